From an optimization exercise on the open Yosys and OpenROAD flow, aimed at small area, a short achievable clock period and few clock cycles; shortcuts taken in it are not production practice. RTL that was checked went through simulation tests only; none was proved equivalent to the original. Runs are listed by start time; runs that overlapped did not see each other's results, and the first one shown may already differ from the original design. Not every run is shown, and edits may drop behaviour that the tests do not exercise. Only the layout flow was run in runs 3, 4 and 7; the RTL was not checked for function there. Power is estimated from default activity; no workload was simulated.

==> design.v <==
module md_unit_iter #(
    parameter int WIDTH   = 32,
    parameter int MUL_LAT = 5
) (
    input  logic             clk,
    input  logic             reset,
    input  logic             start,
    input  logic [3:0]       op,
    input  logic [WIDTH-1:0] rs_val,
    input  logic [WIDTH-1:0] rt_val,
    input  logic             flush,
    output logic             busy,
    output logic             done,
    output logic [WIDTH-1:0] hi,
    output logic [WIDTH-1:0] lo
);
    localparam int CMAX = (WIDTH > MUL_LAT) ? WIDTH : MUL_LAT;
    localparam int CW   = $clog2(CMAX + 1);
    localparam logic [3:0] OP_MULT  = 4'd0;
    localparam logic [3:0] OP_MULTU = 4'd1;
    localparam logic [3:0] OP_DIV   = 4'd2;
    localparam logic [3:0] OP_DIVU  = 4'd3;
    localparam logic [3:0] OP_MADD  = 4'd4;
    localparam logic [3:0] OP_MADDU = 4'd5;
    localparam logic [3:0] OP_MSUB  = 4'd6;
    localparam logic [3:0] OP_MSUBU = 4'd7;
    localparam logic [3:0] OP_MTHI  = 4'd8;
    localparam logic [3:0] OP_MTLO  = 4'd9;
    typedef enum logic [1:0] {S_IDLE, S_MUL, S_DIV, S_FIX} state_t;
    state_t             state, state_nx;
    logic [CW-1:0]      cnt;
    logic [2*WIDTH-1:0] mul_res;
    logic [WIDTH-1:0]   hi_q, lo_q, quo, rem, dvs;
    logic               q_neg, r_neg, div_zero, done_q;
    logic op_mul, op_div, op_signed, op_add, op_sub;
    logic load_mul, load_div, wr_hi, wr_lo, fin_mul, fin_div, div_step, cnt_dec;
    logic [2*WIDTH-1:0] a_ext, b_ext, prod, mul_val;
    logic               a_neg, b_neg;
    logic [WIDTH-1:0]   a_abs, b_abs, q_fix, r_fix;
    logic [WIDTH:0]     r_sh, diff;
    always_comb begin
        op_mul    = (op == OP_MULT) || (op == OP_MULTU) || (op == OP_MADD) ||
                    (op == OP_MADDU) || (op == OP_MSUB) || (op == OP_MSUBU);
        op_div    = (op == OP_DIV) || (op == OP_DIVU);
        op_signed = (op == OP_MULT) || (op == OP_DIV) || (op == OP_MADD) || (op == OP_MSUB);
        op_add    = (op == OP_MADD) || (op == OP_MADDU);
        op_sub    = (op == OP_MSUB) || (op == OP_MSUBU);
    end
    assign a_ext = {{WIDTH{op_signed & rs_val[WIDTH-1]}}, rs_val};
    assign b_ext = {{WIDTH{op_signed & rt_val[WIDTH-1]}}, rt_val};
    assign prod  = a_ext * b_ext;
    always_comb begin
        mul_val = prod;
        if (op_add)
            mul_val = {hi_q, lo_q} + prod;
        else if (op_sub)
            mul_val = {hi_q, lo_q} - prod;
    end
    assign a_neg = op_signed & rs_val[WIDTH-1];
    assign b_neg = op_signed & rt_val[WIDTH-1];
    assign a_abs = a_neg ? -rs_val : rs_val;
    assign b_abs = b_neg ? -rt_val : rt_val;
    assign r_sh  = {rem, quo[WIDTH-1]};
    assign diff  = r_sh - {1'b0, dvs};
    assign q_fix = div_zero ? '1 : (q_neg ? -quo : quo);
    assign r_fix = r_neg ? -rem : rem;
    always_comb begin
        state_nx = state;
        load_mul = 1'b0;
        load_div = 1'b0;
        wr_hi    = 1'b0;
        wr_lo    = 1'b0;
        fin_mul  = 1'b0;
        fin_div  = 1'b0;
        div_step = 1'b0;
        cnt_dec  = 1'b0;
        if (flush) begin
            state_nx = S_IDLE;
        end else begin
            case (state)
                S_IDLE: begin
                    if (start) begin
                        if (op_mul) begin
                            state_nx = S_MUL;
                            load_mul = 1'b1;
                        end else if (op_div) begin
                            state_nx = S_DIV;
                            load_div = 1'b1;
                        end else if (op == OP_MTHI) begin
                            wr_hi = 1'b1;
                        end else if (op == OP_MTLO) begin
                            wr_lo = 1'b1;
                        end
                    end
                end
                S_MUL: begin
                    if (cnt == '0) begin
                        state_nx = S_IDLE;
                        fin_mul  = 1'b1;
                    end else begin
                        cnt_dec = 1'b1;
                    end
                end
                S_DIV: begin
                    div_step = 1'b1;
                    if (cnt == '0)
                        state_nx = S_FIX;
                    else
                        cnt_dec = 1'b1;
                end
                S_FIX: begin
                    state_nx = S_IDLE;
                    fin_div  = 1'b1;
                end
                default: state_nx = S_IDLE;
            endcase
        end
    end
    always_ff @(posedge clk or negedge reset) begin
        if (!reset)
            state <= S_IDLE;
        else
            state <= state_nx;
    end
    always_ff @(posedge clk or negedge reset) begin
        if (!reset) begin
            cnt      <= '0;
            mul_res  <= '0;
            hi_q     <= '0;
            lo_q     <= '0;
            quo      <= '0;
            rem      <= '0;
            dvs      <= '0;
            q_neg    <= 1'b0;
            r_neg    <= 1'b0;
            div_zero <= 1'b0;
            done_q   <= 1'b0;
        end else begin
            done_q <= fin_mul | fin_div;
            if (load_mul) begin
                mul_res <= mul_val;
                cnt     <= CW'(MUL_LAT - 1);
            end
            if (load_div) begin
                quo      <= a_abs;
                rem      <= '0;
                dvs      <= b_abs;
                q_neg    <= a_neg ^ b_neg;
                r_neg    <= a_neg;
                div_zero <= (rt_val == '0);
                cnt      <= CW'(WIDTH - 1);
            end
            if (cnt_dec)
                cnt <= cnt - CW'(1);
            if (div_step) begin
                quo <= {quo[WIDTH-2:0], ~diff[WIDTH]};
                rem <= diff[WIDTH] ? r_sh[WIDTH-1:0] : diff[WIDTH-1:0];
            end
            if (wr_hi)
                hi_q <= rs_val;
            if (wr_lo)
                lo_q <= rs_val;
            if (fin_mul)
                {hi_q, lo_q} <= mul_res;
            if (fin_div) begin
                hi_q <= r_fix;
                lo_q <= q_fix;
            end
        end
    end
    assign busy = (state != S_IDLE);
    assign done = done_q;
    assign hi   = hi_q;
    assign lo   = lo_q;
endmodule
==> run.sh <==
#!/bin/bash
# synth_recipe.tcl (not shown) runs the flow's synth.tcl, then flattens the netlist and writes it again
# the make line also repeats each setting of config.mk as NAME=value (left out here)
make -C /OpenROAD-flow-scripts/flow DESIGN_CONFIG=/design/flow/config.mk WORK_HOME=/design/flow/orfs CLKGATE_MAP_FILE= SYNTH_SCRIPT=/design/flow/synth_recipe.tcl finish
==> config.mk <==
export PLATFORM = sky130hd
export DESIGN_NAME = md_unit_iter
export DESIGN_NICKNAME = md_unit_iter
export VERILOG_FILES = /design/flow/design.v
export SDC_FILE = /design/flow/constraint.sdc
export NUM_CORES = 4
export LEC_CHECK = 0
export CAP_MARGIN = 20
export CORE_MARGIN = 2
export CORE_UTILIZATION = 40
export SLEW_MARGIN = 20
==> constraint.sdc <==
create_clock -name core_clock -period 13.0 [get_ports {clk}]
set_input_delay 2.6000 -clock core_clock [delete_from_list [all_inputs] [get_ports {clk}]]
set_output_delay 2.6000 -clock core_clock [all_outputs]
set_load 0.01 [all_outputs]
==> notes.md, run 1 <==
* Syn Inst Count at 7,255
* Mux share of post-synthesis cell area at 0.850%
* Share of layout cells above drive strength 1 at 14.3%
* DP Cell Count at 9,896
* Die area at 155,000 um2
* CTS root buffer: clkbuf_16
* Simple logic cell fraction of the synthesized area at 16.1%
* Post-synth EDFFs at 0
* Nature of the critical path startpoint: primary input
* Clk_skew at 0.0224 ns
* End of the worst register-to-register path: rem[25]
* Initial antenna violation count at 26
* Later-pin clock latency in the skew report at 0.60 ns
* Max-slew headroom at 26.2%
* Worst Hold Class: register to register
* Dpl ws at -0.755 ns
* CTS tree: built
* Yosys top cell area share at 37.3%
* Num ports at 138
* R2R depth at 17
* Largest net degree at the start of global routing at 163
* Height of the chip at 393 um
* Die X at 393 um
* Vias per cell at 5.33
* Setup CP Type: primary input to register
* DR WL/cell at 21.7 um
* Final period util at 96.8%
* Sequential element share of the synthesized area at 9.74%
* Clk buf depth at 3
* Tmin final at 12.59 ns
* R2R Setup Slk at 8.02 ns
* Crit path arrival time at 13.13 ns
* Setup TNS at 0 ns
* Number of global-route vias before repair at 54,100
* Adder-cell share of the synthesized area at 45.3%
* Total congestion overflow at 0
* Starting utilization of the core area at 40.4%
* GR Util All Layers at 27.9%
* WHS at 0.476 ns
* Post-synth top cells: 1,280 x inv_1, 1,162 x nand2_1, 1,128 x fa_1
* RSZ-0062 raised after global routing: false
* First-pass GRT wire length at 334,000 um
* Drc violations at 0
* Total vias in the final route at 53,100
* Synthesized area at 60,600 um2
* Hold buffer count at cts at 0
* Largest family of logic cells by synthesized area: adder cells
* Most common cell in the netlist: inv_1
* Top post-synthesis cells by area: fa_1 37%, dfrtp_1 9.7%, ha_1 8.0%
* P&R area growth vs syn at 18.6%
* WL final at 216,000 um
* CP endpoint: mul_res[63]
* Clock sink count at 236
* Deepest level of the CTS H-tree at 1
* Core area at 150,000 um2
* Reg2reg start: quo[31]
* XOR/XNOR share of the synthesized area at 4.06%
* CP startpoint: rt_val[1]
* CTS buffer count at 29
* Largest area contributor in the netlist: fa_1
* Mean post-synth cell area at 8.36 um2
* First-iteration detailed-routing DRC count at 4,627
* Async SR Flop Fraction at 100%
* Status: timing/DRC/antenna clean
* Cell Rows at 142
* Max cap viols at 0
* I/O Buffers at 137
* GPL Wtd Cong at 0.954
* Finished Layout Cells at 9,964
* Slowest cell delay on critical path at 0.55 ns
* Worst Setup End Kind: register
* Hold Fails Final Rpt at 0
* Setup ws final at 0.412 ns
* Crit path required time at 13.54 ns
* HPWL after DPL at 183,000 um
* Fmax at 79.4 MHz
* Synth warn at 1
* Compound-gate portion of the synthesized area at 13.2%
* Synth Flop Type: dfrtp_1
* Most frequent CP cell: buf_4
* CP max stage cell: fa_1
* DRT Pass-1 Iters at 6
* Distinct cell type count after synthesis at 94
* Synthesized flop and latch total at 236
* Final net count at 9,504
* Crit Path Max Fanout at 17
* Final ANT Viol Nets at 0
* Final Max Tran Viols at 0
* Slew @ Worst Pin at 1.10 ns
* # setup viols final at 0
* Hold depth at 2
* Clk slew on worst S/H paths at 0.06 ns
==> what timing repair did <==
action / CTS / global route
endpoints found under the hold margin: 0 / 0
pin swaps: 0 / 23
endpoints found under the setup margin: 2 / 23
gates resized for setup: 3 / 71
setup buffers: 0 / 4
==> critical path, delay by kind of cell <==
| kind | cells | cell delay, ns |
|---|---|---|
| simple gates | 5 | 0.85 |
| buf+inv | 14 | 2.19 |
| fa+ha+maj | 10 | 4.42 |
| xor+xnor | 2 | 0.33 |
| compound gates | 13 | 2.44 |
| mux | 1 | 0.24 |
==> registers in the layout, summed over array words and instances, names as in the netlist, 2 cells and up <==
signal and count:
cnt 6, dvs 32, hi_q 32, lo_q 32
mul_res 64, quo 32, rem 32, state 2
==> layer usage <==
metal / routed length (um) / track usage, % / vias to the layer above / part of all wire, %
met4: 5880 / 6.98 / 14 / 2.7
met3: 16200 / 4.34 / 210 / 7.5
li1: - / - / 24100 / -
met2: 94200 / 42.2 / 1881 / 44
met1: 100000 / 41.6 / 27000 / 46
met5: 92 / 0 / - / 0.043
==> area by class of cell <==
type                       instances  area, um2
inverter                        1281       4810
fill                           14600      78200
clock buffer                      39        833
timing repair buffer            1081       9060
multi-input combinational       5287      48500
tap                             2016       2520
antenna                           10       25.0
clock inverter                    14        195
sequential                       236       5910
==> worst min path at each step <==
stage	from	end	slack, ns
after floorplan	mul_res[33]	mul_res[33]	0.44
after global placement	mul_res[33]	mul_res[33]	0.45
after detailed placement	mul_res[33]	mul_res[33]	0.46
after CTS	mul_res[33]	mul_res[33]	0.48
after global routing	mul_res[33]	mul_res[33]	0.49
final	dvs[10]	dvs[10]	0.48
==> metrics by stage <==
step,util (%),area (um2)
after floorplan,-,60600
after global placement,47.0,70500
after detailed placement,47.0,70500
after CTS,47.7,71600
after global routing,47.9,71900
final,47.9,71900
==> kinds of logic (layout without fill, tap and decap cells) <==
logic type | after synthesis | in the layout
and+or+nand+nor | 2163 | 2163
buffers and inverters | 1732 | 2415
adders and majority gates | 1516 | 1516
AOI/OAI and AO/OA | 1278 | 1278
xor gates and xnor gates | 279 | 279
DFF | 236 | 236
muxes | 51 | 51
other | 0 | 10
==> placed cells by master (no fill, tap or decap), types with 41 or more instances in the layout <==
cell type | Yosys | routed
a21o_1 | 109 | 109
a21oi_1 | 413 | 401
and2_1 | 281 | 281
buf_12 | 0 | 56
buf_4 | 1 | 885
clkdlybuf4s50_1 | 0 | 107
dfrtp_1 | 236 | 236
fa_1 | 1128 | 1126
ha_1 | 388 | 384
inv_1 | 1280 | 1276
mux2i_1 | 47 | 47
nand2_1 | 1162 | 1159
nand2b_1 | 44 | 41
nand3_1 | 91 | 90
nor2_1 | 299 | 292
nor3_1 | 52 | 51
o21ai_0 | 336 | 326
o21bai_1 | 55 | 55
xnor2_1 | 195 | 192
xor2_1 | 82 | 79
Testbench counts, summed over its fixed seeds: cycles 34,096.
Power of run 1 is not shown: default switching activity piles up to over one toggle a cycle in this logic, so the estimate is an artifact.
==> run 2: changes to the inputs <==
==> design.v (replaced) <==
module md_unit_iter #(
    parameter int WIDTH   = 32,
    parameter int MUL_LAT = 5
) (
    input  logic             clk,
    input  logic             reset,
    input  logic             start,
    input  logic [3:0]       op,
    input  logic [WIDTH-1:0] rs_val,
    input  logic [WIDTH-1:0] rt_val,
    input  logic             flush,
    output logic             busy,
    output logic             done,
    output logic [WIDTH-1:0] hi,
    output logic [WIDTH-1:0] lo
);
    localparam logic [2:0] S_IDLE  = 3'd0;
    localparam logic [2:0] S_MUL   = 3'd1;
    localparam logic [2:0] S_MFIN  = 3'd2;
    localparam logic [2:0] S_DPREP = 3'd3;
    localparam logic [2:0] S_DALGN = 3'd4;
    localparam logic [2:0] S_DITER = 3'd5;
    localparam logic [63:0] KOFF = 64'hAAAAAAAC00000000;
    logic [2:0]  state;
    logic        busy_q, done_q;
    logic [31:0] hi_q, lo_q;
    logic [1:0]  mcnt;
    logic [5:0]  dcnt;
    logic [32:0] xr;
    logic [34:0] ysh;
    logic        f_sub, f_dsub, a_neg, b_neg;
    logic [2:0]  acc_s;                   
    logic        m_last;                  
    logic [5:0]  b_one, b_two, b_ng;      
    logic [34:0] pa, pb;
    logic [11:0] cs, cc;                  
    logic        cy;                      
    logic in_mul, in_div, in_sgn;
    always_comb begin
        in_mul = (op[3] == 1'b0) && (op[2] || !op[1]);
        in_div = (op[3:1] == 3'b001);
        in_sgn = (op[3] == 1'b0) && (op[0] == 1'b0);
    end
    logic [34:0] xe, x2;
    assign xe = {xr[32], xr[32], xr};
    assign x2 = {xr[32], xr, 1'b0};
    logic [34:0] rw0, rw1, rw2, rw3, rw4, rw5, sel5;
    logic [5:0]  nb;
    function automatic logic [34:0] brow(input logic one, input logic two, input logic ng,
                                         input logic [34:0] x1, input logic [34:0] x2);
        brow = ((({35{one}} & x1) | ({35{two}} & x2)) ^ {35{ng}}) ^ {1'b1, 34'd0};
    endfunction
    assign rw0  = brow(b_one[0], b_two[0], b_ng[0], xe, x2);
    assign rw1  = brow(b_one[1], b_two[1], b_ng[1], xe, x2);
    assign rw2  = brow(b_one[2], b_two[2], b_ng[2], xe, x2);
    assign rw3  = brow(b_one[3], b_two[3], b_ng[3], xe, x2);
    assign rw4  = brow(b_one[4], b_two[4], b_ng[4], xe, x2);
    assign sel5 = brow(b_one[5], b_two[5], b_ng[5], xe, x2);
    localparam logic [34:0] KROW = 35'(KOFF >> 34);
    assign rw5  = m_last ? KROW : sel5;
    assign nb   = {b_ng[5] & ~m_last, b_ng[4:0]};
    function automatic logic [17:0] benc(input logic [12:0] g, input logic neg);
        logic [5:0] o, t, n;
        for (int r = 0; r < 6; r++) begin
            o[r] = g[2*r+1] ^ g[2*r];
            t[r] = (g[2*r+2] & ~g[2*r+1] & ~g[2*r]) | (~g[2*r+2] & g[2*r+1] & g[2*r]);
            n[r] = g[2*r+2] ^ neg;
        end
        benc = {n, t, o};
    endfunction
    logic [39:0] ar;
    assign ar = {{28{acc_s[2]}} & hi_q[31:4],
                 ({12{acc_s[0]}} & lo_q[11:0]) | ({12{acc_s[1]}} & lo_q[23:12]) |
                 ({12{acc_s[2]}} & {hi_q[3:0], lo_q[31:24]})};
    logic [45:0] sum_v, car_v;
    logic [234:0] fs, fc;
    logic [3:0] hs, hc;
    assign fs[0] = nb[0] ^ pa[0] ^ pb[0];
    assign fc[0] = (nb[0] & pa[0]) | (nb[0] & pb[0]) | (pa[0] & pb[0]);
    assign hs[0] = ar[0] ^ fs[0];
    assign hc[0] = ar[0] & fs[0];
    assign fs[1] = pa[1] ^ pb[1] ^ ar[1];
    assign fc[1] = (pa[1] & pb[1]) | (pa[1] & ar[1]) | (pb[1] & ar[1]);
    assign fs[2] = fc[0] ^ rw0[1] ^ hc[0];
    assign fc[2] = (fc[0] & rw0[1]) | (fc[0] & hc[0]) | (rw0[1] & hc[0]);
    assign fs[3] = nb[1] ^ pa[2] ^ pb[2];
    assign fc[3] = (nb[1] & pa[2]) | (nb[1] & pb[2]) | (pa[2] & pb[2]);
    assign fs[4] = ar[2] ^ fs[3] ^ rw0[2];
    assign fc[4] = (ar[2] & fs[3]) | (ar[2] & rw0[2]) | (fs[3] & rw0[2]);
    assign fs[5] = rw1[0] ^ fc[1] ^ fs[4];
    assign fc[5] = (rw1[0] & fc[1]) | (rw1[0] & fs[4]) | (fc[1] & fs[4]);
    assign fs[6] = pa[3] ^ pb[3] ^ ar[3];
    assign fc[6] = (pa[3] & pb[3]) | (pa[3] & ar[3]) | (pb[3] & ar[3]);
    assign fs[7] = fc[3] ^ rw0[3] ^ rw1[1];
    assign fc[7] = (fc[3] & rw0[3]) | (fc[3] & rw1[1]) | (rw0[3] & rw1[1]);
    assign fs[8] = fs[6] ^ fc[4] ^ fs[7];
    assign fc[8] = (fs[6] & fc[4]) | (fs[6] & fs[7]) | (fc[4] & fs[7]);
    assign fs[9] = nb[2] ^ pa[4] ^ pb[4];
    assign fc[9] = (nb[2] & pa[4]) | (nb[2] & pb[4]) | (pa[4] & pb[4]);
    assign fs[10] = ar[4] ^ fs[9] ^ rw0[4];
    assign fc[10] = (ar[4] & fs[9]) | (ar[4] & rw0[4]) | (fs[9] & rw0[4]);
    assign fs[11] = rw1[2] ^ rw2[0] ^ fc[6];
    assign fc[11] = (rw1[2] & rw2[0]) | (rw1[2] & fc[6]) | (rw2[0] & fc[6]);
    assign fs[12] = fc[7] ^ fs[10] ^ fs[11];
    assign fc[12] = (fc[7] & fs[10]) | (fc[7] & fs[11]) | (fs[10] & fs[11]);
    assign fs[13] = pa[5] ^ pb[5] ^ ar[5];
    assign fc[13] = (pa[5] & pb[5]) | (pa[5] & ar[5]) | (pb[5] & ar[5]);
    assign fs[14] = fc[9] ^ rw0[5] ^ rw1[3];
    assign fc[14] = (fc[9] & rw0[5]) | (fc[9] & rw1[3]) | (rw0[5] & rw1[3]);
    assign fs[15] = rw2[1] ^ fs[13] ^ fc[10];
    assign fc[15] = (rw2[1] & fs[13]) | (rw2[1] & fc[10]) | (fs[13] & fc[10]);
    assign fs[16] = fs[14] ^ fc[11] ^ fs[15];
    assign fc[16] = (fs[14] & fc[11]) | (fs[14] & fs[15]) | (fc[11] & fs[15]);
    assign fs[17] = nb[3] ^ pa[6] ^ pb[6];
    assign fc[17] = (nb[3] & pa[6]) | (nb[3] & pb[6]) | (pa[6] & pb[6]);
    assign fs[18] = ar[6] ^ fs[17] ^ rw0[6];
    assign fc[18] = (ar[6] & fs[17]) | (ar[6] & rw0[6]) | (fs[17] & rw0[6]);
    assign fs[19] = rw1[4] ^ rw2[2] ^ rw3[0];
    assign fc[19] = (rw1[4] & rw2[2]) | (rw1[4] & rw3[0]) | (rw2[2] & rw3[0]);
    assign fs[20] = fc[13] ^ fc[14] ^ fs[18];
    assign fc[20] = (fc[13] & fc[14]) | (fc[13] & fs[18]) | (fc[14] & fs[18]);
    assign fs[21] = fs[19] ^ fc[15] ^ fs[20];
    assign fc[21] = (fs[19] & fc[15]) | (fs[19] & fs[20]) | (fc[15] & fs[20]);
    assign fs[22] = pa[7] ^ pb[7] ^ ar[7];
    assign fc[22] = (pa[7] & pb[7]) | (pa[7] & ar[7]) | (pb[7] & ar[7]);
    assign fs[23] = fc[17] ^ rw0[7] ^ rw1[5];
    assign fc[23] = (fc[17] & rw0[7]) | (fc[17] & rw1[5]) | (rw0[7] & rw1[5]);
    assign fs[24] = rw2[3] ^ rw3[1] ^ fs[22];
    assign fc[24] = (rw2[3] & rw3[1]) | (rw2[3] & fs[22]) | (rw3[1] & fs[22]);
    assign fs[25] = fc[18] ^ fc[19] ^ fs[23];
    assign fc[25] = (fc[18] & fc[19]) | (fc[18] & fs[23]) | (fc[19] & fs[23]);
    assign fs[26] = fs[24] ^ fc[20] ^ fs[25];
    assign fc[26] = (fs[24] & fc[20]) | (fs[24] & fs[25]) | (fc[20] & fs[25]);
    assign fs[27] = nb[4] ^ pa[8] ^ pb[8];
    assign fc[27] = (nb[4] & pa[8]) | (nb[4] & pb[8]) | (pa[8] & pb[8]);
    assign fs[28] = ar[8] ^ fs[27] ^ rw0[8];
    assign fc[28] = (ar[8] & fs[27]) | (ar[8] & rw0[8]) | (fs[27] & rw0[8]);
    assign fs[29] = rw1[6] ^ rw2[4] ^ rw3[2];
    assign fc[29] = (rw1[6] & rw2[4]) | (rw1[6] & rw3[2]) | (rw2[4] & rw3[2]);
    assign fs[30] = rw4[0] ^ fc[22] ^ fc[23];
    assign fc[30] = (rw4[0] & fc[22]) | (rw4[0] & fc[23]) | (fc[22] & fc[23]);
    assign fs[31] = fs[28] ^ fs[29] ^ fc[24];
    assign fc[31] = (fs[28] & fs[29]) | (fs[28] & fc[24]) | (fs[29] & fc[24]);
    assign fs[32] = fs[30] ^ fc[25] ^ fs[31];
    assign fc[32] = (fs[30] & fc[25]) | (fs[30] & fs[31]) | (fc[25] & fs[31]);
    assign fs[33] = pa[9] ^ pb[9] ^ ar[9];
    assign fc[33] = (pa[9] & pb[9]) | (pa[9] & ar[9]) | (pb[9] & ar[9]);
    assign fs[34] = fc[27] ^ rw0[9] ^ rw1[7];
    assign fc[34] = (fc[27] & rw0[9]) | (fc[27] & rw1[7]) | (rw0[9] & rw1[7]);
    assign fs[35] = rw2[5] ^ rw3[3] ^ rw4[1];
    assign fc[35] = (rw2[5] & rw3[3]) | (rw2[5] & rw4[1]) | (rw3[3] & rw4[1]);
    assign fs[36] = fs[33] ^ fc[28] ^ fc[29];
    assign fc[36] = (fs[33] & fc[28]) | (fs[33] & fc[29]) | (fc[28] & fc[29]);
    assign fs[37] = fs[34] ^ fs[35] ^ fc[30];
    assign fc[37] = (fs[34] & fs[35]) | (fs[34] & fc[30]) | (fs[35] & fc[30]);
    assign fs[38] = fs[36] ^ fc[31] ^ fs[37];
    assign fc[38] = (fs[36] & fc[31]) | (fs[36] & fs[37]) | (fc[31] & fs[37]);
    assign fs[39] = nb[5] ^ pa[10] ^ pb[10];
    assign fc[39] = (nb[5] & pa[10]) | (nb[5] & pb[10]) | (pa[10] & pb[10]);
    assign fs[40] = ar[10] ^ fs[39] ^ rw0[10];
    assign fc[40] = (ar[10] & fs[39]) | (ar[10] & rw0[10]) | (fs[39] & rw0[10]);
    assign fs[41] = rw1[8] ^ rw2[6] ^ rw3[4];
    assign fc[41] = (rw1[8] & rw2[6]) | (rw1[8] & rw3[4]) | (rw2[6] & rw3[4]);
    assign fs[42] = rw4[2] ^ rw5[0] ^ fc[33];
    assign fc[42] = (rw4[2] & rw5[0]) | (rw4[2] & fc[33]) | (rw5[0] & fc[33]);
    assign fs[43] = fc[34] ^ fc[35] ^ fs[40];
    assign fc[43] = (fc[34] & fc[35]) | (fc[34] & fs[40]) | (fc[35] & fs[40]);
    assign fs[44] = fs[41] ^ fs[42] ^ fc[36];
    assign fc[44] = (fs[41] & fs[42]) | (fs[41] & fc[36]) | (fs[42] & fc[36]);
    assign fs[45] = fs[43] ^ fc[37] ^ fs[44];
    assign fc[45] = (fs[43] & fc[37]) | (fs[43] & fs[44]) | (fc[37] & fs[44]);
    assign fs[46] = pa[11] ^ pb[11] ^ ar[11];
    assign fc[46] = (pa[11] & pb[11]) | (pa[11] & ar[11]) | (pb[11] & ar[11]);
    assign fs[47] = fc[39] ^ rw0[11] ^ rw1[9];
    assign fc[47] = (fc[39] & rw0[11]) | (fc[39] & rw1[9]) | (rw0[11] & rw1[9]);
    assign fs[48] = rw2[7] ^ rw3[5] ^ rw4[3];
    assign fc[48] = (rw2[7] & rw3[5]) | (rw2[7] & rw4[3]) | (rw3[5] & rw4[3]);
    assign fs[49] = rw5[1] ^ fs[46] ^ fc[40];
    assign fc[49] = (rw5[1] & fs[46]) | (rw5[1] & fc[40]) | (fs[46] & fc[40]);
    assign fs[50] = fc[41] ^ fs[47] ^ fs[48];
    assign fc[50] = (fc[41] & fs[47]) | (fc[41] & fs[48]) | (fs[47] & fs[48]);
    assign fs[51] = fc[42] ^ fs[49] ^ fc[43];
    assign fc[51] = (fc[42] & fs[49]) | (fc[42] & fc[43]) | (fs[49] & fc[43]);
    assign fs[52] = fs[50] ^ fc[44] ^ fs[51];
    assign fc[52] = (fs[50] & fc[44]) | (fs[50] & fs[51]) | (fc[44] & fs[51]);
    assign fs[53] = pa[12] ^ pb[12] ^ ar[12];
    assign fc[53] = (pa[12] & pb[12]) | (pa[12] & ar[12]) | (pb[12] & ar[12]);
    assign fs[54] = rw0[12] ^ rw1[10] ^ rw2[8];
    assign fc[54] = (rw0[12] & rw1[10]) | (rw0[12] & rw2[8]) | (rw1[10] & rw2[8]);
    assign fs[55] = rw3[6] ^ rw4[4] ^ rw5[2];
    assign fc[55] = (rw3[6] & rw4[4]) | (rw3[6] & rw5[2]) | (rw4[4] & rw5[2]);
    assign fs[56] = fc[46] ^ fs[53] ^ fc[47];
    assign fc[56] = (fc[46] & fs[53]) | (fc[46] & fc[47]) | (fs[53] & fc[47]);
    assign fs[57] = fc[48] ^ fs[54] ^ fs[55];
    assign fc[57] = (fc[48] & fs[54]) | (fc[48] & fs[55]) | (fs[54] & fs[55]);
    assign fs[58] = fc[49] ^ fs[56] ^ fc[50];
    assign fc[58] = (fc[49] & fs[56]) | (fc[49] & fc[50]) | (fs[56] & fc[50]);
    assign fs[59] = fs[57] ^ fc[51] ^ fs[58];
    assign fc[59] = (fs[57] & fc[51]) | (fs[57] & fs[58]) | (fc[51] & fs[58]);
    assign fs[60] = pa[13] ^ pb[13] ^ ar[13];
    assign fc[60] = (pa[13] & pb[13]) | (pa[13] & ar[13]) | (pb[13] & ar[13]);
    assign fs[61] = rw0[13] ^ rw1[11] ^ rw2[9];
    assign fc[61] = (rw0[13] & rw1[11]) | (rw0[13] & rw2[9]) | (rw1[11] & rw2[9]);
    assign fs[62] = rw3[7] ^ rw4[5] ^ rw5[3];
    assign fc[62] = (rw3[7] & rw4[5]) | (rw3[7] & rw5[3]) | (rw4[5] & rw5[3]);
    assign fs[63] = fc[53] ^ fs[60] ^ fc[54];
    assign fc[63] = (fc[53] & fs[60]) | (fc[53] & fc[54]) | (fs[60] & fc[54]);
    assign fs[64] = fc[55] ^ fs[61] ^ fs[62];
    assign fc[64] = (fc[55] & fs[61]) | (fc[55] & fs[62]) | (fs[61] & fs[62]);
    assign fs[65] = fc[56] ^ fs[63] ^ fc[57];
    assign fc[65] = (fc[56] & fs[63]) | (fc[56] & fc[57]) | (fs[63] & fc[57]);
    assign fs[66] = fs[64] ^ fc[58] ^ fs[65];
    assign fc[66] = (fs[64] & fc[58]) | (fs[64] & fs[65]) | (fc[58] & fs[65]);
    assign fs[67] = pa[14] ^ pb[14] ^ ar[14];
    assign fc[67] = (pa[14] & pb[14]) | (pa[14] & ar[14]) | (pb[14] & ar[14]);
    assign fs[68] = rw0[14] ^ rw1[12] ^ rw2[10];
    assign fc[68] = (rw0[14] & rw1[12]) | (rw0[14] & rw2[10]) | (rw1[12] & rw2[10]);
    assign fs[69] = rw3[8] ^ rw4[6] ^ rw5[4];
    assign fc[69] = (rw3[8] & rw4[6]) | (rw3[8] & rw5[4]) | (rw4[6] & rw5[4]);
    assign fs[70] = fc[60] ^ fs[67] ^ fc[61];
    assign fc[70] = (fc[60] & fs[67]) | (fc[60] & fc[61]) | (fs[67] & fc[61]);
    assign fs[71] = fc[62] ^ fs[68] ^ fs[69];
    assign fc[71] = (fc[62] & fs[68]) | (fc[62] & fs[69]) | (fs[68] & fs[69]);
    assign fs[72] = fc[63] ^ fs[70] ^ fc[64];
    assign fc[72] = (fc[63] & fs[70]) | (fc[63] & fc[64]) | (fs[70] & fc[64]);
    assign fs[73] = fs[71] ^ fc[65] ^ fs[72];
    assign fc[73] = (fs[71] & fc[65]) | (fs[71] & fs[72]) | (fc[65] & fs[72]);
    assign fs[74] = pa[15] ^ pb[15] ^ ar[15];
    assign fc[74] = (pa[15] & pb[15]) | (pa[15] & ar[15]) | (pb[15] & ar[15]);
    assign fs[75] = rw0[15] ^ rw1[13] ^ rw2[11];
    assign fc[75] = (rw0[15] & rw1[13]) | (rw0[15] & rw2[11]) | (rw1[13] & rw2[11]);
    assign fs[76] = rw3[9] ^ rw4[7] ^ rw5[5];
    assign fc[76] = (rw3[9] & rw4[7]) | (rw3[9] & rw5[5]) | (rw4[7] & rw5[5]);
    assign fs[77] = fc[67] ^ fs[74] ^ fc[68];
    assign fc[77] = (fc[67] & fs[74]) | (fc[67] & fc[68]) | (fs[74] & fc[68]);
    assign fs[78] = fc[69] ^ fs[75] ^ fs[76];
    assign fc[78] = (fc[69] & fs[75]) | (fc[69] & fs[76]) | (fs[75] & fs[76]);
    assign fs[79] = fc[70] ^ fs[77] ^ fc[71];
    assign fc[79] = (fc[70] & fs[77]) | (fc[70] & fc[71]) | (fs[77] & fc[71]);
    assign fs[80] = fs[78] ^ fc[72] ^ fs[79];
    assign fc[80] = (fs[78] & fc[72]) | (fs[78] & fs[79]) | (fc[72] & fs[79]);
    assign fs[81] = pa[16] ^ pb[16] ^ ar[16];
    assign fc[81] = (pa[16] & pb[16]) | (pa[16] & ar[16]) | (pb[16] & ar[16]);
    assign fs[82] = rw0[16] ^ rw1[14] ^ rw2[12];
    assign fc[82] = (rw0[16] & rw1[14]) | (rw0[16] & rw2[12]) | (rw1[14] & rw2[12]);
    assign fs[83] = rw3[10] ^ rw4[8] ^ rw5[6];
    assign fc[83] = (rw3[10] & rw4[8]) | (rw3[10] & rw5[6]) | (rw4[8] & rw5[6]);
    assign fs[84] = fc[74] ^ fs[81] ^ fc[75];
    assign fc[84] = (fc[74] & fs[81]) | (fc[74] & fc[75]) | (fs[81] & fc[75]);
    assign fs[85] = fc[76] ^ fs[82] ^ fs[83];
    assign fc[85] = (fc[76] & fs[82]) | (fc[76] & fs[83]) | (fs[82] & fs[83]);
    assign fs[86] = fc[77] ^ fs[84] ^ fc[78];
    assign fc[86] = (fc[77] & fs[84]) | (fc[77] & fc[78]) | (fs[84] & fc[78]);
    assign fs[87] = fs[85] ^ fc[79] ^ fs[86];
    assign fc[87] = (fs[85] & fc[79]) | (fs[85] & fs[86]) | (fc[79] & fs[86]);
    assign fs[88] = pa[17] ^ pb[17] ^ ar[17];
    assign fc[88] = (pa[17] & pb[17]) | (pa[17] & ar[17]) | (pb[17] & ar[17]);
    assign fs[89] = rw0[17] ^ rw1[15] ^ rw2[13];
    assign fc[89] = (rw0[17] & rw1[15]) | (rw0[17] & rw2[13]) | (rw1[15] & rw2[13]);
    assign fs[90] = rw3[11] ^ rw4[9] ^ rw5[7];
    assign fc[90] = (rw3[11] & rw4[9]) | (rw3[11] & rw5[7]) | (rw4[9] & rw5[7]);
    assign fs[91] = fc[81] ^ fs[88] ^ fc[82];
    assign fc[91] = (fc[81] & fs[88]) | (fc[81] & fc[82]) | (fs[88] & fc[82]);
    assign fs[92] = fc[83] ^ fs[89] ^ fs[90];
    assign fc[92] = (fc[83] & fs[89]) | (fc[83] & fs[90]) | (fs[89] & fs[90]);
    assign fs[93] = fc[84] ^ fs[91] ^ fc[85];
    assign fc[93] = (fc[84] & fs[91]) | (fc[84] & fc[85]) | (fs[91] & fc[85]);
    assign fs[94] = fs[92] ^ fc[86] ^ fs[93];
    assign fc[94] = (fs[92] & fc[86]) | (fs[92] & fs[93]) | (fc[86] & fs[93]);
    assign fs[95] = pa[18] ^ pb[18] ^ ar[18];
    assign fc[95] = (pa[18] & pb[18]) | (pa[18] & ar[18]) | (pb[18] & ar[18]);
    assign fs[96] = rw0[18] ^ rw1[16] ^ rw2[14];
    assign fc[96] = (rw0[18] & rw1[16]) | (rw0[18] & rw2[14]) | (rw1[16] & rw2[14]);
    assign fs[97] = rw3[12] ^ rw4[10] ^ rw5[8];
    assign fc[97] = (rw3[12] & rw4[10]) | (rw3[12] & rw5[8]) | (rw4[10] & rw5[8]);
    assign fs[98] = fc[88] ^ fs[95] ^ fc[89];
    assign fc[98] = (fc[88] & fs[95]) | (fc[88] & fc[89]) | (fs[95] & fc[89]);
    assign fs[99] = fc[90] ^ fs[96] ^ fs[97];
    assign fc[99] = (fc[90] & fs[96]) | (fc[90] & fs[97]) | (fs[96] & fs[97]);
    assign fs[100] = fc[91] ^ fs[98] ^ fc[92];
    assign fc[100] = (fc[91] & fs[98]) | (fc[91] & fc[92]) | (fs[98] & fc[92]);
    assign fs[101] = fs[99] ^ fc[93] ^ fs[100];
    assign fc[101] = (fs[99] & fc[93]) | (fs[99] & fs[100]) | (fc[93] & fs[100]);
    assign fs[102] = pa[19] ^ pb[19] ^ ar[19];
    assign fc[102] = (pa[19] & pb[19]) | (pa[19] & ar[19]) | (pb[19] & ar[19]);
    assign fs[103] = rw0[19] ^ rw1[17] ^ rw2[15];
    assign fc[103] = (rw0[19] & rw1[17]) | (rw0[19] & rw2[15]) | (rw1[17] & rw2[15]);
    assign fs[104] = rw3[13] ^ rw4[11] ^ rw5[9];
    assign fc[104] = (rw3[13] & rw4[11]) | (rw3[13] & rw5[9]) | (rw4[11] & rw5[9]);
    assign fs[105] = fc[95] ^ fs[102] ^ fc[96];
    assign fc[105] = (fc[95] & fs[102]) | (fc[95] & fc[96]) | (fs[102] & fc[96]);
    assign fs[106] = fc[97] ^ fs[103] ^ fs[104];
    assign fc[106] = (fc[97] & fs[103]) | (fc[97] & fs[104]) | (fs[103] & fs[104]);
    assign fs[107] = fc[98] ^ fs[105] ^ fc[99];
    assign fc[107] = (fc[98] & fs[105]) | (fc[98] & fc[99]) | (fs[105] & fc[99]);
    assign fs[108] = fs[106] ^ fc[100] ^ fs[107];
    assign fc[108] = (fs[106] & fc[100]) | (fs[106] & fs[107]) | (fc[100] & fs[107]);
    assign fs[109] = pa[20] ^ pb[20] ^ ar[20];
    assign fc[109] = (pa[20] & pb[20]) | (pa[20] & ar[20]) | (pb[20] & ar[20]);
    assign fs[110] = rw0[20] ^ rw1[18] ^ rw2[16];
    assign fc[110] = (rw0[20] & rw1[18]) | (rw0[20] & rw2[16]) | (rw1[18] & rw2[16]);
    assign fs[111] = rw3[14] ^ rw4[12] ^ rw5[10];
    assign fc[111] = (rw3[14] & rw4[12]) | (rw3[14] & rw5[10]) | (rw4[12] & rw5[10]);
    assign fs[112] = fc[102] ^ fs[109] ^ fc[103];
    assign fc[112] = (fc[102] & fs[109]) | (fc[102] & fc[103]) | (fs[109] & fc[103]);
    assign fs[113] = fc[104] ^ fs[110] ^ fs[111];
    assign fc[113] = (fc[104] & fs[110]) | (fc[104] & fs[111]) | (fs[110] & fs[111]);
    assign fs[114] = fc[105] ^ fs[112] ^ fc[106];
    assign fc[114] = (fc[105] & fs[112]) | (fc[105] & fc[106]) | (fs[112] & fc[106]);
    assign fs[115] = fs[113] ^ fc[107] ^ fs[114];
    assign fc[115] = (fs[113] & fc[107]) | (fs[113] & fs[114]) | (fc[107] & fs[114]);
    assign fs[116] = pa[21] ^ pb[21] ^ ar[21];
    assign fc[116] = (pa[21] & pb[21]) | (pa[21] & ar[21]) | (pb[21] & ar[21]);
    assign fs[117] = rw0[21] ^ rw1[19] ^ rw2[17];
    assign fc[117] = (rw0[21] & rw1[19]) | (rw0[21] & rw2[17]) | (rw1[19] & rw2[17]);
    assign fs[118] = rw3[15] ^ rw4[13] ^ rw5[11];
    assign fc[118] = (rw3[15] & rw4[13]) | (rw3[15] & rw5[11]) | (rw4[13] & rw5[11]);
    assign fs[119] = fc[109] ^ fs[116] ^ fc[110];
    assign fc[119] = (fc[109] & fs[116]) | (fc[109] & fc[110]) | (fs[116] & fc[110]);
    assign fs[120] = fc[111] ^ fs[117] ^ fs[118];
    assign fc[120] = (fc[111] & fs[117]) | (fc[111] & fs[118]) | (fs[117] & fs[118]);
    assign fs[121] = fc[112] ^ fs[119] ^ fc[113];
    assign fc[121] = (fc[112] & fs[119]) | (fc[112] & fc[113]) | (fs[119] & fc[113]);
    assign fs[122] = fs[120] ^ fc[114] ^ fs[121];
    assign fc[122] = (fs[120] & fc[114]) | (fs[120] & fs[121]) | (fc[114] & fs[121]);
    assign fs[123] = pa[22] ^ pb[22] ^ ar[22];
    assign fc[123] = (pa[22] & pb[22]) | (pa[22] & ar[22]) | (pb[22] & ar[22]);
    assign fs[124] = rw0[22] ^ rw1[20] ^ rw2[18];
    assign fc[124] = (rw0[22] & rw1[20]) | (rw0[22] & rw2[18]) | (rw1[20] & rw2[18]);
    assign fs[125] = rw3[16] ^ rw4[14] ^ rw5[12];
    assign fc[125] = (rw3[16] & rw4[14]) | (rw3[16] & rw5[12]) | (rw4[14] & rw5[12]);
    assign fs[126] = fc[116] ^ fs[123] ^ fc[117];
    assign fc[126] = (fc[116] & fs[123]) | (fc[116] & fc[117]) | (fs[123] & fc[117]);
    assign fs[127] = fc[118] ^ fs[124] ^ fs[125];
    assign fc[127] = (fc[118] & fs[124]) | (fc[118] & fs[125]) | (fs[124] & fs[125]);
    assign fs[128] = fc[119] ^ fs[126] ^ fc[120];
    assign fc[128] = (fc[119] & fs[126]) | (fc[119] & fc[120]) | (fs[126] & fc[120]);
    assign fs[129] = fs[127] ^ fc[121] ^ fs[128];
    assign fc[129] = (fs[127] & fc[121]) | (fs[127] & fs[128]) | (fc[121] & fs[128]);
    assign fs[130] = pa[23] ^ pb[23] ^ ar[23];
    assign fc[130] = (pa[23] & pb[23]) | (pa[23] & ar[23]) | (pb[23] & ar[23]);
    assign fs[131] = rw0[23] ^ rw1[21] ^ rw2[19];
    assign fc[131] = (rw0[23] & rw1[21]) | (rw0[23] & rw2[19]) | (rw1[21] & rw2[19]);
    assign fs[132] = rw3[17] ^ rw4[15] ^ rw5[13];
    assign fc[132] = (rw3[17] & rw4[15]) | (rw3[17] & rw5[13]) | (rw4[15] & rw5[13]);
    assign fs[133] = fc[123] ^ fs[130] ^ fc[124];
    assign fc[133] = (fc[123] & fs[130]) | (fc[123] & fc[124]) | (fs[130] & fc[124]);
    assign fs[134] = fc[125] ^ fs[131] ^ fs[132];
    assign fc[134] = (fc[125] & fs[131]) | (fc[125] & fs[132]) | (fs[131] & fs[132]);
    assign fs[135] = fc[126] ^ fs[133] ^ fc[127];
    assign fc[135] = (fc[126] & fs[133]) | (fc[126] & fc[127]) | (fs[133] & fc[127]);
    assign fs[136] = fs[134] ^ fc[128] ^ fs[135];
    assign fc[136] = (fs[134] & fc[128]) | (fs[134] & fs[135]) | (fc[128] & fs[135]);
    assign fs[137] = pa[24] ^ pb[24] ^ ar[24];
    assign fc[137] = (pa[24] & pb[24]) | (pa[24] & ar[24]) | (pb[24] & ar[24]);
    assign fs[138] = rw0[24] ^ rw1[22] ^ rw2[20];
    assign fc[138] = (rw0[24] & rw1[22]) | (rw0[24] & rw2[20]) | (rw1[22] & rw2[20]);
    assign fs[139] = rw3[18] ^ rw4[16] ^ rw5[14];
    assign fc[139] = (rw3[18] & rw4[16]) | (rw3[18] & rw5[14]) | (rw4[16] & rw5[14]);
    assign fs[140] = fc[130] ^ fs[137] ^ fc[131];
    assign fc[140] = (fc[130] & fs[137]) | (fc[130] & fc[131]) | (fs[137] & fc[131]);
    assign fs[141] = fc[132] ^ fs[138] ^ fs[139];
    assign fc[141] = (fc[132] & fs[138]) | (fc[132] & fs[139]) | (fs[138] & fs[139]);
    assign fs[142] = fc[133] ^ fs[140] ^ fc[134];
    assign fc[142] = (fc[133] & fs[140]) | (fc[133] & fc[134]) | (fs[140] & fc[134]);
    assign fs[143] = fs[141] ^ fc[135] ^ fs[142];
    assign fc[143] = (fs[141] & fc[135]) | (fs[141] & fs[142]) | (fc[135] & fs[142]);
    assign fs[144] = pa[25] ^ pb[25] ^ ar[25];
    assign fc[144] = (pa[25] & pb[25]) | (pa[25] & ar[25]) | (pb[25] & ar[25]);
    assign fs[145] = rw0[25] ^ rw1[23] ^ rw2[21];
    assign fc[145] = (rw0[25] & rw1[23]) | (rw0[25] & rw2[21]) | (rw1[23] & rw2[21]);
    assign fs[146] = rw3[19] ^ rw4[17] ^ rw5[15];
    assign fc[146] = (rw3[19] & rw4[17]) | (rw3[19] & rw5[15]) | (rw4[17] & rw5[15]);
    assign fs[147] = fc[137] ^ fs[144] ^ fc[138];
    assign fc[147] = (fc[137] & fs[144]) | (fc[137] & fc[138]) | (fs[144] & fc[138]);
    assign fs[148] = fc[139] ^ fs[145] ^ fs[146];
    assign fc[148] = (fc[139] & fs[145]) | (fc[139] & fs[146]) | (fs[145] & fs[146]);
    assign fs[149] = fc[140] ^ fs[147] ^ fc[141];
    assign fc[149] = (fc[140] & fs[147]) | (fc[140] & fc[141]) | (fs[147] & fc[141]);
    assign fs[150] = fs[148] ^ fc[142] ^ fs[149];
    assign fc[150] = (fs[148] & fc[142]) | (fs[148] & fs[149]) | (fc[142] & fs[149]);
    assign fs[151] = pa[26] ^ pb[26] ^ ar[26];
    assign fc[151] = (pa[26] & pb[26]) | (pa[26] & ar[26]) | (pb[26] & ar[26]);
    assign fs[152] = rw0[26] ^ rw1[24] ^ rw2[22];
    assign fc[152] = (rw0[26] & rw1[24]) | (rw0[26] & rw2[22]) | (rw1[24] & rw2[22]);
    assign fs[153] = rw3[20] ^ rw4[18] ^ rw5[16];
    assign fc[153] = (rw3[20] & rw4[18]) | (rw3[20] & rw5[16]) | (rw4[18] & rw5[16]);
    assign fs[154] = fc[144] ^ fs[151] ^ fc[145];
    assign fc[154] = (fc[144] & fs[151]) | (fc[144] & fc[145]) | (fs[151] & fc[145]);
    assign fs[155] = fc[146] ^ fs[152] ^ fs[153];
    assign fc[155] = (fc[146] & fs[152]) | (fc[146] & fs[153]) | (fs[152] & fs[153]);
    assign fs[156] = fc[147] ^ fs[154] ^ fc[148];
    assign fc[156] = (fc[147] & fs[154]) | (fc[147] & fc[148]) | (fs[154] & fc[148]);
    assign fs[157] = fs[155] ^ fc[149] ^ fs[156];
    assign fc[157] = (fs[155] & fc[149]) | (fs[155] & fs[156]) | (fc[149] & fs[156]);
    assign fs[158] = pa[27] ^ pb[27] ^ ar[27];
    assign fc[158] = (pa[27] & pb[27]) | (pa[27] & ar[27]) | (pb[27] & ar[27]);
    assign fs[159] = rw0[27] ^ rw1[25] ^ rw2[23];
    assign fc[159] = (rw0[27] & rw1[25]) | (rw0[27] & rw2[23]) | (rw1[25] & rw2[23]);
    assign fs[160] = rw3[21] ^ rw4[19] ^ rw5[17];
    assign fc[160] = (rw3[21] & rw4[19]) | (rw3[21] & rw5[17]) | (rw4[19] & rw5[17]);
    assign fs[161] = fc[151] ^ fs[158] ^ fc[152];
    assign fc[161] = (fc[151] & fs[158]) | (fc[151] & fc[152]) | (fs[158] & fc[152]);
    assign fs[162] = fc[153] ^ fs[159] ^ fs[160];
    assign fc[162] = (fc[153] & fs[159]) | (fc[153] & fs[160]) | (fs[159] & fs[160]);
    assign fs[163] = fc[154] ^ fs[161] ^ fc[155];
    assign fc[163] = (fc[154] & fs[161]) | (fc[154] & fc[155]) | (fs[161] & fc[155]);
    assign fs[164] = fs[162] ^ fc[156] ^ fs[163];
    assign fc[164] = (fs[162] & fc[156]) | (fs[162] & fs[163]) | (fc[156] & fs[163]);
    assign fs[165] = pa[28] ^ pb[28] ^ ar[28];
    assign fc[165] = (pa[28] & pb[28]) | (pa[28] & ar[28]) | (pb[28] & ar[28]);
    assign fs[166] = rw0[28] ^ rw1[26] ^ rw2[24];
    assign fc[166] = (rw0[28] & rw1[26]) | (rw0[28] & rw2[24]) | (rw1[26] & rw2[24]);
    assign fs[167] = rw3[22] ^ rw4[20] ^ rw5[18];
    assign fc[167] = (rw3[22] & rw4[20]) | (rw3[22] & rw5[18]) | (rw4[20] & rw5[18]);
    assign fs[168] = fc[158] ^ fs[165] ^ fc[159];
    assign fc[168] = (fc[158] & fs[165]) | (fc[158] & fc[159]) | (fs[165] & fc[159]);
    assign fs[169] = fc[160] ^ fs[166] ^ fs[167];
    assign fc[169] = (fc[160] & fs[166]) | (fc[160] & fs[167]) | (fs[166] & fs[167]);
    assign fs[170] = fc[161] ^ fs[168] ^ fc[162];
    assign fc[170] = (fc[161] & fs[168]) | (fc[161] & fc[162]) | (fs[168] & fc[162]);
    assign fs[171] = fs[169] ^ fc[163] ^ fs[170];
    assign fc[171] = (fs[169] & fc[163]) | (fs[169] & fs[170]) | (fc[163] & fs[170]);
    assign fs[172] = pa[29] ^ pb[29] ^ ar[29];
    assign fc[172] = (pa[29] & pb[29]) | (pa[29] & ar[29]) | (pb[29] & ar[29]);
    assign fs[173] = rw0[29] ^ rw1[27] ^ rw2[25];
    assign fc[173] = (rw0[29] & rw1[27]) | (rw0[29] & rw2[25]) | (rw1[27] & rw2[25]);
    assign fs[174] = rw3[23] ^ rw4[21] ^ rw5[19];
    assign fc[174] = (rw3[23] & rw4[21]) | (rw3[23] & rw5[19]) | (rw4[21] & rw5[19]);
    assign fs[175] = fc[165] ^ fs[172] ^ fc[166];
    assign fc[175] = (fc[165] & fs[172]) | (fc[165] & fc[166]) | (fs[172] & fc[166]);
    assign fs[176] = fc[167] ^ fs[173] ^ fs[174];
    assign fc[176] = (fc[167] & fs[173]) | (fc[167] & fs[174]) | (fs[173] & fs[174]);
    assign fs[177] = fc[168] ^ fs[175] ^ fc[169];
    assign fc[177] = (fc[168] & fs[175]) | (fc[168] & fc[169]) | (fs[175] & fc[169]);
    assign fs[178] = fs[176] ^ fc[170] ^ fs[177];
    assign fc[178] = (fs[176] & fc[170]) | (fs[176] & fs[177]) | (fc[170] & fs[177]);
    assign fs[179] = pa[30] ^ pb[30] ^ ar[30];
    assign fc[179] = (pa[30] & pb[30]) | (pa[30] & ar[30]) | (pb[30] & ar[30]);
    assign fs[180] = rw0[30] ^ rw1[28] ^ rw2[26];
    assign fc[180] = (rw0[30] & rw1[28]) | (rw0[30] & rw2[26]) | (rw1[28] & rw2[26]);
    assign fs[181] = rw3[24] ^ rw4[22] ^ rw5[20];
    assign fc[181] = (rw3[24] & rw4[22]) | (rw3[24] & rw5[20]) | (rw4[22] & rw5[20]);
    assign fs[182] = fc[172] ^ fs[179] ^ fc[173];
    assign fc[182] = (fc[172] & fs[179]) | (fc[172] & fc[173]) | (fs[179] & fc[173]);
    assign fs[183] = fc[174] ^ fs[180] ^ fs[181];
    assign fc[183] = (fc[174] & fs[180]) | (fc[174] & fs[181]) | (fs[180] & fs[181]);
    assign fs[184] = fc[175] ^ fs[182] ^ fc[176];
    assign fc[184] = (fc[175] & fs[182]) | (fc[175] & fc[176]) | (fs[182] & fc[176]);
    assign fs[185] = fs[183] ^ fc[177] ^ fs[184];
    assign fc[185] = (fs[183] & fc[177]) | (fs[183] & fs[184]) | (fc[177] & fs[184]);
    assign fs[186] = pa[31] ^ pb[31] ^ ar[31];
    assign fc[186] = (pa[31] & pb[31]) | (pa[31] & ar[31]) | (pb[31] & ar[31]);
    assign fs[187] = rw0[31] ^ rw1[29] ^ rw2[27];
    assign fc[187] = (rw0[31] & rw1[29]) | (rw0[31] & rw2[27]) | (rw1[29] & rw2[27]);
    assign fs[188] = rw3[25] ^ rw4[23] ^ rw5[21];
    assign fc[188] = (rw3[25] & rw4[23]) | (rw3[25] & rw5[21]) | (rw4[23] & rw5[21]);
    assign fs[189] = fc[179] ^ fs[186] ^ fc[180];
    assign fc[189] = (fc[179] & fs[186]) | (fc[179] & fc[180]) | (fs[186] & fc[180]);
    assign fs[190] = fc[181] ^ fs[187] ^ fs[188];
    assign fc[190] = (fc[181] & fs[187]) | (fc[181] & fs[188]) | (fs[187] & fs[188]);
    assign fs[191] = fc[182] ^ fs[189] ^ fc[183];
    assign fc[191] = (fc[182] & fs[189]) | (fc[182] & fc[183]) | (fs[189] & fc[183]);
    assign fs[192] = fs[190] ^ fc[184] ^ fs[191];
    assign fc[192] = (fs[190] & fc[184]) | (fs[190] & fs[191]) | (fc[184] & fs[191]);
    assign fs[193] = pa[32] ^ pb[32] ^ ar[32];
    assign fc[193] = (pa[32] & pb[32]) | (pa[32] & ar[32]) | (pb[32] & ar[32]);
    assign fs[194] = rw0[32] ^ rw1[30] ^ rw2[28];
    assign fc[194] = (rw0[32] & rw1[30]) | (rw0[32] & rw2[28]) | (rw1[30] & rw2[28]);
    assign fs[195] = rw3[26] ^ rw4[24] ^ rw5[22];
    assign fc[195] = (rw3[26] & rw4[24]) | (rw3[26] & rw5[22]) | (rw4[24] & rw5[22]);
    assign fs[196] = fc[186] ^ fs[193] ^ fc[187];
    assign fc[196] = (fc[186] & fs[193]) | (fc[186] & fc[187]) | (fs[193] & fc[187]);
    assign fs[197] = fc[188] ^ fs[194] ^ fs[195];
    assign fc[197] = (fc[188] & fs[194]) | (fc[188] & fs[195]) | (fs[194] & fs[195]);
    assign fs[198] = fc[189] ^ fs[196] ^ fc[190];
    assign fc[198] = (fc[189] & fs[196]) | (fc[189] & fc[190]) | (fs[196] & fc[190]);
    assign fs[199] = fs[197] ^ fc[191] ^ fs[198];
    assign fc[199] = (fs[197] & fc[191]) | (fs[197] & fs[198]) | (fc[191] & fs[198]);
    assign fs[200] = pa[33] ^ pb[33] ^ ar[33];
    assign fc[200] = (pa[33] & pb[33]) | (pa[33] & ar[33]) | (pb[33] & ar[33]);
    assign fs[201] = rw0[33] ^ rw1[31] ^ rw2[29];
    assign fc[201] = (rw0[33] & rw1[31]) | (rw0[33] & rw2[29]) | (rw1[31] & rw2[29]);
    assign fs[202] = rw3[27] ^ rw4[25] ^ rw5[23];
    assign fc[202] = (rw3[27] & rw4[25]) | (rw3[27] & rw5[23]) | (rw4[25] & rw5[23]);
    assign fs[203] = fc[193] ^ fs[200] ^ fc[194];
    assign fc[203] = (fc[193] & fs[200]) | (fc[193] & fc[194]) | (fs[200] & fc[194]);
    assign fs[204] = fc[195] ^ fs[201] ^ fs[202];
    assign fc[204] = (fc[195] & fs[201]) | (fc[195] & fs[202]) | (fs[201] & fs[202]);
    assign fs[205] = fc[196] ^ fs[203] ^ fc[197];
    assign fc[205] = (fc[196] & fs[203]) | (fc[196] & fc[197]) | (fs[203] & fc[197]);
    assign fs[206] = fs[204] ^ fc[198] ^ fs[205];
    assign fc[206] = (fs[204] & fc[198]) | (fs[204] & fs[205]) | (fc[198] & fs[205]);
    assign fs[207] = ar[34] ^ rw0[34] ^ rw1[32];
    assign fc[207] = (ar[34] & rw0[34]) | (ar[34] & rw1[32]) | (rw0[34] & rw1[32]);
    assign fs[208] = rw2[30] ^ rw3[28] ^ rw4[26];
    assign fc[208] = (rw2[30] & rw3[28]) | (rw2[30] & rw4[26]) | (rw3[28] & rw4[26]);
    assign fs[209] = rw5[24] ^ fc[200] ^ fc[201];
    assign fc[209] = (rw5[24] & fc[200]) | (rw5[24] & fc[201]) | (fc[200] & fc[201]);
    assign fs[210] = fc[202] ^ fs[207] ^ fs[208];
    assign fc[210] = (fc[202] & fs[207]) | (fc[202] & fs[208]) | (fs[207] & fs[208]);
    assign fs[211] = fc[203] ^ fs[209] ^ fc[204];
    assign fc[211] = (fc[203] & fs[209]) | (fc[203] & fc[204]) | (fs[209] & fc[204]);
    assign fs[212] = fs[210] ^ fc[205] ^ fs[211];
    assign fc[212] = (fs[210] & fc[205]) | (fs[210] & fs[211]) | (fc[205] & fs[211]);
    assign fs[213] = ar[35] ^ rw1[33] ^ rw2[31];
    assign fc[213] = (ar[35] & rw1[33]) | (ar[35] & rw2[31]) | (rw1[33] & rw2[31]);
    assign fs[214] = rw3[29] ^ rw4[27] ^ rw5[25];
    assign fc[214] = (rw3[29] & rw4[27]) | (rw3[29] & rw5[25]) | (rw4[27] & rw5[25]);
    assign fs[215] = fc[207] ^ fc[208] ^ fs[213];
    assign fc[215] = (fc[207] & fc[208]) | (fc[207] & fs[213]) | (fc[208] & fs[213]);
    assign fs[216] = fs[214] ^ fc[209] ^ fc[210];
    assign fc[216] = (fs[214] & fc[209]) | (fs[214] & fc[210]) | (fc[209] & fc[210]);
    assign fs[217] = fs[215] ^ fc[211] ^ fs[216];
    assign fc[217] = (fs[215] & fc[211]) | (fs[215] & fs[216]) | (fc[211] & fs[216]);
    assign fs[218] = ar[36] ^ rw1[34] ^ rw2[32];
    assign fc[218] = (ar[36] & rw1[34]) | (ar[36] & rw2[32]) | (rw1[34] & rw2[32]);
    assign fs[219] = rw3[30] ^ rw4[28] ^ rw5[26];
    assign fc[219] = (rw3[30] & rw4[28]) | (rw3[30] & rw5[26]) | (rw4[28] & rw5[26]);
    assign fs[220] = fc[213] ^ fc[214] ^ fs[218];
    assign fc[220] = (fc[213] & fc[214]) | (fc[213] & fs[218]) | (fc[214] & fs[218]);
    assign fs[221] = fs[219] ^ fc[215] ^ fs[220];
    assign fc[221] = (fs[219] & fc[215]) | (fs[219] & fs[220]) | (fc[215] & fs[220]);
    assign hs[1] = fc[216] ^ fs[221];
    assign hc[1] = fc[216] & fs[221];
    assign fs[222] = ar[37] ^ rw2[33] ^ rw3[31];
    assign fc[222] = (ar[37] & rw2[33]) | (ar[37] & rw3[31]) | (rw2[33] & rw3[31]);
    assign fs[223] = rw4[29] ^ rw5[27] ^ fc[218];
    assign fc[223] = (rw4[29] & rw5[27]) | (rw4[29] & fc[218]) | (rw5[27] & fc[218]);
    assign fs[224] = fc[219] ^ fs[222] ^ fs[223];
    assign fc[224] = (fc[219] & fs[222]) | (fc[219] & fs[223]) | (fs[222] & fs[223]);
    assign fs[225] = fc[220] ^ fc[221] ^ fs[224];
    assign fc[225] = (fc[220] & fc[221]) | (fc[220] & fs[224]) | (fc[221] & fs[224]);
    assign fs[226] = ar[38] ^ rw2[34] ^ rw3[32];
    assign fc[226] = (ar[38] & rw2[34]) | (ar[38] & rw3[32]) | (rw2[34] & rw3[32]);
    assign fs[227] = rw4[30] ^ rw5[28] ^ fc[222];
    assign fc[227] = (rw4[30] & rw5[28]) | (rw4[30] & fc[222]) | (rw5[28] & fc[222]);
    assign fs[228] = fs[226] ^ fc[223] ^ fs[227];
    assign fc[228] = (fs[226] & fc[223]) | (fs[226] & fs[227]) | (fc[223] & fs[227]);
    assign hs[2] = fc[224] ^ fs[228];
    assign hc[2] = fc[224] & fs[228];
    assign fs[229] = ar[39] ^ rw3[33] ^ rw4[31];
    assign fc[229] = (ar[39] & rw3[33]) | (ar[39] & rw4[31]) | (rw3[33] & rw4[31]);
    assign fs[230] = rw5[29] ^ fc[226] ^ fs[229];
    assign fc[230] = (rw5[29] & fc[226]) | (rw5[29] & fs[229]) | (fc[226] & fs[229]);
    assign fs[231] = fc[227] ^ fs[230] ^ fc[228];
    assign fc[231] = (fc[227] & fs[230]) | (fc[227] & fc[228]) | (fs[230] & fc[228]);
    assign fs[232] = rw3[34] ^ rw4[32] ^ rw5[30];
    assign fc[232] = (rw3[34] & rw4[32]) | (rw3[34] & rw5[30]) | (rw4[32] & rw5[30]);
    assign fs[233] = fc[229] ^ fs[232] ^ fc[230];
    assign fc[233] = (fc[229] & fs[232]) | (fc[229] & fc[230]) | (fs[232] & fc[230]);
    assign fs[234] = rw4[33] ^ rw5[31] ^ fc[232];
    assign fc[234] = (rw4[33] & rw5[31]) | (rw4[33] & fc[232]) | (rw5[31] & fc[232]);
    assign hs[3] = rw4[34] ^ rw5[32];
    assign hc[3] = rw4[34] & rw5[32];
    assign sum_v = {1'b0, rw5[34], rw5[33], hs[3], fs[234], fs[233], hc[2], hs[2], hc[1], hs[1], fc[212], fc[206], fc[199], fc[192], fc[185], fc[178], fc[171], fc[164], fc[157], fc[150], fc[143], fc[136], fc[129], fc[122], fc[115], fc[108], fc[101], fc[94], fc[87], fc[80], fc[73], fc[66], fc[59], fc[52], fc[45], fc[38], fc[32], fc[26], fc[21], fc[16], fc[12], fc[8], fc[5], fc[2], fs[1], rw0[0]};
    assign car_v = {1'b0, 1'b0, hc[3], fc[234], fc[233], fc[231], fs[231], fc[225], fs[225], fc[217], fs[217], fs[212], fs[206], fs[199], fs[192], fs[185], fs[178], fs[171], fs[164], fs[157], fs[150], fs[143], fs[136], fs[129], fs[122], fs[115], fs[108], fs[101], fs[94], fs[87], fs[80], fs[73], fs[66], fs[59], fs[52], fs[45], fs[38], fs[32], fs[26], fs[21], fs[16], fs[12], fs[8], fs[5], fs[2], hs[0]};
    logic [12:0] piece;
    assign piece = {1'b0, cs} + {1'b0, cc} + 13'(cy);
    logic [39:0] mres;
    assign mres = {pa[27:0], cs} + {pb[27:0], cc} + 40'(cy);
    function automatic logic [5:0] clz32(input logic [31:0] v);
        logic [5:0] n;
        n = 6'd32;
        for (int i = 0; i < 32; i++)
            if (v[i]) n = 6'(31 - i);
        clz32 = n;
    endfunction
    function automatic logic [31:0] smear(input logic [31:0] v);
        logic [31:0] m;
        m = v;
        m = m | (m >> 1);
        m = m | (m >> 2);
        m = m | (m >> 4);
        m = m | (m >> 8);
        m = m | (m >> 16);
        smear = m;
    endfunction
    logic        q_neg;
    logic [31:0] a_raw, b_raw, ta, tb, ma, sa;
    logic [5:0]  za, zb, za_q, zb_q, s_est;
    logic        b_zero, q_zero;
    assign a_raw  = xr[31:0];
    assign b_raw  = ysh[32:1];
    assign q_neg  = a_neg ^ b_neg;
    assign ta     = a_raw ^ {32{a_neg}};           
    assign tb     = b_raw ^ {32{b_neg}};           
    assign za     = clz32(ta);
    assign zb     = clz32(tb);
    assign s_est  = zb_q - za_q + 6'(a_neg);       
    assign ma     = smear(ta);
    assign sa     = a_neg ? {ma[30:0], 1'b1} : ma;
    assign q_zero = |(tb & ~sa);
    assign b_zero = (b_raw == 32'd0);
    logic [34:0] dx, dt, r_nx;
    logic        dz, d_take, d_last;
    logic [31:0] q_nx, qm_nx;
    assign dx     = pb;                            
    assign dt     = pa + dx + 35'(f_dsub);
    assign dz     = (((pa ^ dx) ^ {(pa[33:0] | dx[33:0]), f_dsub}) == 35'd0);
    assign d_take = a_neg ? (dt[34] | dz) : ~dt[34];
    assign r_nx   = d_take ? dt : pa;
    assign q_nx   = {ysh[30:0], d_take};
    assign qm_nx  = d_take ? {ysh[30:0], 1'b0} : {xr[30:0], 1'b1};
    assign d_last = (dcnt == 6'd0);
    always_ff @(posedge clk or negedge reset) begin
        if (!reset) begin
            state  <= S_IDLE;
            busy_q <= 1'b0;
            done_q <= 1'b0;
            hi_q   <= '0;
            lo_q   <= '0;
            mcnt   <= '0;
        end else begin
            done_q <= 1'b0;
            mcnt   <= '0;
            if (flush) begin
                state  <= S_IDLE;
                busy_q <= 1'b0;
            end else begin
                case (state)
                    S_IDLE: begin
                        if (start) begin
                            if (in_mul) begin
                                state  <= S_MUL;
                                busy_q <= 1'b1;
                            end else if (in_div) begin
                                state  <= S_DPREP;
                                busy_q <= 1'b1;
                            end else if (op == 4'd8) begin
                                hi_q <= rs_val;
                            end else if (op == 4'd9) begin
                                lo_q <= rs_val;
                            end
                        end
                    end
                    S_MUL: begin
                        mcnt <= mcnt + 2'd1;
                        if (m_last)
                            state <= S_MFIN;
                    end
                    S_MFIN: begin
                        {hi_q, lo_q} <= {mres, ysh[34:11]};
                        state  <= S_IDLE;
                        busy_q <= 1'b0;
                        done_q <= 1'b1;
                    end
                    S_DPREP: begin
                        if (b_zero || q_zero) begin
                            hi_q   <= a_raw;
                            lo_q   <= {32{b_zero}};
                            state  <= S_IDLE;
                            busy_q <= 1'b0;
                            done_q <= 1'b1;
                        end else begin
                            state <= S_DALGN;
                        end
                    end
                    S_DALGN: state <= S_DITER;
                    S_DITER: begin
                        if (d_last) begin
                            hi_q   <= r_nx[31:0];
                            lo_q   <= q_neg ? ~qm_nx : q_nx;
                            state  <= S_IDLE;
                            busy_q <= 1'b0;
                            done_q <= 1'b1;
                        end
                    end
                    default: begin
                        state  <= S_IDLE;
                        busy_q <= 1'b0;
                    end
                endcase
            end
        end
    end
    always_ff @(posedge clk) begin
        dcnt <= dcnt - 6'd1;
        cs   <= sum_v[11:0];
        cc   <= car_v[11:0];
        cy   <= 1'b0;
        case (state)
            S_IDLE: begin
                xr     <= {in_sgn & rs_val[31], rs_val};
                ysh    <= {{2{in_sgn & rt_val[31]}}, rt_val, 1'b0};
                acc_s  <= {2'b0, op[2]};
                m_last <= 1'b0;
                f_sub  <= op[2] & op[1];
                f_dsub <= ~(in_sgn & (rs_val[31] ^ rt_val[31]));
                a_neg  <= in_div & in_sgn & rs_val[31];
                b_neg  <= in_div & in_sgn & rt_val[31];
                {b_ng, b_two, b_one} <= benc({rt_val[11:0], 1'b0}, op[2] & op[1]);
                pa     <= '0;
                pb     <= '0;
            end
            S_MUL: begin
                ysh <= {(mcnt == 2'd0) ? {12{ysh[34]}} : piece[11:0], ysh[34:12]};
                cy  <= (mcnt != 2'd0) & piece[12];
                acc_s  <= {acc_s[1:0], 1'b0};
                m_last <= (mcnt == 2'd1);
                {b_ng, b_two, b_one} <= benc(ysh[24:12], f_sub);
                pa  <= {1'b0, sum_v[45:12]};
                pb  <= {1'b0, car_v[45:12]};
                cs  <= sum_v[11:0];
                cc  <= car_v[11:0];
            end
            S_MFIN: begin
                pa <= '0;
                pb <= '0;
            end
            S_DPREP: begin
                pa   <= {{3{a_neg}}, a_raw};
                pb   <= {{3{b_neg}}, b_raw} ^ {35{f_dsub}};
                za_q <= za;
                zb_q <= zb;
            end
            S_DALGN: begin
                pb   <= (pb << s_est) | ({35{f_dsub}} & ~({35{1'b1}} << s_est));
                ysh  <= '0;
                xr   <= '1;
                dcnt <= s_est;
            end
            S_DITER: begin
                pa  <= r_nx;
                pb  <= {pb[34], pb[34:1]};
                ysh <= {3'b0, q_nx};
                xr  <= {1'b0, qm_nx};
            end
            default: ;
        endcase
    end
    assign busy = busy_q;
    assign done = done_q;
    assign hi   = hi_q;
    assign lo   = lo_q;
endmodule
==> flow/run.sh (new file) <==
#!/bin/bash
set -euo pipefail
MARGIN=$(cat flow/margin.txt)
bash standard.sh SETUP_SLACK_MARGIN=$MARGIN REMOVE_ABC_BUFFERS=1 TNS_END_PERCENT=0 ABC_AREA=1 finish \
    > standard_make.log 2>&1
==> flow/margin.txt (new file) <==
9.0
==> standard.sh (new file) <==
#!/bin/bash
# synth_recipe.tcl (not shown) runs the flow's synth.tcl, then flattens the netlist and writes it again
# the make line also repeats each setting of config.mk as NAME=value (left out here)
make -C /OpenROAD-flow-scripts/flow DESIGN_CONFIG=/design/flow/config.mk WORK_HOME=/design/flow/orfs CLKGATE_MAP_FILE= SYNTH_SCRIPT=/design/flow/synth_recipe.tcl "${@:-finish}"
removed: run.sh
==> notes.md, run 2 <==
* Share of layout cells above drive strength 1 at 8.59% (-5.7 points)
* Setup CP Type: register to register
* Synth Flop Type: edfxtp_1
* Clk_skew at 0.0447 ns (+0.0223 ns)
* Core area at 80,500 um2 (-46%)
* CP max stage cell: buf_4
* RSZ-0062 raised after global routing: true
* P&R area growth vs syn at 14.2%
* DP Cell Count at 5,348 (-46%)
* Largest regs: pa x35, pb x35, ysh x35
* Crit Path Max Fanout at 52 (+35)
* Worst Setup End Kind: register
* Post-synth EDFFs at 176 (+176)
* Setup TNS at 0 ns (unchanged)
* First-pass GRT wire length at 238,000 um (-29%)
* Mean post-synth cell area at 7.43 um2 (-11%)
* Most common cell after layout, fill and taps aside: nand2_1
* Distinct cell type count after synthesis at 59 (-37%)
* Hold Fails Final Rpt at 0 (unchanged)
* Clk slew on worst S/H paths at 0.06 ns (about the same)
* DRT Pass-1 Iters at 8 (+2)
* Die X at 289 um (-26%)
* Total congestion overflow at 0 (unchanged)
* R2R Setup Slk at 8.65 ns (+0.63 ns)
* GR Util All Layers at 40.0% (+12 points)
* Final Max Tran Viols at 0 (unchanged)
* Setup ws final at 8.65 ns (+8.24 ns)
* Synth warn at 1 (unchanged)
* Synthesized area at 32,500 um2 (-46%)
* Later-pin clock latency in the skew report at 0.63 ns (+0.03 ns)
* HPWL after DPL at 129,000 um (-30%)
* Status: timing/DRC/antenna clean
* Final net count at 4,815 (-49%)
* Max cap viols at 0 (unchanged)
* Syn Inst Count at 4,380 (-40%)
* Most common cell in the netlist: nand2_1
* FILL cells at 8,126 (-44%)
* Largest net degree at the start of global routing at 74 (-55%)
* # setup viols final at 0 (unchanged)
* Cell Rows at 104 (-27%)
* CTS root buffer: clkbuf_16
* Crit path arrival time at 4.84 ns (-8.29 ns)
* Deepest level of the CTS H-tree at 2 (+1)
* Synthesized flop and latch total at 278 (+18%)
* Worst Hold Class: register to register
* DR WL/cell at 31.0 um (+43%)
* I/O Buffers at 137 (unchanged)
* GPL Wtd Cong at 1.06 (+11%)
* Number of global-route vias before repair at 31,800 (-41%)
* Clk buf depth at 3 (unchanged)
* Max-slew headroom at 16.8% (-9.4 points)
* Dpl ws at 7.21 ns (+7.96 ns)
* Drc violations at 0 (unchanged)
* Slowest cell delay on critical path at 0.51 ns (-0.04 ns)
* Height of the chip at 289 um (-26%)
* Most frequent cells in the layout: 879 x nand2_1, 630 x inv_1, 304 x o21ai_0
* Worst path cell trace: inv_1 > buf_4 > nor3_2 > buf_4 > inv_2 > buf_4 > nand2_1 > nor2_2 > buf_4 > inv_1 > nand2_1 > nor2_4 > o21ai_4 > buf_12 > clkinv_8 > nand2_1 > nand2_1
* Hold buffer count at cts at 0 (unchanged)
* WL final at 170,000 um (-21%)
* Die area at 83,600 um2 (-46%)
* Final period util at 33.5% (-63 points)
* Sequential element share of the synthesized area at 23.6% (+14 points)
* Crit path required time at 13.49 ns (-0.05 ns)
* Slew @ Worst Pin at 1.23 ns (+0.132 ns)
* Fmax at 230 MHz (+190%)
* Tmin final at 4.35 ns (-8.24 ns)
* Crit path buffers/inverters at 9 (-5)
* Post-synth top cells: 888 x nand2_1, 658 x inv_1, 318 x o21ai_0
* Vias per cell at 6.27 (+18%)
* Clock sink count at 278 (+18%)
* Yosys top cell area share at 16.2% (-21 points)
* Util after Layout at 46.1% (-1.8 points)
* Nature of the critical path startpoint: register
* Family with the most delay on the worst path: buffers and inverters
* CTS buffer count at 38 (+31%)
* Largest area contributor in the netlist: edfxtp_1
* CTS tree: built
* Initial antenna violation count at 3 (-88%)
* Async SR Flop Fraction at 25.5% (-74 points)
* Num ports at 138 (unchanged)
* Finished Layout Cells at 5,497 (-45%)
* Starting utilization of the core area at 40.4% (about the same)
* Top post-synthesis cells by area: edfxtp_1 16%, fa_1 15%, nand2_1 10%
* Final ANT Viol Nets at 0 (unchanged)
* Total vias in the final route at 34,500 (-35%)
* First-iteration detailed-routing DRC count at 5,954 (+29%)
## run 2: logic make-up (layout without fill, tap and decap cells)
kind of cell | Yosys count | in the layout | share of synthesized area, %
AOI/OAI and AO/OA | 1074 | 1074 | 19.7
DFF | 278 | 278 | 23.6
muxes | 26 | 26 | 0.800
other | 0 | 1 | 0
buffers and inverters | 980 | 1032 | 11.6
and+or+nand+nor | 1379 | 1383 | 17.3
adders and majority gates | 337 | 337 | 18.5
xor gates and xnor gates | 306 | 306 | 8.51
## run 2: what timing repair did
| item | in CTS | in global routing |
|---|---|---|
| cloned | 7 | 5 |
| pin swaps | 2 | 16 |
| endpoints found under the setup margin | 224 | 237 |
| setup buffers | 12 | 54 |
| gates resized for setup | 68 | 113 |
## run 2: final cells by class
| class | instances | area (um2) | share of cell area (%) |
|---|---|---|---|
| inverters | 690 | 2730 | 7.35 |
| diodes | 1 | 2.50 | 0.00674 |
| clock buffers | 50 | 1070 | 2.87 |
| multi-input cells | 3126 | 21500 | 57.9 |
| repair inverters | 5 | 41.3 | 0.111 |
| well taps | 1060 | 1330 | 3.57 |
| flip-flops and latches | 278 | 7700 | 20.7 |
| clock inverters | 20 | 269 | 0.724 |
| repair buffers | 267 | 2500 | 6.74 |
## run 2: worst paths after layout
check,startpoint,endpoint,cells past startpoint
min,dcnt[0],dcnt[0],1
max in group asynchronous,reset,hi_q[13],2
max,state[1],hi_q[15],17
min reg2reg,dcnt[0],dcnt[0],1
max reg2reg,state[1],hi_q[15],17
min in group asynchronous,reset,hi_q[7],1
## run 2: per-stage QoR
stage	hold slack, ns	area, um2
detailed placement	0.457	34600
floorplan	0.427	31300
finish	0.464	37100
CTS	0.465	36200
global placement	0.449	34600
global route	0.500	37100
## run 2: per-layer routing
layer  vias to the layer above  routed length [um]  track usage, %
met2                      3048               66200            54.7
met4                         0               15000            27.3
li1                      14500                   -               -
met5                         -                   0               0
met3                       633               25400            14.2
met1                     16300               63800            52.5
Testbench counts for the RTL of run 2, summed over its fixed seeds: cycles 16,119.
Power of run 2 is left out for the same reason.
==> run 3: changes to the inputs <==
--- a/design.v
+++ b/design.v
@@ -14,33 +14,29 @@
     output logic [WIDTH-1:0] hi,
     output logic [WIDTH-1:0] lo
 );
-    localparam logic [2:0] S_IDLE  = 3'd0;
-    localparam logic [2:0] S_MUL   = 3'd1;
-    localparam logic [2:0] S_MFIN  = 3'd2;
-    localparam logic [2:0] S_DPREP = 3'd3;
-    localparam logic [2:0] S_DALGN = 3'd4;
-    localparam logic [2:0] S_DITER = 3'd5;
     localparam logic [63:0] KOFF = 64'hAAAAAAAC00000000;
-    logic [2:0]  state;
+    localparam logic [34:0] KROW = 35'(KOFF >> 34);
+    logic        st_mul, st_mfin, st_dprep, st_dalgn, st_diter;
     logic        busy_q, done_q;
     logic [31:0] hi_q, lo_q;
-    logic [1:0]  mcnt;
-    logic [5:0]  dcnt;
+    logic [2:0]  mstep;                   
+    logic [2:0]  acc_s;                   
+    logic [5:0]  dcnt;                    
+    logic        d_lastq;                 
     logic [32:0] xr;
     logic [34:0] ysh;
     logic        f_sub, f_dsub, a_neg, b_neg;
-    logic [2:0]  acc_s;                   
-    logic        m_last;                  
     logic [5:0]  b_one, b_two, b_ng;      
     logic [34:0] pa, pb;
     logic [11:0] cs, cc;                  
     logic        cy;                      
-    logic in_mul, in_div, in_sgn;
+    logic in_mul, in_div, in_sgn, accept;
     always_comb begin
         in_mul = (op[3] == 1'b0) && (op[2] || !op[1]);
         in_div = (op[3:1] == 3'b001);
         in_sgn = (op[3] == 1'b0) && (op[0] == 1'b0);
     end
+    assign accept = start && !flush && !busy_q;
     logic [34:0] xe, x2;
     assign xe = {xr[32], xr[32], xr};
     assign x2 = {xr[32], xr, 1'b0};
@@ -56,9 +52,8 @@
     assign rw3  = brow(b_one[3], b_two[3], b_ng[3], xe, x2);
     assign rw4  = brow(b_one[4], b_two[4], b_ng[4], xe, x2);
     assign sel5 = brow(b_one[5], b_two[5], b_ng[5], xe, x2);
-    localparam logic [34:0] KROW = 35'(KOFF >> 34);
-    assign rw5  = m_last ? KROW : sel5;
-    assign nb   = {b_ng[5] & ~m_last, b_ng[4:0]};
+    assign rw5  = mstep[2] ? KROW : sel5;
+    assign nb   = {b_ng[5] & ~mstep[2], b_ng[4:0]};
     function automatic logic [17:0] benc(input logic [12:0] g, input logic neg);
         logic [5:0] o, t, n;
         for (int r = 0; r < 6; r++) begin
@@ -560,11 +555,35 @@
     logic [39:0] mres;
     assign mres = {pa[27:0], cs} + {pb[27:0], cc} + 40'(cy);
     function automatic logic [5:0] clz32(input logic [31:0] v);
-        logic [5:0] n;
-        n = 6'd32;
-        for (int i = 0; i < 32; i++)
-            if (v[i]) n = 6'(31 - i);
-        clz32 = n;
+        logic [15:0] v1, p1;
+        logic [7:0]  v2;
+        logic [15:0] p2;
+        logic [3:0]  v3;
+        logic [11:0] p3;
+        logic [1:0]  v4;
+        logic [7:0]  p4;
+        for (int i = 0; i < 16; i++) begin
+            v1[i] = v[2*i+1] | v[2*i];
+            p1[i] = ~v[2*i+1];
+        end
+        for (int i = 0; i < 8; i++) begin
+            v2[i] = v1[2*i+1] | v1[2*i];
+            p2[2*i +: 2] = v1[2*i+1] ? {1'b0, p1[2*i+1]} : {1'b1, p1[2*i]};
+        end
+        for (int i = 0; i < 4; i++) begin
+            v3[i] = v2[2*i+1] | v2[2*i];
+            p3[3*i +: 3] = v2[2*i+1] ? {1'b0, p2[2*(2*i+1) +: 2]} : {1'b1, p2[2*(2*i) +: 2]};
+        end
+        for (int i = 0; i < 2; i++) begin
+            v4[i] = v3[2*i+1] | v3[2*i];
+            p4[4*i +: 4] = v3[2*i+1] ? {1'b0, p3[3*(2*i+1) +: 3]} : {1'b1, p3[3*(2*i) +: 3]};
+        end
+        if (v4[1])
+            clz32 = {2'b00, p4[7:4]};
+        else if (v4[0])
+            clz32 = {2'b01, p4[3:0]};
+        else
+            clz32 = 6'd32;
     endfunction
     function automatic logic [31:0] smear(input logic [31:0] v);
         logic [31:0] m;
@@ -578,8 +597,8 @@
     endfunction
     logic        q_neg;
     logic [31:0] a_raw, b_raw, ta, tb, ma, sa;
-    logic [5:0]  za, zb, za_q, zb_q, s_est;
-    logic        b_zero, q_zero;
+    logic [5:0]  za, zb, s_est;
+    logic        b_zero, q_zero, d_fast;
     assign a_raw  = xr[31:0];
     assign b_raw  = ysh[32:1];
     assign q_neg  = a_neg ^ b_neg;
@@ -587,147 +606,90 @@
     assign tb     = b_raw ^ {32{b_neg}};           
     assign za     = clz32(ta);
     assign zb     = clz32(tb);
-    assign s_est  = zb_q - za_q + 6'(a_neg);       
+    assign s_est  = zb - za + 6'(a_neg);           
     assign ma     = smear(ta);
     assign sa     = a_neg ? {ma[30:0], 1'b1} : ma;
     assign q_zero = |(tb & ~sa);
     assign b_zero = (b_raw == 32'd0);
-    logic [34:0] dx, dt, r_nx;
-    logic        dz, d_take, d_last;
+    assign d_fast = b_zero | q_zero;
+    logic [34:0] dt, r_nx;
+    logic        dz, d_take;
     logic [31:0] q_nx, qm_nx;
-    assign dx     = pb;                            
-    assign dt     = pa + dx + 35'(f_dsub);
-    assign dz     = (((pa ^ dx) ^ {(pa[33:0] | dx[33:0]), f_dsub}) == 35'd0);
+    assign dt     = pa + pb + 35'(f_dsub);
+    assign dz     = (((pa ^ pb) ^ {(pa[33:0] | pb[33:0]), f_dsub}) == 35'd0);
     assign d_take = a_neg ? (dt[34] | dz) : ~dt[34];
     assign r_nx   = d_take ? dt : pa;
     assign q_nx   = {ysh[30:0], d_take};
     assign qm_nx  = d_take ? {ysh[30:0], 1'b0} : {xr[30:0], 1'b1};
-    assign d_last = (dcnt == 6'd0);
+    logic fin_m, fin_df, fin_dl, fin;
+    assign fin_m  = st_mfin;
+    assign fin_df = st_dprep & d_fast;
+    assign fin_dl = st_diter & d_lastq;
+    assign fin    = !flush & (fin_m | fin_df | fin_dl);
+    logic        wr_hi, wr_lo, st_idle;
+    logic [31:0] hi_d, lo_d;
+    assign st_idle = !busy_q;
+    assign wr_hi = !flush & ((accept & (op == 4'd8)) | fin_m | fin_df | fin_dl);
+    assign wr_lo = !flush & ((accept & (op == 4'd9)) | fin_m | fin_df | fin_dl);
+    assign hi_d  = ({32{st_idle}} & rs_val) | ({32{fin_m}} & mres[39:8]) |
+                   ({32{fin_df}} & a_raw) | ({32{fin_dl}} & r_nx[31:0]);
+    assign lo_d  = ({32{st_idle}} & rs_val) | ({32{fin_m}} & {mres[7:0], ysh[34:11]}) |
+                   ({32{fin_df & b_zero}}) | ({32{fin_dl}} & (q_neg ? ~qm_nx : q_nx));
     always_ff @(posedge clk or negedge reset) begin
         if (!reset) begin
-            state  <= S_IDLE;
-            busy_q <= 1'b0;
-            done_q <= 1'b0;
-            hi_q   <= '0;
-            lo_q   <= '0;
-            mcnt   <= '0;
+            st_mul   <= 1'b0;
+            st_mfin  <= 1'b0;
+            st_dprep <= 1'b0;
+            st_dalgn <= 1'b0;
+            st_diter <= 1'b0;
+            busy_q   <= 1'b0;
+            done_q   <= 1'b0;
+            hi_q     <= '0;
+            lo_q     <= '0;
         end else begin
-            done_q <= 1'b0;
-            mcnt   <= '0;
-            if (flush) begin
-                state  <= S_IDLE;
-                busy_q <= 1'b0;
-            end else begin
-                case (state)
-                    S_IDLE: begin
-                        if (start) begin
-                            if (in_mul) begin
-                                state  <= S_MUL;
-                                busy_q <= 1'b1;
-                            end else if (in_div) begin
-                                state  <= S_DPREP;
-                                busy_q <= 1'b1;
-                            end else if (op == 4'd8) begin
-                                hi_q <= rs_val;
-                            end else if (op == 4'd9) begin
-                                lo_q <= rs_val;
-                            end
-                        end
-                    end
-                    S_MUL: begin
-                        mcnt <= mcnt + 2'd1;
-                        if (m_last)
-                            state <= S_MFIN;
-                    end
-                    S_MFIN: begin
-                        {hi_q, lo_q} <= {mres, ysh[34:11]};
-                        state  <= S_IDLE;
-                        busy_q <= 1'b0;
-                        done_q <= 1'b1;
-                    end
-                    S_DPREP: begin
-                        if (b_zero || q_zero) begin
-                            hi_q   <= a_raw;
-                            lo_q   <= {32{b_zero}};
-                            state  <= S_IDLE;
-                            busy_q <= 1'b0;
-                            done_q <= 1'b1;
-                        end else begin
-                            state <= S_DALGN;
-                        end
-                    end
-                    S_DALGN: state <= S_DITER;
-                    S_DITER: begin
-                        if (d_last) begin
-                            hi_q   <= r_nx[31:0];
-                            lo_q   <= q_neg ? ~qm_nx : q_nx;
-                            state  <= S_IDLE;
-                            busy_q <= 1'b0;
-                            done_q <= 1'b1;
-                        end
-                    end
-                    default: begin
-                        state  <= S_IDLE;
-                        busy_q <= 1'b0;
-                    end
-                endcase
-            end
+            done_q   <= fin;
+            st_mul   <= !flush & ((accept & in_mul) | (st_mul & !mstep[2]));
+            st_mfin  <= !flush & st_mul & mstep[2];
+            st_dprep <= !flush & accept & in_div;
+            st_dalgn <= !flush & st_dprep & !d_fast;
+            st_diter <= !flush & (st_dalgn | (st_diter & !d_lastq));
+            busy_q   <= !flush & ((accept & (in_mul | in_div)) | (busy_q & !fin));
+            if (wr_hi)
+                hi_q <= hi_d;
+            if (wr_lo)
+                lo_q <= lo_d;
         end
     end
+    logic [12:0] g_next;
+    logic [34:0] pb_al;
+    assign g_next = ysh[24:12];
+    assign pb_al  = (pb << dcnt) | ({35{f_dsub}} & ~({35{1'b1}} << dcnt));
     always_ff @(posedge clk) begin
-        dcnt <= dcnt - 6'd1;
-        cs   <= sum_v[11:0];
-        cc   <= car_v[11:0];
-        cy   <= 1'b0;
-        case (state)
-            S_IDLE: begin
-                xr     <= {in_sgn & rs_val[31], rs_val};
-                ysh    <= {{2{in_sgn & rt_val[31]}}, rt_val, 1'b0};
-                acc_s  <= {2'b0, op[2]};
-                m_last <= 1'b0;
-                f_sub  <= op[2] & op[1];
-                f_dsub <= ~(in_sgn & (rs_val[31] ^ rt_val[31]));
-                a_neg  <= in_div & in_sgn & rs_val[31];
-                b_neg  <= in_div & in_sgn & rt_val[31];
-                {b_ng, b_two, b_one} <= benc({rt_val[11:0], 1'b0}, op[2] & op[1]);
-                pa     <= '0;
-                pb     <= '0;
-            end
-            S_MUL: begin
-                ysh <= {(mcnt == 2'd0) ? {12{ysh[34]}} : piece[11:0], ysh[34:12]};
-                cy  <= (mcnt != 2'd0) & piece[12];
-                acc_s  <= {acc_s[1:0], 1'b0};
-                m_last <= (mcnt == 2'd1);
-                {b_ng, b_two, b_one} <= benc(ysh[24:12], f_sub);
-                pa  <= {1'b0, sum_v[45:12]};
-                pb  <= {1'b0, car_v[45:12]};
-                cs  <= sum_v[11:0];
-                cc  <= car_v[11:0];
-            end
-            S_MFIN: begin
-                pa <= '0;
-                pb <= '0;
-            end
-            S_DPREP: begin
-                pa   <= {{3{a_neg}}, a_raw};
-                pb   <= {{3{b_neg}}, b_raw} ^ {35{f_dsub}};
-                za_q <= za;
-                zb_q <= zb;
-            end
-            S_DALGN: begin
-                pb   <= (pb << s_est) | ({35{f_dsub}} & ~({35{1'b1}} << s_est));
-                ysh  <= '0;
-                xr   <= '1;
-                dcnt <= s_est;
-            end
-            S_DITER: begin
-                pa  <= r_nx;
-                pb  <= {pb[34], pb[34:1]};
-                ysh <= {3'b0, q_nx};
-                xr  <= {1'b0, qm_nx};
-            end
-            default: ;
-        endcase
+        cs <= sum_v[11:0];
+        cc <= car_v[11:0];
+        cy <= st_mul & !mstep[0] & piece[12];
+        pa <= ({35{st_mul}} & {1'b0, sum_v[45:12]}) | ({35{st_dprep}} & {{3{a_neg}}, a_raw}) |
+              ({35{st_dalgn}} & pa) | ({35{st_diter}} & r_nx);
+        pb <= ({35{st_mul}} & {1'b0, car_v[45:12]}) |
+              ({35{st_dprep}} & ({{3{b_neg}}, b_raw} ^ {35{f_dsub}})) |
+              ({35{st_dalgn}} & pb_al) | ({35{st_diter}} & {pb[34], pb[34:1]});
+        ysh <= ({35{st_idle}} & {{2{in_sgn & rt_val[31]}}, rt_val, 1'b0}) |
+               ({35{st_mul}} & {mstep[0] ? {12{ysh[34]}} : piece[11:0], ysh[34:12]}) |
+               ({35{st_diter}} & {3'b0, q_nx});
+        xr <= ({33{st_idle}} & {in_sgn & rs_val[31], rs_val}) | ({33{st_mul}} & xr) |
+              {33{st_dprep | st_dalgn}} | ({33{st_diter}} & {1'b0, qm_nx});
+        {b_ng, b_two, b_one} <= st_idle ? benc({rt_val[11:0], 1'b0}, op[2] & op[1])
+                                        : benc(g_next, f_sub);
+        mstep <= st_idle ? 3'b001 : {mstep[1:0], 1'b0};
+        acc_s <= st_idle ? {2'b0, op[2]} : {acc_s[1:0], 1'b0};
+        dcnt  <= st_dprep ? s_est : st_dalgn ? dcnt : dcnt - 6'd1;
+        d_lastq <= st_dalgn ? (dcnt == 6'd0) : (dcnt == 6'd1);
+        if (st_idle) begin
+            f_sub  <= op[2] & op[1];
+            f_dsub <= ~(in_sgn & (rs_val[31] ^ rt_val[31]));
+            a_neg  <= in_div & in_sgn & rs_val[31];
+            b_neg  <= in_div & in_sgn & rt_val[31];
+        end
     end
     assign busy = busy_q;
     assign done = done_q;
==> flow/run.sh (replaced) <==
#!/bin/bash
set -euo pipefail
MARGIN=$(cat flow/margin.txt)
bash standard.sh SETUP_SLACK_MARGIN=$MARGIN REMOVE_ABC_BUFFERS=1 TNS_END_PERCENT=0 ABC_AREA=1 \
    "BUFFER_PORTS_ARGS=-buffer_cell sky130_fd_sc_hd__buf_4" finish > standard_make.log 2>&1
==> notes.md, run 3 <==
* Setup TNS at 0 ns (unchanged)
* Mean post-synth cell area at 6.64 um2 (-11%)
* End of the worst register-to-register path: pb[8]
* Starting utilization of the core area at 40.5% (+0.12 points)
* Status: timing/DRC/antenna clean
* DRT Pass-1 Iters at 8 (unchanged)
* GPL Wtd Cong at 1.07 (+0.66%)
* I/O Buffers at 137 (unchanged)
* # setup viols final at 0 (unchanged)
* CTS tree: built
* Number of global-route vias before repair at 35,500 (+12%)
* Max-slew headroom at 14.6% (-2.2 points)
* Final Max Tran Viols at 0 (unchanged)
* Clk_skew at 0.0442 ns (-0.000477 ns)
* Hold depth at 2 (+1)
* Slew @ Worst Pin at 1.27 ns (+0.0321 ns)
* P&R area growth vs syn at 16.9%
* Post-synth EDFFs at 10 (-94%)
* Distinct cell type count after synthesis at 58 (-1.7%)
* Hold Fails Final Rpt at 0 (unchanged)
* Vias per cell at 6.06 (-3.5%)
* DR WL/cell at 31.6 um (+1.8%)
* Final net count at 5,404 (+12%)
* Util after Layout at 47.3% (+1.2 points)
* HPWL after DPL at 143,000 um (+11%)
* Hold Path End: mstep[2]
* WL final at 192,000 um (+13%)
* Syn Inst Count at 4,927 (+12%)
* Share of layout cells above drive strength 1 at 12.5% (+3.9 points)
* R2R depth at 13 (-4)
* Later-pin clock latency in the skew report at 0.63 ns (about the same)
* Synth warn at 1 (unchanged)
* Combinational Power Share at 69.9%
* GR Util All Layers at 44.3% (+4.3 points)
* Hold buffer count at cts at 0 (unchanged)
* Total power at 8320 uW
* Num ports at 138 (unchanged)
* Most frequent cells in the layout: 1,258 x nand2_1, 730 x inv_1, 366 x o21ai_0
* Final ANT Viol Nets at 0 (unchanged)
* Drc violations at 0 (unchanged)
* Reg2reg start: xr[12]
* Leakage at 0.0182 uW
* Deepest level of the CTS H-tree at 2 (unchanged)
* Worst VDD drop at 130 uV
* Die X at 290 um (+0.31%)
* Synthesized flop and latch total at 269 (-3.2%)
* Largest area contributor in the netlist: fa_1
* Die area at 84,100 um2 (+0.61%)
* Top post-synthesis cells by area: fa_1 15%, nand2_1 15%, dfxtp_1 12%
* Post-synth top cells: 1,267 x nand2_1, 755 x inv_1, 381 x o21ai_0
* R2R Setup Slk at 8.84 ns (+0.19 ns)
* Most common cell after layout, fill and taps aside: nand2_1
* Total vias in the final route at 36,900 (+6.9%)
* Height of the chip at 290 um (+0.31%)
* Largest regs: pa x35, pb x35, ysh x35
* Worst hold start: mstep[1]
* Nature of the critical path startpoint: register
* Tmin final at 4.16 ns (-0.191 ns)
* Crit path required time at 13.39 ns (-0.10 ns)
* Async SR Flop Fraction at 26.4% (+0.85 points)
* Cell Rows at 104 (unchanged)
* Total congestion overflow at 0 (unchanged)
* Worst Setup End Kind: register
* Reg power frac at 16.8%
* Fmax at 240 MHz (+4.6%)
* Clk pwr share at 13.3%
* Clock sink count at 269 (-3.2%)
* Sequential element share of the synthesized area at 17.8% (-5.8 points)
* Initial antenna violation count at 12 (+9)
* Crit Path Max Fanout at 12 (-77%)
* Most common cell in the netlist: nand2_1
* Net Sw Frac at 55.7%
* Power per cell area at 218 nW/um2
* Synth Flop Type: dfxtp_1
* Setup CP Type: register to register
* Clk buf depth at 3 (unchanged)
* Synthesized area at 32,700 um2 (+0.62%)
* Largest net degree at the start of global routing at 69 (-6.8%)
* Final period util at 32.0% (-1.5 points)
* First-iteration detailed-routing DRC count at 4,930 (-17%)
* CTS root buffer: clkbuf_16
* Switch Pwr at 4640 uW
* First-pass GRT wire length at 266,000 um (+12%)
* Pint at 3680 uW
* Clk slew on worst S/H paths at 0.06 ns (about the same)
* CTS buffer count at 37 (-2.6%)
* Yosys top cell area share at 14.7% (-1.6 points)
* RSZ-0062 raised after global routing: true
* Core area at 80,800 um2 (+0.32%)
* FILL cells at 8,488 (+4.5%)
* Max cap viols at 0 (unchanged)
* Worst Hold Class: register to register
* Crit path arrival time at 4.55 ns (-0.29 ns)
-- run 3: worst max-delay path by stage --
stage | startpoint | endpoint | slack, ns
6_report | xr[12] | pb[8] | 8.84
5_1_grt | b_neg | dcnt[5] | 8.80
4_1_cts | b_neg | dcnt[5] | 8.95
3_5_place_dp | a_neg | hi_q[21] | 7.36
3_3_place_gp | a_neg | hi_q[13] | 7.35
2_1_floorplan | a_neg | dcnt[5] | 7.81
-- run 3: cell type report --
| class | count | area, um2 | area share (%) |
|---|---|---|---|
| tap | 1060 | 1330 | 3.47 |
| antenna | 4 | 10.0 | 0.0262 |
| inverter | 775 | 2980 | 7.79 |
| timing repair buffer | 321 | 3260 | 8.52 |
| multi-input combinational | 3590 | 23400 | 61.3 |
| clock buffer | 52 | 1080 | 2.83 |
| clock inverter | 16 | 201 | 0.527 |
| sequential | 269 | 5950 | 15.5 |
-- run 3: cell families (layout without fill, tap and decap cells) --
logic type,Yosys count,in the layout,share of synthesized area (%)
mux,7,7,0.214
buf+inv,1072,1164,12.9
xor+xnor,281,281,7.52
compound gates,1076,1076,19.6
flops,269,269,17.8
other cells,0,4,0
simple gates,1884,1888,23.5
fa+ha+maj,338,338,18.4
-- run 3: worst max-delay path, stage by stage (launching register included) --
cell       delay [ns]
dfxtp_2          0.38
inv_2            0.21
buf_6            0.25
o22ai_1          0.12
xor2_1           0.19
fa_1             0.52
inv_1            0.06
fa_1             0.45
fa_1             0.54
inv_1            0.06
fa_1             0.55
nor2_1           0.06
a21oi_2          0.28
o2111ai_4        0.23
-- run 3: per-stage QoR --
step,setup slack (ns),instances,area (um2),hold slack (ns)
final,8.84,6087,38300,0.415
after CTS,8.95,6058,37600,0.415
after global placement,7.35,5911,34400,0.407
after global routing,8.80,6083,38200,0.463
after floorplan,7.81,4630,31400,0.390
after detailed placement,7.36,5911,34400,0.407
-- run 3: layer usage --
layer | track usage [%] | vias up | wire (um)
met3 | 13.6 | 641 | 24800
met2 | 63.7 | 2605 | 78000
met4 | 30.1 | 6 | 16100
met5 | 0 | - | 38
met1 | 56.8 | 17600 | 73200
li1 | - | 16000 | -
-- run 3: what timing repair did --
item / in CTS / in global routing
endpoints found under the setup margin: 163 / 140
resized for setup: 260 / 106
gates cloned: 13 / 6
setup buffers: 66 / 19
pin swaps: 23 / 18
-- run 3: power groups by stage --
stage               Clock (uW)  Sequential [uW]  Combinational [uW]
detailed placement           0             1380                5350
global route              1140             1400                6340
floorplan                    0             1310                3110
finish                    1100             1400                5820
CTS                       1100             1370                5590
global placement             0             1380                5360
==> run 4: changes to the inputs <==
--- a/design.v
+++ b/design.v
@@ -16,7 +16,7 @@
 );
     localparam logic [63:0] KOFF = 64'hAAAAAAAC00000000;
     localparam logic [34:0] KROW = 35'(KOFF >> 34);
-    logic        st_mul, st_mfin, st_dprep, st_dalgn, st_diter;
+    logic        st_mul, st_mfin, st_dprep, st_diter;
     logic        busy_q, done_q;
     logic [31:0] hi_q, lo_q;
     logic [2:0]  mstep;                   
@@ -595,23 +595,21 @@
         m = m | (m >> 16);
         smear = m;
     endfunction
-    logic        q_neg;
-    logic [31:0] a_raw, b_raw, ta, tb, ma, sa;
-    logic [5:0]  za, zb, s_est;
-    logic        b_zero, q_zero, d_fast;
+    logic        q_neg, i_an, i_bn;
+    logic [31:0] a_raw, b_raw, ita, itb, ima, isa;
+    logic [5:0]  za_q, zb_q, s_est;
+    logic        bz_q, qz_q, d_fast;
     assign a_raw  = xr[31:0];
     assign b_raw  = ysh[32:1];
     assign q_neg  = a_neg ^ b_neg;
-    assign ta     = a_raw ^ {32{a_neg}};           
-    assign tb     = b_raw ^ {32{b_neg}};           
-    assign za     = clz32(ta);
-    assign zb     = clz32(tb);
-    assign s_est  = zb - za + 6'(a_neg);           
-    assign ma     = smear(ta);
-    assign sa     = a_neg ? {ma[30:0], 1'b1} : ma;
-    assign q_zero = |(tb & ~sa);
-    assign b_zero = (b_raw == 32'd0);
-    assign d_fast = b_zero | q_zero;
+    assign i_an   = in_sgn & rs_val[31];
+    assign i_bn   = in_sgn & rt_val[31];
+    assign ita    = rs_val ^ {32{i_an}};           
+    assign itb    = rt_val ^ {32{i_bn}};           
+    assign ima    = smear(ita);
+    assign isa    = i_an ? {ima[30:0], 1'b1} : ima;
+    assign s_est  = zb_q - za_q + 6'(a_neg);       
+    assign d_fast = bz_q | qz_q;
     logic [34:0] dt, r_nx;
     logic        dz, d_take;
     logic [31:0] q_nx, qm_nx;
@@ -634,13 +632,12 @@
     assign hi_d  = ({32{st_idle}} & rs_val) | ({32{fin_m}} & mres[39:8]) |
                    ({32{fin_df}} & a_raw) | ({32{fin_dl}} & r_nx[31:0]);
     assign lo_d  = ({32{st_idle}} & rs_val) | ({32{fin_m}} & {mres[7:0], ysh[34:11]}) |
-                   ({32{fin_df & b_zero}}) | ({32{fin_dl}} & (q_neg ? ~qm_nx : q_nx));
+                   ({32{fin_df & bz_q}}) | ({32{fin_dl}} & (q_neg ? ~qm_nx : q_nx));
     always_ff @(posedge clk or negedge reset) begin
         if (!reset) begin
             st_mul   <= 1'b0;
             st_mfin  <= 1'b0;
             st_dprep <= 1'b0;
-            st_dalgn <= 1'b0;
             st_diter <= 1'b0;
             busy_q   <= 1'b0;
             done_q   <= 1'b0;
@@ -651,8 +648,7 @@
             st_mul   <= !flush & ((accept & in_mul) | (st_mul & !mstep[2]));
             st_mfin  <= !flush & st_mul & mstep[2];
             st_dprep <= !flush & accept & in_div;
-            st_dalgn <= !flush & st_dprep & !d_fast;
-            st_diter <= !flush & (st_dalgn | (st_diter & !d_lastq));
+            st_diter <= !flush & ((st_dprep & !d_fast) | (st_diter & !d_lastq));
             busy_q   <= !flush & ((accept & (in_mul | in_div)) | (busy_q & !fin));
             if (wr_hi)
                 hi_q <= hi_d;
@@ -663,28 +659,31 @@
     logic [12:0] g_next;
     logic [34:0] pb_al;
     assign g_next = ysh[24:12];
-    assign pb_al  = (pb << dcnt) | ({35{f_dsub}} & ~({35{1'b1}} << dcnt));
+    assign pb_al  = ({{3{b_neg}}, b_raw} << s_est) ^ {35{f_dsub}};
     always_ff @(posedge clk) begin
         cs <= sum_v[11:0];
         cc <= car_v[11:0];
         cy <= st_mul & !mstep[0] & piece[12];
         pa <= ({35{st_mul}} & {1'b0, sum_v[45:12]}) | ({35{st_dprep}} & {{3{a_neg}}, a_raw}) |
-              ({35{st_dalgn}} & pa) | ({35{st_diter}} & r_nx);
+              ({35{st_diter}} & r_nx);
         pb <= ({35{st_mul}} & {1'b0, car_v[45:12]}) |
-              ({35{st_dprep}} & ({{3{b_neg}}, b_raw} ^ {35{f_dsub}})) |
-              ({35{st_dalgn}} & pb_al) | ({35{st_diter}} & {pb[34], pb[34:1]});
+              ({35{st_dprep}} & pb_al) | ({35{st_diter}} & {pb[34], pb[34:1]});
         ysh <= ({35{st_idle}} & {{2{in_sgn & rt_val[31]}}, rt_val, 1'b0}) |
                ({35{st_mul}} & {mstep[0] ? {12{ysh[34]}} : piece[11:0], ysh[34:12]}) |
                ({35{st_diter}} & {3'b0, q_nx});
         xr <= ({33{st_idle}} & {in_sgn & rs_val[31], rs_val}) | ({33{st_mul}} & xr) |
-              {33{st_dprep | st_dalgn}} | ({33{st_diter}} & {1'b0, qm_nx});
+              {33{st_dprep}} | ({33{st_diter}} & {1'b0, qm_nx});
         {b_ng, b_two, b_one} <= st_idle ? benc({rt_val[11:0], 1'b0}, op[2] & op[1])
                                         : benc(g_next, f_sub);
         mstep <= st_idle ? 3'b001 : {mstep[1:0], 1'b0};
         acc_s <= st_idle ? {2'b0, op[2]} : {acc_s[1:0], 1'b0};
-        dcnt  <= st_dprep ? s_est : st_dalgn ? dcnt : dcnt - 6'd1;
-        d_lastq <= st_dalgn ? (dcnt == 6'd0) : (dcnt == 6'd1);
+        dcnt  <= st_dprep ? s_est : dcnt - 6'd1;
+        d_lastq <= st_dprep ? (s_est == 6'd0) : (dcnt == 6'd1);
         if (st_idle) begin
+            za_q   <= clz32(ita);
+            zb_q   <= clz32(itb);
+            bz_q   <= (rt_val == 32'd0);
+            qz_q   <= |(itb & ~isa);
             f_sub  <= op[2] & op[1];
             f_dsub <= ~(in_sgn & (rs_val[31] ^ rt_val[31]));
             a_neg  <= in_div & in_sgn & rs_val[31];
==> notes.md, run 4 <==
* Slew @ Worst Pin at 1.17 ns (-0.0947 ns)
* Mean post-synth cell area at 6.94 um2 (+4.5%)
* Final Max Tran Viols at 0 (unchanged)
* Starting utilization of the core area at 40.3% (-0.22 points)
* Synth warn at 1 (unchanged)
* Syn Inst Count at 4,561 (-7.4%)
* DRT Pass-1 Iters at 9 (+1)
* Core area at 78,600 um2 (-2.7%)
* Cell Rows at 103 (-0.96%)
* Most frequent cells in the layout: 1,002 x nand2_1, 597 x inv_1, 279 x nor2_1
* Crit path buffers/inverters at 4 (unchanged)
* Most common cell in the netlist: nand2_1
* Slowest cell delay on critical path at 0.54 ns (about the same)
* Most common cell after layout, fill and taps aside: nand2_1
* R2R depth at 14 (+1)
* HPWL after DPL at 116,000 um (-19%)
* CTS tree: built
* Met2 WL at 64,000 um (-18%)
* Fin area at 35,600 um2 (-6.9%)
* Crit path required time at 13.38 ns (about the same)
* Initial antenna violation count at 14 (+2)
* I/O Buffers at 137 (unchanged)
* WL final at 152,000 um (-21%)
* Largest net degree at the start of global routing at 82 (+19%)
* Number of global-route vias before repair at 31,300 (-12%)
* CP startpoint: za_q[0]
* P&R area growth vs syn at 12.5%
* Hold Fails Final Rpt at 0 (unchanged)
* Family with the most delay on the worst path: compound AO/OA/AOI/OAI gates
* Final net count at 4,974 (-8.0%)
* Largest area contributor in the netlist: fa_1
* Final period util at 32.2% (+0.22 points)
* Distinct cell type count after synthesis at 61 (+5.2%)
* Status: timing/DRC/antenna clean
* Clock sink count at 282 (+4.8%)
* Hold buffer count at cts at 0 (unchanged)
* CP endpoint: pb[14]
* Num ports at 138 (unchanged)
* Vias per cell at 5.93 (-2.1%)
* Top post-synthesis cells by area: fa_1 15%, nand2_1 12%, dfxtp_1 12%
* Worst Setup End Kind: register
* Deepest level of the CTS H-tree at 2 (unchanged)
* GPL Wtd Cong at 1.03 (-3.8%)
* Synth Flop Type: dfxtp_1
* Pint at 3610 uW (-2.1%)
* Sequential element share of the synthesized area at 19.5% (+1.7 points)
* CTS root buffer: clkbuf_16
* Crit path arrival time at 4.56 ns (about the same)
* Total congestion overflow at 0 (unchanged)
* Clk buf depth at 3 (unchanged)
* WP depth at 14 (+1)
* Reg power frac at 18.1% (+1.3 points)
* Max-slew headroom at 21.9% (+7.2 points)
* # setup viols final at 0 (unchanged)
* Setup TNS at 0 ns (unchanged)
* First-pass GRT wire length at 217,000 um (-18%)
* Net Sw Frac at 52.3% (-3.5 points)
* Synthesized area at 31,700 um2 (-3.2%)
* Drc violations at 0 (unchanged)
* DR WL/cell at 26.9 um (-15%)
* Crit Path Max Fanout at 33 (+21)
* Power per cell area at 212 nW/um2 (-2.5%)
* Final ANT Viol Nets at 0 (unchanged)
* Worst path cell trace: ha_1 > inv_1 > ha_1 > fa_1 > buf_4 > clkinvlp_4 > buf_12 > mux2i_1 > o21ai_1 > nand2_1 > nand2_1 > nand2_1 > o21ai_0 > o221ai_1
* Nature of the critical path startpoint: register
* Die area at 81,400 um2 (-3.2%)
* Clk pwr share at 14.6% (+1.3 points)
* Leakage at 0.0162 uW (-11%)
* Clk slew on worst S/H paths at 0.06 ns (about the same)
* Post-synth EDFFs at 18 (+8)
* Later-pin clock latency in the skew report at 0.60 ns (-0.03 ns)
* Combinational Power Share at 67.4% (-2.5 points)
* CTS buffer count at 37 (unchanged)
* First-iteration detailed-routing DRC count at 4,771 (-3.2%)
* Most frequent CP cell: nand2_1
* Total vias in the final route at 33,500 (-9.1%)
* Async SR Flop Fraction at 24.8% (-1.6 points)
* Switch Pwr at 3950 uW (-15%)
* Clk_skew at 0.0369 ns (-0.00734 ns)
* Worst VDD drop at 159 uV (+22%)
* Height of the chip at 285 um (-1.6%)
* Met3 Wirelength at 20,300 um (-18%)
* Largest regs: pa x35, pb x35, ysh x35
* RSZ-0062 raised after global routing: true
* Total power at 7560 uW (-9.2%)
* CP max stage cell: fa_1
* Fmax at 239 MHz (-0.69%)
* Worst Hold Class: register to register
* Setup CP Type: register to register
* Placed inst area at 33,200 um2 (-3.6%)
* Max cap viols at 0 (unchanged)
* Die X at 285 um (-1.6%)
* Max layer used: met5
* Share of layout cells above drive strength 1 at 11.0% (-1.5 points)
* Post-synth top cells: 1,035 x nand2_1, 614 x inv_1, 298 x nor2_1
* Reg2reg start: za_q[0]
* GR Util All Layers at 36.1% (-8.2 points)
* Tmin final at 4.19 ns (+0.0290 ns)
* Yosys top cell area share at 15.2% (+0.49 points)
* R2R Setup Slk at 8.81 ns (-0.03 ns)
* Synthesized flop and latch total at 282 (+4.8%)
* M1 WL at 57,500 um (-22%)
* End of the worst register-to-register path: pb[14]
[run 4: changes by cell type in the layout (fill, tap and decap cells not counted), sizes merged, moves of 19 or more]
| cell | change |
|---|---|
| nand2 | -217 |
| inv | -138 |
| o21ai | -75 |
| buf | -63 |
| o2111ai | -37 |
| nor2 | +29 |
| nand3b | -23 |
| a211oi | +22 |
| xor2 | +22 |
| nand3 | +19 |
[run 4: stage by stage]
step	instances	setup slack, ns	util (%)	hold WS [ns]
2_1_floorplan	4268	8.06	-	0.390
3_3_place_gp	5513	7.80	42.2	0.396
3_5_place_dp	5513	7.79	42.2	0.395
4_1_cts	5587	8.80	44.0	0.406
5_1_grt	5647	8.74	45.3	0.464
6_report	5652	8.81	45.3	0.404
[run 4: layout make-up]
type	count	area [um2]
fill	8172	43000
sequential	282	6180
antenna	6	15.0
timing repair inverter	4	25.0
clock inverter	14	145
timing repair buffer	251	2020
multi-input combinational	3361	22400
inverter	630	2390
tap	1050	1310
clock buffer	54	1110
[run 4: how the worst min path moves through the flow]
| stage | startpoint | slack, ns | cells past startpoint | endpoint |
|---|---|---|---|---|
| floorplan | mstep[1] | 0.39 | 2 | mstep[2] |
| global placement | mstep[1] | 0.40 | 2 | mstep[2] |
| detailed placement | mstep[1] | 0.40 | 2 | mstep[2] |
| CTS | mstep[1] | 0.41 | 2 | mstep[2] |
| global route | mstep[1] | 0.46 | 2 | mstep[2] |
| finish | mstep[1] | 0.40 | 2 | mstep[2] |
[run 4: power groups by stage]
stage	clock (uW)	sequential, uW	combinational [uW]
after CTS	1100	1350	4890
after floorplan	0	1280	3090
after global routing	1130	1370	5550
after detailed placement	0	1370	4850
final	1100	1370	5090
after global placement	0	1360	4820
[run 4: tightest hold or removal path: cells and delay by family (launching register included)]
| kind | cells | cell delay (ns) |
|---|---|---|
| AND/OR/NAND/NOR | 1 | 0.04 |
| flip-flops | 1 | 0.30 |
| buffers and inverters | 1 | 0.04 |
[run 4: cell families after synthesis]
group,Yosys count,share of synthesized area [%]
compound gates,1000,18.9
flops,282,19.5
fa+ha+maj,335,18.9
simple gates,1718,22.7
mux,11,0.352
buf+inv,923,11.5
xor+xnor,292,8.15
[run 4: what timing repair did]
| action | CTS | global route |
|---|---|---|
| gates cloned | 3 | 9 |
| setup buffers | 3 | 49 |
| gates resized for setup | 27 | 119 |
| pin swaps | 2 | 31 |
| setup endpoints to repair | 155 | 159 |
[run 4: routing by layer]
layer	up-vias	global-route usage (%)
met5	-	0
met4	18	19.0
met3	514	13.1
met2	2195	53.6
met1	15900	45.8
li1	14900	-
==> run 5: changes to the inputs <==
--- a/design.v
+++ b/design.v
@@ -18,6 +18,7 @@
     localparam logic [34:0] KROW = 35'(KOFF >> 34);
     logic        st_mul, st_mfin, st_dprep, st_diter;
     logic        busy_q, done_q;
+    logic        idle_q;                  
     logic [31:0] hi_q, lo_q;
     logic [2:0]  mstep;                   
     logic [2:0]  acc_s;                   
@@ -36,7 +37,7 @@
         in_div = (op[3:1] == 3'b001);
         in_sgn = (op[3] == 1'b0) && (op[0] == 1'b0);
     end
-    assign accept = start && !flush && !busy_q;
+    assign accept = start && !flush && idle_q;
     logic [34:0] xe, x2;
     assign xe = {xr[32], xr[32], xr};
     assign x2 = {xr[32], xr, 1'b0};
@@ -585,31 +586,21 @@
         else
             clz32 = 6'd32;
     endfunction
-    function automatic logic [31:0] smear(input logic [31:0] v);
-        logic [31:0] m;
-        m = v;
-        m = m | (m >> 1);
-        m = m | (m >> 2);
-        m = m | (m >> 4);
-        m = m | (m >> 8);
-        m = m | (m >> 16);
-        smear = m;
-    endfunction
     logic        q_neg, i_an, i_bn;
-    logic [31:0] a_raw, b_raw, ita, itb, ima, isa;
+    logic [31:0] a_raw, b_raw, ita, itb;
     logic [5:0]  za_q, zb_q, s_est;
-    logic        bz_q, qz_q, d_fast;
+    logic [6:0]  s_full;
+    logic        bz_q, d_fast;
     assign a_raw  = xr[31:0];
     assign b_raw  = ysh[32:1];
     assign q_neg  = a_neg ^ b_neg;
-    assign i_an   = in_sgn & rs_val[31];
-    assign i_bn   = in_sgn & rt_val[31];
+    assign i_an   = ~op[0] & rs_val[31];
+    assign i_bn   = ~op[0] & rt_val[31];
     assign ita    = rs_val ^ {32{i_an}};           
     assign itb    = rt_val ^ {32{i_bn}};           
-    assign ima    = smear(ita);
-    assign isa    = i_an ? {ima[30:0], 1'b1} : ima;
-    assign s_est  = zb_q - za_q + 6'(a_neg);       
-    assign d_fast = bz_q | qz_q;
+    assign s_full = 7'(zb_q) - 7'(za_q) + 7'(a_neg);
+    assign s_est  = s_full[5:0];
+    assign d_fast = bz_q | s_full[6];
     logic [34:0] dt, r_nx;
     logic        dz, d_take;
     logic [31:0] q_nx, qm_nx;
@@ -626,9 +617,11 @@
     assign fin    = !flush & (fin_m | fin_df | fin_dl);
     logic        wr_hi, wr_lo, st_idle;
     logic [31:0] hi_d, lo_d;
-    assign st_idle = !busy_q;
-    assign wr_hi = !flush & ((accept & (op == 4'd8)) | fin_m | fin_df | fin_dl);
-    assign wr_lo = !flush & ((accept & (op == 4'd9)) | fin_m | fin_df | fin_dl);
+    logic        fin_any;
+    assign st_idle = idle_q;
+    assign fin_any = fin_m | fin_df | fin_dl;
+    assign wr_hi = !flush & ((start & idle_q & (op == 4'd8)) | fin_any);
+    assign wr_lo = !flush & ((start & idle_q & (op == 4'd9)) | fin_any);
     assign hi_d  = ({32{st_idle}} & rs_val) | ({32{fin_m}} & mres[39:8]) |
                    ({32{fin_df}} & a_raw) | ({32{fin_dl}} & r_nx[31:0]);
     assign lo_d  = ({32{st_idle}} & rs_val) | ({32{fin_m}} & {mres[7:0], ysh[34:11]}) |
@@ -640,6 +633,7 @@
             st_dprep <= 1'b0;
             st_diter <= 1'b0;
             busy_q   <= 1'b0;
+            idle_q   <= 1'b1;
             done_q   <= 1'b0;
             hi_q     <= '0;
             lo_q     <= '0;
@@ -650,6 +644,7 @@
             st_dprep <= !flush & accept & in_div;
             st_diter <= !flush & ((st_dprep & !d_fast) | (st_diter & !d_lastq));
             busy_q   <= !flush & ((accept & (in_mul | in_div)) | (busy_q & !fin));
+            idle_q   <= flush | !((accept & (in_mul | in_div)) | (busy_q & !fin));
             if (wr_hi)
                 hi_q <= hi_d;
             if (wr_lo)
@@ -683,7 +678,6 @@
             za_q   <= clz32(ita);
             zb_q   <= clz32(itb);
             bz_q   <= (rt_val == 32'd0);
-            qz_q   <= |(itb & ~isa);
             f_sub  <= op[2] & op[1];
             f_dsub <= ~(in_sgn & (rs_val[31] ^ rt_val[31]));
             a_neg  <= in_div & in_sgn & rs_val[31];
==> notes.md, run 5 <==
* Max-slew headroom at 22.9% (+1.0 points)
* Total vias in the final route at 32,500 (-2.9%)
* Syn Inst Count at 4,398 (-3.6%)
* I/O Buffers at 137 (unchanged)
* Status: timing/DRC/antenna clean
* Crit path arrival time at 4.76 ns (+0.20 ns)
* Pint at 3770 uW (+4.6%)
* Core area at 75,900 um2 (-3.4%)
* Crit Path Max Fanout at 3 (-91%)
* HPWL after DPL at 113,000 um (-2.4%)
* DRT Pass-1 Iters at 6 (-3)
* Synth warn at 1 (unchanged)
* Largest net degree at the start of global routing at 66 (-20%)
* Synthesized area at 30,700 um2 (-3.1%)
* CP max stage cell: o21ai_0
* Net Sw Frac at 53.5% (+1.2 points)
* Vias per cell at 5.98 (+0.94%)
* Worst Setup End Kind: register
* Later-pin clock latency in the skew report at 0.61 ns (about the same)
* End of the worst register-to-register path: pb[25]
* Clk pwr share at 13.3% (-1.3 points)
* GR Util All Layers at 36.8% (+0.70 points)
* Reg2reg start: b_one[1]
* Power per cell area at 240 nW/um2 (+13%)
* Mux share of post-synthesis cell area at 0.196% (-0.16 points)
* First-pass GRT wire length at 211,000 um (-2.7%)
* Fmax at 233 MHz (-2.5%)
* Clock sink count at 282 (unchanged)
* Deepest level of the CTS H-tree at 2 (unchanged)
* Register area at 6180 um2 (about the same)
* Share of layout cells above drive strength 1 at 8.61% (-2.4 points)
* XOR/XNOR share of the synthesized area at 7.16% (-0.99 points)
* Starting utilization of the core area at 40.4% (+0.10 points)
* CTS tree: built
* Largest area contributor in the netlist: fa_1
* Worst path cell trace: o21ai_0 > xor2_1 > fa_1 > inv_1 > fa_1 > fa_1 > inv_1 > fa_1 > o22ai_1 > a31o_1
* Setup CP Type: register to register
* R2R Setup Slk at 8.70 ns (-0.11 ns)
* Nature of the critical path startpoint: register
* Tmin final at 4.30 ns (+0.108 ns)
* Sequential element share of the synthesized area at 20.1% (+0.62 points)
* Top post-synthesis cells by area: fa_1 16%, dfxtp_1 13%, nand2_1 12%
* Worst hold start: mstep[1]
* Gr busiest metal: met2
* GRT met2 Usage at 54.4% (+0.84 points)
* Mean post-synth cell area at 6.97 um2 (+0.45%)
* GPL Wtd Cong at 1.03 (+0.24%)
* Die X at 281 um (-1.6%)
* P&R area growth vs syn at 10.4%
* Async SR Flop Fraction at 25.2% (+0.35 points)
* Height of the chip at 281 um (-1.6%)
* Crit path required time at 13.47 ns (+0.09 ns)
* Most common cell in the netlist: nand2_1
* Synth Flop Type: dfxtp_1
* Clk_skew at 0.0352 ns (-0.00169 ns)
* Distinct cell type count after synthesis at 62 (+1.6%)
* Multi-input gate area at 21,200 um2 (-5.4%)
* Leakage at 0.0153 uW (-5.4%)
* Final ANT Viol Nets at 0 (unchanged)
* Fin area at 33,900 um2 (-4.9%)
* Slew @ Worst Pin at 1.14 ns (-0.0273 ns)
* CTS root buffer: clkbuf_16
* Drc violations at 0 (unchanged)
* DR WL/cell at 27.1 um (+0.78%)
* Post-synth EDFFs at 17 (-1)
* Total congestion overflow at 0 (unchanged)
* Die area at 78,900 um2 (-3.1%)
* Reg power frac at 17.4% (-0.7 points)
* Hold Fails Final Rpt at 0 (unchanged)
* Most frequent CP cell: fa_1
* Slowest cell delay on critical path at 0.92 ns (+0.38 ns)
* Worst Hold Class: register to register
* Total power at 8110 uW (+7.4%)
* DP Cell Count at 5,328 (-3.4%)
* Clk buf depth at 3 (unchanged)
* Largest family of logic cells by synthesized area: simple AND/OR/NAND/NOR gates
* Met3 Use GR at 13.0% (-0.070 points)
* WHS at 0.409 ns (+0.00495 ns)
* Num ports at 138 (unchanged)
* Placed inst area at 32,200 um2 (-3.1%)
* Hold depth at 2 (unchanged)
* Setup TNS at 0 ns (unchanged)
* Worst VDD drop at 137 uV (-14%)
* FILL cells at 8,003 (-2.1%)
* Hold buffer count at cts at 0 (unchanged)
* First-iteration detailed-routing DRC count at 4,415 (-7.5%)
* Largest regs: pa x35, pb x35, ysh x35
* Post-synth top cells: 978 x nand2_1, 590 x inv_1, 290 x nand3_1, 290 x nor2_1, 276 x o21ai_0
* Clk slew on worst S/H paths at 0.06 ns (about the same)
* # setup viols final at 0 (unchanged)
* Hold Path End: mstep[2]
* M1 GR Usage at 46.0% (+0.27 points)
* Most frequent cells in the layout: 976 x nand2_1, 580 x inv_1, 290 x nand3_1
* Number of global-route vias before repair at 30,600 (-2.4%)
* Finished Layout Cells at 5,435 (-3.8%)
* Yosys top cell area share at 15.7% (+0.49 points)
* Max cap viols at 0 (unchanged)
* R2R depth at 10 (-4)
* Final Max Tran Viols at 0 (unchanged)
* Cell Rows at 101 (-1.9%)
* Adder-cell share of the synthesized area at 19.6% (+0.69 points)
* Final period util at 33.0% (+0.83 points)
* Simple logic cell fraction of the synthesized area at 22.9% (+0.19 points)
* Synthesized flop and latch total at 282 (unchanged)
* Most common cell after layout, fill and taps aside: nand2_1
* Final net count at 4,780 (-3.9%)
* RSZ-0062 raised after global routing: true
* WL final at 147,000 um (-3.1%)
* Switch Pwr at 4340 uW (+9.9%)
* CTS buffer count at 37 (unchanged)
* Initial antenna violation count at 13 (-1)
* Combinational Power Share at 69.3% (+1.9 points)
* Compound-gate portion of the synthesized area at 18.7% (-0.13 points)
## run 5: changes by cell type after synthesis, moves of 17 or more
cell,change
inv_1,-24
o221ai_1,+26
a211oi_1,-26
a22oi_1,-17
nand3_1,+32
clkbuf_1,-19
xor2_1,-32
nand2_1,-57
a21oi_1,-40
## run 5: per-layer routing
layer	routed length, um	up-vias
met5	102	-
li1	-	14400
met4	10800	16
met2	61700	2139
met1	55300	15500
met3	19400	485
## run 5: worst max-delay path by stage
stage | from | endpoint | slack, ns | cells past startpoint
6_report | b_one[1] | pb[25] | 8.70 | 10
2_1_floorplan | rt_val[31] | zb_q[2] | 8.20 | 13
4_1_cts | rt_val[31] | zb_q[2] | 8.85 | 14
5_1_grt | za_q[0] | pb[28] | 8.72 | 18
3_5_place_dp | rt_val[31] | zb_q[0] | 7.24 | 14
3_3_place_gp | rt_val[31] | zb_q[0] | 7.27 | 14
## run 5: power groups by stage
stage | clock, uW | sequential [uW] | combinational (uW)
finish | 1080 | 1420 | 5620
global route | 1110 | 1420 | 6130
CTS | 1080 | 1400 | 5430
detailed placement | 0 | 1410 | 5380
global placement | 0 | 1420 | 5340
floorplan | 0 | 1320 | 3390
## run 5: layout make-up
type                       count  share of cell area, %
timing repair buffer         209                   4.76
antenna                        5                 0.0370
timing repair inverter         6                  0.111
sequential                   282                   18.3
inverter                     605                   6.82
clock inverter                16                  0.514
tap                         1030                   3.81
clock buffer                  52                   3.14
multi-input combinational   3230                   62.6
## run 5: repair_timing
action,4_1_cts,5_1_grt
pin swaps,5,3
resized for setup,19,28
endpoints found under the setup margin,172,173
setup buffers,11,15
cloned,6,2
## run 5: cell families (layout without fill, tap and decap cells)
family / Yosys count / after routing
buffers and inverters: 888 / 888
flip-flops: 282 / 282
other: 0 / 5
multiplexers: 6 / 6
XOR/XNOR: 249 / 249
AND/OR/NAND/NOR: 1687 / 1689
AO/OA/AOI/OAI: 949 / 949
adder cells (fa/ha/maj): 337 / 337
## run 5: metrics by stage
step	utilization, %	worst slack (ns)
finish	44.6	8.70
global route	44.6	8.72
CTS	44.3	8.85
detailed placement	42.4	7.24
global placement	42.4	7.27
floorplan	-	8.20
## run 5: worst max-delay path, delay by kind of cell, from the launching register on
kind	cells	cell delay (ns)
fa+ha+maj	4	2.01
compound gates	3	1.31
flops	1	0.38
xor+xnor	1	0.30
buf+inv	2	0.15
Testbench counts for the RTL of run 5, summed over its fixed seeds: cycles 15,759.
==> run 6: changes to the inputs <==
--- a/config.mk
+++ b/config.mk
@@ -7,5 +7,5 @@
 export LEC_CHECK = 0
 export CAP_MARGIN = 20
 export CORE_MARGIN = 2
-export CORE_UTILIZATION = 40
+export CORE_UTILIZATION = 50
 export SLEW_MARGIN = 20
==> notes.md, run 6 <==
* Final net count at 4,781 (+0.021%)
* Total congestion overflow at 0 (unchanged)
* Most common cell after layout, fill and taps aside: nand2_1
* Vias per cell at 6.26 (+4.7%)
* Nature of the critical path startpoint: primary input
* GR Util All Layers at 46.4% (+9.6 points)
* Later-pin clock latency in the skew report at 0.60 ns (about the same)
* Register area at 6180 um2 (about the same)
* Largest area contributor in the netlist: fa_1
* Finished Layout Cells at 5,192 (-4.5%)
* Max cap viols at 0 (unchanged)
* First-pass GRT wire length at 214,000 um (+1.1%)
* Synthesized flop and latch total at 282 (unchanged)
* Total power at 8170 uW (+0.63%)
* Synthesized area at 30,700 um2 (unchanged)
* Number of global-route vias before repair at 31,000 (+1.4%)
* Tmin final at 4.06 ns (-0.237 ns)
* # setup viols final at 0 (unchanged)
* Largest net degree at the start of global routing at 77 (+17%)
* Final period util at 31.2% (-1.8 points)
* Crit path required time at 13.33 ns (-0.14 ns)
* DR WL/cell at 28.6 um (+5.6%)
* Syn Inst Count at 4,398 (unchanged)
* Clk slew on worst S/H paths at 0.06 ns (about the same)
* R2R Setup Slk at 8.95 ns (+0.25 ns)
* Worst VDD drop at 172 uV (+26%)
* Leakage at 0.0154 uW (+0.63%)
* Worst Hold Class: register to register
* Power per cell area at 242 nW/um2 (+0.86%)
* Slew @ Worst Pin at 1.11 ns (-0.0319 ns)
* FILL cells at 6,138 (-23%)
* Worst Setup End Kind: register
* Num ports at 138 (unchanged)
* Synth warn at 1 (unchanged)
* Combinational Power Share at 68.3% (-1.0 points)
* Pint at 3830 uW (+1.4%)
* Fin area at 33,800 um2 (-0.23%)
* Multi-input gate area at 21,300 um2 (+0.49%)
* Setup CP Type: primary input to register
* Net Sw Frac at 53.2% (-0.35 points)
* Sequential element share of the synthesized area at 20.1% (unchanged)
* Max-slew headroom at 25.0% (+2.2 points)
* Clk pwr share at 14.3% (+1.0 points)
* First-iteration detailed-routing DRC count at 4,053 (-8.2%)
* RSZ-0062 raised after global routing: true
* Initial antenna violation count at 11 (-2)
* Setup TNS at 0 ns (unchanged)
* Crit path arrival time at 4.39 ns (-0.37 ns)
* Clk buf depth at 3 (unchanged)
* Clock sink count at 282 (unchanged)
* DP Cell Count at 5,087 (-4.5%)
* Total vias in the final route at 32,500 (+0.043%)
* Switch Pwr at 4340 uW (about the same)
* WL final at 149,000 um (+0.88%)
* Post-synth EDFFs at 17 (unchanged)
* CTS tree: built
* Hold Fails Final Rpt at 0 (unchanged)
* Hold buffer count at cts at 0 (unchanged)
* Synth Flop Type: dfxtp_1
* Status: timing/DRC/antenna clean
* Height of the chip at 252 um (-10%)
* CTS buffer count at 39 (+5.4%)
* Util after Layout at 55.9% (+11 points)
* Clk_skew at 0.0267 ns (-0.00846 ns)
* CTS root buffer: clkbuf_16
* Top post-synthesis cells by area: fa_1 16%, dfxtp_1 13%, nand2_1 12%
* Yosys top cell area share at 15.7% (unchanged)
* Post-synth top cells: 978 x nand2_1, 590 x inv_1, 290 x nand3_1, 290 x nor2_1, 276 x o21ai_0
* Share of layout cells above drive strength 1 at 9.13% (+0.52 points)
* GPL Wtd Cong at 1.04 (+1.2%)
* DRT Pass-1 Iters at 9 (+3)
* Core area at 60,500 um2 (-20%)
* Deepest level of the CTS H-tree at 2 (unchanged)
* Final ANT Viol Nets at 0 (unchanged)
* Distinct cell type count after synthesis at 62 (unchanged)
* Die area at 63,300 um2 (-20%)
* Final Max Tran Viols at 0 (unchanged)
* P&R area growth vs syn at 10.1%
* Starting utilization of the core area at 50.7% (+10 points)
* Fmax at 246 MHz (+5.8%)
* Drc violations at 0 (unchanged)
* Cell Rows at 90 (-11%)
* Most frequent cells in the layout: 974 x nand2_1, 578 x inv_1, 284 x nand3_1
* Mean post-synth cell area at 6.97 um2 (unchanged)
* Placed inst area at 31,900 um2 (-0.80%)
* Largest regs: pa x35, pb x35, ysh x35
* Async SR Flop Fraction at 25.2% (unchanged)
* HPWL after DPL at 114,000 um (+1.3%)
* I/O Buffers at 137 (unchanged)
* Die X at 252 um (-10%)
* Most common cell in the netlist: nand2_1
* Crit Path Max Fanout at 11 (+8)
* Reg power frac at 17.5% (about the same)
[run 6: path summary, 6_finish.rpt]
| kind | from | end | depth (start not counted) |
|---|---|---|---|
| worst max-delay path | rt_val[31] | zb_q[0] | 16 |
| worst min-delay path | mstep[1] | mstep[2] | 2 |
| worst max register to register | f_dsub | pa[28] | 14 |
| worst min register to register | mstep[1] | mstep[2] | 2 |
| max in group asynchronous | reset | st_diter | 2 |
| min in group asynchronous | reset | hi_q[29] | 1 |
[run 6: power groups by stage]
stage / clock network (uW) / logic [uW] / registers (uW)
2_1_floorplan: 0 / 3390 / 1320
3_3_place_gp: 0 / 5320 / 1420
3_5_place_dp: 0 / 5320 / 1420
4_1_cts: 1160 / 5360 / 1400
5_1_grt: 1200 / 6100 / 1430
6_report: 1170 / 5570 / 1430
[run 6: layout make-up]
cell class	count	share of cell area, %
Multi-Input combinational cell	3231	63.0
Sequential cell	282	18.3
Inverter	605	6.82
Timing Repair Buffer	210	4.85
Clock buffer	49	3.15
Tap cell	782	2.90
Clock inverter	22	0.863
Antenna cell	8	0.0593
Timing Repair inverter	3	0.0519
[run 6: per-layer routing]
layer  share of wire [%]  up-vias  global-route usage [%]  wire [um]
met4                 7.6       16                    29.0      11300
met2                  41     2111                    67.9      61600
met1                  37    15600                    56.6      55400
met3                  14      464                    18.9      20200
li1                    -    14400                       -          -
met5                0.12        -                    1.08        178
[run 6: per-stage QoR]
step	setup WS (ns)	hold slack (ns)
5_1_grt	8.84	0.444
2_1_floorplan	8.20	0.388
4_1_cts	8.73	0.416
3_5_place_dp	7.32	0.407
6_report	8.94	0.420
3_3_place_gp	7.37	0.399
[run 6: cells by family after synthesis]
family / Yosys count / share of synthesized area, %
AO/OA/AOI/OAI: 949 / 18.7
buffers and inverters: 888 / 11.2
XOR/XNOR: 249 / 7.16
multiplexers: 6 / 0.196
flip-flops: 282 / 20.1
adder cells (fa/ha/maj): 337 / 19.6
AND/OR/NAND/NOR: 1687 / 22.9
[run 6: worst max-delay path: stages]
cell,delay (ns)
buf_12,0.11
clkinvlp_4,0.09
nor2_4,0.05
buf_4,0.13
buf_6,0.14
clkinvlp_4,0.18
nand2_1,0.09
o21ai_2,0.07
inv_1,0.04
or2_1,0.25
inv_1,0.08
o2111ai_2,0.13
nor2_2,0.19
inv_2,0.05
nand3b_1,0.09
o211ai_1,0.09
[run 6: timing repair]
action	in CTS	in global routing
resized for setup	9	82
gates cloned	4	2
setup buffers	8	12
pin swaps	3	12
setup endpoints to repair	176	179
==> run 7: changes to the inputs <==
--- a/design.v
+++ b/design.v
@@ -586,18 +586,16 @@
         else
             clz32 = 6'd32;
     endfunction
-    logic        q_neg, i_an, i_bn;
-    logic [31:0] a_raw, b_raw, ita, itb;
+    logic        q_neg;
+    logic [31:0] a_raw, b_raw, iwa, iwb;
     logic [5:0]  za_q, zb_q, s_est;
     logic [6:0]  s_full;
     logic        bz_q, d_fast;
     assign a_raw  = xr[31:0];
     assign b_raw  = ysh[32:1];
     assign q_neg  = a_neg ^ b_neg;
-    assign i_an   = ~op[0] & rs_val[31];
-    assign i_bn   = ~op[0] & rt_val[31];
-    assign ita    = rs_val ^ {32{i_an}};           
-    assign itb    = rt_val ^ {32{i_bn}};           
+    assign iwa    = rs_val ^ {rs_val[31], rs_val[31:1]};
+    assign iwb    = rt_val ^ {rt_val[31], rt_val[31:1]};
     assign s_full = 7'(zb_q) - 7'(za_q) + 7'(a_neg);
     assign s_est  = s_full[5:0];
     assign d_fast = bz_q | s_full[6];
@@ -675,8 +673,8 @@
         dcnt  <= st_dprep ? s_est : dcnt - 6'd1;
         d_lastq <= st_dprep ? (s_est == 6'd0) : (dcnt == 6'd1);
         if (st_idle) begin
-            za_q   <= clz32(ita);
-            zb_q   <= clz32(itb);
+            za_q   <= (op[0] & rs_val[31]) ? 6'd0 : clz32(iwa);
+            zb_q   <= (op[0] & rt_val[31]) ? 6'd0 : clz32(iwb);
             bz_q   <= (rt_val == 32'd0);
             f_sub  <= op[2] & op[1];
             f_dsub <= ~(in_sgn & (rs_val[31] ^ rt_val[31]));
==> notes.md, run 7 <==
* Status: timing/DRC/antenna clean
* Final period util at 31.8% (+0.55 points)
* Final net count at 4,737 (-0.92%)
* Die X at 252 um (+0.14%)
* Most frequent cells in the layout: 887 x nand2_1, 578 x inv_1, 297 x nor2_1
* Crit path required time at 13.42 ns (+0.09 ns)
* Synthesized flop and latch total at 282 (unchanged)
* Later-pin clock latency in the skew report at 0.59 ns (about the same)
* Largest area contributor in the netlist: fa_1
* Num ports at 138 (unchanged)
* Clk slew on worst S/H paths at 0.07 ns (about the same)
* Largest regs: pa x35, pb x35, ysh x35
* Number of global-route vias before repair at 30,500 (-1.5%)
* Async SR Flop Fraction at 25.2% (unchanged)
* Largest net degree at the start of global routing at 79 (+2.6%)
* RSZ-0062 raised after global routing: true
* Cell Rows at 90 (unchanged)
* CP max stage cell: fa_1
* HPWL after DPL at 113,000 um (-0.95%)
* Final Max Tran Viols at 0 (unchanged)
* I/O Buffers at 137 (unchanged)
* Nature of the critical path startpoint: register
* GPL Wtd Cong at 1.07 (+2.6%)
* Worst path cell trace: buf_4 > inv_1 > buf_4 > nand2_1 > fa_1 > fa_1 > fa_1 > inv_1 > fa_1 > fa_1 > nand2_1 > o211ai_1
* Crit Path Max Fanout at 21 (+10)
* WHS at 0.410 ns (-0.0105 ns)
* Die area at 63,500 um2 (+0.29%)
* CTS root buffer: clkbuf_16
* First-pass GRT wire length at 209,000 um (-2.3%)
* Tmin final at 4.13 ns (+0.0716 ns)
* Power per cell area at 242 nW/um2 (about the same)
* Clk buf depth at 3 (unchanged)
* First-iteration detailed-routing DRC count at 4,724 (+17%)
* Mean post-synth cell area at 7.10 um2 (+1.8%)
* Family with the most delay on the worst path: adder cells
* Distinct cell type count after synthesis at 58 (-6.5%)
* Height of the chip at 252 um (+0.14%)
* Max-slew headroom at 25.9% (+0.92 points)
* Slew @ Worst Pin at 1.11 ns (-0.00205 ns)
* Setup TNS at 0 ns (unchanged)
* Max cap viols at 0 (unchanged)
* Initial antenna violation count at 7 (-4)
* Top post-synthesis cells by area: fa_1 16%, dfxtp_1 13%, nand2_1 11%
* Post-synth top cells: 890 x nand2_1, 585 x inv_1, 299 x nor2_1
* Most common cell after layout, fill and taps aside: nand2_1
* Final ANT Viol Nets at 0 (unchanged)
* Drc violations at 0 (unchanged)
* Synth Flop Type: dfxtp_1
* Sequential element share of the synthesized area at 20.1% (-0.058 points)
* Worst VDD drop at 257 uV (+49%)
* DRT Pass-1 Iters at 7 (-2)
* Crit path arrival time at 4.55 ns (+0.16 ns)
* # setup viols final at 0 (unchanged)
* Worst Hold Class: register to register
* Starting utilization of the core area at 50.8% (+0.052 points)
* Slowest cell delay on critical path at 0.58 ns (+0.33 ns)
* WL final at 145,000 um (-2.7%)
* Deepest level of the CTS H-tree at 2 (unchanged)
* CTS tree: built
* Hold Fails Final Rpt at 0 (unchanged)
* Crit path buffers/inverters at 4 (-4)
* FILL cells at 6,039 (-1.6%)
* Vias per cell at 6.22 (-0.67%)
* Syn Inst Count at 4,332 (-1.5%)
* DP Cell Count at 5,030 (-1.1%)
* GR Util All Layers at 45.1% (-1.3 points)
* Register area at 6180 um2 (about the same)
* Most common cell in the netlist: nand2_1
* Core area at 60,600 um2 (+0.19%)
* Yosys top cell area share at 15.6% (-0.045 points)
* Multi-input gate area at 21,300 um2 (about the same)
* Share of layout cells above drive strength 1 at 8.62% (-0.52 points)
* Worst Setup End Kind: register
* Synth warn at 1 (unchanged)
* Setup CP Type: register to register
* Synthesized area at 30,800 um2 (+0.29%)
* Leakage at 0.0152 uW (-1.6%)
* Fmax at 242 MHz (-1.7%)
* CTS buffer count at 36 (-7.7%)
* DR WL/cell at 28.3 um (-1.2%)
* Total congestion overflow at 0 (unchanged)
* Post-synth EDFFs at 17 (unchanged)
* Clk_skew at 0.0376 ns (+0.0108 ns)
* Hold buffer count at cts at 0 (unchanged)
* Total vias in the final route at 31,800 (-2.2%)
* R2R Setup Slk at 8.87 ns (-0.08 ns)
* Clock sink count at 282 (unchanged)
* P&R area growth vs syn at 8.89%
* Most frequent CP cell: fa_1
* Finished Layout Cells at 5,112 (-1.5%)
==> run 7: cell count changes in the layout (fill, tap and decap cells not counted), moves of 8 or more <==
cell,previous run,this run
o21bai_1,5,13
nand2_1,974,887
nor2_2,16,5
nor2_1,277,297
nand3_1,284,273
ha_1,97,122
xnor2_1,11,23
o21ai_0,266,258
==> run 7: kinds of logic after synthesis <==
logic type	share of synthesized area [%]
simple gates	21.6
compound gates	18.6
buf+inv	11.2
fa+ha+maj	20.7
flops	20.1
xor+xnor	7.62
mux	0.264
==> run 7: path summary, 6_finish.rpt <==
| check | endpoint | cells after the start | start |
|---|---|---|---|
| min reg2reg | mstep[2] | 2 | mstep[1] |
| max | pa[0] | 12 | mstep[2] |
| min | mstep[2] | 2 | mstep[1] |
| min in group asynchronous | hi_q[27] | 1 | reset |
| max reg2reg | pa[0] | 12 | mstep[2] |
| max in group asynchronous | st_diter | 2 | reset |
==> run 7: per-layer routing <==
layer	GRT usage [%]	up-vias	wire length [um]
met2	67.3	2098	61300
met4	23.6	10	9420
met1	57.4	15100	54500
met3	16.0	435	19300
met5	0	-	66
li1	-	14100	-
==> run 7: what timing repair did <==
item | 4_1_cts | 5_1_grt
endpoints found under the hold margin | 0 | 0
setup buffers | 1 | 10
gates resized for setup | 11 | 39
setup endpoints to repair | 140 | 133
cloned | 2 | 1
pin swaps | 1 | 2
==> run 7: power breakdown <==
| group | internal [uW] | switching (uW) |
|---|---|---|
| sequential | 1120 | 315 |
| combinational | 2050 | 3570 |
| clock | 587 | 444 |
| total | 3760 | 4330 |
==> run 7: through the flow <==
step / total power (uW) / cell area, um2 / setup slack (ns) / utilization (%)
after CTS: 7920 / 33300 / 8.83 / 54.9
after detailed placement: 6880 / 32000 / 8.16 / 52.9
after global routing: 8700 / 33500 / 8.83 / 55.3
final: 8090 / 33500 / 8.87 / 55.3
after floorplan: 4820 / 29600 / 7.51 / -
after global placement: 6860 / 32000 / 8.21 / 52.9
==> run 7: worst register-to-register path: stages (launching register included) <==
cell	delay, ns
dfxtp_1	0.30
buf_4	0.23
inv_1	0.14
buf_4	0.35
nand2_1	0.17
fa_1	0.58
fa_1	0.47
fa_1	0.55
inv_1	0.05
fa_1	0.48
fa_1	0.43
nand2_1	0.10
o211ai_1	0.11
==> run 7: cell type report <==
cell class	instances	area share, %
antenna	1	0.00747
clock buffer	54	3.16
clock inverter	12	0.288
inverter	605	6.87
multi-input combinational	3174	63.6
sequential	282	18.5
tap	782	2.92
timing repair buffer	201	4.72
timing repair inverter	1	0.0224
==> run 8: changes to the inputs <==
--- a/design.v
+++ b/design.v
@@ -586,16 +586,18 @@
         else
             clz32 = 6'd32;
     endfunction
-    logic        q_neg;
-    logic [31:0] a_raw, b_raw, iwa, iwb;
+    logic        q_neg, i_an, i_bn;
+    logic [31:0] a_raw, b_raw, ita, itb;
     logic [5:0]  za_q, zb_q, s_est;
     logic [6:0]  s_full;
     logic        bz_q, d_fast;
     assign a_raw  = xr[31:0];
     assign b_raw  = ysh[32:1];
     assign q_neg  = a_neg ^ b_neg;
-    assign iwa    = rs_val ^ {rs_val[31], rs_val[31:1]};
-    assign iwb    = rt_val ^ {rt_val[31], rt_val[31:1]};
+    assign i_an   = ~op[0] & rs_val[31];
+    assign i_bn   = ~op[0] & rt_val[31];
+    assign ita    = rs_val ^ {32{i_an}};           
+    assign itb    = rt_val ^ {32{i_bn}};           
     assign s_full = 7'(zb_q) - 7'(za_q) + 7'(a_neg);
     assign s_est  = s_full[5:0];
     assign d_fast = bz_q | s_full[6];
@@ -673,8 +675,8 @@
         dcnt  <= st_dprep ? s_est : dcnt - 6'd1;
         d_lastq <= st_dprep ? (s_est == 6'd0) : (dcnt == 6'd1);
         if (st_idle) begin
-            za_q   <= (op[0] & rs_val[31]) ? 6'd0 : clz32(iwa);
-            zb_q   <= (op[0] & rt_val[31]) ? 6'd0 : clz32(iwb);
+            za_q   <= clz32(ita);
+            zb_q   <= clz32(itb);
             bz_q   <= (rt_val == 32'd0);
             f_sub  <= op[2] & op[1];
             f_dsub <= ~(in_sgn & (rs_val[31] ^ rt_val[31]));
==> flow/margin.txt (replaced) <==
9.3
==> notes.md, run 8 <==
* Status: timing/DRC/antenna clean
* Slowest cell delay on critical path at 0.26 ns (-0.32 ns)
* Hold depth at 2 (unchanged)
* Synth Flop Type: dfxtp_1
* Vias per cell at 6.26 (+0.66%)
* Pint at 3840 uW (+2.1%)
* DP Cell Count at 5,087 (+1.1%)
* Hold buffer count at cts at 0 (unchanged)
* Max-slew headroom at 28.4% (+2.5 points)
* Async SR Flop Fraction at 25.2% (unchanged)
* Setup TNS at 0 ns (unchanged)
* GR Util All Layers at 46.5% (+1.4 points)
* Final Max Tran Viols at 0 (unchanged)
* Crit path buffers/inverters at 4 (unchanged)
* Slew @ Worst Pin at 1.07 ns (-0.0368 ns)
* Synth warn at 1 (unchanged)
* Clk slew on worst S/H paths at 0.06 ns (about the same)
* Most common cell after layout, fill and taps aside: nand2_1
* # setup viols final at 0 (unchanged)
* HPWL after DPL at 114,000 um (+0.96%)
* Largest family of logic cells by synthesized area: simple AND/OR/NAND/NOR gates
* Clk_skew at 0.0305 ns (-0.00703 ns)
* DRT Pass-1 Iters at 6 (-1)
* Synthesized area at 30,700 um2 (-0.29%)
* First-iteration detailed-routing DRC count at 4,355 (-7.8%)
* Die area at 63,300 um2 (-0.29%)
* Largest area contributor in the netlist: fa_1
* Hold Path End: mstep[2]
* Largest net degree at the start of global routing at 77 (-2.5%)
* Worst Hold Class: register to register
* Deepest level of the CTS H-tree at 2 (unchanged)
* Core area at 60,500 um2 (-0.19%)
* I/O Buffers at 137 (unchanged)
* Distinct cell type count after synthesis at 62 (+6.9%)
* Top post-synthesis cells by area: fa_1 16%, dfxtp_1 13%, nand2_1 12%
* Yosys top cell area share at 15.7% (+0.045 points)
* Mean post-synth cell area at 6.97 um2 (-1.8%)
* WL final at 149,000 um (+3.1%)
* Final period util at 31.0% (-0.78 points)
* Crit path required time at 13.33 ns (-0.09 ns)
* Hold Fails Final Rpt at 0 (unchanged)
* Number of global-route vias before repair at 31,100 (+1.7%)
* Share of layout cells above drive strength 1 at 9.43% (+0.81 points)
* Sequential element share of the synthesized area at 20.1% (+0.058 points)
* Later-pin clock latency in the skew report at 0.60 ns (about the same)
* Clock sink count at 282 (unchanged)
* Combinational Power Share at 68.3% (-1.2 points)
* Most common cell in the netlist: nand2_1
* Nature of the critical path startpoint: primary input
* Switch Pwr at 4340 uW (+0.22%)
* R2R Setup Slk at 8.99 ns (+0.12 ns)
* Compound-gate portion of the synthesized area at 18.7% (+0.13 points)
* Drc violations at 0 (unchanged)
* CTS buffer count at 39 (+8.3%)
* Worst hold start: mstep[1]
* Setup CP Type: primary input to register
* CTS tree: built
* R2R depth at 9 (-3)
* Clk buf depth at 3 (unchanged)
* Starting utilization of the core area at 50.7% (-0.052 points)
* Mux share of post-synthesis cell area at 0.196% (-0.069 points)
* Largest regs: pa x35, pb x35, ysh x35
* End of the worst register-to-register path: pb[0]
* Num ports at 138 (unchanged)
* DR WL/cell at 28.7 um (+1.3%)
* Cell Rows at 90 (unchanged)
* Reg power frac at 17.4% (-0.3 points)
* Die X at 252 um (-0.14%)
* XOR/XNOR share of the synthesized area at 7.16% (-0.46 points)
* Adder-cell share of the synthesized area at 19.6% (-1.0 points)
* Initial antenna violation count at 9 (+2)
* Worst Setup End Kind: register
* Simple logic cell fraction of the synthesized area at 22.9% (+1.4 points)
* Leakage at 0.0155 uW (+2.1%)
* Finished Layout Cells at 5,200 (+1.7%)
* Post-synth EDFFs at 17 (unchanged)
* Total vias in the final route at 32,600 (+2.4%)
* CTS root buffer: clkbuf_16
* Max cap viols at 0 (unchanged)
* Fmax at 248 MHz (+2.5%)
* GPL Wtd Cong at 1.04 (-2.5%)
* Worst VDD drop at 172 uV (-33%)
* Syn Inst Count at 4,398 (+1.5%)
* Most frequent cells in the layout: 973 x nand2_1, 582 x inv_1, 282 x nand3_1
* Worst path cell trace: buf_6 > nor2_4 > clkinv_4 > buf_6 > buf_4 > nand2_2 > nand3_2 > nor2_4 > nand4_1 > nor2_2 > nor2_2 > o2111ai_2 > o211ai_1
* Total congestion overflow at 0 (unchanged)
* First-pass GRT wire length at 214,000 um (+2.7%)
* Clk pwr share at 14.2% (+1.5 points)
* Crit Path Max Fanout at 6 (-71%)
* FILL cells at 6,126 (+1.4%)
* Tmin final at 4.03 ns (-0.102 ns)
* Final net count at 4,791 (+1.1%)
* Power per cell area at 241 nW/um2 (-0.15%)
* P&R area growth vs syn at 10.5%
* Synthesized flop and latch total at 282 (unchanged)
* Final ANT Viol Nets at 0 (unchanged)
* Family with the most delay on the worst path: simple AND/OR/NAND/NOR gates
* RSZ-0062 raised after global routing: true
* CP max stage cell: nor2_4
* Crit path arrival time at 4.36 ns (-0.19 ns)
* Post-synth top cells: 978 x nand2_1, 590 x inv_1, 290 x nand3_1, 290 x nor2_1, 276 x o21ai_0
* Reg2reg start: b_ng[1]
* Height of the chip at 252 um (-0.14%)
* Net Sw Frac at 53.1% (-0.45 points)
-- run 8: worst max-delay path by stage --
stage,end,startpoint,cells after the start
after floorplan,zb_q[2],rt_val[31],13
after global placement,zb_q[2],rt_val[31],14
after detailed placement,zb_q[2],rt_val[31],14
after CTS,zb_q[0],rt_val[31],14
after global routing,za_q[0],op[0],13
final,za_q[0],op[0],13
-- run 8: cell type report --
cell class	count	area [um2]	share of cell area, %
diodes	6	15.0	0.0443
clock buffers	49	1060	3.14
clock inverters	22	292	0.860
inverters	605	2310	6.81
multi-input cells	3231	21300	62.9
flip-flops and latches	282	6180	18.2
well taps	782	978	2.89
repair buffers	219	1730	5.09
repair inverters	4	25.0	0.0738
-- run 8: worst reg2reg max path, cell delays in order (launching register included) --
cell      delay (ns)
dfxtp_1         0.71
inv_4           0.40
xor2_1          0.37
fa_1            0.59
inv_1           0.06
fa_1            0.45
fa_1            0.55
inv_1           0.06
fa_1            0.56
o221ai_1        0.12
-- run 8: power by group through the flow --
stage	clock network [uW]	logic, uW	registers (uW)
6_report	1160	5590	1430
3_3_place_gp	0	5320	1420
5_1_grt	1200	6110	1430
2_1_floorplan	0	3390	1320
4_1_cts	1160	5370	1400
3_5_place_dp	0	5320	1420
-- run 8: kinds of logic (layout without fill, tap and decap cells) --
logic type      Yosys count  after routing
buf+inv                 888            899
compound gates          949            949
xor+xnor                249            249
flops                   282            282
mux                       6              6
simple gates           1687           1690
fa+ha+maj               337            337
other cells               0              6
-- run 8: metrics by stage --
step	area (um2)	hold WS [ns]	power, uW	utilization [%]	worst slack (ns)
2_1_floorplan	29500	0.388	4700	-	8.20
3_3_place_gp	31900	0.399	6740	52.8	7.37
3_5_place_dp	31900	0.407	6740	52.8	7.32
4_1_cts	33600	0.416	7940	55.6	9.05
5_1_grt	33900	0.444	8740	56.0	8.94
6_report	33900	0.425	8180	56.1	8.97
-- run 8: timing repair --
item                                    4_1_cts  5_1_grt
setup buffers                                17       12
gates resized for setup                      52       56
cloned                                        5        2
pin swaps                                    10       16
endpoints found under the setup margin      246      247
-- run 8: routing by layer --
layer	track usage, %	part of all wire [%]	up-vias
met4	28.6	7.6	10
met2	68.1	42	2127
li1	-	-	14400
met5	1.54	0.091	-
met1	57.2	37	15500
met3	18.5	14	489
Testbench counts for the RTL of run 8, summed over its fixed seeds: cycles 15,759.
==> run 9: changes to the inputs <==
==> flow/margin.txt (replaced) <==
9.6
==> notes.md, run 9 <==
* Height of the chip at 252 um (unchanged)
* # setup viols final at 0 (unchanged)
* Setup CP Type: primary input to register
* Cell Rows at 90 (unchanged)
* Clk buf depth at 3 (unchanged)
* Crit path required time at 13.33 ns (about the same)
* Total congestion overflow at 0 (unchanged)
* Top post-synthesis cells by area: fa_1 16%, dfxtp_1 13%, nand2_1 12%
* Drc violations at 0 (unchanged)
* Worst Hold Class: register to register
* DRT Pass-1 Iters at 6 (unchanged)
* Distinct cell type count after synthesis at 62 (unchanged)
* Initial antenna violation count at 9 (unchanged)
* Die X at 252 um (unchanged)
* Clock sink count at 282 (unchanged)
* Sequential element share of the synthesized area at 20.1% (unchanged)
* Leakage at 0.0155 uW (unchanged)
* DR WL/cell at 28.7 um (unchanged)
* Hold buffer count at cts at 0 (unchanged)
* Most common cell in the netlist: nand2_1
* CTS buffer count at 39 (unchanged)
* Fmax at 248 MHz (unchanged)
* Num ports at 138 (unchanged)
* Synth Flop Type: dfxtp_1
* HPWL after DPL at 114,000 um (unchanged)
* Hold Fails Final Rpt at 0 (unchanged)
* GPL Wtd Cong at 1.04 (unchanged)
* CTS tree: built
* RSZ-0062 raised after global routing: true
* Post-synth EDFFs at 17 (unchanged)
* CP max stage cell: nor2_4
* Die area at 63,300 um2 (unchanged)
* Slew @ Worst Pin at 1.07 ns (unchanged)
* Share of layout cells above drive strength 1 at 9.43% (unchanged)
* Largest regs: pa x35, pb x35, ysh x35
* Synthesized area at 30,700 um2 (unchanged)
* Status: timing/DRC/antenna clean
* Crit path arrival time at 4.36 ns (about the same)
* Worst Setup End Kind: register
* Crit Path Max Fanout at 6 (unchanged)
* Synthesized flop and latch total at 282 (unchanged)
* Max-slew headroom at 28.4% (unchanged)
* Largest area contributor in the netlist: fa_1
* Clk_skew at 0.0305 ns (unchanged)
* Tmin final at 4.03 ns (unchanged)
* I/O Buffers at 137 (unchanged)
* Nature of the critical path startpoint: primary input
* Final period util at 31.0% (unchanged)
* Yosys top cell area share at 15.7% (unchanged)
* Slowest cell delay on critical path at 0.26 ns (about the same)
* Worst VDD drop at 172 uV (unchanged)
* Number of global-route vias before repair at 31,100 (unchanged)
* Later-pin clock latency in the skew report at 0.60 ns (about the same)
* Max cap viols at 0 (unchanged)
* Mean post-synth cell area at 6.97 um2 (unchanged)
* Clk slew on worst S/H paths at 0.06 ns (about the same)
* Setup TNS at 0 ns (unchanged)
* CTS root buffer: clkbuf_16
* Total vias in the final route at 32,600 (unchanged)
* First-pass GRT wire length at 214,000 um (unchanged)
* Final net count at 4,791 (unchanged)
* Largest net degree at the start of global routing at 77 (unchanged)
* Most frequent cells in the layout: 973 x nand2_1, 582 x inv_1, 282 x nand3_1
* WHS at 0.425 ns (unchanged)
* Most common cell after layout, fill and taps aside: nand2_1
* Deepest level of the CTS H-tree at 2 (unchanged)
* GR Util All Layers at 46.5% (unchanged)
* P&R area growth vs syn at 10.5% (unchanged)
* Async SR Flop Fraction at 25.2% (unchanged)
* Syn Inst Count at 4,398 (unchanged)
* Worst path cell trace: buf_6 > nor2_4 > clkinv_4 > buf_6 > buf_4 > nand2_2 > nand3_2 > nor2_4 > nand4_1 > nor2_2 > nor2_2 > o2111ai_2 > o211ai_1
* Post-synth top cells: 978 x nand2_1, 590 x inv_1, 290 x nand3_1, 290 x nor2_1, 276 x o21ai_0
* Vias per cell at 6.26 (unchanged)
* Power per cell area at 241 nW/um2 (unchanged)
* Core area at 60,500 um2 (unchanged)
* Synth warn at 1 (unchanged)
* WL final at 149,000 um (unchanged)
* Final Max Tran Viols at 0 (unchanged)
* Starting utilization of the core area at 50.7% (unchanged)
* Final ANT Viol Nets at 0 (unchanged)
* First-iteration detailed-routing DRC count at 4,355 (unchanged)
==> run 9: worst max-delay path, delay by kind of cell <==
family | cells | cell delay [ns]
buffers and inverters | 4 | 0.57
AO/OA/AOI/OAI | 2 | 0.20
AND/OR/NAND/NOR | 7 | 0.98
==> run 9: power by group <==
group / switching [uW] / internal [uW]
clock: 475 / 689
combinational: 3560 / 2030
sequential: 310 / 1120
==> run 9: routing by layer <==
metal,global-route usage (%),vias up,routed length (um)
li1,-,14400,-
met1,57.2,15500,55100
met2,68.1,2127,62000
met3,18.5,489,20400
met4,28.6,10,11300
met5,1.54,-,135
==> run 9: cells by family after synthesis <==
group / count (synthesis) / synth area share [%]
multiplexers: 6 / 0.196
XOR/XNOR: 249 / 7.16
adder cells (fa/ha/maj): 337 / 19.6
AO/OA/AOI/OAI: 949 / 18.7
AND/OR/NAND/NOR: 1687 / 22.9
buffers and inverters: 888 / 11.2
flip-flops: 282 / 20.1
==> run 9: final timing paths <==
| check | end | start | depth (start not counted) | slack, ns |
|---|---|---|---|---|
| setup / recovery | za_q[0] | op[0] | 13 | 8.97 |
| hold / removal | mstep[2] | mstep[1] | 2 | 0.43 |
| setup reg to reg | pb[0] | b_ng[1] | 9 | 8.99 |
| hold reg to reg | mstep[2] | mstep[1] | 2 | 0.43 |
| max in group asynchronous | st_diter | reset | 2 | 9.75 |
| min in group asynchronous | hi_q[29] | reset | 1 | 1.91 |
==> run 9: final cells by class <==
cell class                      count  area, um2
Clock inverter                     22        292
Antenna cell                        6       15.0
Timing Repair inverter              4       25.0
Tap cell                          782        978
Fill cell                        6126      26600
Inverter                          605       2310
Timing Repair Buffer              219       1730
Clock buffer                       49       1060
Sequential cell                   282       6180
Multi-Input combinational cell   3231      21300
==> run 9: timing repair <==
action                     CTS  global route
cloned                       5             2
setup buffers               17            12
pin swaps                   10            16
gates resized for setup     52            56
setup endpoints to repair  252           252
==> run 9: stage by stage <==
stage               utilization [%]  setup slack, ns  power (uW)  cell area, um2  std cells
floorplan                         -             8.20        4700           29500       4115
global placement               52.8             7.37        6740           31900       5087
detailed placement             52.8             7.32        6740           31900       5087
CTS                            55.6             9.05        7940           33600       5180
global route                   56.0             8.94        8740           33900       5195
finish                         56.1             8.97        8180           33900       5200
==> run 10: changes to the inputs <==
==> flow/run.sh (replaced) <==
#!/bin/bash
set -euo pipefail
MARGIN=$(cat flow/margin.txt)
bash standard.sh SETUP_SLACK_MARGIN=$MARGIN REMOVE_ABC_BUFFERS=1 TNS_END_PERCENT=0 ABC_AREA=0 \
    "BUFFER_PORTS_ARGS=-buffer_cell sky130_fd_sc_hd__buf_4" finish > standard_make.log 2>&1
==> flow/margin.txt (replaced) <==
9.3
==> notes.md, run 10 <==
* Nature of the critical path startpoint: register
* Yosys top cell area share at 15.1% (-0.62 points)
* Distinct cell type count after synthesis at 92 (+48%)
* Max cap viols at 0 (unchanged)
* Worst hold start: mstep[1]
* Syn Inst Count at 3,865 (-12%)
* Most frequent cells in the layout: 296 x inv_1, 247 x nand2_1, 243 x o21ai_0
* Hold depth at 1 (-1)
* Final ANT Viol Nets at 0 (unchanged)
* End of the worst register-to-register path: pb[17]
* Deepest level of the CTS H-tree at 2 (unchanged)
* Clk_skew at 0.0312 ns (+0.000646 ns)
* Cell Rows at 92 (+2.2%)
* Number of global-route vias before repair at 31,000 (-0.080%)
* GR Util All Layers at 45.4% (-1.1 points)
* Final Max Tran Viols at 0 (unchanged)
* Post-synth top cells: 301 x inv_1, 298 x clkbuf_1, 252 x o21ai_0
* Worst Hold Class: register to register
* Starting utilization of the core area at 50.6% (-0.11 points)
* Die area at 65,900 um2 (+4.0%)
* Top post-synthesis cells by area: fa_1 15%, dfxtp_1 12%, xnor2_1 5.8%
* Synthesized area at 31,900 um2 (+4.1%)
* Final period util at 31.3% (+0.31 points)
* R2R Setup Slk at 8.93 ns (-0.06 ns)
* Async SR Flop Fraction at 25.2% (unchanged)
* I/O Buffers at 137 (unchanged)
* Clock sink count at 282 (unchanged)
* Max-slew headroom at 19.6% (-8.7 points)
* Leakage at 0.0142 uW (-8.5%)
* P&R area growth vs syn at 12.5%
* Height of the chip at 257 um (+2.0%)
* Power per cell area at 247 nW/um2 (+2.2%)
* Setup TNS at 0 ns (unchanged)
* Setup CP Type: register to register
* Sequential element share of the synthesized area at 19.3% (-0.79 points)
* Hold buffer count at cts at 0 (unchanged)
* DRT Pass-1 Iters at 10 (+4)
* Tmin final at 4.07 ns (+0.0406 ns)
* GPL Wtd Cong at 0.996 (-4.3%)
* Largest area contributor in the netlist: fa_1
* Crit Path Max Fanout at 8 (+2)
* Share of layout cells above drive strength 1 at 14.8% (+5.4 points)
* Mean post-synth cell area at 8.26 um2 (+18%)
* Largest regs: pa x35, pb x35, ysh x35
* Most common cell after layout, fill and taps aside: inv_1
* Total vias in the final route at 32,800 (+0.56%)
* Die X at 257 um (+2.0%)
* Hold Fails Final Rpt at 0 (unchanged)
* Vias per cell at 7.05 (+13%)
* HPWL after DPL at 110,000 um (-4.1%)
* Largest net degree at the start of global routing at 89 (+16%)
* Num ports at 138 (unchanged)
* Initial antenna violation count at 5 (-4)
* Clk buf depth at 3 (unchanged)
* Later-pin clock latency in the skew report at 0.59 ns (about the same)
* Final net count at 4,174 (-13%)
* CTS root buffer: clkbuf_16
* R2R depth at 13 (+4)
* Worst Setup End Kind: register
* Total congestion overflow at 0 (unchanged)
* First-iteration detailed-routing DRC count at 5,136 (+18%)
* Crit path required time at 13.39 ns (+0.06 ns)
* WHS at 0.439 ns (+0.0137 ns)
* Crit path arrival time at 4.46 ns (+0.10 ns)
* # setup viols final at 0 (unchanged)
* Drc violations at 0 (unchanged)
* CTS buffer count at 38 (-2.6%)
* Clk slew on worst S/H paths at 0.06 ns (about the same)
* DP Cell Count at 4,526 (-11%)
* Synthesized flop and latch total at 282 (unchanged)
* Fmax at 246 MHz (-1.0%)
* RSZ-0062 raised after global routing: true
* CTS tree: built
* Slew @ Worst Pin at 1.20 ns (+0.130 ns)
* Util after Layout at 56.9% (+0.86 points)
* Hold Path End: mstep[2]
* Status: timing/DRC/antenna clean
* Reg2reg start: za_q[0]
* WL final at 155,000 um (+4.0%)
* Synth warn at 1 (unchanged)
* Worst VDD drop at 212 uV (+23%)
* Synth Flop Type: dfxtp_1
* Finished Layout Cells at 4,644 (-11%)
* Core area at 63,100 um2 (+4.3%)
* DR WL/cell at 33.4 um (+16%)
* Post-synth EDFFs at 17 (unchanged)
* First-pass GRT wire length at 220,000 um (+2.5%)
* Most common cell in the netlist: inv_1
[run 10: changes by cell type after synthesis, moves of 64 or more]
| cell | change |
|---|---|
| mux2i_1 | +64 |
| inv_1 | -289 |
| nand3_1 | -190 |
| a221oi_1 | +66 |
| xor2_1 | -88 |
| nand2b_1 | +68 |
| clkbuf_1 | +126 |
| nor2_1 | -90 |
| xnor2_1 | +202 |
| a22oi_1 | +234 |
| o22ai_1 | -191 |
| nand2_1 | -729 |
[run 10: how the worst max path moves through the flow]
| stage | from | end | slack (ns) | depth (start not counted) |
|---|---|---|---|---|
| after global placement | flush | lo_q[30] | 7.80 | 11 |
| final | za_q[0] | pb[17] | 8.93 | 13 |
| after detailed placement | flush | hi_q[25] | 7.74 | 9 |
| after CTS | flush | lo_q[30] | 9.05 | 11 |
| after floorplan | st_dprep | hi_q[29] | 6.98 | 6 |
| after global routing | za_q[0] | pb[28] | 8.93 | 18 |
[run 10: cell type report]
class | count | area [um2]
inverters | 308 | 1170
clock buffers | 55 | 1090
well taps | 846 | 1060
fillers | 5871 | 27200
clock inverters | 15 | 175
multi-input cells | 2873 | 23900
repair buffers | 262 | 2290
diodes | 3 | 7.51
flip-flops and latches | 282 | 6230
[run 10: logic make-up after synthesis]
family	synth area share, %
AO/OA/AOI/OAI	25.1
flip-flops	19.3
multiplexers	4.49
AND/OR/NAND/NOR	13.7
XOR/XNOR	9.90
buffers and inverters	8.64
adder cells (fa/ha/maj)	18.9
[run 10: critical path, cell delays in order (launching register included)]
cell	delay, ns
edfxtp_1	0.47
ha_1	0.32
inv_2	0.08
ha_4	0.15
inv_4	0.04
fa_4	0.90
buf_12	0.16
mux4_2	0.57
mux2i_2	0.20
mux2i_1	0.13
nand2_1	0.09
a21oi_1	0.11
xnor2_2	0.41
o221ai_1	0.23
[run 10: repair_timing]
| action | CTS | global route |
|---|---|---|
| pin swaps | 18 | 27 |
| resized for setup | 114 | 121 |
| endpoints found under the setup margin | 245 | 245 |
| setup buffers | 22 | 17 |
| gates cloned | 4 | 2 |
[run 10: metrics by stage]
stage	total power, uW	area (um2)	worst slack, ns
after global placement	7120	33100	7.80
after detailed placement	7210	33100	7.74
after CTS	8470	35200	9.05
final	8850	35900	8.93
after floorplan	5110	30300	6.98
after global routing	9400	35900	8.93
[run 10: power breakdown]
part | switching, uW | internal, uW
clock | 470 | 644
sequential | 387 | 1120
combinational | 3670 | 2560
[run 10: layer usage]
| metal | vias up | share of wire [%] | global-route usage (%) |
|---|---|---|---|
| met1 | 16000 | 37 | 59.7 |
| met3 | 632 | 14 | 14.1 |
| met2 | 2687 | 41 | 66.3 |
| met4 | 2 | 7.6 | 24.7 |
| li1 | 13500 | - | - |
| met5 | - | 0.0084 | 0 |

re-timing with driven ports:
Ports are ideal in the flow. The routed layouts listed here were re-timed in OpenROAD. Step 1: set_driving_cell puts a clkbuf_16 on clk and a buf_2 on each other input, an assumption about the parent block. Step 2 times the ports against the registers' clock, not the clock port: input delays grow and output delays shrink by t, the midpoint of the rising clock arrivals with the driver on. Slacks: ideal / step 1 / step 2; pairs: ideal / step 1.
run	t, ns	setup WS [ns]	worst setup path after step 2	clock arrival spread, ns
run 1	0.665	0.412 / 0.451 / -0.214	input to register	0.023 / 0.024
run 2	0.672	8.651 / 8.651 / 8.232	input to register	0.045 / 0.045
run 3	0.672	8.841 / 8.841 / 8.240	input to register	0.044 / 0.045
run 4	0.643	8.813 / 8.813 / 8.201	input to register	0.037 / 0.037
run 5	0.659	8.705 / 8.705 / 8.273	input to register	0.035 / 0.035
run 6	0.653	8.942 / 8.946 / 8.293	input to register	0.027 / 0.027
run 7	0.639	8.870 / 8.870 / 8.434	input to register	0.037 / 0.037
run 8	0.653	8.972 / 8.987 / 8.351	input to register	0.030 / 0.031
run 9	0.653	8.972 / 8.987 / 8.351	input to register	0.030 / 0.031
run 10	0.645	8.932 / 8.932 / 8.356	input to register	0.032 / 0.032
Met with ideal ports but missed after step 2: setup timing in run 1. The setup slack of run 6, which loses most, moves by +0.004 ns with the drivers and by -0.649 ns with both steps.
